Source: an optimization exercise on an open RTL-to-GDS flow (aim: a short achievable clock period and few clock cycles per item). Production flows keep margins and buffers that such runs may drop. Only simulation tests tie the RTL to the original design; equivalence was not proved. Runs are listed by start time; runs that overlapped did not see each other's results, and the first one shown may already differ from the original design. Some runs may be left out. An edit can pass the tests and still lose a function that they never use. No activity file was given, so power comes from the tool's default toggle rates.

### flow/design.v
package crf_pkg;
    localparam int CHAN_W  = 2;
    localparam int BTN_W   = 9;
    localparam int DPAD_W  = 4;
    localparam int AXIS_W  = 10;
    localparam int LEVEL_W = 10;
    localparam int MODE_W  = 8;
    localparam int RPT_W   = 13;
    localparam int VAL_W   = 8;
    localparam int BTN_A     = 0;
    localparam int BTN_B     = 1;
    localparam int BTN_X     = 2;
    localparam int BTN_Y     = 3;
    localparam int BTN_SHR   = 4;
    localparam int BTN_TL    = 5;
    localparam int BTN_TR    = 6;
    localparam int BTN_START = 7;
    localparam int BTN_SYS   = 8;
    localparam int PAD_UP = 0;
    localparam int PAD_DN = 1;
    localparam int PAD_RT = 2;
    localparam int PAD_LT = 3;
    localparam int STICK_GAIN   = 55;
    localparam int STICK_OFFSET = 127 * 256;
    localparam int STICK_NUM_W  = 18;
    localparam int TRIG_SHIFT  = 20;
    localparam int TRIG_RECIP  = 523240;
    localparam int TRIG_PROD_W = LEVEL_W + TRIG_SHIFT;
    localparam logic [VAL_W-1:0] VAL_MAX     = 8'd255;
    localparam logic [VAL_W-1:0] TRIG_KNEE   = 8'd245;
    localparam logic [MODE_W-1:0] MODE_TRIG_NIB  = 8'd0;
    localparam logic [MODE_W-1:0] MODE_STICK_NIB = 8'd1;
    localparam logic [MODE_W-1:0] MODE_BOTH_NIB  = 8'd2;
    localparam logic [MODE_W-1:0] MODE_AB_ZERO   = 8'd4;
    typedef struct packed {
        logic [CHAN_W-1:0]         channel;
        logic [BTN_W-1:0]          button_bits;
        logic [DPAD_W-1:0]         dpad_bits;
        logic signed [AXIS_W-1:0]  axis_left_x;
        logic signed [AXIS_W-1:0]  axis_left_y;
        logic signed [AXIS_W-1:0]  axis_right_x;
        logic signed [AXIS_W-1:0]  axis_right_y;
        logic [LEVEL_W-1:0]        brake_level;
        logic [LEVEL_W-1:0]        throttle_level;
        logic [MODE_W-1:0]         analog_mode;
    } t_upd_item;
    typedef struct packed {
        logic [CHAN_W-1:0] out_channel;
        logic [RPT_W-1:0]  report_buttons;
        logic [VAL_W-1:0]  stick_lx;
        logic [VAL_W-1:0]  stick_ly;
        logic [VAL_W-1:0]  stick_rx;
        logic [VAL_W-1:0]  stick_ry;
        logic [VAL_W-1:0]  trig_left;
        logic [VAL_W-1:0]  trig_right;
    } t_rpt_item;
    typedef struct packed {
        logic [VAL_W-1:0] level;
        logic             btn;
    } t_trig;
endpackage
module crf_stick_scale (
    input  logic signed [crf_pkg::AXIS_W:0] i_axis,    
    output logic [crf_pkg::VAL_W-1:0]       o_value
);
    logic signed [crf_pkg::STICK_NUM_W-1:0] w_num;
    assign w_num = crf_pkg::STICK_NUM_W'(i_axis) * crf_pkg::STICK_NUM_W'(signed'(crf_pkg::STICK_GAIN))
                 + crf_pkg::STICK_NUM_W'(signed'(crf_pkg::STICK_OFFSET));
    always_comb begin
        if (w_num[crf_pkg::STICK_NUM_W-1]) begin
            o_value = '0;
        end else if (|w_num[crf_pkg::STICK_NUM_W-2:crf_pkg::VAL_W+8]) begin
            o_value = crf_pkg::VAL_MAX;
        end else begin
            o_value = w_num[crf_pkg::VAL_W+7:8];
        end
    end
endmodule
module crf_trig_scale (
    input  logic [crf_pkg::LEVEL_W-1:0] i_level,
    input  logic                        i_btn,
    output crf_pkg::t_trig              o_trig
);
    logic [crf_pkg::TRIG_PROD_W-1:0] w_prod;
    logic [crf_pkg::LEVEL_W-1:0]     w_scaled;
    logic [crf_pkg::VAL_W-1:0]       w_sat;
    assign w_prod   = crf_pkg::TRIG_PROD_W'(i_level) * crf_pkg::TRIG_PROD_W'(crf_pkg::TRIG_RECIP);
    assign w_scaled = w_prod[crf_pkg::TRIG_PROD_W-1:crf_pkg::TRIG_SHIFT];
    assign w_sat    = (w_scaled > crf_pkg::LEVEL_W'(crf_pkg::VAL_MAX)) ? crf_pkg::VAL_MAX : w_scaled[crf_pkg::VAL_W-1:0];
    always_comb begin
        if (w_sat > crf_pkg::TRIG_KNEE) begin
            o_trig.level = i_btn ? crf_pkg::VAL_MAX : w_sat;
            o_trig.btn   = 1'b1;
        end else if (w_sat != '0) begin
            o_trig.level = w_sat;
            o_trig.btn   = 1'b0;
        end else begin
            o_trig.level = i_btn ? crf_pkg::VAL_MAX : '0;
            o_trig.btn   = i_btn;
        end
    end
endmodule
module crf_report_build (
    input  logic [crf_pkg::CHAN_W-1:0] i_channel,
    input  logic [crf_pkg::BTN_W-1:0]  i_buttons,
    input  logic [crf_pkg::DPAD_W-1:0] i_dpad,
    input  logic [crf_pkg::MODE_W-1:0] i_mode,
    input  logic [crf_pkg::VAL_W-1:0]  i_lx,
    input  logic [crf_pkg::VAL_W-1:0]  i_ly,
    input  logic [crf_pkg::VAL_W-1:0]  i_rx,
    input  logic [crf_pkg::VAL_W-1:0]  i_ry,
    input  crf_pkg::t_trig             i_tl,
    input  crf_pkg::t_trig             i_tr,
    output crf_pkg::t_rpt_item         o_rpt
);
    always_comb begin
        o_rpt.out_channel    = i_channel;
        o_rpt.report_buttons = {1'b1,
                                i_dpad[crf_pkg::PAD_RT], i_dpad[crf_pkg::PAD_LT],
                                i_dpad[crf_pkg::PAD_DN], i_dpad[crf_pkg::PAD_UP],
                                i_tr.btn, i_tl.btn, i_buttons[crf_pkg::BTN_SHR],
                                i_buttons[crf_pkg::BTN_START] | i_buttons[crf_pkg::BTN_SYS],
                                i_buttons[crf_pkg::BTN_Y], i_buttons[crf_pkg::BTN_X],
                                i_buttons[crf_pkg::BTN_B], i_buttons[crf_pkg::BTN_A]};
        o_rpt.stick_lx   = i_lx;
        o_rpt.stick_ly   = i_ly;
        o_rpt.stick_rx   = i_rx;
        o_rpt.stick_ry   = i_ry;
        o_rpt.trig_left  = i_tl.level;
        o_rpt.trig_right = i_tr.level;
        case (i_mode)
            crf_pkg::MODE_TRIG_NIB: begin
                o_rpt.trig_left  = i_tl.level >> 4;
                o_rpt.trig_right = i_tr.level >> 4;
            end
            crf_pkg::MODE_STICK_NIB: begin
                o_rpt.stick_rx = i_rx >> 4;
                o_rpt.stick_ry = i_ry >> 4;
            end
            crf_pkg::MODE_BOTH_NIB: begin
                o_rpt.trig_left  = i_tl.level >> 4;
                o_rpt.trig_right = i_tr.level >> 4;
                o_rpt.stick_rx   = i_rx >> 4;
                o_rpt.stick_ry   = i_ry >> 4;
            end
            crf_pkg::MODE_AB_ZERO: begin
                o_rpt.trig_left  = '0;
                o_rpt.trig_right = '0;
            end
            default: begin
            end
        endcase
    end
endmodule
module controller_report_formatter_unit (
    input  logic                              i_clk,
    input  logic                              i_rst_n,
    input  logic                              i_upd_valid,
    output logic                              o_upd_ready,
    input  logic [crf_pkg::CHAN_W-1:0]        i_upd_channel,
    input  logic [crf_pkg::BTN_W-1:0]         i_upd_button_bits,
    input  logic [crf_pkg::DPAD_W-1:0]        i_upd_dpad_bits,
    input  logic signed [crf_pkg::AXIS_W-1:0] i_upd_axis_left_x,
    input  logic signed [crf_pkg::AXIS_W-1:0] i_upd_axis_left_y,
    input  logic signed [crf_pkg::AXIS_W-1:0] i_upd_axis_right_x,
    input  logic signed [crf_pkg::AXIS_W-1:0] i_upd_axis_right_y,
    input  logic [crf_pkg::LEVEL_W-1:0]       i_upd_brake_level,
    input  logic [crf_pkg::LEVEL_W-1:0]       i_upd_throttle_level,
    input  logic [crf_pkg::MODE_W-1:0]        i_upd_analog_mode,
    output logic                              o_rpt_valid,
    input  logic                              i_rpt_ready,
    output logic [crf_pkg::CHAN_W-1:0]        o_rpt_out_channel,
    output logic [crf_pkg::RPT_W-1:0]         o_rpt_report_buttons,
    output logic [crf_pkg::VAL_W-1:0]         o_rpt_stick_lx,
    output logic [crf_pkg::VAL_W-1:0]         o_rpt_stick_ly,
    output logic [crf_pkg::VAL_W-1:0]         o_rpt_stick_rx,
    output logic [crf_pkg::VAL_W-1:0]         o_rpt_stick_ry,
    output logic [crf_pkg::VAL_W-1:0]         o_rpt_trig_left,
    output logic [crf_pkg::VAL_W-1:0]         o_rpt_trig_right
);
    logic       r_s1_valid;
    crf_pkg::t_upd_item  r_s1_item;
    logic       r_s2_valid;
    crf_pkg::t_rpt_item  r_s2_item;
    logic       w_s1_ready;
    logic       w_s2_ready;
    crf_pkg::t_upd_item  w_upd;
    crf_pkg::t_rpt_item  n_s2_item;
    logic signed [crf_pkg::AXIS_W:0] w_lx;
    logic signed [crf_pkg::AXIS_W:0] w_ly;
    logic signed [crf_pkg::AXIS_W:0] w_rx;
    logic signed [crf_pkg::AXIS_W:0] w_ry;
    logic [crf_pkg::VAL_W-1:0]       w_lx_val;
    logic [crf_pkg::VAL_W-1:0]       w_ly_val;
    logic [crf_pkg::VAL_W-1:0]       w_rx_val;
    logic [crf_pkg::VAL_W-1:0]       w_ry_val;
    crf_pkg::t_trig                  w_tl;
    crf_pkg::t_trig                  w_tr;
    assign w_s2_ready  = !r_s2_valid || i_rpt_ready;
    assign w_s1_ready  = !r_s1_valid || w_s2_ready;
    assign o_upd_ready = w_s1_ready;
    assign w_upd.channel        = i_upd_channel;
    assign w_upd.button_bits    = i_upd_button_bits;
    assign w_upd.dpad_bits      = i_upd_dpad_bits;
    assign w_upd.axis_left_x    = i_upd_axis_left_x;
    assign w_upd.axis_left_y    = i_upd_axis_left_y;
    assign w_upd.axis_right_x   = i_upd_axis_right_x;
    assign w_upd.axis_right_y   = i_upd_axis_right_y;
    assign w_upd.brake_level    = i_upd_brake_level;
    assign w_upd.throttle_level = i_upd_throttle_level;
    assign w_upd.analog_mode    = i_upd_analog_mode;
    always_ff @(posedge i_clk) begin
        if (!i_rst_n) begin
            r_s1_valid <= 1'b0;
        end else if (w_s1_ready) begin
            r_s1_valid <= i_upd_valid;
        end
    end
    always_ff @(posedge i_clk) begin
        if (w_s1_ready && i_upd_valid) begin
            r_s1_item <= w_upd;
        end
    end
    assign w_lx = (crf_pkg::AXIS_W+1)'(r_s1_item.axis_left_x);
    assign w_ly = -((crf_pkg::AXIS_W+1)'(r_s1_item.axis_left_y));
    assign w_rx = (crf_pkg::AXIS_W+1)'(r_s1_item.axis_right_x);
    assign w_ry = -((crf_pkg::AXIS_W+1)'(r_s1_item.axis_right_y));
    crf_stick_scale u_lx (.i_axis(w_lx), .o_value(w_lx_val));
    crf_stick_scale u_ly (.i_axis(w_ly), .o_value(w_ly_val));
    crf_stick_scale u_rx (.i_axis(w_rx), .o_value(w_rx_val));
    crf_stick_scale u_ry (.i_axis(w_ry), .o_value(w_ry_val));
    crf_trig_scale u_tl (
        .i_level (r_s1_item.brake_level),
        .i_btn   (r_s1_item.button_bits[crf_pkg::BTN_TL]),
        .o_trig  (w_tl)
    );
    crf_trig_scale u_tr (
        .i_level (r_s1_item.throttle_level),
        .i_btn   (r_s1_item.button_bits[crf_pkg::BTN_TR]),
        .o_trig  (w_tr)
    );
    crf_report_build u_build (
        .i_channel (r_s1_item.channel),
        .i_buttons (r_s1_item.button_bits),
        .i_dpad    (r_s1_item.dpad_bits),
        .i_mode    (r_s1_item.analog_mode),
        .i_lx      (w_lx_val),
        .i_ly      (w_ly_val),
        .i_rx      (w_rx_val),
        .i_ry      (w_ry_val),
        .i_tl      (w_tl),
        .i_tr      (w_tr),
        .o_rpt     (n_s2_item)
    );
    always_ff @(posedge i_clk) begin
        if (!i_rst_n) begin
            r_s2_valid <= 1'b0;
        end else if (w_s2_ready) begin
            r_s2_valid <= r_s1_valid;
        end
    end
    always_ff @(posedge i_clk) begin
        if (w_s2_ready && r_s1_valid) begin
            r_s2_item <= n_s2_item;
        end
    end
    assign o_rpt_valid          = r_s2_valid;
    assign o_rpt_out_channel    = r_s2_item.out_channel;
    assign o_rpt_report_buttons = r_s2_item.report_buttons;
    assign o_rpt_stick_lx       = r_s2_item.stick_lx;
    assign o_rpt_stick_ly       = r_s2_item.stick_ly;
    assign o_rpt_stick_rx       = r_s2_item.stick_rx;
    assign o_rpt_stick_ry       = r_s2_item.stick_ry;
    assign o_rpt_trig_left      = r_s2_item.trig_left;
    assign o_rpt_trig_right     = r_s2_item.trig_right;
endmodule
### flow/run.sh
#!/bin/bash
# synth_recipe.tcl (not shown) runs the flow's synth.tcl, then flattens the netlist and writes it again
# the make line also repeats each setting of config.mk as NAME=value (left out here)
make -C /OpenROAD-flow-scripts/flow DESIGN_CONFIG=/design/flow/config.mk WORK_HOME=/design/flow/orfs CLKGATE_MAP_FILE= SYNTH_SCRIPT=/design/flow/synth_recipe.tcl finish
### flow/config.mk
export PLATFORM = sky130hd
export DESIGN_NAME = controller_report_formatter_unit
export DESIGN_NICKNAME = controller_report_formatter_unit
export VERILOG_FILES = /design/flow/design.v
export SDC_FILE = /design/flow/constraint.sdc
export NUM_CORES = 4
export LEC_CHECK = 0
export CAP_MARGIN = 20
export CORE_MARGIN = 2
export CORE_UTILIZATION = 40
export SLEW_MARGIN = 20
### flow/constraint.sdc
create_clock -name core_clock -period 6.8 [get_ports {i_clk}]
set_input_delay 1.3600 -clock core_clock [delete_from_list [all_inputs] [get_ports {i_clk}]]
set_output_delay 1.3600 -clock core_clock [all_outputs]
set_load 0.01 [all_outputs]
==> results of run 1 <==
## worst paths after layout
| path | startpoint | to | slack (ns) | depth (start not counted) |
|---|---|---|---|---|
| hold / removal | r_s1_item[81]$_DFFE_PP_ | r_s2_item[61]$_DFFE_PP_ | 0.42 | 0 |
| setup reg to reg | r_s1_item[17]$_DFFE_PP_ | r_s2_item[0]$_DFFE_PP_ | 0.36 | 20 |
| setup / recovery | r_s1_item[17]$_DFFE_PP_ | r_s2_item[0]$_DFFE_PP_ | 0.36 | 20 |
| hold reg to reg | r_s1_item[81]$_DFFE_PP_ | r_s2_item[61]$_DFFE_PP_ | 0.42 | 0 |
## worst max-delay path, delay by kind of cell (launching register included)
kind,cells,cell delay (ns)
XOR/XNOR,1,0.30
adder cells (fa/ha/maj),6,3.03
buffers and inverters,4,0.32
flip-flops,1,0.52
AND/OR/NAND/NOR,1,0.16
AO/OA/AOI/OAI,8,1.92
## power breakdown
| group | internal (uW) | switching (uW) | leakage (uW) |
|---|---|---|---|
| logic | 3620 | 4630 | 0.00797 |
| registers | 1350 | 102 | 0.00140 |
| clock network | 506 | 515 | 0.000302 |
| total | 5480 | 5250 | 0.00968 |
## kinds of logic after synthesis
kind of cell,Yosys count,share of synthesized area
fa+ha+maj,508,0.450
other cells,1,0.000208
xor+xnor,95,0.0462
compound gates,254,0.0976
simple gates,245,0.0697
mux,13,0.00764
buf+inv,405,0.0846
flops,147,0.244
## cell type report
cell class,count,area share
Inverter,390,0.0699
Multi-Input combinational cell,1116,0.580
Clock inverter,15,0.00914
Tap cell,592,0.0354
Clock buffer,17,0.0203
Sequential cell,147,0.210
Timing Repair Buffer,162,0.0760
## metal layers
metal	global-route usage	vias up	share of wire
met3	0.0413	49	0.046
met5	0	-	0.00032
li1	-	5913	-
met4	0.0616	2	0.021
met1	0.219	5820	0.45
met2	0.295	216	0.48
## through the flow
step,worst slack (ns),total power [uW],util,hold WS (ns)
global placement,0.326,9540,0.458,0.401
global route,0.00913,12000,0.473,0.432
detailed placement,0.219,9700,0.458,0.406
finish,0.359,10700,0.473,0.424
CTS,0.178,10800,0.472,0.425
floorplan,0.692,7800,-,0.400
## what timing repair did
| action | in CTS | in global routing |
|---|---|---|
| setup endpoints to repair | 0 | 14 |
| resized for setup | 0 | 4 |
| hold endpoints to repair | 0 | 0 |
## sequential cells by signal, indices dropped and copies added, names as in the netlist
signal and count:
r_s2_item 62, r_s2_valid 1, r_s1_valid 1, r_s1_item 83
## cells in the final DEF, fill, tap and decap left out, types with 9 or more instances in the layout
| master | synthesis | layout |
|---|---|---|
| a211oi_1 | 14 | 13 |
| a21o_1 | 24 | 24 |
| a21oi_1 | 68 | 68 |
| a31oi_1 | 22 | 22 |
| buf_4 | 1 | 12 |
| clkbuf_16 | 0 | 17 |
| clkdlybuf4s50_1 | 0 | 150 |
| edfxtp_1 | 145 | 145 |
| fa_1 | 234 | 231 |
| ha_1 | 274 | 274 |
| inv_1 | 390 | 390 |
| nand2_1 | 49 | 49 |
| nand2b_1 | 11 | 11 |
| nand3_1 | 18 | 18 |
| nor2_1 | 63 | 63 |
| nor2b_1 | 10 | 9 |
| nor3_1 | 30 | 29 |
| o21a_1 | 13 | 13 |
| o21ai_0 | 29 | 29 |
| o21ai_1 | 9 | 9 |
| or3_1 | 10 | 10 |
| xnor2_1 | 55 | 55 |
| xor2_1 | 40 | 40 |
==> qor.txt, run 1 <==
# H-tree levels: 4
Skew-Pair Late Insertion Delay: 0.50 ns
Row count: 77
Worst Path Arrival: 6.75 ns
Die Ht: 216 um
Fraction of layout cells with a size suffix above 1: 0.0493
Register area: 4390 sq um
Static Leak: 0.00968 uW
Initial antenna violation count: 1
YS warnings: 4
Max-Slew Margin vs Limit: 0.277
Die area: 46800 sq um
Synth area leader: fa_1
DIE WIDTH: 216 um
Post-CTS Setup Repair Bufs: 0
Number of synthesized flops with an enable pin: 145
CP Max Fanout: 7
Async SR Flop Fraction: 0
Initial Utilization: 0.407
Layout area overhead: 16.3%
CTS Buf Count: 17
Crit path launch type: register
GRT Resource Usage Total: 0.175
Critical-path cell list: fa_2 -> inv_1 -> fa_1 -> fa_1 -> inv_1 -> fa_1 -> inv_1 -> fa_1 -> inv_1 -> ha_1 -> a21o_1 -> a21o_1 -> a21oi_1 -> o21ai_1 -> o31a_1 -> xnor2_1 -> nand2_1 -> o41ai_4 -> a21oi_2 -> o221ai_1
Post-Synthesis Cells: 1668
Clock sink count: 147
I/O pin count: 152
CTS tree: built
Maximum clock insertion buffer count: 2
Synth Register Bits: 147
Placed insts: 2407
Clock slew at reported path FFs: 0.08 ns
RSZ-0062 raised after global routing: no
Ant diodes: 0
Final Max Slew Viols: 0
CP Data Required Time: 7.11 ns
Peak VDD IR: 0.270 mV
Via/cell ratio: 4.92
Final hold vios: 0
Largest net degree at the start of global routing: 49
Number of remaining DRC errors: 0
Fin cells: 2439
Syn_area_per_cell: 10.8 sq um
Number of global-route vias before repair: 13100
Multi-input gate area: 12100 sq um
Placer Congestion: 0.874
CTS Hold Buffers Added: 0
Total vias in the final route: 12000
Remaining antenna violation count: 0
First-pass GRT wire length: 64.5 mm
Crit. End Element: register
Core area: 44300 sq um
Hold Path Class: register to register
Finish-stage setup viols: 0
P per Cell Area: 512 nW/um^2
Max-cap violations: 0
Syn nets: 2263
Post-DP Area: 20300 sq um
DRT iter0 DRCs: 316
Crit path time final: 6.44 ns
PortBufs: 150
Sequential fraction of the synthesis area: 0.244
Post-Layout Inst Area: 21000 sq um
F_max: 155 MHz
Hpwl dp: 31.3 mm
WL/cell: 15.3 um
CTS root buffer: clkbuf_16
Critical Path Max Stage Delay: 0.77 ns
Final net count: 2429
Most common cell in the netlist: inv_1
1st-pass router iterations: 4
Slew @ Worst Pin: 1.08 ns
Status: timing/DRC/antenna clean
Fillcell total: 4073
Area contributors post-synth: fa_1, edfxtp_1, ha_1, inv_1, xnor2_1
Crit-path slowest cell: fa_2
Ys flop type: edfxtp_1
Area fraction of the dominant cell type after synthesis: 0.260
Final setup skew: 0.0148 ns
Final period utilization: 0.947
Most frequent cells after synthesis: inv_1, ha_1, fa_1, edfxtp_1, a21oi_1
Grt total ovfl: 0
Mapped Area: 18000 sq um
Drt total wl: 37.4 mm
Netlist cell types: 82
Setup_tns: 0 ns
CP Class: register to register
Testbench counts, summed over its fixed seeds: cycles 16,016, items 16,000.
## Run 2: large edit since run 1, in outline
flow/design.v: 276 -> 3353 lines; modules unchanged: 0
  crf_stick_scale: edited, 17 -> 2068 lines, shown in part
  crf_trig_scale: edited, 24 -> 1040 lines, not shown
  crf_report_build: edited, 52 -> 32 lines
  controller_report_formatter_unit: edited, 122 -> 184 lines
  code outside the modules changed too, not shown
==> module crf_stick_scale, changes in run 2, first 47 of 2082 lines <==
@@ -1,17 +1,2068 @@
-module crf_stick_scale (
-    input  logic signed [crf_pkg::AXIS_W:0] i_axis,    
-    output logic [crf_pkg::VAL_W-1:0]       o_value
+module crf_stick_scale #(
+    parameter bit NEG = 1'b0
+) (
+    input  logic [crf_pkg::AXIS_W-1:0] i_axis,
+    output logic [crf_pkg::VAL_W-1:0]  o_value
 );
-    logic signed [crf_pkg::STICK_NUM_W-1:0] w_num;
-    assign w_num = crf_pkg::STICK_NUM_W'(i_axis) * crf_pkg::STICK_NUM_W'(signed'(crf_pkg::STICK_GAIN))
-                 + crf_pkg::STICK_NUM_W'(signed'(crf_pkg::STICK_OFFSET));
+    logic [7:0] w_pos;
+    logic [7:0] w_neg;
     always_comb begin
-        if (w_num[crf_pkg::STICK_NUM_W-1]) begin
-            o_value = '0;
-        end else if (|w_num[crf_pkg::STICK_NUM_W-2:crf_pkg::VAL_W+8]) begin
-            o_value = crf_pkg::VAL_MAX;
-        end else begin
-            o_value = w_num[crf_pkg::VAL_W+7:8];
-        end
+        case (i_axis)
+            10'd0: w_pos = 8'd127;
+            10'd1: w_pos = 8'd127;
+            10'd2: w_pos = 8'd127;
+            10'd3: w_pos = 8'd127;
+            10'd4: w_pos = 8'd127;
+            10'd5: w_pos = 8'd128;
+            10'd6: w_pos = 8'd128;
+            10'd7: w_pos = 8'd128;
+            10'd8: w_pos = 8'd128;
+            10'd9: w_pos = 8'd128;
+            10'd10: w_pos = 8'd129;
+            10'd11: w_pos = 8'd129;
+            10'd12: w_pos = 8'd129;
+            10'd13: w_pos = 8'd129;
+            10'd14: w_pos = 8'd130;
+            10'd15: w_pos = 8'd130;
+            10'd16: w_pos = 8'd130;
+            10'd17: w_pos = 8'd130;
+            10'd18: w_pos = 8'd130;
+            10'd19: w_pos = 8'd131;
+            10'd20: w_pos = 8'd131;
+            10'd21: w_pos = 8'd131;
+            10'd22: w_pos = 8'd131;
==> module crf_report_build as of run 2 <==
module crf_report_build (
    input  logic [crf_pkg::CHAN_W-1:0]     i_channel,
    input  logic [crf_pkg::RPT_W-4:0]      i_buttons,    
    input  logic                           i_trig_nib,   
    input  logic                           i_stick_nib,  
    input  logic                           i_trig_zero,  
    input  logic [3:0][crf_pkg::VAL_W-1:0] i_stick,      
    input  logic [1:0][crf_pkg::VAL_W-1:0] i_ts,         
    input  logic [1:0]                     i_knee,       
    input  logic [1:0]                     i_nz,         
    input  logic [1:0]                     i_press,      
    output logic [crf_pkg::ITEM_W-1:0]     o_item
);
    logic [3:0][crf_pkg::VAL_W-1:0] w_stick;
    logic [1:0][crf_pkg::VAL_W-1:0] w_lvl;
    logic [1:0][crf_pkg::VAL_W-1:0] w_trig;
    logic [1:0]                     w_btn;
    always_comb begin
        w_stick = i_stick;
        if (i_stick_nib) begin
            w_stick[2] = i_stick[2] >> 4;
            w_stick[3] = i_stick[3] >> 4;
        end
        for (int i = 0; i < 2; i++) begin
            w_lvl[i]  = (i_press[i] & (i_knee[i] | !i_nz[i])) ? crf_pkg::VAL_MAX : i_ts[i];
            w_btn[i]  = i_knee[i] | (!i_nz[i] & i_press[i]);
            w_trig[i] = i_trig_zero ? 8'h00 : (i_trig_nib ? (w_lvl[i] >> 4) : w_lvl[i]);
        end
    end
    assign o_item = {i_channel, i_buttons[9:6], w_btn[1], w_btn[0], i_buttons[5:0],
                     w_stick[0], w_stick[1], w_stick[2], w_stick[3], w_trig[0], w_trig[1]};
endmodule
==> module controller_report_formatter_unit as of run 2 <==
module controller_report_formatter_unit (
    input  logic                              i_clk,
    input  logic                              i_rst_n,
    input  logic                              i_upd_valid,
    output logic                              o_upd_ready,
    input  logic [crf_pkg::CHAN_W-1:0]        i_upd_channel,
    input  logic [crf_pkg::BTN_W-1:0]         i_upd_button_bits,
    input  logic [crf_pkg::DPAD_W-1:0]        i_upd_dpad_bits,
    input  logic signed [crf_pkg::AXIS_W-1:0] i_upd_axis_left_x,
    input  logic signed [crf_pkg::AXIS_W-1:0] i_upd_axis_left_y,
    input  logic signed [crf_pkg::AXIS_W-1:0] i_upd_axis_right_x,
    input  logic signed [crf_pkg::AXIS_W-1:0] i_upd_axis_right_y,
    input  logic [crf_pkg::LEVEL_W-1:0]       i_upd_brake_level,
    input  logic [crf_pkg::LEVEL_W-1:0]       i_upd_throttle_level,
    input  logic [crf_pkg::MODE_W-1:0]        i_upd_analog_mode,
    output logic                              o_rpt_valid,
    input  logic                              i_rpt_ready,
    output logic [crf_pkg::CHAN_W-1:0]        o_rpt_out_channel,
    output logic [crf_pkg::RPT_W-1:0]         o_rpt_report_buttons,
    output logic [crf_pkg::VAL_W-1:0]         o_rpt_stick_lx,
    output logic [crf_pkg::VAL_W-1:0]         o_rpt_stick_ly,
    output logic [crf_pkg::VAL_W-1:0]         o_rpt_stick_rx,
    output logic [crf_pkg::VAL_W-1:0]         o_rpt_stick_ry,
    output logic [crf_pkg::VAL_W-1:0]         o_rpt_trig_left,
    output logic [crf_pkg::VAL_W-1:0]         o_rpt_trig_right
);
    localparam int IW = crf_pkg::ITEM_W;
    localparam int QN = 3;
    localparam int QA = 2;
    logic       r_rdy;
    logic [2:0] r_cnt;
    logic       ro_v;
    logic       w_acc;
    logic       w_deq;
    assign o_upd_ready = r_rdy;
    assign w_acc = i_upd_valid & r_rdy;
    assign w_deq = ro_v & i_rpt_ready;
    always_ff @(posedge i_clk) begin
        if (!i_rst_n) begin
            r_cnt <= '0;
            r_rdy <= 1'b1;
        end else begin
            case ({w_acc, w_deq})
                2'b10: begin
                    r_cnt <= r_cnt + 3'd1;
                    r_rdy <= r_cnt < 3'(QN);
                end
                2'b01: begin
                    r_cnt <= r_cnt - 3'd1;
                    r_rdy <= 1'b1;
                end
                default: begin
                    r_rdy <= r_cnt < 3'(QN + 1);
                end
            endcase
        end
    end
    logic                         r0_v;
    logic [crf_pkg::CHAN_W-1:0]   r0_ch;
    logic [crf_pkg::RPT_W-4:0]    r0_btn;        
    logic [1:0]                   r0_press;
    logic [crf_pkg::AXIS_W-1:0]   r0_lx, r0_ly, r0_rx, r0_ry;
    logic [crf_pkg::LEVEL_W-1:0]  r0_bl, r0_th;
    logic                         r0_trig_nib, r0_stick_nib, r0_trig_zero;
    always_ff @(posedge i_clk) begin
        if (!i_rst_n) r0_v <= 1'b0;
        else          r0_v <= w_acc;
    end
    always_ff @(posedge i_clk) begin
        r0_ch        <= i_upd_channel;
        r0_btn       <= {i_upd_dpad_bits[crf_pkg::PAD_RT], i_upd_dpad_bits[crf_pkg::PAD_LT],
                         i_upd_dpad_bits[crf_pkg::PAD_DN], i_upd_dpad_bits[crf_pkg::PAD_UP],
                         i_upd_button_bits[crf_pkg::BTN_SHR],
                         i_upd_button_bits[crf_pkg::BTN_START] | i_upd_button_bits[crf_pkg::BTN_SYS],
                         i_upd_button_bits[crf_pkg::BTN_Y], i_upd_button_bits[crf_pkg::BTN_X],
                         i_upd_button_bits[crf_pkg::BTN_B], i_upd_button_bits[crf_pkg::BTN_A]};
        r0_press     <= {i_upd_button_bits[crf_pkg::BTN_TR], i_upd_button_bits[crf_pkg::BTN_TL]};
        r0_lx        <= i_upd_axis_left_x;
        r0_ly        <= i_upd_axis_left_y;
        r0_rx        <= i_upd_axis_right_x;
        r0_ry        <= i_upd_axis_right_y;
        r0_bl        <= i_upd_brake_level;
        r0_th        <= i_upd_throttle_level;
        r0_trig_nib  <= (i_upd_analog_mode == crf_pkg::MODE_TRIG_NIB) ||
                        (i_upd_analog_mode == crf_pkg::MODE_BOTH_NIB);
        r0_stick_nib <= (i_upd_analog_mode == crf_pkg::MODE_STICK_NIB) ||
                        (i_upd_analog_mode == crf_pkg::MODE_BOTH_NIB);
        r0_trig_zero <= (i_upd_analog_mode == crf_pkg::MODE_AB_ZERO);
    end
    logic [3:0][crf_pkg::VAL_W-1:0] w_stick;
    logic [1:0][crf_pkg::VAL_W-1:0] w_ts;
    logic [1:0]                     w_knee;
    logic [1:0]                     w_nz;
    crf_stick_scale #(.NEG(1'b0)) u_lx (.i_axis(r0_lx), .o_value(w_stick[0]));
    crf_stick_scale #(.NEG(1'b1)) u_ly (.i_axis(r0_ly), .o_value(w_stick[1]));
    crf_stick_scale #(.NEG(1'b0)) u_rx (.i_axis(r0_rx), .o_value(w_stick[2]));
    crf_stick_scale #(.NEG(1'b1)) u_ry (.i_axis(r0_ry), .o_value(w_stick[3]));
    crf_trig_scale u_tl (.i_level(r0_bl), .o_s(w_ts[0]), .o_knee(w_knee[0]), .o_nz(w_nz[0]));
    crf_trig_scale u_tr (.i_level(r0_th), .o_s(w_ts[1]), .o_knee(w_knee[1]), .o_nz(w_nz[1]));
    logic                           r1_v;
    logic [crf_pkg::CHAN_W-1:0]     r1_ch;
    logic [crf_pkg::RPT_W-4:0]      r1_btn;
    logic [1:0]                     r1_press;
    logic                           r1_trig_nib, r1_stick_nib, r1_trig_zero;
    logic [3:0][crf_pkg::VAL_W-1:0] r1_stick;
    logic [1:0][crf_pkg::VAL_W-1:0] r1_ts;
    logic [1:0]                     r1_knee;
    logic [1:0]                     r1_nz;
    always_ff @(posedge i_clk) begin
        if (!i_rst_n) r1_v <= 1'b0;
        else          r1_v <= r0_v;
    end
    always_ff @(posedge i_clk) begin
        r1_ch        <= r0_ch;
        r1_btn       <= r0_btn;
        r1_press     <= r0_press;
        r1_trig_nib  <= r0_trig_nib;
        r1_stick_nib <= r0_stick_nib;
        r1_trig_zero <= r0_trig_zero;
        r1_stick     <= w_stick;
        r1_ts        <= w_ts;
        r1_knee      <= w_knee;
        r1_nz        <= w_nz;
    end
    logic [IW-1:0] w_fin;
    crf_report_build u_build (
        .i_channel   (r1_ch),
        .i_buttons   (r1_btn),
        .i_trig_nib  (r1_trig_nib),
        .i_stick_nib (r1_stick_nib),
        .i_trig_zero (r1_trig_zero),
        .i_stick     (r1_stick),
        .i_ts        (r1_ts),
        .i_knee      (r1_knee),
        .i_nz        (r1_nz),
        .i_press     (r1_press),
        .o_item      (w_fin)
    );
    logic [QN-1:0][IW-1:0] r_q;
    logic [QA-1:0]         r_wp;
    logic [QA-1:0]         r_rp;
    logic [QA:0]           r_qn;
    logic [IW-1:0]         ro_item;
    logic                  w_cand_v;
    logic [IW-1:0]         w_cand;
    logic                  w_load;
    logic                  w_take;
    assign w_cand_v = (r_qn != '0) | r1_v;
    assign w_cand   = (r_qn != '0) ? r_q[r_rp] : w_fin;
    assign w_load   = i_rpt_ready | !ro_v;
    assign w_take   = w_load & w_cand_v;
    always_ff @(posedge i_clk) begin
        if (r1_v) r_q[r_wp] <= w_fin;
    end
    always_ff @(posedge i_clk) begin
        if (!i_rst_n) begin
            r_wp <= '0;
            r_rp <= '0;
            r_qn <= '0;
            ro_v <= 1'b0;
        end else begin
            if (r1_v)   r_wp <= (r_wp == QA'(QN - 1)) ? '0 : r_wp + 1'b1;
            if (w_take) r_rp <= (r_rp == QA'(QN - 1)) ? '0 : r_rp + 1'b1;
            case ({r1_v, w_take})
                2'b10:   r_qn <= r_qn + 1'b1;
                2'b01:   r_qn <= r_qn - 1'b1;
                default: r_qn <= r_qn;
            endcase
            if (w_load) ro_v <= w_cand_v;
        end
    end
    always_ff @(posedge i_clk) begin
        ro_item <= i_rpt_ready ? w_cand : (ro_v ? ro_item : w_cand);
    end
    assign o_rpt_valid          = ro_v;
    assign o_rpt_out_channel    = ro_item[IW-1 -: crf_pkg::CHAN_W];
    assign o_rpt_report_buttons = {1'b1, ro_item[6*crf_pkg::VAL_W +: crf_pkg::RPT_W-1]};
    assign o_rpt_stick_lx       = ro_item[5*crf_pkg::VAL_W +: crf_pkg::VAL_W];
    assign o_rpt_stick_ly       = ro_item[4*crf_pkg::VAL_W +: crf_pkg::VAL_W];
    assign o_rpt_stick_rx       = ro_item[3*crf_pkg::VAL_W +: crf_pkg::VAL_W];
    assign o_rpt_stick_ry       = ro_item[2*crf_pkg::VAL_W +: crf_pkg::VAL_W];
    assign o_rpt_trig_left      = ro_item[1*crf_pkg::VAL_W +: crf_pkg::VAL_W];
    assign o_rpt_trig_right     = ro_item[0*crf_pkg::VAL_W +: crf_pkg::VAL_W];
endmodule
--- a/flow/config.mk
+++ b/flow/config.mk
@@ -10,2 +10,4 @@
 export CORE_UTILIZATION = 40
+export SETUP_SLACK_MARGIN = 4.5
 export SLEW_MARGIN = 20
+export SYNTH_MEMORY_MAX_BITS = 16384
==> run 2 against run 1 <==
  * Synthesized area is 60% higher
  * Still clean on timing, DRC and antenna
  * Non-clock buffer count rose by 145
  * Via count up 140%
  * Final area increased by 63%
  * Critical endpoint is now o_rpt_stick_rx[3]
  * Sequential share of layout area grew 11 points
  * Maximum frequency rose by 140%
  * First-iteration DRC count grew to 13 times the previous value
==> qor.txt, run 2 <==
FF-to-FF path depth: 8 (was 20)
DRT iter0 DRCs: 3964 (was 316)
Met2 GRT Util: 0.409 (was 0.295)
Async SR Flop Fraction: 0 (unchanged)
WL/cell: 23.2 um (was 15.3 um)
Worst Path Arrival: 1.27 ns (was 6.75 ns)
CTS tree: built (unchanged)
CTS Buf Count: 48 (was 17)
Max FFs per register: 186 (was 83)
Critical path depth in cells: 1 (was 20)
Most common cell in the netlist: nor2_1 (was inv_1)
Final period utilization: 0.387 (was 0.947)
Netlist cell types: 109 (was 82)
Status: timing/DRC/antenna clean (unchanged)
Max-cap violations: 0 (unchanged)
CTS root buffer: clkbuf_16 (unchanged)
CP startpoint: ro_item[27]$_DFFE_PP_ (was r_s1_item[17]$_DFFE_PP_)
First-pass GRT wire length: 154 mm (was 64.5 mm)
Setup_tns: 0 ns (unchanged)
I/O pin count: 152 (unchanged)
Total vias in the final route: 28200 (was 12000)
Drt total wl: 102 mm (was 37.4 mm)
Pre-CTS setup slack: 2.48 ns (was 0.219 ns)
Number of synthesized flops with an enable pin: 248 (was 145)
Max-Slew Margin vs Limit: 0.300 (was 0.277)
Launching point of the worst reg2reg path: r0_ry[4]$_DFF_P_ (was r_s1_item[17]$_DFFE_PP_)
Maximum clock insertion buffer count: 3 (was 2)
Post-DP Area: 30200 sq um (was 20300 sq um)
Most frequent cells in the layout: nor2_1, a21oi_1, nand2_1, edfxtp_1, o21ai_0 (was inv_1, ha_1, fa_1, clkdlybuf4s50_1, edfxtp_1)
Placer Congestion: 0.944 (was 0.874)
Final Max Slew Viols: 0 (unchanged)
Post-Layout Inst Area: 34000 sq um (was 21000 sq um)
P per Cell Area: 272 nW/um^2 (was 512 nW/um^2)
Slew @ Worst Pin: 1.05 ns (was 1.08 ns)
Grt total ovfl: 0 (unchanged)
Peak VDD IR: 0.334 mV (was 0.270 mV)
Ant diodes: 0 (unchanged)
Final setup skew: 0.0325 ns (was 0.0148 ns)
Area fraction of the dominant cell type after synthesis: 0.258 (was 0.260)
CP Class: register to primary output (was register to register)
CP Max Fanout: 1 (was 7)
Core area: 71400 sq um (was 44300 sq um)
Crit path launch type: register (unchanged)
F_max: 380 MHz (was 155 MHz)
Commonest non-fill, non-tap cell in the layout: nor2_1 (was inv_1)
Clock slew at reported path FFs: 0.06 ns (was 0.08 ns)
YS warnings: 5 (was 4)
Die area: 74200 sq um (was 46800 sq um)
Critical Path Max Stage Delay: 0.49 ns (was 0.77 ns)
Worst hold margin: 0.323 ns (was 0.424 ns)
WP buf/inv: 1 (was 4)
Initial Utilization: 0.404 (was 0.407)
Syn_area_per_cell: 8.55 sq um (was 10.8 sq um)
Clock sink count: 408 (was 147)
DIE WIDTH: 272 um (was 216 um)
Most frequent cells after synthesis: nor2_1, a21oi_1, nand2_1, edfxtp_1, o21ai_0 (was inv_1, ha_1, fa_1, edfxtp_1, a21oi_1)
Mapped Area: 28800 sq um (was 18000 sq um)
Fraction of layout cells with a size suffix above 1: 0.171 (was 0.0493)
Largest net degree at the start of global routing: 85 (was 49)
1st-pass router iterations: 7 (was 4)
GRT Resource Usage Total: 0.257 (was 0.175)
# H-tree levels: 2 (was 4)
Synth area leader: edfxtp_1 (was fa_1)
Met3 GRT Util: 0.0383 (was 0.0413)
Remaining antenna violation count: 0 (unchanged)
Finish-stage setup viols: 0 (unchanged)
Static Leak: 0.0120 uW (was 0.00968 uW)
Final net count: 3544 (was 2429)
Final WS setup: 4.17 ns (was 0.359 ns)
Critical-path cell list: buf_2 (was fa_2 -> inv_1 -> fa_1 -> fa_1 -> inv_1 -> fa_1 -> inv_1 -> fa_1 -> inv_1 -> ha_1 -> a21o_1 -> a21o_1 -> a21oi_1 -> o21ai_1 -> o31a_1 -> xnor2_1 -> nand2_1 -> o41ai_4 -> a21oi_2 -> o221ai_1)
Number of global-route vias before repair: 25600 (was 13100)
Via/cell ratio: 6.43 (was 4.92)
Syn nets: 3518 (was 2263)
Row count: 98 (was 77)
Number of remaining DRC errors: 0 (unchanged)
Crit path max-delay family: flip-flops (was adder cells)
Worst R2R Setup Slack: 4.49 ns (was 0.36 ns)
Hpwl dp: 58.8 mm (was 31.3 mm)
Worst setup path end: o_rpt_stick_rx[3] (was r_s2_item[0]$_DFFE_PP_)
Crit. End Element: primary output (was register)
Sequential fraction of the synthesis area: 0.370 (was 0.244)
Die Ht: 272 um (was 216 um)
Initial antenna violation count: 0 (was 1)
Skew-Pair Late Insertion Delay: 0.62 ns (was 0.50 ns)
GR peak layer: met2 (unchanged)
Crit-path slowest cell: edfxtp_1 (was fa_2)
Area contributors post-synth: edfxtp_1, dfxtp_1, a21oi_1, nor2_1, o21ai_0 (was fa_1, edfxtp_1, ha_1, inv_1, xnor2_1)
Most flops, register: r_q (was r_s1_item)
RSZ-0062 raised after global routing: yes (was no)
Ys flop type: edfxtp_1 (unchanged)
Largest regs: r_q x186, ro_item x62, r1_stick x32 (was r_s1_item x83, r_s2_item x62)
Post-Synthesis Cells: 3370 (was 1668)
Layout area overhead: 18.1% (was 16.3%)
PortBufs: 150 (unchanged)
Final hold vios: 0 (unchanged)
CTS Hold Buffers Added: 0 (unchanged)
Met1 usage: 0.361 (was 0.219)
Crit path time final: 2.63 ns (was 6.44 ns)
Hold Path Class: register to register (unchanged)
Synth Register Bits: 408 (was 147)
Fillcell total: 6857 (was 4073)
CP Data Required Time: 5.44 ns (was 7.11 ns)
Reg2reg end: r1_stick[25]$_DFF_P_ (was r_s2_item[0]$_DFFE_PP_)
run 2: final cells by class:
cell class / instances / area, sq um / area share
Timing Repair inverter: 5 / 36.3 / 0.00107
Inverter: 118 / 549 / 0.0161
Timing Repair Buffer: 307 / 3150 / 0.0926
Sequential cell: 408 / 10700 / 0.315
Tap cell: 950 / 1190 / 0.0349
Multi-Input combinational cell: 2508 / 16700 / 0.490
Clock inverter: 28 / 333 / 0.00977
Clock buffer: 62 / 1380 / 0.0405
run 2: how the worst min path moves through the flow:
stage                              to  slack, ns  cells past startpoint              start
finish              r1_btn[5]$_DFF_P_       0.32                      0  r0_btn[5]$_DFF_P_
global route        r1_btn[1]$_DFF_P_       0.33                      0  r0_btn[1]$_DFF_P_
CTS                 r1_btn[0]$_DFF_P_       0.33                      0  r0_btn[0]$_DFF_P_
detailed placement   r1_ch[1]$_DFF_P_       0.31                      0   r0_ch[1]$_DFF_P_
global placement    r1_btn[4]$_DFF_P_       0.31                      0  r0_btn[4]$_DFF_P_
floorplan           r1_btn[0]$_DFF_P_       0.31                      0  r0_btn[0]$_DFF_P_
run 2: kinds of logic after synthesis:
kind of cell               count (synthesis)  share of synthesized area
AOI/OAI and AO/OA                       1292                      0.304
and+or+nand+nor                          989                      0.157
buffers and inverters                    458                     0.0775
DFF                                      408                      0.370
muxes                                    148                     0.0612
adders and majority gates                 61                     0.0270
xor gates and xnor gates                  13                    0.00395
other                                      1                   0.000130
run 2: stage by stage:
| step | utilization | power [uW] | std cells |
|---|---|---|---|
| 2_1_floorplan | - | 5270 | 3370 |
| 3_3_place_gp | 0.424 | 6360 | 4174 |
| 3_5_place_dp | 0.424 | 6360 | 4175 |
| 4_1_cts | 0.462 | 9160 | 4330 |
| 5_1_grt | 0.477 | 9720 | 4386 |
| 6_report | 0.477 | 9270 | 4386 |
run 2: report_power, final:
part | total, uW | leakage, uW | switching [uW] | internal, uW
logic | 3130 | 0.00751 | 1920 | 1210
clock network | 2760 | 0.000842 | 1150 | 1610
registers | 3380 | 0.00368 | 273 | 3100
run 2: repair_timing:
item | 4_1_cts | 5_1_grt
setup buffers | 56 | 44
pin swaps | 16 | 26
gates resized for setup | 447 | 113
cloned | 9 | 12
hold endpoints to repair | 0 | 0
setup endpoints to repair | 481 | 206
run 2: per-layer routing:
layer / share of wire / up-vias
met3: 0.11 / 240
li1: - / 12800
met1: 0.41 / 13400
met4: 0.030 / 0
met5: 0 / -
met2: 0.45 / 1788
Testbench counts for the RTL of run 2, summed over its fixed seeds: cycles 16,024, items 16,000.
==> run 3, diff against run 2 <==
==> flow/design.v (replaced) <==
package crf_pkg;
    localparam int CHAN_W  = 2;
    localparam int BTN_W   = 9;
    localparam int DPAD_W  = 4;
    localparam int AXIS_W  = 10;
    localparam int LEVEL_W = 10;
    localparam int MODE_W  = 8;
    localparam int RPT_W   = 13;
    localparam int VAL_W   = 8;
    localparam int BTN_A     = 0;
    localparam int BTN_B     = 1;
    localparam int BTN_X     = 2;
    localparam int BTN_Y     = 3;
    localparam int BTN_SHR   = 4;
    localparam int BTN_TL    = 5;
    localparam int BTN_TR    = 6;
    localparam int BTN_START = 7;
    localparam int BTN_SYS   = 8;
    localparam int PAD_UP = 0;
    localparam int PAD_DN = 1;
    localparam int PAD_RT = 2;
    localparam int PAD_LT = 3;
    localparam logic [VAL_W-1:0] VAL_MAX = 8'd255;
    localparam logic [MODE_W-1:0] MODE_TRIG_NIB  = 8'd0;
    localparam logic [MODE_W-1:0] MODE_STICK_NIB = 8'd1;
    localparam logic [MODE_W-1:0] MODE_BOTH_NIB  = 8'd2;
    localparam logic [MODE_W-1:0] MODE_AB_ZERO   = 8'd4;
    localparam int ITEM_W = CHAN_W + (RPT_W - 1) + 6 * VAL_W;
endpackage
module crf_stick_scale_lo #(
    parameter bit NEG = 1'b0
) (
    input  logic [crf_pkg::AXIS_W-1:0] i_axis,
    output logic [7:0]                 o_mid     
);
    localparam logic [1535:0] Q_POS = 1536'hdb6db6d75d75d74d34d33cf3cf3cb2cb2cb1c71c70c30c30befbefbeebaebadb6db6db2cb2cb2baebaeaaaaaaaa69a69a68a28a279e79e79a69a69a59659649249248e38e38e28a28a186186182082081f7df7de79e79e75d75d75c71c71b6db6db69a69a6596596586186185d75d75965965955555555145144d34d34d249249245145141041040f3cf3cf38e38e34d34d34c30c30c2cb2cb28a28a2892492492082081c71c71c61861861451451041041030c30c3082082041041040000000;
    localparam logic [1535:0] Q_NEG = 1536'h0000000410410420820830c30c31041041051451461861861c71c71c820820924924928a28a28b2cb2cc30c30c34d34d34e38e38f3cf3cf4104104114514524924924d34d34d45145155555555965965975d75d861861865965965a69a69b6db6db71c71c75d75d75e79e79e7df7df8208208218618618a28a28e38e38e49249249659659a69a69a79e79e7a28a28a69a69a6aaaaaaaaebaebb2cb2cb2db6db6dbaebaebefbefbf0c30c30c71c71cb2cb2cb3cf3cf3d34d34d75d75d76db6db7;
    logic [5:0] w_q;
    assign w_q   = NEG ? Q_NEG[i_axis[7:0] * 6 +: 6] : Q_POS[i_axis[7:0] * 6 +: 6];
    assign o_mid = {NEG ? ~i_axis[9:8] : i_axis[9:8], w_q};
endmodule
module crf_stick_scale (
    input  logic [7:0]                i_mid,   
    output logic [crf_pkg::VAL_W-1:0] o_value
);
    localparam logic [2047:0] FIN = 2048'h87868584838281807f7e7d7c7b7a797877767574737271706f6e6d6c6b6a696867666564636261605f5e5d5c5b5a595857565554535251504f4e4d4c4b4a4948504f4e4d4c4b4a494847464544434241403f3e3d3c3b3a393837363534333231302f2e2d2c2b2a292827262524232221201f1e1d1c1b1a191817161514131211f5f4f3f2f1f0efeeedecebeae9e8e7e6e5e4e3e2e1e0dfdedddcdbdad9d8d7d6d5d4d3d2d1d0cfcecdcccbcac9c8c7c6c5c4c3c2c1c0bfbebdbcbbbab9b8b7b6bebdbcbbbab9b8b7b6b5b4b3b2b1b0afaeadacabaaa9a8a7a6a5a4a3a2a1a09f9e9d9c9b9a999897969594939291908f8e8d8c8b8a898887868584838281807f;
    assign o_value = FIN[i_mid * 8 +: 8];
endmodule
module crf_trig_scale_lo (
    input  logic [crf_pkg::LEVEL_W-1:0] i_level,
    output logic [9:0]                  o_mid,    
    output logic                        o_knee,
    output logic                        o_nz
);
    logic w_dec;
    assign w_dec  = i_level[0] ? (i_level[8:0] >= 9'd501) : (i_level[8:0] != 9'd0);
    assign o_mid  = {i_level[9], i_level[8:1], w_dec};
    assign o_knee = i_level >= 10'd493;
    assign o_nz   = i_level >= 10'd3;
endmodule
module crf_trig_scale (
    input  logic [9:0]                i_mid,   
    output logic [crf_pkg::VAL_W-1:0] o_s
);
    localparam logic [4095:0] DEC = 4096'hfefffdfefcfdfbfcfafbf9faf8f9f7f8f6f7f5f6f4f5f3f4f2f3f1f2f0f1eff0eeefedeeecedebeceaebe9eae8e9e7e8e6e7e5e6e4e5e3e4e2e3e1e2e0e1dfe0dedfdddedcdddbdcdadbd9dad8d9d7d8d6d7d5d6d4d5d3d4d2d3d1d2d0d1cfd0cecfcdcecccdcbcccacbc9cac8c9c7c8c6c7c5c6c4c5c3c4c2c3c1c2c0c1bfc0bebfbdbebcbdbbbcbabbb9bab8b9b7b8b6b7b5b6b4b5b3b4b2b3b1b2b0b1afb0aeafadaeacadabacaaaba9aaa8a9a7a8a6a7a5a6a4a5a3a4a2a3a1a2a0a19fa09e9f9d9e9c9d9b9c9a9b999a9899979896979596949593949293919290918f908e8f8d8e8c8d8b8c8a8b898a8889878886878586848583848283818280817f807e7f7d7e7c7d7b7c7a7b797a7879777876777576747573747273717270716f706e6f6d6e6c6d6b6c6a6b696a6869676866676566646563646263616260615f605e5f5d5e5c5d5b5c5a5b595a5859575856575556545553545253515250514f504e4f4d4e4c4d4b4c4a4b494a4849474846474546444543444243414240413f403e3f3d3e3c3d3b3c3a3b393a3839373836373536343533343233313230312f302e2f2d2e2c2d2b2c2a2b292a2829272826272526242523242223212220211f201e1f1d1e1c1d1b1c1a1b191a1819171816171516141513141213111210110f100e0f0d0e0c0d0b0c0a0b090a080907080607050604050304020301020001ff00;
    assign o_s = i_mid[9] ? crf_pkg::VAL_MAX : DEC[i_mid[8:0] * 8 +: 8];
endmodule
module crf_report_build (
    input  logic [crf_pkg::CHAN_W-1:0]     i_channel,
    input  logic [crf_pkg::RPT_W-4:0]      i_buttons,    
    input  logic                           i_trig_nib,   
    input  logic                           i_stick_nib,  
    input  logic                           i_trig_zero,  
    input  logic [3:0][crf_pkg::VAL_W-1:0] i_stick,      
    input  logic [1:0][crf_pkg::VAL_W-1:0] i_ts,         
    input  logic [1:0]                     i_knee,       
    input  logic [1:0]                     i_nz,         
    input  logic [1:0]                     i_press,      
    output logic [crf_pkg::ITEM_W-1:0]     o_item
);
    logic [3:0][crf_pkg::VAL_W-1:0] w_stick;
    logic [1:0][crf_pkg::VAL_W-1:0] w_lvl;
    logic [1:0][crf_pkg::VAL_W-1:0] w_trig;
    logic [1:0]                     w_btn;
    always_comb begin
        w_stick = i_stick;
        if (i_stick_nib) begin
            w_stick[2] = i_stick[2] >> 4;
            w_stick[3] = i_stick[3] >> 4;
        end
        for (int i = 0; i < 2; i++) begin
            w_lvl[i]  = (i_press[i] & (i_knee[i] | !i_nz[i])) ? crf_pkg::VAL_MAX : i_ts[i];
            w_btn[i]  = i_knee[i] | (!i_nz[i] & i_press[i]);
            w_trig[i] = i_trig_zero ? 8'h00 : (i_trig_nib ? (w_lvl[i] >> 4) : w_lvl[i]);
        end
    end
    assign o_item = {i_channel, i_buttons[9:6], w_btn[1], w_btn[0], i_buttons[5:0],
                     w_stick[0], w_stick[1], w_stick[2], w_stick[3], w_trig[0], w_trig[1]};
endmodule
module controller_report_formatter_unit (
    input  logic                              i_clk,
    input  logic                              i_rst_n,
    input  logic                              i_upd_valid,
    output logic                              o_upd_ready,
    input  logic [crf_pkg::CHAN_W-1:0]        i_upd_channel,
    input  logic [crf_pkg::BTN_W-1:0]         i_upd_button_bits,
    input  logic [crf_pkg::DPAD_W-1:0]        i_upd_dpad_bits,
    input  logic signed [crf_pkg::AXIS_W-1:0] i_upd_axis_left_x,
    input  logic signed [crf_pkg::AXIS_W-1:0] i_upd_axis_left_y,
    input  logic signed [crf_pkg::AXIS_W-1:0] i_upd_axis_right_x,
    input  logic signed [crf_pkg::AXIS_W-1:0] i_upd_axis_right_y,
    input  logic [crf_pkg::LEVEL_W-1:0]       i_upd_brake_level,
    input  logic [crf_pkg::LEVEL_W-1:0]       i_upd_throttle_level,
    input  logic [crf_pkg::MODE_W-1:0]        i_upd_analog_mode,
    output logic                              o_rpt_valid,
    input  logic                              i_rpt_ready,
    output logic [crf_pkg::CHAN_W-1:0]        o_rpt_out_channel,
    output logic [crf_pkg::RPT_W-1:0]         o_rpt_report_buttons,
    output logic [crf_pkg::VAL_W-1:0]         o_rpt_stick_lx,
    output logic [crf_pkg::VAL_W-1:0]         o_rpt_stick_ly,
    output logic [crf_pkg::VAL_W-1:0]         o_rpt_stick_rx,
    output logic [crf_pkg::VAL_W-1:0]         o_rpt_stick_ry,
    output logic [crf_pkg::VAL_W-1:0]         o_rpt_trig_left,
    output logic [crf_pkg::VAL_W-1:0]         o_rpt_trig_right
);
    localparam int IW = crf_pkg::ITEM_W;
    logic       r_rdy;       
    logic [1:0] r_cnt;       
    logic       r0_v;
    logic       rs_v;
    logic       ro_v;
    logic       w_acc;       
    logic       w_deq;       
    assign o_upd_ready = r_rdy;
    assign w_acc = i_upd_valid & r_rdy;
    assign w_deq = ro_v & i_rpt_ready;
    always_ff @(posedge i_clk) begin
        if (!i_rst_n) begin
            r_cnt <= '0;
            r_rdy <= 1'b1;
        end else begin
            case ({w_acc, w_deq})
                2'b10: begin
                    r_cnt <= r_cnt + 2'd1;
                    r_rdy <= r_cnt < 2'd2;
                end
                2'b01: begin
                    r_cnt <= r_cnt - 2'd1;
                    r_rdy <= 1'b1;
                end
                default: begin
                    r_rdy <= r_cnt < 2'd3;
                end
            endcase
        end
    end
    logic [3:0][7:0] w_smid;
    logic [1:0][9:0] w_tmid;
    logic [1:0]      w_knee;
    logic [1:0]      w_nz;
    crf_stick_scale_lo #(.NEG(1'b0)) u_lx_lo (.i_axis(i_upd_axis_left_x),  .o_mid(w_smid[0]));
    crf_stick_scale_lo #(.NEG(1'b1)) u_ly_lo (.i_axis(i_upd_axis_left_y),  .o_mid(w_smid[1]));
    crf_stick_scale_lo #(.NEG(1'b0)) u_rx_lo (.i_axis(i_upd_axis_right_x), .o_mid(w_smid[2]));
    crf_stick_scale_lo #(.NEG(1'b1)) u_ry_lo (.i_axis(i_upd_axis_right_y), .o_mid(w_smid[3]));
    crf_trig_scale_lo u_tl_lo (.i_level(i_upd_brake_level),    .o_mid(w_tmid[0]), .o_knee(w_knee[0]), .o_nz(w_nz[0]));
    crf_trig_scale_lo u_tr_lo (.i_level(i_upd_throttle_level), .o_mid(w_tmid[1]), .o_knee(w_knee[1]), .o_nz(w_nz[1]));
    logic [crf_pkg::CHAN_W-1:0]     r0_ch;
    logic [crf_pkg::RPT_W-4:0]      r0_btn;        
    logic [1:0]                     r0_press;
    logic                           r0_trig_nib, r0_stick_nib, r0_trig_zero;
    logic [3:0][7:0]                r0_smid;
    logic [1:0][9:0]                r0_tmid;
    logic [1:0]                     r0_knee;
    logic [1:0]                     r0_nz;
    always_ff @(posedge i_clk) begin
        if (r_rdy) begin
            r0_ch        <= i_upd_channel;
            r0_btn       <= {i_upd_dpad_bits[crf_pkg::PAD_RT], i_upd_dpad_bits[crf_pkg::PAD_LT],
                             i_upd_dpad_bits[crf_pkg::PAD_DN], i_upd_dpad_bits[crf_pkg::PAD_UP],
                             i_upd_button_bits[crf_pkg::BTN_SHR],
                             i_upd_button_bits[crf_pkg::BTN_START] | i_upd_button_bits[crf_pkg::BTN_SYS],
                             i_upd_button_bits[crf_pkg::BTN_Y], i_upd_button_bits[crf_pkg::BTN_X],
                             i_upd_button_bits[crf_pkg::BTN_B], i_upd_button_bits[crf_pkg::BTN_A]};
            r0_press     <= {i_upd_button_bits[crf_pkg::BTN_TR], i_upd_button_bits[crf_pkg::BTN_TL]};
            r0_trig_nib  <= (i_upd_analog_mode == crf_pkg::MODE_TRIG_NIB) ||
                            (i_upd_analog_mode == crf_pkg::MODE_BOTH_NIB);
            r0_stick_nib <= (i_upd_analog_mode == crf_pkg::MODE_STICK_NIB) ||
                            (i_upd_analog_mode == crf_pkg::MODE_BOTH_NIB);
            r0_trig_zero <= (i_upd_analog_mode == crf_pkg::MODE_AB_ZERO);
            r0_smid      <= w_smid;
            r0_tmid      <= w_tmid;
            r0_knee      <= w_knee;
            r0_nz        <= w_nz;
        end
    end
    logic [3:0][crf_pkg::VAL_W-1:0] w_stick;
    logic [1:0][crf_pkg::VAL_W-1:0] w_ts;
    crf_stick_scale u_lx (.i_mid(r0_smid[0]), .o_value(w_stick[0]));
    crf_stick_scale u_ly (.i_mid(r0_smid[1]), .o_value(w_stick[1]));
    crf_stick_scale u_rx (.i_mid(r0_smid[2]), .o_value(w_stick[2]));
    crf_stick_scale u_ry (.i_mid(r0_smid[3]), .o_value(w_stick[3]));
    crf_trig_scale u_tl (.i_mid(r0_tmid[0]), .o_s(w_ts[0]));
    crf_trig_scale u_tr (.i_mid(r0_tmid[1]), .o_s(w_ts[1]));
    logic [IW-1:0] w_fin;
    logic [IW-1:0] rs_item;
    logic [IW-1:0] ro_item;
    logic [IW-1:0] w_cand;
    logic          w_load;      
    crf_report_build u_build (
        .i_channel   (r0_ch),
        .i_buttons   (r0_btn),
        .i_trig_nib  (r0_trig_nib),
        .i_stick_nib (r0_stick_nib),
        .i_trig_zero (r0_trig_zero),
        .i_stick     (w_stick),
        .i_ts        (w_ts),
        .i_knee      (r0_knee),
        .i_nz        (r0_nz),
        .i_press     (r0_press),
        .o_item      (w_fin)
    );
    assign w_load = i_rpt_ready | !ro_v;
    assign w_cand = rs_v ? rs_item : w_fin;
    always_ff @(posedge i_clk) begin
        if (!i_rst_n) begin
            r0_v <= 1'b0;
            rs_v <= 1'b0;
            ro_v <= 1'b0;
        end else begin
            if (r_rdy)                  r0_v <= i_upd_valid;
            else if (w_load || !rs_v)   r0_v <= 1'b0;
            if (w_load) begin
                ro_v <= rs_v | r0_v;
                rs_v <= rs_v & r0_v;
            end else if (!rs_v) begin
                rs_v <= r0_v;
            end
        end
    end
    always_ff @(posedge i_clk) begin
        if (w_load || !rs_v) rs_item <= w_fin;
    end
    logic [IW-1:0] ro_hold;
    always_ff @(posedge i_clk) begin
        ro_item <= i_rpt_ready ? w_cand : (ro_v ? ro_hold : w_cand);
    end
    always_ff @(posedge i_clk) begin
        if (w_load) ro_hold <= w_cand;
    end
    assign o_rpt_valid          = ro_v;
    assign o_rpt_out_channel    = ro_item[IW-1 -: crf_pkg::CHAN_W];
    assign o_rpt_report_buttons = {1'b1, ro_item[6*crf_pkg::VAL_W +: crf_pkg::RPT_W-1]};
    assign o_rpt_stick_lx       = ro_item[5*crf_pkg::VAL_W +: crf_pkg::VAL_W];
    assign o_rpt_stick_ly       = ro_item[4*crf_pkg::VAL_W +: crf_pkg::VAL_W];
    assign o_rpt_stick_rx       = ro_item[3*crf_pkg::VAL_W +: crf_pkg::VAL_W];
    assign o_rpt_stick_ry       = ro_item[2*crf_pkg::VAL_W +: crf_pkg::VAL_W];
    assign o_rpt_trig_left      = ro_item[1*crf_pkg::VAL_W +: crf_pkg::VAL_W];
    assign o_rpt_trig_right     = ro_item[0*crf_pkg::VAL_W +: crf_pkg::VAL_W];
endmodule
--- a/flow/config.mk
+++ b/flow/config.mk
@@ -12,2 +12 @@
 export SLEW_MARGIN = 20
-export SYNTH_MEMORY_MAX_BITS = 16384
==> run 3 against run 2 <==
  * Still clean
  * Total power decreased by 45%
  * Wire length decreased by 60%
  * Flip-flop and latch count decreased by 143
  * Worst hold slack improved by 0.12 ns
  * Sequential share of layout area increased by 4.2 points
  * Final area decreased by 40%
  * Sequential power decreased by 32%
  * Clock-buffer cell count decreased by 20
  * Critical path type is now input port to register
  * Critical endpoint is now r0_smid[16]$_DFFE_PP_
  * Largest cell class unchanged
  * Largest power group unchanged
==> qor.txt, run 3 <==
Crit. End Element: register (was primary output)
Main combinational cell family by area after synthesis: compound AO/OA/AOI/OAI gates (unchanged)
Largest regs: ro_hold x62, ro_item x62, rs_item x62 (was r_q x186, ro_item x62, r1_stick x32)
Hpwl dp: 24.3 mm (was 58.8 mm)
Cell mode on critical path: nor2_1
Crit path time final: 2.44 ns (was 2.63 ns)
CTS tree: built (unchanged)
Area share of fa/ha/maj cells after synthesis: 0.0447 (was 0.0270)
CP Data Required Time: 7.15 ns (was 5.44 ns)
DIE WIDTH: 200 um (was 272 um)
Number of remaining DRC errors: 0 (unchanged)
Max-Slew Margin vs Limit: 0.515 (was 0.300)
Post-Synthesis Cells: 1575 (was 3370)
Number of global-route vias before repair: 12100 (was 25600)
Finish-stage setup viols: 0 (unchanged)
Peak VDD IR: 0.202 mV (was 0.334 mV)
Clock sink count: 265 (was 408)
Drt total wl: 41.2 mm (was 102 mm)
Fin util: 0.543 (was 0.477)
I/O pin count: 152 (unchanged)
Commonest non-fill, non-tap cell in the layout: edfxtp_1 (was nor2_1)
Pre-CTS setup slack: 2.47 ns (was 2.48 ns)
Design Power: 5080 uW (was 9270 uW)
Row count: 71 (was 98)
Fraction of layout cells with a size suffix above 1: 0.311 (was 0.171)
Grt total ovfl: 0 (unchanged)
Ys flop type: edfxtp_1 (unchanged)
Area contributors post-synth: edfxtp_1, dfxtp_1, mux2_2, ha_1, o21ai_0 (was edfxtp_1, dfxtp_1, a21oi_1, nor2_1, o21ai_0)
WL/cell: 17.9 um (was 23.2 um)
Initial Utilization: 0.406 (was 0.404)
RSZ-0062 raised after global routing: yes (unchanged)
Ant diodes: 0 (unchanged)
Status: timing/DRC/antenna clean (unchanged)
CTS root buffer: clkbuf_16 (unchanged)
Mapped Area: 15300 sq um (was 28800 sq um)
Max-cap violations: 0 (unchanged)
Area fraction of the dominant cell type after synthesis: 0.386 (was 0.258)
Synth Register Bits: 265 (was 408)
Slew @ Worst Pin: 0.725 ns (was 1.05 ns)
PortBufs: 150 (unchanged)
Sequential fraction of the synthesis area: 0.475 (was 0.370)
Largest net degree at the start of global routing: 55 (was 85)
Netlist cell types: 79 (was 109)
Core area: 37800 sq um (was 71400 sq um)
Final hold vios: 0 (unchanged)
Syn_area_per_cell: 9.74 sq um (was 8.55 sq um)
Hold Path Class: register to register (unchanged)
Critical Path Max Stage Delay: 0.44 ns (was 0.49 ns)
Fillcell total: 3305 (was 6857)
Most frequent cells in the layout: edfxtp_1, nor2_1, nand2_1, buf_4 (was nor2_1, a21oi_1, nand2_1, edfxtp_1, o21ai_0)
GRT Resource Usage Total: 0.194 (was 0.257)
Most frequent cells after synthesis: edfxtp_1, nor2_1, nand2_1, o21ai_0, a21oi_1 (was nor2_1, a21oi_1, nand2_1, edfxtp_1, o21ai_0)
Register area: 7330 sq um (was 10700 sq um)
Final setup skew: 0.00803 ns (was 0.0325 ns)
Final Max Slew Viols: 0 (unchanged)
DRT iter0 DRCs: 703 (was 3964)
Simple-gate share of the synthesized area: 0.141 (was 0.157)
WP buf/inv: 2 (was 1)
Async SR Flop Fraction: 0 (unchanged)
Remaining antenna violation count: 0 (unchanged)
Post-synthesis mux area share: 0.0729 (was 0.0612)
Static Leak: 0.00787 uW (was 0.0120 uW)
Most common cell in the netlist: edfxtp_1 (was nor2_1)
CP Max Fanout: 4 (was 1)
P per Cell Area: 248 nW/um^2 (was 272 nW/um^2)
Worst hold margin: 0.444 ns (was 0.323 ns)
Placer Congestion: 0.888 (was 0.944)
Maximum clock insertion buffer count: 3 (unchanged)
Syn nets: 1716 (was 3518)
# H-tree levels: 1 (was 2)
Die area: 39900 sq um (was 74200 sq um)
Compound-Gate Fraction of Synth Area: 0.207 (was 0.304)
Total vias in the final route: 13000 (was 28200)
Crit path max-delay family: multiplexers (was flip-flops)
Multi-input gate area: 8230 sq um (was 16700 sq um)
Initial antenna violation count: 1 (was 0)
Skew-Pair Late Insertion Delay: 0.53 ns (was 0.62 ns)
Via/cell ratio: 5.65 (was 6.43)
Worst Path Arrival: 2.79 ns (was 1.27 ns)
Crit-path slowest cell: mux4_2 (was edfxtp_1)
YS warnings: 2 (was 5)
First-pass GRT wire length: 63.6 mm (was 154 mm)
Die Ht: 200 um (was 272 um)
Final WS setup: 4.36 ns (was 4.17 ns)
Post-synthesis xor/xnor area fraction: 0.0103 (was 0.00395)
Final net count: 1907 (was 3544)
CP Class: input port to register (was register to primary output)
F_max: 411 MHz (was 380 MHz)
1st-pass router iterations: 5 (was 7)
CTS Buf Count: 29 (was 48)
Layout area overhead: 33.8% (was 18.1%)
Synth area leader: edfxtp_1 (unchanged)
Setup_tns: 0 ns (unchanged)
Clock slew at reported path FFs: 0.06 ns (about the same)
Crit path launch type: input port (was register)
Critical-path cell list: buf_12 -> nand2_8 -> ha_4 -> inv_2 -> mux4_2 -> nor2_1 -> nor2_1 -> a221o_1 -> o211ai_1 (was buf_2)
Final period utilization: 0.358 (was 0.387)
Number of synthesized flops with an enable pin: 197 (was 248)
## run 3: changes by cell type after synthesis, sizes merged, moves of 37 or more
cell	delta
a21oi	-256
nor2	-215
buf	-183
nand2	-166
o21ai	-116
o2bb2ai	-112
mux2i	-99
dfxtp	-92
mux2	+58
edfxtp	-51
a211oi	-44
inv	-40
nor3	-37
## run 3: through the flow
stage	instance area, sq um	cells
CTS	19800	2263
floorplan	16100	1575
global placement	17400	2126
global route	20500	2299
detailed placement	17400	2126
finish	20500	2299
## run 3: cell families (layout without fill, tap and decap cells)
logic type | count (synthesis) | count (layout)
adders and majority gates | 55 | 55
AOI/OAI and AO/OA | 486 | 486
and+or+nand+nor | 459 | 462
other | 1 | 1
muxes | 93 | 93
xor gates and xnor gates | 18 | 18
buffers and inverters | 198 | 408
DFF | 265 | 265
## run 3: repair_timing
action                     in CTS  in global routing
hold buffers                    0                  0
resized for setup             623                129
gates cloned                   20                  0
setup buffers                  64                 36
pin swaps                      38                 50
setup endpoints to repair     290                152
## run 3: path summary, 6_finish.rpt
kind	start	to	slack (ns)	cells after the start
worst max-delay path	i_upd_axis_right_x[1]	r0_smid[16]$_DFFE_PP_	4.36	9
worst min register to register	ro_hold[35]$_DFFE_PP_	ro_item[35]$_DFF_P_	0.44	2
worst min-delay path	ro_hold[35]$_DFFE_PP_	ro_item[35]$_DFF_P_	0.44	2
worst max register to register	r0_tmid[1]$_DFFE_PP_	ro_item[15]$_DFF_P_	4.46	8
## run 3: worst min-delay path, delay by kind of cell, from the launching register on
kind | cells | cell delay [ns]
DFF | 1 | 0.32
AOI/OAI and AO/OA | 1 | 0.05
and+or+nand+nor | 1 | 0.05
## run 3: routing by layer
layer / vias up / share of wire / routed length (um) / track usage
met2: 399 / 0.49 / 20100 / 0.338
li1: 6270 / - / - / -
met3: 82 / 0.049 / 2020 / 0.0203
met4: 2 / 0.024 / 983 / 0.0546
met1: 6237 / 0.44 / 18100 / 0.258
met5: - / 0.00027 / 11 / 0
## run 3: area by class of cell
cell class / instances / share of cell area
multi-input combinational: 1115 / 0.401
sequential: 265 / 0.357
timing repair buffer: 279 / 0.148
clock buffer: 42 / 0.0398
tap: 511 / 0.0312
inverter: 75 / 0.0188
clock inverter: 11 / 0.00323
timing repair inverter: 1 / 0.000427
## run 3: where the power goes
| group | total (uW) | switching [uW] | internal [uW] |
|---|---|---|---|
| registers | 2290 | 175 | 2120 |
| logic | 1350 | 674 | 672 |
| clock network | 1440 | 608 | 832 |
| total | 5080 | 1460 | 3620 |
Testbench counts for the RTL of run 3, summed over its fixed seeds: cycles 16,016, items 16,000.
==> run 4, diff against run 3 <==
==> flow/design.v (replaced) <==
package crf_pkg;
    localparam int CHAN_W  = 2;
    localparam int BTN_W   = 9;
    localparam int DPAD_W  = 4;
    localparam int AXIS_W  = 10;
    localparam int LEVEL_W = 10;
    localparam int MODE_W  = 8;
    localparam int RPT_W   = 13;
    localparam int VAL_W   = 8;
    localparam int BTN_A     = 0;
    localparam int BTN_B     = 1;
    localparam int BTN_X     = 2;
    localparam int BTN_Y     = 3;
    localparam int BTN_SHR   = 4;
    localparam int BTN_TL    = 5;
    localparam int BTN_TR    = 6;
    localparam int BTN_START = 7;
    localparam int BTN_SYS   = 8;
    localparam int PAD_UP = 0;
    localparam int PAD_DN = 1;
    localparam int PAD_RT = 2;
    localparam int PAD_LT = 3;
    localparam logic [VAL_W-1:0] VAL_MAX = 8'd255;
    localparam logic [MODE_W-1:0] MODE_TRIG_NIB  = 8'd0;
    localparam logic [MODE_W-1:0] MODE_STICK_NIB = 8'd1;
    localparam logic [MODE_W-1:0] MODE_BOTH_NIB  = 8'd2;
    localparam logic [MODE_W-1:0] MODE_AB_ZERO   = 8'd4;
    localparam int ITEM_W = CHAN_W + (RPT_W - 1) + 6 * VAL_W;
endpackage
module crf_stick_scale_lo #(
    parameter bit NEG = 1'b0
) (
    input  logic [crf_pkg::AXIS_W-1:0] i_axis,
    output logic [7:0]                 o_mid     
);
    logic [5:0] w_q;
    always_comb begin
        if (NEG) begin
            case (i_axis[7:0])
                8'd0: w_q = 6'd55;
                8'd1: w_q = 6'd54;
                8'd2: w_q = 6'd54;
                8'd3: w_q = 6'd54;
                8'd4: w_q = 6'd54;
                8'd5: w_q = 6'd53;
                8'd6: w_q = 6'd53;
                8'd7: w_q = 6'd53;
                8'd8: w_q = 6'd53;
                8'd9: w_q = 6'd53;
                8'd10: w_q = 6'd52;
                8'd11: w_q = 6'd52;
                8'd12: w_q = 6'd52;
                8'd13: w_q = 6'd52;
                8'd14: w_q = 6'd51;
                8'd15: w_q = 6'd51;
                8'd16: w_q = 6'd51;
                8'd17: w_q = 6'd51;
                8'd18: w_q = 6'd51;
                8'd19: w_q = 6'd50;
                8'd20: w_q = 6'd50;
                8'd21: w_q = 6'd50;
                8'd22: w_q = 6'd50;
                8'd23: w_q = 6'd50;
                8'd24: w_q = 6'd49;
                8'd25: w_q = 6'd49;
                8'd26: w_q = 6'd49;
                8'd27: w_q = 6'd49;
                8'd28: w_q = 6'd48;
                8'd29: w_q = 6'd48;
                8'd30: w_q = 6'd48;
                8'd31: w_q = 6'd48;
                8'd32: w_q = 6'd48;
                8'd33: w_q = 6'd47;
                8'd34: w_q = 6'd47;
                8'd35: w_q = 6'd47;
                8'd36: w_q = 6'd47;
                8'd37: w_q = 6'd47;
                8'd38: w_q = 6'd46;
                8'd39: w_q = 6'd46;
                8'd40: w_q = 6'd46;
                8'd41: w_q = 6'd46;
                8'd42: w_q = 6'd45;
                8'd43: w_q = 6'd45;
                8'd44: w_q = 6'd45;
                8'd45: w_q = 6'd45;
                8'd46: w_q = 6'd45;
                8'd47: w_q = 6'd44;
                8'd48: w_q = 6'd44;
                8'd49: w_q = 6'd44;
                8'd50: w_q = 6'd44;
                8'd51: w_q = 6'd44;
                8'd52: w_q = 6'd43;
                8'd53: w_q = 6'd43;
                8'd54: w_q = 6'd43;
                8'd55: w_q = 6'd43;
                8'd56: w_q = 6'd42;
                8'd57: w_q = 6'd42;
                8'd58: w_q = 6'd42;
                8'd59: w_q = 6'd42;
                8'd60: w_q = 6'd42;
                8'd61: w_q = 6'd41;
                8'd62: w_q = 6'd41;
                8'd63: w_q = 6'd41;
                8'd64: w_q = 6'd41;
                8'd65: w_q = 6'd41;
                8'd66: w_q = 6'd40;
                8'd67: w_q = 6'd40;
                8'd68: w_q = 6'd40;
                8'd69: w_q = 6'd40;
                8'd70: w_q = 6'd39;
                8'd71: w_q = 6'd39;
                8'd72: w_q = 6'd39;
                8'd73: w_q = 6'd39;
                8'd74: w_q = 6'd39;
                8'd75: w_q = 6'd38;
                8'd76: w_q = 6'd38;
                8'd77: w_q = 6'd38;
                8'd78: w_q = 6'd38;
                8'd79: w_q = 6'd38;
                8'd80: w_q = 6'd37;
                8'd81: w_q = 6'd37;
                8'd82: w_q = 6'd37;
                8'd83: w_q = 6'd37;
                8'd84: w_q = 6'd36;
                8'd85: w_q = 6'd36;
                8'd86: w_q = 6'd36;
                8'd87: w_q = 6'd36;
                8'd88: w_q = 6'd36;
                8'd89: w_q = 6'd35;
                8'd90: w_q = 6'd35;
                8'd91: w_q = 6'd35;
                8'd92: w_q = 6'd35;
                8'd93: w_q = 6'd35;
                8'd94: w_q = 6'd34;
                8'd95: w_q = 6'd34;
                8'd96: w_q = 6'd34;
                8'd97: w_q = 6'd34;
                8'd98: w_q = 6'd33;
                8'd99: w_q = 6'd33;
                8'd100: w_q = 6'd33;
                8'd101: w_q = 6'd33;
                8'd102: w_q = 6'd33;
                8'd103: w_q = 6'd32;
                8'd104: w_q = 6'd32;
                8'd105: w_q = 6'd32;
                8'd106: w_q = 6'd32;
                8'd107: w_q = 6'd32;
                8'd108: w_q = 6'd31;
                8'd109: w_q = 6'd31;
                8'd110: w_q = 6'd31;
                8'd111: w_q = 6'd31;
                8'd112: w_q = 6'd30;
                8'd113: w_q = 6'd30;
                8'd114: w_q = 6'd30;
                8'd115: w_q = 6'd30;
                8'd116: w_q = 6'd30;
                8'd117: w_q = 6'd29;
                8'd118: w_q = 6'd29;
                8'd119: w_q = 6'd29;
                8'd120: w_q = 6'd29;
                8'd121: w_q = 6'd29;
                8'd122: w_q = 6'd28;
                8'd123: w_q = 6'd28;
                8'd124: w_q = 6'd28;
                8'd125: w_q = 6'd28;
                8'd126: w_q = 6'd27;
                8'd127: w_q = 6'd27;
                8'd128: w_q = 6'd27;
                8'd129: w_q = 6'd27;
                8'd130: w_q = 6'd27;
                8'd131: w_q = 6'd26;
                8'd132: w_q = 6'd26;
                8'd133: w_q = 6'd26;
                8'd134: w_q = 6'd26;
                8'd135: w_q = 6'd25;
                8'd136: w_q = 6'd25;
                8'd137: w_q = 6'd25;
                8'd138: w_q = 6'd25;
                8'd139: w_q = 6'd25;
                8'd140: w_q = 6'd24;
                8'd141: w_q = 6'd24;
                8'd142: w_q = 6'd24;
                8'd143: w_q = 6'd24;
                8'd144: w_q = 6'd24;
                8'd145: w_q = 6'd23;
                8'd146: w_q = 6'd23;
                8'd147: w_q = 6'd23;
                8'd148: w_q = 6'd23;
                8'd149: w_q = 6'd22;
                8'd150: w_q = 6'd22;
                8'd151: w_q = 6'd22;
                8'd152: w_q = 6'd22;
                8'd153: w_q = 6'd22;
                8'd154: w_q = 6'd21;
                8'd155: w_q = 6'd21;
                8'd156: w_q = 6'd21;
                8'd157: w_q = 6'd21;
                8'd158: w_q = 6'd21;
                8'd159: w_q = 6'd20;
                8'd160: w_q = 6'd20;
                8'd161: w_q = 6'd20;
                8'd162: w_q = 6'd20;
                8'd163: w_q = 6'd19;
                8'd164: w_q = 6'd19;
                8'd165: w_q = 6'd19;
                8'd166: w_q = 6'd19;
                8'd167: w_q = 6'd19;
                8'd168: w_q = 6'd18;
                8'd169: w_q = 6'd18;
                8'd170: w_q = 6'd18;
                8'd171: w_q = 6'd18;
                8'd172: w_q = 6'd18;
                8'd173: w_q = 6'd17;
                8'd174: w_q = 6'd17;
                8'd175: w_q = 6'd17;
                8'd176: w_q = 6'd17;
                8'd177: w_q = 6'd16;
                8'd178: w_q = 6'd16;
                8'd179: w_q = 6'd16;
                8'd180: w_q = 6'd16;
                8'd181: w_q = 6'd16;
                8'd182: w_q = 6'd15;
                8'd183: w_q = 6'd15;
                8'd184: w_q = 6'd15;
                8'd185: w_q = 6'd15;
                8'd186: w_q = 6'd15;
                8'd187: w_q = 6'd14;
                8'd188: w_q = 6'd14;
                8'd189: w_q = 6'd14;
                8'd190: w_q = 6'd14;
                8'd191: w_q = 6'd13;
                8'd192: w_q = 6'd13;
                8'd193: w_q = 6'd13;
                8'd194: w_q = 6'd13;
                8'd195: w_q = 6'd13;
                8'd196: w_q = 6'd12;
                8'd197: w_q = 6'd12;
                8'd198: w_q = 6'd12;
                8'd199: w_q = 6'd12;
                8'd200: w_q = 6'd12;
                8'd201: w_q = 6'd11;
                8'd202: w_q = 6'd11;
                8'd203: w_q = 6'd11;
                8'd204: w_q = 6'd11;
                8'd205: w_q = 6'd10;
                8'd206: w_q = 6'd10;
                8'd207: w_q = 6'd10;
                8'd208: w_q = 6'd10;
                8'd209: w_q = 6'd10;
                8'd210: w_q = 6'd9;
                8'd211: w_q = 6'd9;
                8'd212: w_q = 6'd9;
                8'd213: w_q = 6'd9;
                8'd214: w_q = 6'd9;
                8'd215: w_q = 6'd8;
                8'd216: w_q = 6'd8;
                8'd217: w_q = 6'd8;
                8'd218: w_q = 6'd8;
                8'd219: w_q = 6'd7;
                8'd220: w_q = 6'd7;
                8'd221: w_q = 6'd7;
                8'd222: w_q = 6'd7;
                8'd223: w_q = 6'd7;
                8'd224: w_q = 6'd6;
                8'd225: w_q = 6'd6;
                8'd226: w_q = 6'd6;
                8'd227: w_q = 6'd6;
                8'd228: w_q = 6'd6;
                8'd229: w_q = 6'd5;
                8'd230: w_q = 6'd5;
                8'd231: w_q = 6'd5;
                8'd232: w_q = 6'd5;
                8'd233: w_q = 6'd4;
                8'd234: w_q = 6'd4;
                8'd235: w_q = 6'd4;
                8'd236: w_q = 6'd4;
                8'd237: w_q = 6'd4;
                8'd238: w_q = 6'd3;
                8'd239: w_q = 6'd3;
                8'd240: w_q = 6'd3;
                8'd241: w_q = 6'd3;
                8'd242: w_q = 6'd3;
                8'd243: w_q = 6'd2;
                8'd244: w_q = 6'd2;
                8'd245: w_q = 6'd2;
                8'd246: w_q = 6'd2;
                8'd247: w_q = 6'd1;
                8'd248: w_q = 6'd1;
                8'd249: w_q = 6'd1;
                8'd250: w_q = 6'd1;
                8'd251: w_q = 6'd1;
                8'd252: w_q = 6'd0;
                8'd253: w_q = 6'd0;
                8'd254: w_q = 6'd0;
                8'd255: w_q = 6'd0;
            endcase
        end else begin
            case (i_axis[7:0])
                8'd0: w_q = 6'd0;
                8'd1: w_q = 6'd0;
                8'd2: w_q = 6'd0;
                8'd3: w_q = 6'd0;
                8'd4: w_q = 6'd0;
                8'd5: w_q = 6'd1;
                8'd6: w_q = 6'd1;
                8'd7: w_q = 6'd1;
                8'd8: w_q = 6'd1;
                8'd9: w_q = 6'd1;
                8'd10: w_q = 6'd2;
                8'd11: w_q = 6'd2;
                8'd12: w_q = 6'd2;
                8'd13: w_q = 6'd2;
                8'd14: w_q = 6'd3;
                8'd15: w_q = 6'd3;
                8'd16: w_q = 6'd3;
                8'd17: w_q = 6'd3;
                8'd18: w_q = 6'd3;
                8'd19: w_q = 6'd4;
                8'd20: w_q = 6'd4;
                8'd21: w_q = 6'd4;
                8'd22: w_q = 6'd4;
                8'd23: w_q = 6'd4;
                8'd24: w_q = 6'd5;
                8'd25: w_q = 6'd5;
                8'd26: w_q = 6'd5;
                8'd27: w_q = 6'd5;
                8'd28: w_q = 6'd6;
                8'd29: w_q = 6'd6;
                8'd30: w_q = 6'd6;
                8'd31: w_q = 6'd6;
                8'd32: w_q = 6'd6;
                8'd33: w_q = 6'd7;
                8'd34: w_q = 6'd7;
                8'd35: w_q = 6'd7;
                8'd36: w_q = 6'd7;
                8'd37: w_q = 6'd7;
                8'd38: w_q = 6'd8;
                8'd39: w_q = 6'd8;
                8'd40: w_q = 6'd8;
                8'd41: w_q = 6'd8;
                8'd42: w_q = 6'd9;
                8'd43: w_q = 6'd9;
                8'd44: w_q = 6'd9;
                8'd45: w_q = 6'd9;
                8'd46: w_q = 6'd9;
                8'd47: w_q = 6'd10;
                8'd48: w_q = 6'd10;
                8'd49: w_q = 6'd10;
                8'd50: w_q = 6'd10;
                8'd51: w_q = 6'd10;
                8'd52: w_q = 6'd11;
                8'd53: w_q = 6'd11;
                8'd54: w_q = 6'd11;
                8'd55: w_q = 6'd11;
                8'd56: w_q = 6'd12;
                8'd57: w_q = 6'd12;
                8'd58: w_q = 6'd12;
                8'd59: w_q = 6'd12;
                8'd60: w_q = 6'd12;
                8'd61: w_q = 6'd13;
                8'd62: w_q = 6'd13;
                8'd63: w_q = 6'd13;
                8'd64: w_q = 6'd13;
                8'd65: w_q = 6'd13;
                8'd66: w_q = 6'd14;
                8'd67: w_q = 6'd14;
                8'd68: w_q = 6'd14;
                8'd69: w_q = 6'd14;
                8'd70: w_q = 6'd15;
                8'd71: w_q = 6'd15;
                8'd72: w_q = 6'd15;
                8'd73: w_q = 6'd15;
                8'd74: w_q = 6'd15;
                8'd75: w_q = 6'd16;
                8'd76: w_q = 6'd16;
                8'd77: w_q = 6'd16;
                8'd78: w_q = 6'd16;
                8'd79: w_q = 6'd16;
                8'd80: w_q = 6'd17;
                8'd81: w_q = 6'd17;
                8'd82: w_q = 6'd17;
                8'd83: w_q = 6'd17;
                8'd84: w_q = 6'd18;
                8'd85: w_q = 6'd18;
                8'd86: w_q = 6'd18;
                8'd87: w_q = 6'd18;
                8'd88: w_q = 6'd18;
                8'd89: w_q = 6'd19;
                8'd90: w_q = 6'd19;
                8'd91: w_q = 6'd19;
                8'd92: w_q = 6'd19;
                8'd93: w_q = 6'd19;
                8'd94: w_q = 6'd20;
                8'd95: w_q = 6'd20;
                8'd96: w_q = 6'd20;
                8'd97: w_q = 6'd20;
                8'd98: w_q = 6'd21;
                8'd99: w_q = 6'd21;
                8'd100: w_q = 6'd21;
                8'd101: w_q = 6'd21;
                8'd102: w_q = 6'd21;
                8'd103: w_q = 6'd22;
                8'd104: w_q = 6'd22;
                8'd105: w_q = 6'd22;
                8'd106: w_q = 6'd22;
                8'd107: w_q = 6'd22;
                8'd108: w_q = 6'd23;
                8'd109: w_q = 6'd23;
                8'd110: w_q = 6'd23;
                8'd111: w_q = 6'd23;
                8'd112: w_q = 6'd24;
                8'd113: w_q = 6'd24;
                8'd114: w_q = 6'd24;
                8'd115: w_q = 6'd24;
                8'd116: w_q = 6'd24;
                8'd117: w_q = 6'd25;
                8'd118: w_q = 6'd25;
                8'd119: w_q = 6'd25;
                8'd120: w_q = 6'd25;
                8'd121: w_q = 6'd25;
                8'd122: w_q = 6'd26;
                8'd123: w_q = 6'd26;
                8'd124: w_q = 6'd26;
                8'd125: w_q = 6'd26;
                8'd126: w_q = 6'd27;
                8'd127: w_q = 6'd27;
                8'd128: w_q = 6'd27;
                8'd129: w_q = 6'd27;
                8'd130: w_q = 6'd27;
                8'd131: w_q = 6'd28;
                8'd132: w_q = 6'd28;
                8'd133: w_q = 6'd28;
                8'd134: w_q = 6'd28;
                8'd135: w_q = 6'd29;
                8'd136: w_q = 6'd29;
                8'd137: w_q = 6'd29;
                8'd138: w_q = 6'd29;
                8'd139: w_q = 6'd29;
                8'd140: w_q = 6'd30;
                8'd141: w_q = 6'd30;
                8'd142: w_q = 6'd30;
                8'd143: w_q = 6'd30;
                8'd144: w_q = 6'd30;
                8'd145: w_q = 6'd31;
                8'd146: w_q = 6'd31;
                8'd147: w_q = 6'd31;
                8'd148: w_q = 6'd31;
                8'd149: w_q = 6'd32;
                8'd150: w_q = 6'd32;
                8'd151: w_q = 6'd32;
                8'd152: w_q = 6'd32;
                8'd153: w_q = 6'd32;
                8'd154: w_q = 6'd33;
                8'd155: w_q = 6'd33;
                8'd156: w_q = 6'd33;
                8'd157: w_q = 6'd33;
                8'd158: w_q = 6'd33;
                8'd159: w_q = 6'd34;
                8'd160: w_q = 6'd34;
                8'd161: w_q = 6'd34;
                8'd162: w_q = 6'd34;
                8'd163: w_q = 6'd35;
                8'd164: w_q = 6'd35;
                8'd165: w_q = 6'd35;
                8'd166: w_q = 6'd35;
                8'd167: w_q = 6'd35;
                8'd168: w_q = 6'd36;
                8'd169: w_q = 6'd36;
                8'd170: w_q = 6'd36;
                8'd171: w_q = 6'd36;
                8'd172: w_q = 6'd36;
                8'd173: w_q = 6'd37;
                8'd174: w_q = 6'd37;
                8'd175: w_q = 6'd37;
                8'd176: w_q = 6'd37;
                8'd177: w_q = 6'd38;
                8'd178: w_q = 6'd38;
                8'd179: w_q = 6'd38;
                8'd180: w_q = 6'd38;
                8'd181: w_q = 6'd38;
                8'd182: w_q = 6'd39;
                8'd183: w_q = 6'd39;
                8'd184: w_q = 6'd39;
                8'd185: w_q = 6'd39;
                8'd186: w_q = 6'd39;
                8'd187: w_q = 6'd40;
                8'd188: w_q = 6'd40;
                8'd189: w_q = 6'd40;
                8'd190: w_q = 6'd40;
                8'd191: w_q = 6'd41;
                8'd192: w_q = 6'd41;
                8'd193: w_q = 6'd41;
                8'd194: w_q = 6'd41;
                8'd195: w_q = 6'd41;
                8'd196: w_q = 6'd42;
                8'd197: w_q = 6'd42;
                8'd198: w_q = 6'd42;
                8'd199: w_q = 6'd42;
                8'd200: w_q = 6'd42;
                8'd201: w_q = 6'd43;
                8'd202: w_q = 6'd43;
                8'd203: w_q = 6'd43;
                8'd204: w_q = 6'd43;
                8'd205: w_q = 6'd44;
                8'd206: w_q = 6'd44;
                8'd207: w_q = 6'd44;
                8'd208: w_q = 6'd44;
                8'd209: w_q = 6'd44;
                8'd210: w_q = 6'd45;
                8'd211: w_q = 6'd45;
                8'd212: w_q = 6'd45;
                8'd213: w_q = 6'd45;
                8'd214: w_q = 6'd45;
                8'd215: w_q = 6'd46;
                8'd216: w_q = 6'd46;
                8'd217: w_q = 6'd46;
                8'd218: w_q = 6'd46;
                8'd219: w_q = 6'd47;
                8'd220: w_q = 6'd47;
                8'd221: w_q = 6'd47;
                8'd222: w_q = 6'd47;
                8'd223: w_q = 6'd47;
                8'd224: w_q = 6'd48;
                8'd225: w_q = 6'd48;
                8'd226: w_q = 6'd48;
                8'd227: w_q = 6'd48;
                8'd228: w_q = 6'd48;
                8'd229: w_q = 6'd49;
                8'd230: w_q = 6'd49;
                8'd231: w_q = 6'd49;
                8'd232: w_q = 6'd49;
                8'd233: w_q = 6'd50;
                8'd234: w_q = 6'd50;
                8'd235: w_q = 6'd50;
                8'd236: w_q = 6'd50;
                8'd237: w_q = 6'd50;
                8'd238: w_q = 6'd51;
                8'd239: w_q = 6'd51;
                8'd240: w_q = 6'd51;
                8'd241: w_q = 6'd51;
                8'd242: w_q = 6'd51;
                8'd243: w_q = 6'd52;
                8'd244: w_q = 6'd52;
                8'd245: w_q = 6'd52;
                8'd246: w_q = 6'd52;
                8'd247: w_q = 6'd53;
                8'd248: w_q = 6'd53;
                8'd249: w_q = 6'd53;
                8'd250: w_q = 6'd53;
                8'd251: w_q = 6'd53;
                8'd252: w_q = 6'd54;
                8'd253: w_q = 6'd54;
                8'd254: w_q = 6'd54;
                8'd255: w_q = 6'd54;
            endcase
        end
    end
    assign o_mid = {NEG ? ~i_axis[9:8] : i_axis[9:8], w_q};
endmodule
module crf_stick_scale (
    input  logic [7:0]                i_mid,   
    output logic [crf_pkg::VAL_W-1:0] o_value
);
    localparam logic [2047:0] FIN = 2048'h87868584838281807f7e7d7c7b7a797877767574737271706f6e6d6c6b6a696867666564636261605f5e5d5c5b5a595857565554535251504f4e4d4c4b4a4948504f4e4d4c4b4a494847464544434241403f3e3d3c3b3a393837363534333231302f2e2d2c2b2a292827262524232221201f1e1d1c1b1a191817161514131211f5f4f3f2f1f0efeeedecebeae9e8e7e6e5e4e3e2e1e0dfdedddcdbdad9d8d7d6d5d4d3d2d1d0cfcecdcccbcac9c8c7c6c5c4c3c2c1c0bfbebdbcbbbab9b8b7b6bebdbcbbbab9b8b7b6b5b4b3b2b1b0afaeadacabaaa9a8a7a6a5a4a3a2a1a09f9e9d9c9b9a999897969594939291908f8e8d8c8b8a898887868584838281807f;
    assign o_value = FIN[i_mid * 8 +: 8];
endmodule
module crf_trig_scale_lo (
    input  logic [crf_pkg::LEVEL_W-1:0] i_level,
    input  logic                        i_btn,
    input  logic                        i_zero,   
    output logic [8:0]                  o_mid,    
    output logic                        o_btn
);
    logic w_dec;
    logic w_knee;
    logic w_nz;
    logic w_full;
    assign w_dec  = i_level[0] ? (i_level[8:0] >= 9'd501) : (i_level[8:0] != 9'd0);
    assign w_knee = i_level >= 10'd493;
    assign w_nz   = i_level >= 10'd3;
    assign w_full = i_level[9] | (i_btn & (w_knee | !w_nz));
    assign o_btn  = w_knee | (!w_nz & i_btn);
    assign o_mid  = i_zero ? 9'd0 : (w_full ? {8'hFF, 1'b0} : {i_level[8:1], w_dec});
endmodule
module crf_trig_scale (
    input  logic [8:0]                i_mid,    
    output logic [crf_pkg::VAL_W-1:0] o_level
);
    localparam logic [4095:0] DEC = 4096'hfefffdfefcfdfbfcfafbf9faf8f9f7f8f6f7f5f6f4f5f3f4f2f3f1f2f0f1eff0eeefedeeecedebeceaebe9eae8e9e7e8e6e7e5e6e4e5e3e4e2e3e1e2e0e1dfe0dedfdddedcdddbdcdadbd9dad8d9d7d8d6d7d5d6d4d5d3d4d2d3d1d2d0d1cfd0cecfcdcecccdcbcccacbc9cac8c9c7c8c6c7c5c6c4c5c3c4c2c3c1c2c0c1bfc0bebfbdbebcbdbbbcbabbb9bab8b9b7b8b6b7b5b6b4b5b3b4b2b3b1b2b0b1afb0aeafadaeacadabacaaaba9aaa8a9a7a8a6a7a5a6a4a5a3a4a2a3a1a2a0a19fa09e9f9d9e9c9d9b9c9a9b999a9899979896979596949593949293919290918f908e8f8d8e8c8d8b8c8a8b898a8889878886878586848583848283818280817f807e7f7d7e7c7d7b7c7a7b797a7879777876777576747573747273717270716f706e6f6d6e6c6d6b6c6a6b696a6869676866676566646563646263616260615f605e5f5d5e5c5d5b5c5a5b595a5859575856575556545553545253515250514f504e4f4d4e4c4d4b4c4a4b494a4849474846474546444543444243414240413f403e3f3d3e3c3d3b3c3a3b393a3839373836373536343533343233313230312f302e2f2d2e2c2d2b2c2a2b292a2829272826272526242523242223212220211f201e1f1d1e1c1d1b1c1a1b191a1819171816171516141513141213111210110f100e0f0d0e0c0d0b0c0a0b090a080907080607050604050304020301020001ff00;
    assign o_level = DEC[i_mid * 8 +: 8];
endmodule
module crf_report_build (
    input  logic [crf_pkg::CHAN_W-1:0]     i_channel,
    input  logic [crf_pkg::RPT_W-2:0]      i_buttons,    
    input  logic                           i_trig_nib,   
    input  logic                           i_stick_nib,  
    input  logic [3:0][crf_pkg::VAL_W-1:0] i_stick,      
    input  logic [1:0][crf_pkg::VAL_W-1:0] i_trig,       
    output logic [crf_pkg::ITEM_W-1:0]     o_item
);
    logic [3:0][crf_pkg::VAL_W-1:0] w_stick;
    logic [1:0][crf_pkg::VAL_W-1:0] w_trig;
    always_comb begin
        w_stick = i_stick;
        if (i_stick_nib) begin
            w_stick[2] = i_stick[2] >> 4;
            w_stick[3] = i_stick[3] >> 4;
        end
        for (int i = 0; i < 2; i++) begin
            w_trig[i] = i_trig_nib ? (i_trig[i] >> 4) : i_trig[i];
        end
    end
    assign o_item = {i_channel, i_buttons, w_stick[0], w_stick[1], w_stick[2], w_stick[3],
                     w_trig[0], w_trig[1]};
endmodule
module controller_report_formatter_unit (
    input  logic                              i_clk,
    input  logic                              i_rst_n,
    input  logic                              i_upd_valid,
    output logic                              o_upd_ready,
    input  logic [crf_pkg::CHAN_W-1:0]        i_upd_channel,
    input  logic [crf_pkg::BTN_W-1:0]         i_upd_button_bits,
    input  logic [crf_pkg::DPAD_W-1:0]        i_upd_dpad_bits,
    input  logic signed [crf_pkg::AXIS_W-1:0] i_upd_axis_left_x,
    input  logic signed [crf_pkg::AXIS_W-1:0] i_upd_axis_left_y,
    input  logic signed [crf_pkg::AXIS_W-1:0] i_upd_axis_right_x,
    input  logic signed [crf_pkg::AXIS_W-1:0] i_upd_axis_right_y,
    input  logic [crf_pkg::LEVEL_W-1:0]       i_upd_brake_level,
    input  logic [crf_pkg::LEVEL_W-1:0]       i_upd_throttle_level,
    input  logic [crf_pkg::MODE_W-1:0]        i_upd_analog_mode,
    output logic                              o_rpt_valid,
    input  logic                              i_rpt_ready,
    output logic [crf_pkg::CHAN_W-1:0]        o_rpt_out_channel,
    output logic [crf_pkg::RPT_W-1:0]         o_rpt_report_buttons,
    output logic [crf_pkg::VAL_W-1:0]         o_rpt_stick_lx,
    output logic [crf_pkg::VAL_W-1:0]         o_rpt_stick_ly,
    output logic [crf_pkg::VAL_W-1:0]         o_rpt_stick_rx,
    output logic [crf_pkg::VAL_W-1:0]         o_rpt_stick_ry,
    output logic [crf_pkg::VAL_W-1:0]         o_rpt_trig_left,
    output logic [crf_pkg::VAL_W-1:0]         o_rpt_trig_right
);
    localparam int IW = crf_pkg::ITEM_W;
    localparam int QN = 3;       
    logic       r_rdy;       
    logic [1:0] r_cnt;       
    logic       r0_v;
    logic       ro_v;
    logic       w_acc;       
    logic       w_deq;       
    assign o_upd_ready = r_rdy;
    assign w_acc = i_upd_valid & r_rdy;
    assign w_deq = ro_v & i_rpt_ready;
    always_ff @(posedge i_clk) begin
        if (!i_rst_n) begin
            r_cnt <= '0;
            r_rdy <= 1'b1;
        end else begin
            case ({w_acc, w_deq})
                2'b10: begin
                    r_cnt <= r_cnt + 2'd1;
                    r_rdy <= r_cnt < 2'd2;
                end
                2'b01: begin
                    r_cnt <= r_cnt - 2'd1;
                    r_rdy <= 1'b1;
                end
                default: begin
                    r_rdy <= r_cnt < 2'd3;
                end
            endcase
        end
    end
    logic [3:0][7:0] w_smid;
    logic [1:0][8:0] w_tmid;
    logic            w_trig_zero;
    logic [1:0]      w_tbtn;
    crf_stick_scale_lo #(.NEG(1'b0)) u_lx_lo (.i_axis(i_upd_axis_left_x),  .o_mid(w_smid[0]));
    crf_stick_scale_lo #(.NEG(1'b1)) u_ly_lo (.i_axis(i_upd_axis_left_y),  .o_mid(w_smid[1]));
    crf_stick_scale_lo #(.NEG(1'b0)) u_rx_lo (.i_axis(i_upd_axis_right_x), .o_mid(w_smid[2]));
    crf_stick_scale_lo #(.NEG(1'b1)) u_ry_lo (.i_axis(i_upd_axis_right_y), .o_mid(w_smid[3]));
    assign w_trig_zero = i_upd_analog_mode == crf_pkg::MODE_AB_ZERO;
    crf_trig_scale_lo u_tl_lo (.i_level(i_upd_brake_level), .i_btn(i_upd_button_bits[crf_pkg::BTN_TL]),
                               .i_zero(w_trig_zero), .o_mid(w_tmid[0]), .o_btn(w_tbtn[0]));
    crf_trig_scale_lo u_tr_lo (.i_level(i_upd_throttle_level), .i_btn(i_upd_button_bits[crf_pkg::BTN_TR]),
                               .i_zero(w_trig_zero), .o_mid(w_tmid[1]), .o_btn(w_tbtn[1]));
    logic [crf_pkg::CHAN_W-1:0]     r0_ch;
    logic [crf_pkg::RPT_W-2:0]      r0_btn;        
    logic                           r0_trig_nib, r0_stick_nib;
    logic [3:0][7:0]                r0_smid;
    logic [1:0][8:0]                r0_tmid;
    always_ff @(posedge i_clk) begin
        if (!i_rst_n) r0_v <= 1'b0;
        else          r0_v <= w_acc;
    end
    always_ff @(posedge i_clk) begin
        r0_ch        <= i_upd_channel;
        r0_btn       <= {i_upd_dpad_bits[crf_pkg::PAD_RT], i_upd_dpad_bits[crf_pkg::PAD_LT],
                         i_upd_dpad_bits[crf_pkg::PAD_DN], i_upd_dpad_bits[crf_pkg::PAD_UP],
                         w_tbtn[1], w_tbtn[0], i_upd_button_bits[crf_pkg::BTN_SHR],
                         i_upd_button_bits[crf_pkg::BTN_START] | i_upd_button_bits[crf_pkg::BTN_SYS],
                         i_upd_button_bits[crf_pkg::BTN_Y], i_upd_button_bits[crf_pkg::BTN_X],
                         i_upd_button_bits[crf_pkg::BTN_B], i_upd_button_bits[crf_pkg::BTN_A]};
        r0_trig_nib  <= (i_upd_analog_mode == crf_pkg::MODE_TRIG_NIB) ||
                        (i_upd_analog_mode == crf_pkg::MODE_BOTH_NIB);
        r0_stick_nib <= (i_upd_analog_mode == crf_pkg::MODE_STICK_NIB) ||
                        (i_upd_analog_mode == crf_pkg::MODE_BOTH_NIB);
        r0_smid      <= w_smid;
        r0_tmid      <= w_tmid;
    end
    logic [3:0][crf_pkg::VAL_W-1:0] w_stick;
    logic [1:0][crf_pkg::VAL_W-1:0] w_trig;
    logic [IW-1:0]                  w_fin;
    crf_stick_scale u_lx (.i_mid(r0_smid[0]), .o_value(w_stick[0]));
    crf_stick_scale u_ly (.i_mid(r0_smid[1]), .o_value(w_stick[1]));
    crf_stick_scale u_rx (.i_mid(r0_smid[2]), .o_value(w_stick[2]));
    crf_stick_scale u_ry (.i_mid(r0_smid[3]), .o_value(w_stick[3]));
    crf_trig_scale u_tl (.i_mid(r0_tmid[0]), .o_level(w_trig[0]));
    crf_trig_scale u_tr (.i_mid(r0_tmid[1]), .o_level(w_trig[1]));
    crf_report_build u_build (
        .i_channel   (r0_ch),
        .i_buttons   (r0_btn),
        .i_trig_nib  (r0_trig_nib),
        .i_stick_nib (r0_stick_nib),
        .i_stick     (w_stick),
        .i_trig      (w_trig),
        .o_item      (w_fin)
    );
    logic [QN-1:0][IW-1:0] r_q;
    logic [1:0]            r_wp;
    logic [1:0]            r_rp;
    logic [1:0]            r_rp1;    
    logic [1:0]            r_qn;
    logic [IW-1:0]         ro_item;
    logic                  w_sel_fin;
    logic [IW-1:0]         w_head;
    always_ff @(posedge i_clk) begin
        for (int k = 0; k < QN; k++) begin
            if (r0_v && r_wp == 2'(k)) r_q[k] <= w_fin;
        end
    end
    always_ff @(posedge i_clk) begin
        if (!i_rst_n) begin
            r_wp  <= '0;
            r_rp  <= '0;
            r_rp1 <= 2'd1;
            r_qn  <= '0;
            ro_v  <= 1'b0;
        end else begin
            if (r0_v) r_wp <= (r_wp == 2'(QN - 1)) ? '0 : r_wp + 2'd1;
            if (w_deq) begin
                r_rp  <= r_rp1;
                r_rp1 <= (r_rp1 == 2'(QN - 1)) ? '0 : r_rp1 + 2'd1;
            end
            case ({r0_v, w_deq})
                2'b10: begin
                    r_qn <= r_qn + 2'd1;
                    ro_v <= 1'b1;
                end
                2'b01: begin
                    r_qn <= r_qn - 2'd1;
                    ro_v <= r_qn != 2'd1;
                end
                default: begin
                    ro_v <= r_qn != 2'd0;
                end
            endcase
        end
    end
    assign w_sel_fin = w_deq ? (r_qn == 2'd1) : (r_qn == 2'd0);
    assign w_head    = w_deq ? r_q[r_rp1] : r_q[r_rp];
    always_ff @(posedge i_clk) begin
        ro_item <= w_sel_fin ? w_fin : w_head;
    end
    assign o_rpt_valid          = ro_v;
    assign o_rpt_out_channel    = ro_item[IW-1 -: crf_pkg::CHAN_W];
    assign o_rpt_report_buttons = {1'b1, ro_item[6*crf_pkg::VAL_W +: crf_pkg::RPT_W-1]};
    assign o_rpt_stick_lx       = ro_item[5*crf_pkg::VAL_W +: crf_pkg::VAL_W];
    assign o_rpt_stick_ly       = ro_item[4*crf_pkg::VAL_W +: crf_pkg::VAL_W];
    assign o_rpt_stick_rx       = ro_item[3*crf_pkg::VAL_W +: crf_pkg::VAL_W];
    assign o_rpt_stick_ry       = ro_item[2*crf_pkg::VAL_W +: crf_pkg::VAL_W];
    assign o_rpt_trig_left      = ro_item[1*crf_pkg::VAL_W +: crf_pkg::VAL_W];
    assign o_rpt_trig_right     = ro_item[0*crf_pkg::VAL_W +: crf_pkg::VAL_W];
endmodule
--- a/flow/config.mk
+++ b/flow/config.mk
@@ -9,3 +9,3 @@
 export CORE_MARGIN = 2
-export CORE_UTILIZATION = 40
+export CORE_UTILIZATION = 60
 export SETUP_SLACK_MARGIN = 4.5
==> run 4 against run 3 <==
  * Still clean on timing, DRC and antenna
  * Flip-flop and latch count grew 62
  * Via count rose by 16%
  * Final area up 9.7%
  * Cell count grew 4.2%
  * Register-to-register slack improved by 0.11 ns
  * Synthesized area increased by 11%
  * Critical path type unchanged
==> qor.txt, run 4 <==
Max-cap violations: 0 (unchanged)
Number of global-route vias before repair: 14200 (was 12100)
Most frequent cells after synthesis: nand2_1, a21oi_1, edfxtp_1, dfxtp_1, o21ai_0 (was edfxtp_1, nor2_1, nand2_1, o21ai_0, a21oi_1)
Maximum clock insertion buffer count: 3 (unchanged)
Setup_tns: 0 ns (unchanged)
Most frequent cells in the layout: nand2_1, edfxtp_1, a21oi_1, nor2_1, dfxtp_1 (was edfxtp_1, nor2_1, nand2_1, buf_4)
Initial Utilization: 0.612 (was 0.406)
Syn nets: 1968 (was 1716)
I/O pin count: 152 (unchanged)
Peak VDD IR: 0.171 mV (was 0.202 mV)
F_max: 414 MHz (was 411 MHz)
DRT iter0 DRCs: 1291 (was 703)
P_int: 4390 uW (was 3620 uW)
Syn_area_per_cell: 9.38 sq um (was 9.74 sq um)
CP Max Fanout: 8 (was 4)
Remaining antenna violation count: 0 (unchanged)
Initial antenna violation count: 0 (was 1)
Status: timing/DRC/antenna clean (unchanged)
Number of synthesized flops with an enable pin: 186 (was 197)
RSZ-0062 raised after global routing: yes (unchanged)
Fraction of layout cells with a size suffix above 1: 0.277 (was 0.311)
Static Leak: 0.00858 uW (was 0.00787 uW)
CTS tree: built (unchanged)
WL/cell: 20.5 um (was 17.9 um)
Crit-path slowest cell: mux4_2 (unchanged)
Synth area leader: edfxtp_1 (unchanged)
Drt total wl: 49.2 mm (was 41.2 mm)
Placer Congestion: 0.922 (was 0.888)
Critical-path cell list: buf_16 -> ha_4 -> mux4_2 -> mux4_2 -> a22oi_1 -> nand2_1 (was buf_12 -> nand2_8 -> ha_4 -> inv_2 -> mux4_2 -> nor2_1 -> nor2_1 -> a221o_1 -> o211ai_1)
Hpwl dp: 24.8 mm (was 24.3 mm)
Max-Slew Margin vs Limit: 0.334 (was 0.515)
1st-pass router iterations: 9 (was 5)
Skew-Pair Late Insertion Delay: 0.53 ns (about the same)
YS warnings: 4 (was 2)
Ant diodes: 0 (unchanged)
Hold Path Class: register to register (unchanged)
Largest regs: r_q x186, ro_item x62, r0_smid x32 (was ro_hold x62, ro_item x62, rs_item x62)
Post-Synthesis Cells: 1817 (was 1575)
Crit path launch type: input port (unchanged)
Number of remaining DRC errors: 0 (unchanged)
Grt total ovfl: 0 (unchanged)
Final WS setup: 4.38 ns (was 4.36 ns)
Sequential fraction of the synthesis area: 0.493 (was 0.475)
CTS Buf Count: 34 (was 29)
Most flops, register: r_q
Clock slew at reported path FFs: 0.06 ns (about the same)
Post-Layout Inst Area: 22500 sq um (was 20500 sq um)
Worst R2R Setup Slack: 4.57 ns (was 4.46 ns)
Gate power share: 0.293 (was 0.265)
Final setup skew: 0.0228 ns (was 0.00803 ns)
Multi-input gate area: 8980 sq um (was 8230 sq um)
DIE WIDTH: 173 um (was 200 um)
Ys flop type: edfxtp_1 (unchanged)
Final Max Slew Viols: 0 (unchanged)
Area fraction of the dominant cell type after synthesis: 0.328 (was 0.386)
Reg power frac: 0.409 (was 0.451)
GRT Resource Usage Total: 0.301 (was 0.194)
CTS root buffer: clkbuf_16 (unchanged)
Sw frac: 0.307 (was 0.287)
CTS Hold Buffers Added: 0 (unchanged)
Psw: 1940 uW (was 1460 uW)
Clock power share: 0.298 (was 0.284)
Core area: 27900 sq um (was 37800 sq um)
Crit. End Element: register (unchanged)
Pre-CTS setup slack: 2.70 ns (was 2.47 ns)
Most common cell in the netlist: nand2_1 (was edfxtp_1)
FF-to-FF path depth: 8 (unchanged)
Crit path time final: 2.42 ns (was 2.44 ns)
Worst setup path end: r0_smid[25]$_DFF_P_ (was r0_smid[16]$_DFFE_PP_)
CP Data Required Time: 7.21 ns (was 7.15 ns)
Layout area overhead: 32.0% (was 33.8%)
Register area: 8490 sq um (was 7330 sq um)
Post-DP Area: 19200 sq um (was 17400 sq um)
Cell mode on critical path: mux4_2 (was nor2_1)
Launching point of the worst reg2reg path: r0_tmid[1]$_SDFF_PP0_ (was r0_tmid[1]$_DFFE_PP_)
# H-tree levels: 2 (was 1)
Clock sink count: 327 (was 265)
Final hold vios: 0 (unchanged)
Critical Path Max Stage Delay: 0.46 ns (was 0.44 ns)
Reg2reg end: ro_item[11]$_DFF_P_ (was ro_item[15]$_DFF_P_)
Finish-stage setup viols: 0 (unchanged)
Mapped Area: 17000 sq um (was 15300 sq um)
CP startpoint: i_upd_axis_right_y[2] (was i_upd_axis_right_x[1])
Netlist cell types: 73 (was 79)
Via/cell ratio: 6.28 (was 5.65)
Final net count: 2142 (was 1907)
PortBufs: 150 (unchanged)
CP Class: input port to register (unchanged)
Die area: 29800 sq um (was 39900 sq um)
Final period utilization: 0.355 (was 0.358)
First-pass GRT wire length: 74.1 mm (was 63.6 mm)
Largest net degree at the start of global routing: 55 (unchanged)
Worst Path Arrival: 2.82 ns (was 2.79 ns)
Die Ht: 173 um (was 200 um)
Commonest non-fill, non-tap cell in the layout: nand2_1 (was edfxtp_1)
Slew @ Worst Pin: 0.997 ns (was 0.725 ns)
Synth Register Bits: 327 (was 265)
Async SR Flop Fraction: 0 (unchanged)
Fillcell total: 1638 (was 3305)
Row count: 61 (was 71)
Max FFs per register: 186
P per Cell Area: 281 nW/um^2 (was 248 nW/um^2)
Area contributors post-synth: edfxtp_1, dfxtp_1, a21oi_1, nand2_1, ha_1 (was edfxtp_1, dfxtp_1, mux2_2, ha_1, o21ai_0)
Total vias in the final route: 15000 (was 13000)
[run 4: power groups by stage]
stage               Sequential (uW)  Clock, uW  Combinational, uW
floorplan                      2580          0                909
global placement               2560          0               1510
detailed placement             2570          0               1540
global route                   2610       1980               1980
finish                         2590       1890               1850
CTS                            2570       1890               1660
[run 4: what timing repair did]
| action | CTS | global route |
|---|---|---|
| setup buffers | 50 | 30 |
| pin swaps | 33 | 41 |
| endpoints found under the setup margin | 222 | 172 |
| resized for setup | 589 | 160 |
| cloned | 20 | 10 |
[run 4: logic make-up (layout without fill, tap and decap cells)]
group,Yosys count,count (layout),share of synthesized area
mux,41,47,0.0338
fa+ha+maj,64,64,0.0470
flops,327,327,0.493
simple gates,540,545,0.142
other cells,1,1,0.000220
xor+xnor,22,22,0.0113
buf+inv,211,400,0.0487
compound gates,611,611,0.223
[run 4: through the flow]
stage	instances	utilization	hold WS, ns	total power [uW]
after floorplan	1817	-	0.443	3490
after global placement	2223	0.688	0.466	4070
after detailed placement	2223	0.688	0.475	4110
after CTS	2355	0.772	0.480	6120
after global routing	2395	0.808	0.510	6570
final	2395	0.808	0.475	6330
[run 4: layer usage]
layer / track usage / routed length [um]
met4: 0.0958 / 1850
met5: 0 / 0
met2: 0.521 / 23900
met3: 0.0482 / 3990
met1: 0.390 / 19500
[run 4: final cells by class]
type                       count  area share
clock buffer                  46      0.0425
clock inverter                16     0.00806
inverter                      76      0.0156
multi-input combinational   1290       0.399
sequential                   327       0.377
tap                          378      0.0210
timing repair buffer         262       0.137
[run 4: critical path: cells and delay by family]
family	cells	cell delay (ns)
AND/OR/NAND/NOR	1	0.06
multiplexers	2	0.91
adder cells (fa/ha/maj)	1	0.18
buffers and inverters	1	0.13
AO/OA/AOI/OAI	1	0.18
[run 4: worst min-delay path by stage]
stage                           start             endpoint  cells past startpoint
floorplan           r0_btn[0]$_DFF_P_   r_q[110]$_DFFE_PP_                      0
global placement    r0_btn[1]$_DFF_P_  ro_item[49]$_DFF_P_                      2
detailed placement  r0_btn[9]$_DFF_P_  ro_item[57]$_DFF_P_                      2
CTS                 r0_btn[7]$_DFF_P_  ro_item[55]$_DFF_P_                      2
global route        r0_btn[7]$_DFF_P_    r_q[55]$_DFFE_PP_                      0
finish              r0_btn[7]$_DFF_P_  ro_item[55]$_DFF_P_                      2
Testbench counts for the RTL of run 4, summed over its fixed seeds: cycles 16,016, items 16,000.
==> run 5, diff against run 4 <==
--- a/flow/design.v
+++ b/flow/design.v
@@ -570,9 +570,12 @@
     input  logic                        i_zero,   
-    output logic [8:0]                  o_mid,    
+    output logic [16:0]                 o_mid,    
     output logic                        o_btn
 );
-    logic w_dec;
-    logic w_knee;
-    logic w_nz;
-    logic w_full;
+    logic [7:0] w_h;
+    logic [7:1] w_z;
+    logic       w_dec;
+    logic       w_knee;
+    logic       w_nz;
+    logic       w_full;
+    assign w_h    = i_level[8:1];
     assign w_dec  = i_level[0] ? (i_level[8:0] >= 9'd501) : (i_level[8:0] != 9'd0);
@@ -582,10 +585,22 @@
     assign o_btn  = w_knee | (!w_nz & i_btn);
-    assign o_mid  = i_zero ? 9'd0 : (w_full ? {8'hFF, 1'b0} : {i_level[8:1], w_dec});
+    always_comb begin
+        for (int i = 1; i < 8; i++) begin
+            w_z[i] = (w_h & ((8'd1 << i) - 8'd1)) == 8'd0;
+        end
+    end
+    assign o_mid = {w_full & !i_zero, w_z, w_h & {8{!i_zero}}, w_dec & !i_zero};
 endmodule
 module crf_trig_scale (
-    input  logic [8:0]                i_mid,    
+    input  logic [16:0]               i_mid,    
     output logic [crf_pkg::VAL_W-1:0] o_level
 );
-    localparam logic [4095:0] DEC = 4096'hfefffdfefcfdfbfcfafbf9faf8f9f7f8f6f7f5f6f4f5f3f4f2f3f1f2f0f1eff0eeefedeeecedebeceaebe9eae8e9e7e8e6e7e5e6e4e5e3e4e2e3e1e2e0e1dfe0dedfdddedcdddbdcdadbd9dad8d9d7d8d6d7d5d6d4d5d3d4d2d3d1d2d0d1cfd0cecfcdcecccdcbcccacbc9cac8c9c7c8c6c7c5c6c4c5c3c4c2c3c1c2c0c1bfc0bebfbdbebcbdbbbcbabbb9bab8b9b7b8b6b7b5b6b4b5b3b4b2b3b1b2b0b1afb0aeafadaeacadabacaaaba9aaa8a9a7a8a6a7a5a6a4a5a3a4a2a3a1a2a0a19fa09e9f9d9e9c9d9b9c9a9b999a9899979896979596949593949293919290918f908e8f8d8e8c8d8b8c8a8b898a8889878886878586848583848283818280817f807e7f7d7e7c7d7b7c7a7b797a7879777876777576747573747273717270716f706e6f6d6e6c6d6b6c6a6b696a6869676866676566646563646263616260615f605e5f5d5e5c5d5b5c5a5b595a5859575856575556545553545253515250514f504e4f4d4e4c4d4b4c4a4b494a4849474846474546444543444243414240413f403e3f3d3e3c3d3b3c3a3b393a3839373836373536343533343233313230312f302e2f2d2e2c2d2b2c2a2b292a2829272826272526242523242223212220211f201e1f1d1e1c1d1b1c1a1b191a1819171816171516141513141213111210110f100e0f0d0e0c0d0b0c0a0b090a080907080607050604050304020301020001ff00;
-    assign o_level = DEC[i_mid * 8 +: 8];
+    logic       w_full;
+    logic [7:0] w_z;
+    logic [7:0] w_h;
+    logic       w_dec;
+    assign w_full = i_mid[16];
+    assign w_z    = {i_mid[15:9], 1'b1};
+    assign w_h    = i_mid[8:1];
+    assign w_dec  = i_mid[0];
+    assign o_level = (w_h ^ (w_z & {8{w_dec}})) | {8{w_full}};
 endmodule
@@ -673,3 +688,3 @@
     logic [3:0][7:0] w_smid;
-    logic [1:0][8:0] w_tmid;
+    logic [1:0][16:0] w_tmid;
     logic            w_trig_zero;
@@ -689,3 +704,3 @@
     logic [3:0][7:0]                r0_smid;
-    logic [1:0][8:0]                r0_tmid;
+    logic [1:0][16:0]               r0_tmid;
     always_ff @(posedge i_clk) begin
@@ -734,3 +749,4 @@
     logic                  w_sel_fin;
-    logic [IW-1:0]         w_head;
+    logic                  w_sel_rp;
+    logic                  w_sel_rp1;
     always_ff @(posedge i_clk) begin
@@ -768,6 +784,8 @@
     end
-    assign w_sel_fin = w_deq ? (r_qn == 2'd1) : (r_qn == 2'd0);
-    assign w_head    = w_deq ? r_q[r_rp1] : r_q[r_rp];
+    assign w_sel_fin = (r_qn == 2'd0) | ((r_qn == 2'd1) & i_rpt_ready);
+    assign w_sel_rp  = (r_qn != 2'd0) & !i_rpt_ready;
+    assign w_sel_rp1 = (r_qn[1]) & i_rpt_ready;
     always_ff @(posedge i_clk) begin
-        ro_item <= w_sel_fin ? w_fin : w_head;
+        ro_item <= ({IW{w_sel_fin}} & w_fin) | ({IW{w_sel_rp}} & r_q[r_rp]) |
+                   ({IW{w_sel_rp1}} & r_q[r_rp1]);
     end
==> run 5 against run 4 <==
  * Sequential share of layout area grew 0.069 points
  * Die area grew 12%
  * Flip-flop and latch count grew 16
  * First-iteration DRC count shrank 7.6%
  * Via count grew 9.8%
  * Synthesized cell count grew 11%
  * Sequential power grew 2%
  * Maximum frequency shrank 5.5%
  * Worst hold slack gained 0.027 ns
  * Largest power group unchanged
==> qor.txt, run 5 <==
Max-cap violations: 0 (unchanged)
Total vias in the final route: 16500 (was 15000)
Post-Synthesis Cells: 2009 (was 1817)
I/O pin count: 152 (unchanged)
Final Max Slew Viols: 0 (unchanged)
Cell mode on critical path: mux4_2 (unchanged)
Area contributors post-synth: edfxtp_1, dfxtp_1, mux2i_1, o21ai_0, ha_1 (was edfxtp_1, dfxtp_1, a21oi_1, nand2_1, ha_1)
Initial Utilization: 0.607 (was 0.612)
Maximum clock insertion buffer count: 3 (unchanged)
Clock sink count: 343 (was 327)
Post-synthesis xor/xnor area fraction: 0.0156 (was 0.0113)
Core area: 31400 sq um (was 27900 sq um)
Initial antenna violation count: 0 (unchanged)
CTS Buf Count: 36 (was 34)
Final hold vios: 0 (unchanged)
Most frequent cells after synthesis: nand2_1, o21ai_0, edfxtp_1, nor2_1, dfxtp_1 (was nand2_1, a21oi_1, edfxtp_1, dfxtp_1, o21ai_0)
Compound-Gate Fraction of Synth Area: 0.214 (was 0.223)
CTS root buffer: clkbuf_16 (unchanged)
Final period utilization: 0.376 (was 0.355)
Hpwl dp: 30.0 mm (was 24.8 mm)
Sequential fraction of the synthesis area: 0.458 (was 0.493)
DIE WIDTH: 182 um (was 173 um)
Post-synthesis mux area share: 0.0865 (was 0.0338)
Synth area leader: edfxtp_1 (unchanged)
First-pass GRT wire length: 80.5 mm (was 74.1 mm)
YS warnings: 5 (was 4)
Number of remaining DRC errors: 0 (unchanged)
Peak VDD IR: 0.191 mV (was 0.171 mV)
Worst hold margin: 0.502 ns (was 0.475 ns)
Max-Slew Margin vs Limit: 0.328 (was 0.334)
PortBufs: 150 (unchanged)
Die Ht: 182 um (was 173 um)
Layout area overhead: 22.3% (was 32.0%)
Crit path time final: 2.56 ns (was 2.42 ns)
Syn nets: 2157 (was 1968)
Area share of fa/ha/maj cells after synthesis: 0.0400 (was 0.0470)
Synth Register Bits: 343 (was 327)
Area fraction of the dominant cell type after synthesis: 0.293 (was 0.328)
Largest net degree at the start of global routing: 68 (was 55)
CP Data Required Time: 7.20 ns (was 7.21 ns)
Fin cells: 2555 (was 2395)
Critical-path cell list: buf_12 -> or2_4 -> ha_4 -> mux4_2 -> mux4_2 -> o32a_1 (was buf_16 -> ha_4 -> mux4_2 -> mux4_2 -> a22oi_1 -> nand2_1)
Max FFs per register: 186 (unchanged)
Number of synthesized flops with an enable pin: 186 (unchanged)
Placed insts: 2420 (was 2223)
Static Leak: 0.00848 uW (was 0.00858 uW)
F_max: 391 MHz (was 414 MHz)
Largest regs: r_q x186, ro_item x62, r0_tmid x34 (was r_q x186, ro_item x62, r0_smid x32)
Drt total wl: 51.8 mm (was 49.2 mm)
Most frequent cells in the layout: o21ai_0, nand2_1, edfxtp_1, nor2_1, mux2i_1 (was nand2_1, edfxtp_1, a21oi_1, nor2_1, dfxtp_1)
Crit-path slowest cell: mux4_2 (unchanged)
WL/cell: 20.3 um (was 20.5 um)
GRT Resource Usage Total: 0.297 (was 0.301)
Async SR Flop Fraction: 0 (unchanged)
Grt total ovfl: 0 (unchanged)
CP Max Fanout: 4 (was 8)
Final net count: 2273 (was 2142)
Status: timing/DRC/antenna clean (unchanged)
DRT iter0 DRCs: 1193 (was 1291)
Setup_tns: 0 ns (unchanged)
Final setup skew: 0.0179 ns (was 0.0228 ns)
Simple-gate share of the synthesized area: 0.137 (was 0.142)
CTS Hold Buffers Added: 0 (unchanged)
CP Class: input port to register (unchanged)
RSZ-0062 raised after global routing: yes (unchanged)
Skew-Pair Late Insertion Delay: 0.52 ns (was 0.53 ns)
P per Cell Area: 260 nW/um^2 (was 281 nW/um^2)
Die area: 33200 sq um (was 29800 sq um)
# H-tree levels: 2 (unchanged)
Worst Path Arrival: 2.96 ns (was 2.82 ns)
Crit path launch type: input port (unchanged)
CTS tree: built (unchanged)
Remaining antenna violation count: 0 (unchanged)
Finish-stage setup viols: 0 (unchanged)
Placer Congestion: 0.899 (was 0.922)
Critical Path Max Stage Delay: 0.46 ns (about the same)
Fraction of layout cells with a size suffix above 1: 0.204 (was 0.277)
Netlist cell types: 75 (was 73)
Via/cell ratio: 6.46 (was 6.28)
Mapped Area: 19100 sq um (was 17000 sq um)
Clock slew at reported path FFs: 0.06 ns (about the same)
Slew @ Worst Pin: 1.01 ns (was 0.997 ns)
Ys flop type: edfxtp_1 (unchanged)
Most flops, register: r_q (unchanged)
Crit. End Element: register (unchanged)
Syn_area_per_cell: 9.49 sq um (was 9.38 sq um)
Row count: 65 (was 61)
1st-pass router iterations: 5 (was 9)
Number of global-route vias before repair: 15700 (was 14200)
Ant diodes: 0 (unchanged)
Main combinational cell family by area after synthesis: compound AO/OA/AOI/OAI gates (unchanged)
Hold Path Class: register to register (unchanged)
Design Power: 6070 uW (was 6330 uW)
run 5: routing by layer:
layer / share of wire / global-route usage / up-vias
met2: 0.49 / 0.519 / 704
met4: 0.027 / 0.0965 / 0
li1: - / - / 7665
met5: 0 / 0 / -
met3: 0.071 / 0.0439 / 108
met1: 0.41 / 0.381 / 8028
run 5: kinds of logic (layout without fill, tap and decap cells):
| logic type | count (synthesis) | count (layout) |
|---|---|---|
| and+or+nand+nor | 562 | 565 |
| adders and majority gates | 61 | 61 |
| buffers and inverters | 234 | 375 |
| DFF | 343 | 343 |
| xor gates and xnor gates | 34 | 34 |
| muxes | 153 | 153 |
| other | 1 | 1 |
| AOI/OAI and AO/OA | 621 | 621 |
run 5: layout make-up:
cell class,instances,area (sq um)
flip-flops and latches,343,8810
clock buffers,46,970
clock inverters,20,139
inverters,73,329
multi-input cells,1435,10100
repair buffers,236,2430
fillers,2210,8070
well taps,402,503
run 5: worst paths after layout:
| path | start | cells past startpoint | to | slack, ns |
|---|---|---|---|---|
| min reg2reg | r0_btn[6]$_DFF_P_ | 0 | r_q[178]$_DFFE_PP_ | 0.50 |
| max | i_upd_axis_right_x[0] | 6 | r0_smid[16]$_DFF_P_ | 4.24 |
| max reg2reg | r0_smid[25]$_DFF_P_ | 7 | ro_item[17]$_DFF_P_ | 4.58 |
| min | r0_btn[6]$_DFF_P_ | 0 | r_q[178]$_DFFE_PP_ | 0.50 |
run 5: power by group:
| part | internal (uW) | total [uW] | switching (uW) |
|---|---|---|---|
| clock network | 1050 | 1850 | 794 |
| logic | 727 | 1590 | 867 |
| registers | 2460 | 2630 | 174 |
run 5: critical path, delay by kind of cell:
family / cells / cell delay, ns
compound gates: 1 / 0.16
simple gates: 1 / 0.26
mux: 2 / 0.90
buf+inv: 1 / 0.10
fa+ha+maj: 1 / 0.18
run 5: per-stage QoR:
step | worst slack, ns | util | instance area (sq um)
after floorplan | 3.75 | - | 19700
after detailed placement | 2.69 | 0.668 | 21000
after global placement | 2.75 | 0.668 | 21000
after CTS | 4.25 | 0.726 | 22800
final | 4.24 | 0.743 | 23300
after global routing | 4.22 | 0.743 | 23300
run 5: repair_timing:
action                                  CTS  global route
endpoints found under the hold margin     0             0
endpoints found under the setup margin  183           180
gates resized for setup                 571           106
cloned                                   13             1
pin swaps                                36            30
setup buffers                            28            27
Testbench counts for the RTL of run 5, summed over its fixed seeds: cycles 16,016, items 16,000.
==> run 6, diff against run 5 <==
==> flow/design.v (replaced) <==
package crf_pkg;
    localparam int CHAN_W  = 2;
    localparam int BTN_W   = 9;
    localparam int DPAD_W  = 4;
    localparam int AXIS_W  = 10;
    localparam int LEVEL_W = 10;
    localparam int MODE_W  = 8;
    localparam int RPT_W   = 13;
    localparam int VAL_W   = 8;
    localparam int BTN_A     = 0;
    localparam int BTN_B     = 1;
    localparam int BTN_X     = 2;
    localparam int BTN_Y     = 3;
    localparam int BTN_SHR   = 4;
    localparam int BTN_TL    = 5;
    localparam int BTN_TR    = 6;
    localparam int BTN_START = 7;
    localparam int BTN_SYS   = 8;
    localparam int PAD_UP = 0;
    localparam int PAD_DN = 1;
    localparam int PAD_RT = 2;
    localparam int PAD_LT = 3;
    localparam logic [VAL_W-1:0] VAL_MAX = 8'd255;
    localparam logic [MODE_W-1:0] MODE_TRIG_NIB  = 8'd0;
    localparam logic [MODE_W-1:0] MODE_STICK_NIB = 8'd1;
    localparam logic [MODE_W-1:0] MODE_BOTH_NIB  = 8'd2;
    localparam logic [MODE_W-1:0] MODE_AB_ZERO   = 8'd4;
    localparam int ITEM_W = CHAN_W + (RPT_W - 1) + 6 * VAL_W;
endpackage
module crf_stick_scale_lo #(
    parameter bit NEG = 1'b0
) (
    input  logic [crf_pkg::AXIS_W-1:0] i_axis,
    output logic [9:0]                 o_mid     
);
    logic [6:0] w_t;     
    always_comb begin
        if (NEG) begin
            case (i_axis[7:1])
                7'd0: w_t = 7'd111;
                7'd1: w_t = 7'd108;
                7'd2: w_t = 7'd109;
                7'd3: w_t = 7'd106;
                7'd4: w_t = 7'd106;
                7'd5: w_t = 7'd104;
                7'd6: w_t = 7'd104;
                7'd7: w_t = 7'd102;
                7'd8: w_t = 7'd102;
                7'd9: w_t = 7'd103;
                7'd10: w_t = 7'd100;
                7'd11: w_t = 7'd100;
                7'd12: w_t = 7'd98;
                7'd13: w_t = 7'd98;
                7'd14: w_t = 7'd96;
                7'd15: w_t = 7'd96;
                7'd16: w_t = 7'd97;
                7'd17: w_t = 7'd94;
                7'd18: w_t = 7'd94;
                7'd19: w_t = 7'd92;
                7'd20: w_t = 7'd92;
                7'd21: w_t = 7'd90;
                7'd22: w_t = 7'd90;
                7'd23: w_t = 7'd91;
                7'd24: w_t = 7'd88;
                7'd25: w_t = 7'd88;
                7'd26: w_t = 7'd86;
                7'd27: w_t = 7'd86;
                7'd28: w_t = 7'd84;
                7'd29: w_t = 7'd84;
                7'd30: w_t = 7'd85;
                7'd31: w_t = 7'd82;
                7'd32: w_t = 7'd82;
                7'd33: w_t = 7'd80;
                7'd34: w_t = 7'd80;
                7'd35: w_t = 7'd78;
                7'd36: w_t = 7'd78;
                7'd37: w_t = 7'd79;
                7'd38: w_t = 7'd76;
                7'd39: w_t = 7'd76;
                7'd40: w_t = 7'd74;
                7'd41: w_t = 7'd74;
                7'd42: w_t = 7'd72;
                7'd43: w_t = 7'd72;
                7'd44: w_t = 7'd73;
                7'd45: w_t = 7'd70;
                7'd46: w_t = 7'd70;
                7'd47: w_t = 7'd68;
                7'd48: w_t = 7'd68;
                7'd49: w_t = 7'd66;
                7'd50: w_t = 7'd66;
                7'd51: w_t = 7'd67;
                7'd52: w_t = 7'd64;
                7'd53: w_t = 7'd64;
                7'd54: w_t = 7'd62;
                7'd55: w_t = 7'd62;
                7'd56: w_t = 7'd60;
                7'd57: w_t = 7'd60;
                7'd58: w_t = 7'd61;
                7'd59: w_t = 7'd58;
                7'd60: w_t = 7'd58;
                7'd61: w_t = 7'd56;
                7'd62: w_t = 7'd56;
                7'd63: w_t = 7'd54;
                7'd64: w_t = 7'd54;
                7'd65: w_t = 7'd55;
                7'd66: w_t = 7'd52;
                7'd67: w_t = 7'd53;
                7'd68: w_t = 7'd50;
                7'd69: w_t = 7'd50;
                7'd70: w_t = 7'd48;
                7'd71: w_t = 7'd48;
                7'd72: w_t = 7'd49;
                7'd73: w_t = 7'd46;
                7'd74: w_t = 7'd47;
                7'd75: w_t = 7'd44;
                7'd76: w_t = 7'd44;
                7'd77: w_t = 7'd42;
                7'd78: w_t = 7'd42;
                7'd79: w_t = 7'd43;
                7'd80: w_t = 7'd40;
                7'd81: w_t = 7'd41;
                7'd82: w_t = 7'd38;
                7'd83: w_t = 7'd38;
                7'd84: w_t = 7'd36;
                7'd85: w_t = 7'd36;
                7'd86: w_t = 7'd37;
                7'd87: w_t = 7'd34;
                7'd88: w_t = 7'd35;
                7'd89: w_t = 7'd32;
                7'd90: w_t = 7'd32;
                7'd91: w_t = 7'd30;
                7'd92: w_t = 7'd30;
                7'd93: w_t = 7'd31;
                7'd94: w_t = 7'd28;
                7'd95: w_t = 7'd29;
                7'd96: w_t = 7'd26;
                7'd97: w_t = 7'd26;
                7'd98: w_t = 7'd24;
                7'd99: w_t = 7'd24;
                7'd100: w_t = 7'd25;
                7'd101: w_t = 7'd22;
                7'd102: w_t = 7'd23;
                7'd103: w_t = 7'd20;
                7'd104: w_t = 7'd20;
                7'd105: w_t = 7'd18;
                7'd106: w_t = 7'd18;
                7'd107: w_t = 7'd19;
                7'd108: w_t = 7'd16;
                7'd109: w_t = 7'd17;
                7'd110: w_t = 7'd14;
                7'd111: w_t = 7'd14;
                7'd112: w_t = 7'd12;
                7'd113: w_t = 7'd12;
                7'd114: w_t = 7'd13;
                7'd115: w_t = 7'd10;
                7'd116: w_t = 7'd11;
                7'd117: w_t = 7'd8;
                7'd118: w_t = 7'd8;
                7'd119: w_t = 7'd6;
                7'd120: w_t = 7'd6;
                7'd121: w_t = 7'd7;
                7'd122: w_t = 7'd4;
                7'd123: w_t = 7'd5;
                7'd124: w_t = 7'd2;
                7'd125: w_t = 7'd2;
                7'd126: w_t = 7'd0;
                7'd127: w_t = 7'd0;
            endcase
        end else begin
            case (i_axis[7:1])
                7'd0: w_t = 7'd0;
                7'd1: w_t = 7'd0;
                7'd2: w_t = 7'd1;
                7'd3: w_t = 7'd2;
                7'd4: w_t = 7'd2;
                7'd5: w_t = 7'd4;
                7'd6: w_t = 7'd4;
                7'd7: w_t = 7'd6;
                7'd8: w_t = 7'd6;
                7'd9: w_t = 7'd7;
                7'd10: w_t = 7'd8;
                7'd11: w_t = 7'd8;
                7'd12: w_t = 7'd10;
                7'd13: w_t = 7'd10;
                7'd14: w_t = 7'd12;
                7'd15: w_t = 7'd12;
                7'd16: w_t = 7'd13;
                7'd17: w_t = 7'd14;
                7'd18: w_t = 7'd14;
                7'd19: w_t = 7'd16;
                7'd20: w_t = 7'd16;
                7'd21: w_t = 7'd18;
                7'd22: w_t = 7'd18;
                7'd23: w_t = 7'd19;
                7'd24: w_t = 7'd20;
                7'd25: w_t = 7'd20;
                7'd26: w_t = 7'd22;
                7'd27: w_t = 7'd22;
                7'd28: w_t = 7'd24;
                7'd29: w_t = 7'd24;
                7'd30: w_t = 7'd25;
                7'd31: w_t = 7'd26;
                7'd32: w_t = 7'd26;
                7'd33: w_t = 7'd28;
                7'd34: w_t = 7'd28;
                7'd35: w_t = 7'd30;
                7'd36: w_t = 7'd30;
                7'd37: w_t = 7'd31;
                7'd38: w_t = 7'd32;
                7'd39: w_t = 7'd32;
                7'd40: w_t = 7'd34;
                7'd41: w_t = 7'd34;
                7'd42: w_t = 7'd36;
                7'd43: w_t = 7'd36;
                7'd44: w_t = 7'd37;
                7'd45: w_t = 7'd38;
                7'd46: w_t = 7'd38;
                7'd47: w_t = 7'd40;
                7'd48: w_t = 7'd40;
                7'd49: w_t = 7'd42;
                7'd50: w_t = 7'd42;
                7'd51: w_t = 7'd43;
                7'd52: w_t = 7'd44;
                7'd53: w_t = 7'd44;
                7'd54: w_t = 7'd46;
                7'd55: w_t = 7'd46;
                7'd56: w_t = 7'd48;
                7'd57: w_t = 7'd48;
                7'd58: w_t = 7'd49;
                7'd59: w_t = 7'd50;
                7'd60: w_t = 7'd50;
                7'd61: w_t = 7'd52;
                7'd62: w_t = 7'd52;
                7'd63: w_t = 7'd54;
                7'd64: w_t = 7'd54;
                7'd65: w_t = 7'd55;
                7'd66: w_t = 7'd56;
                7'd67: w_t = 7'd57;
                7'd68: w_t = 7'd58;
                7'd69: w_t = 7'd58;
                7'd70: w_t = 7'd60;
                7'd71: w_t = 7'd60;
                7'd72: w_t = 7'd61;
                7'd73: w_t = 7'd62;
                7'd74: w_t = 7'd63;
                7'd75: w_t = 7'd64;
                7'd76: w_t = 7'd64;
                7'd77: w_t = 7'd66;
                7'd78: w_t = 7'd66;
                7'd79: w_t = 7'd67;
                7'd80: w_t = 7'd68;
                7'd81: w_t = 7'd69;
                7'd82: w_t = 7'd70;
                7'd83: w_t = 7'd70;
                7'd84: w_t = 7'd72;
                7'd85: w_t = 7'd72;
                7'd86: w_t = 7'd73;
                7'd87: w_t = 7'd74;
                7'd88: w_t = 7'd75;
                7'd89: w_t = 7'd76;
                7'd90: w_t = 7'd76;
                7'd91: w_t = 7'd78;
                7'd92: w_t = 7'd78;
                7'd93: w_t = 7'd79;
                7'd94: w_t = 7'd80;
                7'd95: w_t = 7'd81;
                7'd96: w_t = 7'd82;
                7'd97: w_t = 7'd82;
                7'd98: w_t = 7'd84;
                7'd99: w_t = 7'd84;
                7'd100: w_t = 7'd85;
                7'd101: w_t = 7'd86;
                7'd102: w_t = 7'd87;
                7'd103: w_t = 7'd88;
                7'd104: w_t = 7'd88;
                7'd105: w_t = 7'd90;
                7'd106: w_t = 7'd90;
                7'd107: w_t = 7'd91;
                7'd108: w_t = 7'd92;
                7'd109: w_t = 7'd93;
                7'd110: w_t = 7'd94;
                7'd111: w_t = 7'd94;
                7'd112: w_t = 7'd96;
                7'd113: w_t = 7'd96;
                7'd114: w_t = 7'd97;
                7'd115: w_t = 7'd98;
                7'd116: w_t = 7'd99;
                7'd117: w_t = 7'd100;
                7'd118: w_t = 7'd100;
                7'd119: w_t = 7'd102;
                7'd120: w_t = 7'd102;
                7'd121: w_t = 7'd103;
                7'd122: w_t = 7'd104;
                7'd123: w_t = 7'd105;
                7'd124: w_t = 7'd106;
                7'd125: w_t = 7'd106;
                7'd126: w_t = 7'd108;
                7'd127: w_t = 7'd108;
            endcase
        end
    end
    assign o_mid = {NEG ? ~i_axis[9:8] : i_axis[9:8], w_t, i_axis[0]};
endmodule
module crf_stick_scale #(
    parameter bit NEG = 1'b0
) (
    input  logic [9:0]                i_mid,     
    output logic [crf_pkg::VAL_W-1:0] o_value
);
    localparam logic [4095:0] FIN_POS = 4096'h88878786868585848483838282818180807f7f7e7e7d7d7c7c7b7b7a7a79797878777776767575747473737272717170706f6f6e6e6d6d6c6c6b6b6a6a69696868676766666565646463636262616160605f5f5e5e5d5d5c5c5b5b5a5a59595858575756565555545453535252515150504f4f4e4e4d4d4c4c4b4b4a4a4949485150504f4f4e4e4d4d4c4c4b4b4a4a49494848474746464545444443434242414140403f3f3e3e3d3d3c3c3b3b3a3a39393838373736363535343433333232313130302f2f2e2e2d2d2c2c2b2b2a2a29292828272726262525242423232222212120201f1f1e1e1d1d1c1c1b1b1a1a1919181817171616151514141313121211f6f5f5f4f4f3f3f2f2f1f1f0f0efefeeeeededececebebeaeae9e9e8e8e7e7e6e6e5e5e4e4e3e3e2e2e1e1e0e0dfdfdededddddcdcdbdbdadad9d9d8d8d7d7d6d6d5d5d4d4d3d3d2d2d1d1d0d0cfcfcececdcdcccccbcbcacac9c9c8c8c7c7c6c6c5c5c4c4c3c3c2c2c1c1c0c0bfbfbebebdbdbcbcbbbbbabab9b9b8b8b7b7b6bfbebebdbdbcbcbbbbbabab9b9b8b8b7b7b6b6b5b5b4b4b3b3b2b2b1b1b0b0afafaeaeadadacacababaaaaa9a9a8a8a7a7a6a6a5a5a4a4a3a3a2a2a1a1a0a09f9f9e9e9d9d9c9c9b9b9a9a99999898979796969595949493939292919190908f8f8e8e8d8d8c8c8b8b8a8a89898888878786868585848483838282818180807f;
    localparam logic [4095:0] FIN_NEG = 4096'h86878586848583848283818280817f807e7f7d7e7c7d7b7c7a7b797a7879777876777576747573747273717270716f706e6f6d6e6c6d6b6c6a6b696a6869676866676566646563646263616260615f605e5f5d5e5c5d5b5c5a5b595a5859575856575556545553545253515250514f504e4f4d4e4c4d4b4c4a4b494a484947484f504e4f4d4e4c4d4b4c4a4b494a4849474846474546444543444243414240413f403e3f3d3e3c3d3b3c3a3b393a3839373836373536343533343233313230312f302e2f2d2e2c2d2b2c2a2b292a2829272826272526242523242223212220211f201e1f1d1e1c1d1b1c1a1b191a181917181617151614151314121311121011f4f5f3f4f2f3f1f2f0f1eff0eeefedeeecedebeceaebe9eae8e9e7e8e6e7e5e6e4e5e3e4e2e3e1e2e0e1dfe0dedfdddedcdddbdcdadbd9dad8d9d7d8d6d7d5d6d4d5d3d4d2d3d1d2d0d1cfd0cecfcdcecccdcbcccacbc9cac8c9c7c8c6c7c5c6c4c5c3c4c2c3c1c2c0c1bfc0bebfbdbebcbdbbbcbabbb9bab8b9b7b8b6b7b5b6bdbebcbdbbbcbabbb9bab8b9b7b8b6b7b5b6b4b5b3b4b2b3b1b2b0b1afb0aeafadaeacadabacaaaba9aaa8a9a7a8a6a7a5a6a4a5a3a4a2a3a1a2a0a19fa09e9f9d9e9c9d9b9c9a9b999a9899979896979596949593949293919290918f908e8f8d8e8c8d8b8c8a8b898a8889878886878586848583848283818280817f807e7f;
    logic [8:0] w_i;
    assign w_i     = {i_mid[9:2], i_mid[1] & i_mid[0]};
    assign o_value = NEG ? FIN_NEG[w_i * 8 +: 8] : FIN_POS[w_i * 8 +: 8];
endmodule
module crf_trig_scale_lo (
    input  logic [crf_pkg::LEVEL_W-1:0] i_level,
    input  logic                        i_btn,
    input  logic                        i_zero,   
    output logic [16:0]                 o_mid,    
    output logic                        o_btn
);
    logic [7:0] w_h;
    logic [7:1] w_z;
    logic       w_dec;
    logic       w_knee;
    logic       w_nz;
    logic       w_full;
    assign w_h    = i_level[8:1];
    assign w_dec  = i_level[0] ? (i_level[8:0] >= 9'd501) : (i_level[8:0] != 9'd0);
    assign w_knee = i_level >= 10'd493;
    assign w_nz   = i_level >= 10'd3;
    assign w_full = i_level[9] | (i_btn & (w_knee | !w_nz));
    assign o_btn  = w_knee | (!w_nz & i_btn);
    always_comb begin
        for (int i = 1; i < 8; i++) begin
            w_z[i] = (w_h & ((8'd1 << i) - 8'd1)) == 8'd0;
        end
    end
    assign o_mid = {w_full & !i_zero, w_z, w_h & {8{!i_zero}}, w_dec & !i_zero};
endmodule
module crf_trig_scale (
    input  logic [16:0]               i_mid,    
    output logic [crf_pkg::VAL_W-1:0] o_level
);
    logic       w_full;
    logic [7:0] w_z;
    logic [7:0] w_h;
    logic       w_dec;
    assign w_full = i_mid[16];
    assign w_z    = {i_mid[15:9], 1'b1};
    assign w_h    = i_mid[8:1];
    assign w_dec  = i_mid[0];
    assign o_level = (w_h ^ (w_z & {8{w_dec}})) | {8{w_full}};
endmodule
module crf_report_build (
    input  logic [crf_pkg::CHAN_W-1:0]     i_channel,
    input  logic [crf_pkg::RPT_W-2:0]      i_buttons,    
    input  logic                           i_trig_nib,   
    input  logic                           i_stick_nib,  
    input  logic [3:0][crf_pkg::VAL_W-1:0] i_stick,      
    input  logic [1:0][crf_pkg::VAL_W-1:0] i_trig,       
    output logic [crf_pkg::ITEM_W-1:0]     o_item
);
    logic [3:0][crf_pkg::VAL_W-1:0] w_stick;
    logic [1:0][crf_pkg::VAL_W-1:0] w_trig;
    always_comb begin
        w_stick = i_stick;
        if (i_stick_nib) begin
            w_stick[2] = i_stick[2] >> 4;
            w_stick[3] = i_stick[3] >> 4;
        end
        for (int i = 0; i < 2; i++) begin
            w_trig[i] = i_trig_nib ? (i_trig[i] >> 4) : i_trig[i];
        end
    end
    assign o_item = {i_channel, i_buttons, w_stick[0], w_stick[1], w_stick[2], w_stick[3],
                     w_trig[0], w_trig[1]};
endmodule
module controller_report_formatter_unit (
    input  logic                              i_clk,
    input  logic                              i_rst_n,
    input  logic                              i_upd_valid,
    output logic                              o_upd_ready,
    input  logic [crf_pkg::CHAN_W-1:0]        i_upd_channel,
    input  logic [crf_pkg::BTN_W-1:0]         i_upd_button_bits,
    input  logic [crf_pkg::DPAD_W-1:0]        i_upd_dpad_bits,
    input  logic signed [crf_pkg::AXIS_W-1:0] i_upd_axis_left_x,
    input  logic signed [crf_pkg::AXIS_W-1:0] i_upd_axis_left_y,
    input  logic signed [crf_pkg::AXIS_W-1:0] i_upd_axis_right_x,
    input  logic signed [crf_pkg::AXIS_W-1:0] i_upd_axis_right_y,
    input  logic [crf_pkg::LEVEL_W-1:0]       i_upd_brake_level,
    input  logic [crf_pkg::LEVEL_W-1:0]       i_upd_throttle_level,
    input  logic [crf_pkg::MODE_W-1:0]        i_upd_analog_mode,
    output logic                              o_rpt_valid,
    input  logic                              i_rpt_ready,
    output logic [crf_pkg::CHAN_W-1:0]        o_rpt_out_channel,
    output logic [crf_pkg::RPT_W-1:0]         o_rpt_report_buttons,
    output logic [crf_pkg::VAL_W-1:0]         o_rpt_stick_lx,
    output logic [crf_pkg::VAL_W-1:0]         o_rpt_stick_ly,
    output logic [crf_pkg::VAL_W-1:0]         o_rpt_stick_rx,
    output logic [crf_pkg::VAL_W-1:0]         o_rpt_stick_ry,
    output logic [crf_pkg::VAL_W-1:0]         o_rpt_trig_left,
    output logic [crf_pkg::VAL_W-1:0]         o_rpt_trig_right
);
    localparam int IW = crf_pkg::ITEM_W;
    localparam int QN = 3;       
    logic       r_rdy;       
    logic [1:0] r_cnt;       
    logic       r0_v;
    logic       ro_v;
    logic       w_acc;       
    logic       w_deq;       
    assign o_upd_ready = r_rdy;
    assign w_acc = i_upd_valid & r_rdy;
    assign w_deq = ro_v & i_rpt_ready;
    always_ff @(posedge i_clk) begin
        if (!i_rst_n) begin
            r_cnt <= '0;
            r_rdy <= 1'b1;
        end else begin
            case ({w_acc, w_deq})
                2'b10: begin
                    r_cnt <= r_cnt + 2'd1;
                    r_rdy <= r_cnt < 2'd2;
                end
                2'b01: begin
                    r_cnt <= r_cnt - 2'd1;
                    r_rdy <= 1'b1;
                end
                default: begin
                    r_rdy <= r_cnt < 2'd3;
                end
            endcase
        end
    end
    logic [3:0][9:0] w_smid;
    logic [1:0][16:0] w_tmid;
    logic            w_trig_zero;
    logic [1:0]      w_tbtn;
    crf_stick_scale_lo #(.NEG(1'b0)) u_lx_lo (.i_axis(i_upd_axis_left_x),  .o_mid(w_smid[0]));
    crf_stick_scale_lo #(.NEG(1'b1)) u_ly_lo (.i_axis(i_upd_axis_left_y),  .o_mid(w_smid[1]));
    crf_stick_scale_lo #(.NEG(1'b0)) u_rx_lo (.i_axis(i_upd_axis_right_x), .o_mid(w_smid[2]));
    crf_stick_scale_lo #(.NEG(1'b1)) u_ry_lo (.i_axis(i_upd_axis_right_y), .o_mid(w_smid[3]));
    assign w_trig_zero = i_upd_analog_mode == crf_pkg::MODE_AB_ZERO;
    crf_trig_scale_lo u_tl_lo (.i_level(i_upd_brake_level), .i_btn(i_upd_button_bits[crf_pkg::BTN_TL]),
                               .i_zero(w_trig_zero), .o_mid(w_tmid[0]), .o_btn(w_tbtn[0]));
    crf_trig_scale_lo u_tr_lo (.i_level(i_upd_throttle_level), .i_btn(i_upd_button_bits[crf_pkg::BTN_TR]),
                               .i_zero(w_trig_zero), .o_mid(w_tmid[1]), .o_btn(w_tbtn[1]));
    logic [crf_pkg::CHAN_W-1:0]     r0_ch;
    logic [crf_pkg::RPT_W-2:0]      r0_btn;        
    logic                           r0_trig_nib, r0_stick_nib;
    logic [3:0][9:0]                r0_smid;
    logic [1:0][16:0]               r0_tmid;
    always_ff @(posedge i_clk) begin
        if (!i_rst_n) r0_v <= 1'b0;
        else          r0_v <= w_acc;
    end
    always_ff @(posedge i_clk) begin
        r0_ch        <= i_upd_channel;
        r0_btn       <= {i_upd_dpad_bits[crf_pkg::PAD_RT], i_upd_dpad_bits[crf_pkg::PAD_LT],
                         i_upd_dpad_bits[crf_pkg::PAD_DN], i_upd_dpad_bits[crf_pkg::PAD_UP],
                         w_tbtn[1], w_tbtn[0], i_upd_button_bits[crf_pkg::BTN_SHR],
                         i_upd_button_bits[crf_pkg::BTN_START] | i_upd_button_bits[crf_pkg::BTN_SYS],
                         i_upd_button_bits[crf_pkg::BTN_Y], i_upd_button_bits[crf_pkg::BTN_X],
                         i_upd_button_bits[crf_pkg::BTN_B], i_upd_button_bits[crf_pkg::BTN_A]};
        r0_trig_nib  <= (i_upd_analog_mode == crf_pkg::MODE_TRIG_NIB) ||
                        (i_upd_analog_mode == crf_pkg::MODE_BOTH_NIB);
        r0_stick_nib <= (i_upd_analog_mode == crf_pkg::MODE_STICK_NIB) ||
                        (i_upd_analog_mode == crf_pkg::MODE_BOTH_NIB);
        r0_smid      <= w_smid;
        r0_tmid      <= w_tmid;
    end
    logic [3:0][crf_pkg::VAL_W-1:0] w_stick;
    logic [1:0][crf_pkg::VAL_W-1:0] w_trig;
    logic [IW-1:0]                  w_fin;
    crf_stick_scale #(.NEG(1'b0)) u_lx (.i_mid(r0_smid[0]), .o_value(w_stick[0]));
    crf_stick_scale #(.NEG(1'b1)) u_ly (.i_mid(r0_smid[1]), .o_value(w_stick[1]));
    crf_stick_scale #(.NEG(1'b0)) u_rx (.i_mid(r0_smid[2]), .o_value(w_stick[2]));
    crf_stick_scale #(.NEG(1'b1)) u_ry (.i_mid(r0_smid[3]), .o_value(w_stick[3]));
    crf_trig_scale u_tl (.i_mid(r0_tmid[0]), .o_level(w_trig[0]));
    crf_trig_scale u_tr (.i_mid(r0_tmid[1]), .o_level(w_trig[1]));
    crf_report_build u_build (
        .i_channel   (r0_ch),
        .i_buttons   (r0_btn),
        .i_trig_nib  (r0_trig_nib),
        .i_stick_nib (r0_stick_nib),
        .i_stick     (w_stick),
        .i_trig      (w_trig),
        .o_item      (w_fin)
    );
    logic [QN-1:0][IW-1:0] r_q;
    logic [1:0]            r_wp;
    logic [1:0]            r_rp;
    logic [1:0]            r_rp1;    
    logic [1:0]            r_qn;
    logic [IW-1:0]         ro_item;
    logic                  w_sel_fin;
    logic                  w_sel_rp;
    logic                  w_sel_rp1;
    always_ff @(posedge i_clk) begin
        for (int k = 0; k < QN; k++) begin
            if (r0_v && r_wp == 2'(k)) r_q[k] <= w_fin;
        end
    end
    always_ff @(posedge i_clk) begin
        if (!i_rst_n) begin
            r_wp  <= '0;
            r_rp  <= '0;
            r_rp1 <= 2'd1;
            r_qn  <= '0;
            ro_v  <= 1'b0;
        end else begin
            if (r0_v) r_wp <= (r_wp == 2'(QN - 1)) ? '0 : r_wp + 2'd1;
            if (w_deq) begin
                r_rp  <= r_rp1;
                r_rp1 <= (r_rp1 == 2'(QN - 1)) ? '0 : r_rp1 + 2'd1;
            end
            case ({r0_v, w_deq})
                2'b10: begin
                    r_qn <= r_qn + 2'd1;
                    ro_v <= 1'b1;
                end
                2'b01: begin
                    r_qn <= r_qn - 2'd1;
                    ro_v <= r_qn != 2'd1;
                end
                default: begin
                    ro_v <= r_qn != 2'd0;
                end
            endcase
        end
    end
    assign w_sel_fin = (r_qn == 2'd0) | ((r_qn == 2'd1) & i_rpt_ready);
    assign w_sel_rp  = (r_qn != 2'd0) & !i_rpt_ready;
    assign w_sel_rp1 = (r_qn[1]) & i_rpt_ready;
    always_ff @(posedge i_clk) begin
        ro_item <= ({IW{w_sel_fin}} & w_fin) | ({IW{w_sel_rp}} & r_q[r_rp]) |
                   ({IW{w_sel_rp1}} & r_q[r_rp1]);
    end
    assign o_rpt_valid          = ro_v;
    assign o_rpt_out_channel    = ro_item[IW-1 -: crf_pkg::CHAN_W];
    assign o_rpt_report_buttons = {1'b1, ro_item[6*crf_pkg::VAL_W +: crf_pkg::RPT_W-1]};
    assign o_rpt_stick_lx       = ro_item[5*crf_pkg::VAL_W +: crf_pkg::VAL_W];
    assign o_rpt_stick_ly       = ro_item[4*crf_pkg::VAL_W +: crf_pkg::VAL_W];
    assign o_rpt_stick_rx       = ro_item[3*crf_pkg::VAL_W +: crf_pkg::VAL_W];
    assign o_rpt_stick_ry       = ro_item[2*crf_pkg::VAL_W +: crf_pkg::VAL_W];
    assign o_rpt_trig_left      = ro_item[1*crf_pkg::VAL_W +: crf_pkg::VAL_W];
    assign o_rpt_trig_right     = ro_item[0*crf_pkg::VAL_W +: crf_pkg::VAL_W];
endmodule
==> flow/flow/run.sh (new file) <==
#!/bin/bash
# Layout flow: the standard layout (standard.sh, all ORFS steps from synthesis to
# finish, with the standard flow's config.mk, constraints and synthesis script), with one change:
# synthesis runs with ADDER_MAP_FILE empty, so Yosys's adder step (extract_fa and the
# mapping to full/half-adder cells) is skipped and the scaling tables are mapped by ABC
# as plain gates. Registers, floorplan, power grid, placement, clock tree, routing and
# the final DEF are standard.sh's.
set -euo pipefail
sed 's/ CLKGATE_MAP_FILE= / CLKGATE_MAP_FILE= ADDER_MAP_FILE= /' standard.sh > flow_noadder.sh
grep -q ' ADDER_MAP_FILE= ' flow_noadder.sh
bash flow_noadder.sh finish > flow_make.log 2>&1
test -s out/final.def
==> flow/standard.sh (new file) <==
#!/bin/bash
# synth_recipe.tcl (not shown) runs the flow's synth.tcl, then flattens the netlist and writes it again
# the make line also repeats each setting of config.mk as NAME=value (left out here)
make -C /OpenROAD-flow-scripts/flow DESIGN_CONFIG=/design/flow/config.mk WORK_HOME=/design/flow/orfs CLKGATE_MAP_FILE= SYNTH_SCRIPT=/design/flow/synth_recipe.tcl "${@:-finish}"
removed: flow/run.sh
==> run 6 against run 5 <==
  * Maximum frequency up 7.9%
  * Still clean on timing, DRC and antenna
  * Sequential power about the same
  * Largest power group unchanged
  * Via count shrank 4.2%
  * Largest cell class unchanged
  * Critical path type is now register to primary output
  * Worst hold slack got worse by 0.088 ns
==> qor.txt, run 6 <==
Area fraction of the dominant cell type after synthesis: 0.302 (was 0.293)
Row count: 64 (was 65)
Worst hold margin: 0.414 ns (was 0.502 ns)
Multi-input gate area: 9170 sq um (was 10100 sq um)
Mapped Area: 18500 sq um (was 19100 sq um)
Async SR Flop Fraction: 0 (unchanged)
Reg power frac: 0.454 (was 0.433)
Maximum clock insertion buffer count: 3 (unchanged)
Remaining antenna violation count: 0 (unchanged)
DIE WIDTH: 180 um (was 182 um)
Initial antenna violation count: 0 (unchanged)
# H-tree levels: 2 (unchanged)
Clock power share: 0.334 (was 0.304)
Grt total ovfl: 0 (unchanged)
Fraction of layout cells with a size suffix above 1: 0.173 (was 0.204)
Die area: 32300 sq um (was 33200 sq um)
RSZ-0062 raised after global routing: yes (unchanged)
GRT Resource Usage Total: 0.283 (was 0.297)
Die Ht: 180 um (was 182 um)
Crit-path slowest cell: dfxtp_4 (was mux4_2)
Netlist cell types: 86 (was 75)
WL/cell: 19.7 um (was 20.3 um)
Crit. End Element: primary output (was register)
Number of synthesized flops with an enable pin: 186 (unchanged)
CTS Buf Count: 38 (was 36)
Initial Utilization: 0.607 (about the same)
Setup_tns: 0 ns (unchanged)
Crit path time final: 2.37 ns (was 2.56 ns)
Fillcell total: 2260 (was 2210)
Commonest non-fill, non-tap cell in the layout: nor2_1
YS warnings: 5 (unchanged)
Via/cell ratio: 6.36 (was 6.46)
Max-Slew Margin vs Limit: 0.354 (was 0.328)
Final Max Slew Viols: 0 (unchanged)
Largest net degree at the start of global routing: 51 (was 68)
Register area: 8970 sq um (was 8810 sq um)
Number of global-route vias before repair: 14600 (was 15700)
Most frequent cells in the layout: nor2_1, a21oi_1, edfxtp_1, nand2_1, o21ai_0 (was o21ai_0, nand2_1, edfxtp_1, nor2_1, mux2i_1)
CP Class: register to primary output (was input port to register)
Total vias in the final route: 15800 (was 16500)
CTS root buffer: clkbuf_16 (unchanged)
Hold Path Class: register to register (unchanged)
Syn nets: 2088 (was 2157)
Most flops, register: r_q (unchanged)
Post-Synthesis Cells: 2001 (was 2009)
F_max: 422 MHz (was 391 MHz)
Area contributors post-synth: edfxtp_1, dfxtp_1, mux2i_1, a21oi_1, o21ai_0 (was edfxtp_1, dfxtp_1, mux2i_1, o21ai_0, ha_1)
Worst Path Arrival: 1.01 ns (was 2.96 ns)
1st-pass router iterations: 6 (was 5)
DRT iter0 DRCs: 1320 (was 1193)
Skew-Pair Late Insertion Delay: 0.53 ns (was 0.52 ns)
Fin cells: 2488 (was 2555)
Peak VDD IR: 0.161 mV (was 0.191 mV)
Final hold vios: 0 (unchanged)
Finish-stage setup viols: 0 (unchanged)
I/O pin count: 152 (unchanged)
Gate power share: 0.213 (was 0.262)
First-pass GRT wire length: 75.8 mm (was 80.5 mm)
P per Cell Area: 268 nW/um^2 (was 260 nW/um^2)
Max-cap violations: 0 (unchanged)
Synth Register Bits: 351 (was 343)
Slew @ Worst Pin: 0.968 ns (was 1.01 ns)
Sequential fraction of the synthesis area: 0.480 (was 0.458)
Max FFs per register: 186 (unchanged)
Crit path launch type: register (was input port)
Most common cell in the netlist: nor2_1
Ys flop type: edfxtp_1 (unchanged)
CP Data Required Time: 5.44 ns (was 7.20 ns)
Placed insts: 2397 (was 2420)
Synth area leader: edfxtp_1 (unchanged)
Fin util: 0.716 (was 0.743)
Largest regs: r_q x186, ro_item x62, r0_smid x40 (was r_q x186, ro_item x62, r0_tmid x34)
Most frequent cells after synthesis: nor2_1, a21oi_1, edfxtp_1, nand2_1, o21ai_0 (was nand2_1, o21ai_0, edfxtp_1, nor2_1, dfxtp_1)
Critical-path cell list: buf_6 (was buf_12 -> or2_4 -> ha_4 -> mux4_2 -> mux4_2 -> o32a_1)
Critical Path Max Stage Delay: 0.36 ns (was 0.46 ns)
P_int: 4170 uW (was 4240 uW)
Final period utilization: 0.348 (was 0.376)
CP Max Fanout: 1 (was 4)
Number of remaining DRC errors: 0 (unchanged)
Layout area overhead: 18.1% (was 22.3%)
Syn_area_per_cell: 9.25 sq um (was 9.49 sq um)
Status: timing/DRC/antenna clean (unchanged)
Static Leak: 0.00788 uW (was 0.00848 uW)
Ant diodes: 0 (unchanged)
Clock slew at reported path FFs: 0.06 ns (about the same)
WP buf/inv: 1 (unchanged)
CTS tree: built (unchanged)
Core area: 30500 sq um (was 31400 sq um)
Crit path max-delay family: flip-flops (was multiplexers)
Placer Congestion: 0.888 (was 0.899)
Psw: 1680 uW (was 1840 uW)
Sw frac: 0.288 (was 0.302)
PortBufs: 150 (unchanged)
Drt total wl: 49.0 mm (was 51.8 mm)
Final setup skew: 0.0253 ns (was 0.0179 ns)
Final net count: 2150 (was 2273)
Clock sink count: 351 (was 343)
Hpwl dp: 28.8 mm (was 30.0 mm)
==> run 6: cell types whose count changed after synthesis, sizes merged, moves of 15 or more <==
cell / previous run / this run
a22oi: 50 / 28
xnor2: 22 / 40
inv: 72 / 38
a21oi: 116 / 196
a211oi: 11 / 30
nand2: 200 / 185
ha: 61 / 0
nor2b: 54 / 31
nor3: 23 / 53
nor2: 158 / 230
o21ai: 200 / 173
a221o: 34 / 15
o221ai: 7 / 22
==> run 6: what timing repair did <==
action | CTS | global route
hold buffers | 0 | 0
gates cloned | 2 | 5
resized for setup | 475 | 94
pin swaps | 1 | 9
setup buffers | 6 | 9
endpoints found under the setup margin | 226 | 155
==> run 6: final cells by class <==
cell class	count	share of cell area
Multi-Input combinational cell	1446	0.419
Sequential cell	351	0.410
Timing Repair Buffer	185	0.0852
Clock buffer	55	0.0493
Tap cell	396	0.0227
Inverter	40	0.00807
Clock inverter	14	0.00469
Timing Repair inverter	1	0.000229
==> run 6: kinds of logic (layout without fill, tap and decap cells) <==
group | after synthesis | after routing | share of synthesized area
multiplexers | 145 | 145 | 0.0787
buffers and inverters | 206 | 295 | 0.0469
other | 1 | 1 | 0.000203
flip-flops | 351 | 351 | 0.480
AO/OA/AOI/OAI | 618 | 619 | 0.213
AND/OR/NAND/NOR | 620 | 621 | 0.153
adder cells (fa/ha/maj) | 1 | 1 | 0.000541
XOR/XNOR | 59 | 59 | 0.0279
==> run 6: routing by layer <==
metal / vias to the layer above / routed length (um) / global-route usage
met5: - / 0 / 0
met4: 0 / 1320 / 0.0950
met3: 88 / 3340 / 0.0336
met2: 668 / 23900 / 0.476
met1: 7623 / 20400 / 0.383
li1: 7439 / - / -
==> run 6: worst reg2reg max path: stages, from the launching register on <==
cell	delay [ns]
dfxtp_1	0.58
a21boi_0	0.22
a21oi_1	0.08
nor4_1	0.31
a311oi_2	0.09
xnor2_1	0.52
a221o_1	0.32
==> run 6: final timing paths <==
path              cells after the start             startpoint             endpoint  slack [ns]
hold / removal                        1  r_cnt[1]$_SDFFE_PN0N_     r_rdy$_SDFF_PN1_        0.41
setup reg to reg                      6    r0_smid[18]$_DFF_P_  ro_item[37]$_DFF_P_        4.60
hold reg to reg                       1  r_cnt[1]$_SDFFE_PN0N_     r_rdy$_SDFF_PN1_        0.41
setup / recovery                      1    ro_item[30]$_DFF_P_    o_rpt_stick_rx[6]        4.43
==> run 6: stage by stage <==
stage | total power (uW) | setup slack [ns] | instance area [sq um]
floorplan | 3400 | 4.26 | 19200
global placement | 3840 | 2.93 | 20200
detailed placement | 3870 | 2.82 | 20200
CTS | 5820 | 4.42 | 21400
global route | 6090 | 4.42 | 21900
finish | 5850 | 4.43 | 21900
==> run 6: power groups by stage <==
stage	registers, uW	logic [uW]	clock network, uW
global route	2670	1350	2070
finish	2650	1240	1950
detailed placement	2670	1190	0
floorplan	2610	785	0
CTS	2640	1200	1980
global placement	2670	1170	0
Testbench counts for the RTL of run 6, summed over its fixed seeds: cycles 16,016, items 16,000.
==> run 7, diff against run 6 <==
==> flow/run.sh (new file) <==
#!/bin/bash
# synth_recipe.tcl (not shown) runs the flow's synth.tcl, then flattens the netlist and writes it again
# the make line also repeats each setting of config.mk as NAME=value (left out here)
make -C /OpenROAD-flow-scripts/flow DESIGN_CONFIG=/design/flow/config.mk WORK_HOME=/design/flow/orfs CLKGATE_MAP_FILE= SYNTH_SCRIPT=/design/flow/synth_recipe.tcl finish
removed: flow/flow/run.sh
removed: flow/standard.sh
==> run 7 against run 6 <==
  * Utilization grew 3.1 points
  * Global-route usage is 1.2 points higher
  * Sequential power increased by 2%
  * Critical path type is now input port to register
  * Synthesized area increased by 6.8%
  * Highest routed layer unchanged
  * Worst setup slack lost 0.075 ns
  * Wire length is 8.5% higher
  * Clock-buffer cell count is 2 lower
  * Maximum frequency shrank 3.1%
  * Combinational power rose by 34%
  * Cell count grew 6.7%
  * Clock skew shrank 0.0036 ns
  * Via count is 7.7% higher
  * Still clean on timing, DRC and antenna
==> qor.txt, run 7 <==
Reg power frac: 0.421 (was 0.454)
1st-pass router iterations: 6 (unchanged)
Crit-path slowest cell: mux4_2 (was dfxtp_4)
PortBufs: 150 (unchanged)
FF-to-FF path depth: 6 (unchanged)
Placed insts: 2519 (was 2397)
Most common cell in the netlist: edfxtp_1 (was nor2_1)
Final Max Slew Viols: 0 (unchanged)
Via/cell ratio: 6.42 (was 6.36)
Final WS setup: 4.36 ns (was 4.43 ns)
Commonest non-fill, non-tap cell in the layout: edfxtp_1 (was nor2_1)
Grt total ovfl: 0 (unchanged)
Initial Utilization: 0.608 (was 0.607)
Final setup skew: 0.0217 ns (was 0.0253 ns)
Worst Path Arrival: 2.87 ns (was 1.01 ns)
Setup_tns: 0 ns (unchanged)
Fraction of layout cells with a size suffix above 1: 0.213 (was 0.173)
Final period utilization: 0.360 (was 0.348)
Max FFs per register: 186 (unchanged)
Most flops, register: r_q (unchanged)
Crit path time final: 2.44 ns (was 2.37 ns)
Worst setup path end: r0_smid[21]$_DFF_P_ (was o_rpt_stick_rx[6])
Finish-stage setup viols: 0 (unchanged)
Crit path launch type: input port (was register)
Peak VDD IR: 0.173 mV (was 0.161 mV)
CTS Hold Buffers Added: 0 (unchanged)
Synth area leader: edfxtp_1 (unchanged)
Sequential fraction of the synthesis area: 0.450 (was 0.480)
Critical Path Max Stage Delay: 0.47 ns (was 0.36 ns)
Number of synthesized flops with an enable pin: 186 (unchanged)
Crit. End Element: register (was primary output)
Hold Path Class: register to register (unchanged)
CP Max Fanout: 5 (was 1)
Async SR Flop Fraction: 0 (unchanged)
CTS tree: built (unchanged)
Final net count: 2318 (was 2150)
Fillcell total: 2254 (was 2260)
Reg2reg end: r_q[148]$_DFFE_PP_ (was ro_item[37]$_DFF_P_)
Design Power: 6420 uW (was 5850 uW)
Critical-path cell list: buf_12 -> clkinv_8 -> ha_4 -> mux4_2 -> mux4_2 -> mux2_4 (was buf_6)
Clock slew at reported path FFs: 0.07 ns (was 0.06 ns)
Area fraction of the dominant cell type after synthesis: 0.282 (was 0.302)
Area contributors post-synth: edfxtp_1, dfxtp_1, mux2i_1, o21ai_0, nand2_1 (was edfxtp_1, dfxtp_1, mux2i_1, a21oi_1, o21ai_0)
CP Class: input port to register (was register to primary output)
Status: timing/DRC/antenna clean (unchanged)
Number of remaining DRC errors: 0 (unchanged)
Psw: 1950 uW (was 1680 uW)
Ant diodes: 0 (unchanged)
Cell mode on critical path: mux4_2
Synth Register Bits: 351 (unchanged)
Most frequent cells after synthesis: edfxtp_1, nand2_1, nor2_1, o21ai_0, dfxtp_1 (was nor2_1, a21oi_1, edfxtp_1, nand2_1, o21ai_0)
# H-tree levels: 2 (unchanged)
Final hold vios: 0 (unchanged)
Post-Synthesis Cells: 2084 (was 2001)
I/O pin count: 152 (unchanged)
DRT iter0 DRCs: 1588 (was 1320)
Drt total wl: 53.2 mm (was 49.0 mm)
GRT Resource Usage Total: 0.295 (was 0.283)
Pre-CTS setup slack: 2.60 ns (was 2.82 ns)
First-pass GRT wire length: 82.1 mm (was 75.8 mm)
Syn nets: 2221 (was 2088)
RSZ-0062 raised after global routing: yes (unchanged)
Mapped Area: 19800 sq um (was 18500 sq um)
Placer Congestion: 0.932 (was 0.888)
Max-Slew Margin vs Limit: 0.297 (was 0.354)
Most frequent cells in the layout: edfxtp_1, nand2_1, nor2_1, o21ai_0, mux2i_1 (was nor2_1, a21oi_1, edfxtp_1, nand2_1, o21ai_0)
Die area: 34400 sq um (was 32300 sq um)
CTS Buf Count: 39 (was 38)
Worst hold margin: 0.498 ns (was 0.414 ns)
Sw frac: 0.303 (was 0.288)
Core area: 32500 sq um (was 30500 sq um)
Hpwl dp: 30.6 mm (was 28.8 mm)
Max-cap violations: 0 (unchanged)
Largest net degree at the start of global routing: 66 (was 51)
Ys flop type: edfxtp_1 (unchanged)
CTS root buffer: clkbuf_16 (unchanged)
P per Cell Area: 264 nW/um^2 (was 268 nW/um^2)
WL/cell: 20.0 um (was 19.7 um)
Maximum clock insertion buffer count: 3 (unchanged)
Netlist cell types: 86 (unchanged)
P_int: 4470 uW (was 4170 uW)
CP Data Required Time: 7.22 ns (was 5.44 ns)
Static Leak: 0.00879 uW (was 0.00788 uW)
Largest regs: r_q x186, ro_item x62, r0_smid x40 (unchanged)
Initial antenna violation count: 1 (was 0)
Number of global-route vias before repair: 16100 (was 14600)
Clock sink count: 351 (unchanged)
Total vias in the final route: 17000 (was 15800)
CP startpoint: i_upd_axis_right_x[1] (was ro_item[30]$_DFF_P_)
Syn_area_per_cell: 9.49 sq um (was 9.25 sq um)
Row count: 66 (was 64)
Worst R2R Setup Slack: 4.54 ns (was 4.60 ns)
Slew @ Worst Pin: 1.05 ns (was 0.968 ns)
Remaining antenna violation count: 0 (unchanged)
Layout area overhead: 23.0% (was 18.1%)
Fin cells: 2654 (was 2488)
YS warnings: 5 (unchanged)
Skew-Pair Late Insertion Delay: 0.54 ns (was 0.53 ns)
Worst hold start: r0_btn[10]$_DFF_P_ (was r_cnt[1]$_SDFFE_PN0N_)
Die Ht: 186 um (was 180 um)
Clock power share: 0.320 (was 0.334)
Launching point of the worst reg2reg path: r0_smid[22]$_DFF_P_ (was r0_smid[18]$_DFF_P_)
DIE WIDTH: 186 um (was 180 um)
F_max: 409 MHz (was 422 MHz)
Gate power share: 0.258 (was 0.213)
-- run 7: cell count changes after synthesis, sizes merged, moves of 15 or more --
cell	previous run	this run
buf	37	52
o21ai	173	213
inv	38	78
mux4	0	26
nor2	230	179
ha	0	50
a21oi	196	119
a31oi	10	25
mux2i	140	163
o221a	15	0
xnor2	40	22
a22oi	28	54
-- run 7: worst min-delay path by stage --
stage	to	slack (ns)	depth (start not counted)
6_report	r_q[182]$_DFFE_PP_	0.50	0
5_1_grt	r_q[53]$_DFFE_PP_	0.51	0
4_1_cts	r_q[120]$_DFFE_PP_	0.50	0
3_5_place_dp	r_q[53]$_DFFE_PP_	0.48	0
3_3_place_gp	r_q[120]$_DFFE_PP_	0.47	0
2_1_floorplan	r_q[110]$_DFFE_PP_	0.44	0
-- run 7: power by group through the flow --
stage                     Combinational (uW)  Clock [uW]  Sequential, uW
after floorplan                          968           0            2680
after global placement                  1530           0            2700
after detailed placement                1560           0            2710
after CTS                               1580        2080            2690
after global routing                    1790        2170            2730
final                                   1660        2060            2700
-- run 7: worst max-delay path, delay by kind of cell --
family	cells	cell delay, ns
adder cells (fa/ha/maj)	1	0.15
buffers and inverters	2	0.17
multiplexers	3	1.17
-- run 7: cells by family (layout without fill, tap and decap cells) --
kind of cell	Yosys count	count (layout)	synth area share
AO/OA/AOI/OAI	617	617	0.201
XOR/XNOR	30	30	0.0133
adder cells (fa/ha/maj)	52	52	0.0327
buffers and inverters	259	387	0.0515
flip-flops	351	351	0.450
multiplexers	195	195	0.116
other	1	1	0.000190
AND/OR/NAND/NOR	579	579	0.136
-- run 7: metrics by stage --
stage / utilization / cell area [sq um]
after floorplan: - / 20500
after global placement: 0.666 / 21700
after detailed placement: 0.666 / 21700
after CTS: 0.729 / 23700
after global routing: 0.748 / 24300
final: 0.748 / 24300
-- run 7: cell type report --
class,instances,area (sq um),share of cell area
multi-input cells,1474,10700,0.440
clock inverters,19,164,0.00674
inverters,80,427,0.0175
clock buffers,53,1090,0.0448
repair buffers,235,2440,0.100
flip-flops and latches,351,8950,0.368
well taps,442,553,0.0227
-- run 7: repair_timing --
item	4_1_cts	5_1_grt
endpoints found under the hold margin	0	0
gates cloned	8	3
pin swaps	21	18
gates resized for setup	571	128
setup endpoints to repair	234	148
setup buffers	37	15
-- run 7: layer usage --
| layer | up-vias | part of all wire | GRT usage |
|---|---|---|---|
| met4 | 0 | 0.025 | 0.107 |
| met5 | - | 0 | 0 |
| met3 | 122 | 0.071 | 0.0370 |
| met1 | 8231 | 0.41 | 0.387 |
| li1 | 7895 | - | - |
| met2 | 782 | 0.49 | 0.505 |
==> run 8, diff against run 7 <==
--- a/flow/design.v
+++ b/flow/design.v
@@ -406,3 +406,3 @@
     localparam int IW = crf_pkg::ITEM_W;
-    localparam int QN = 3;       
+    localparam int QN = 2;       
     logic       r_rdy;       
@@ -492,13 +492,18 @@
     logic [QN-1:0][IW-1:0] r_q;
-    logic [1:0]            r_wp;
-    logic [1:0]            r_rp;
-    logic [1:0]            r_rp1;    
+    logic                  r_wp;
+    logic                  r_rp;
     logic [1:0]            r_qn;
     logic [IW-1:0]         ro_item;
+    logic                  w_load;      
+    logic                  w_cand_v;
+    logic                  w_take;
     logic                  w_sel_fin;
-    logic                  w_sel_rp;
-    logic                  w_sel_rp1;
+    logic                  w_sel_q;
+    logic                  w_sel_hold;
+    assign w_load   = !ro_v | i_rpt_ready;
+    assign w_cand_v = (r_qn != 2'd0) | r0_v;
+    assign w_take   = w_load & w_cand_v;
     always_ff @(posedge i_clk) begin
         for (int k = 0; k < QN; k++) begin
-            if (r0_v && r_wp == 2'(k)) r_q[k] <= w_fin;
+            if (r0_v && r_wp == 1'(k)) r_q[k] <= w_fin;
         end
@@ -507,34 +512,23 @@
         if (!i_rst_n) begin
-            r_wp  <= '0;
-            r_rp  <= '0;
-            r_rp1 <= 2'd1;
-            r_qn  <= '0;
-            ro_v  <= 1'b0;
+            r_wp <= '0;
+            r_rp <= '0;
+            r_qn <= '0;
+            ro_v <= 1'b0;
         end else begin
-            if (r0_v) r_wp <= (r_wp == 2'(QN - 1)) ? '0 : r_wp + 2'd1;
-            if (w_deq) begin
-                r_rp  <= r_rp1;
-                r_rp1 <= (r_rp1 == 2'(QN - 1)) ? '0 : r_rp1 + 2'd1;
-            end
-            case ({r0_v, w_deq})
-                2'b10: begin
-                    r_qn <= r_qn + 2'd1;
-                    ro_v <= 1'b1;
-                end
-                2'b01: begin
-                    r_qn <= r_qn - 2'd1;
-                    ro_v <= r_qn != 2'd1;
-                end
-                default: begin
-                    ro_v <= r_qn != 2'd0;
-                end
+            if (r0_v)   r_wp <= !r_wp;
+            if (w_take) r_rp <= !r_rp;
+            case ({r0_v, w_take})
+                2'b10:   r_qn <= r_qn + 2'd1;
+                2'b01:   r_qn <= r_qn - 2'd1;
+                default: r_qn <= r_qn;
             endcase
+            if (w_load) ro_v <= w_cand_v;
         end
     end
-    assign w_sel_fin = (r_qn == 2'd0) | ((r_qn == 2'd1) & i_rpt_ready);
-    assign w_sel_rp  = (r_qn != 2'd0) & !i_rpt_ready;
-    assign w_sel_rp1 = (r_qn[1]) & i_rpt_ready;
+    assign w_sel_fin  = w_load & (r_qn == 2'd0);
+    assign w_sel_q    = w_load & (r_qn != 2'd0);
+    assign w_sel_hold = !w_load;
     always_ff @(posedge i_clk) begin
-        ro_item <= ({IW{w_sel_fin}} & w_fin) | ({IW{w_sel_rp}} & r_q[r_rp]) |
-                   ({IW{w_sel_rp1}} & r_q[r_rp1]);
+        ro_item <= ({IW{w_sel_fin}} & w_fin) | ({IW{w_sel_q}} & r_q[r_rp]) |
+                   ({IW{w_sel_hold}} & ro_item);
     end
==> flow/flow/run.sh (new file) <==
#!/bin/bash
# Layout flow: the standard layout (standard.sh, all ORFS steps from synthesis to
# finish, with the standard flow's config.mk, constraints and synthesis script), with one change:
# synthesis runs with ADDER_MAP_FILE empty, so Yosys's adder step (extract_fa and the
# mapping to full/half-adder cells) is skipped and the scaling tables are mapped by ABC
# as plain gates. Registers, floorplan, power grid, placement, clock tree, routing and
# the final DEF are standard.sh's.
set -euo pipefail
sed 's/ CLKGATE_MAP_FILE= / CLKGATE_MAP_FILE= ADDER_MAP_FILE= /' standard.sh > flow_noadder.sh
grep -q ' ADDER_MAP_FILE= ' flow_noadder.sh
bash flow_noadder.sh finish > flow_make.log 2>&1
test -s out/final.def
==> flow/standard.sh (new file) <==
#!/bin/bash
# synth_recipe.tcl (not shown) runs the flow's synth.tcl, then flattens the netlist and writes it again
# the make line also repeats each setting of config.mk as NAME=value (left out here)
make -C /OpenROAD-flow-scripts/flow DESIGN_CONFIG=/design/flow/config.mk WORK_HOME=/design/flow/orfs CLKGATE_MAP_FILE= SYNTH_SCRIPT=/design/flow/synth_recipe.tcl "${@:-finish}"
removed: flow/run.sh
==> run 8 against run 7 <==
  * Worst setup slack improved by 0.066 ns
  * Critical path depth is 5 lower
  * Sequential share of layout area up 2.2 points
  * Largest cell class unchanged
==> qor.txt, run 8 <==
Status: timing/DRC/antenna clean (unchanged)
Row count: 57 (was 66)
Fin util: 0.740 (was 0.748)
Via/cell ratio: 6.05 (was 6.42)
Static Leak: 0.00666 uW (was 0.00879 uW)
Remaining antenna violation count: 0 (unchanged)
Initial antenna violation count: 0 (was 1)
Total vias in the final route: 12700 (was 17000)
Area share of fa/ha/maj cells after synthesis: 0.00209 (was 0.0326)
Syn nets: 1760 (was 2221)
WL/cell: 17.3 um (was 20.0 um)
Crit-path slowest cell: dfxtp_4 (was mux4_2)
Netlist cell types: 99 (was 86)
Most common cell in the netlist: nor2_1 (was edfxtp_1)
CTS Buf Count: 30 (was 39)
Crit. End Element: primary output (was register)
First-pass GRT wire length: 57.2 mm (was 82.1 mm)
DRT iter0 DRCs: 1212 (was 1588)
Skew-Pair Late Insertion Delay: 0.54 ns (about the same)
Area contributors post-synth: edfxtp_1, dfxtp_1, a21oi_1, o21ai_0, nor2_1 (was edfxtp_1, dfxtp_1, mux2i_1, o21ai_0, nand2_1)
Crit path max-delay family: flip-flops (was multiplexers)
Fraction of layout cells with a size suffix above 1: 0.198 (was 0.213)
Post-synthesis mux area share: 0.0512 (was 0.116)
Main combinational cell family by area after synthesis: compound AO/OA/AOI/OAI gates (unchanged)
Mapped Area: 15000 sq um (was 19800 sq um)
Most flops, register: r_q (unchanged)
Hold Path Class: register to register (unchanged)
CTS root buffer: clkbuf_16 (unchanged)
Final net count: 1831 (was 2318)
DIE WIDTH: 162 um (was 186 um)
Largest net degree at the start of global routing: 70 (was 66)
Setup_tns: 0 ns (unchanged)
PortBufs: 150 (unchanged)
Die Ht: 162 um (was 186 um)
Maximum clock insertion buffer count: 3 (unchanged)
Launching point of the worst reg2reg path: r0_smid[32]$_DFF_P_ (was r0_smid[22]$_DFF_P_)
Largest regs: r_q x124, ro_item x62, r0_smid x40 (was r_q x186, ro_item x62, r0_smid x40)
Design Power: 4970 uW (was 6420 uW)
Clock slew at reported path FFs: 0.06 ns (was 0.07 ns)
Sequential fraction of the synthesis area: 0.465 (was 0.450)
Pre-CTS setup slack: 3.00 ns (was 2.60 ns)
Worst Path Arrival: 1.02 ns (was 2.87 ns)
Ant diodes: 0 (unchanged)
Finish-stage setup viols: 0 (unchanged)
P per Cell Area: 275 nW/um^2 (was 264 nW/um^2)
Core area: 24400 sq um (was 32500 sq um)
1st-pass router iterations: 5 (was 6)
Commonest non-fill, non-tap cell in the layout: nor2_1 (was edfxtp_1)
Compound-Gate Fraction of Synth Area: 0.218 (was 0.201)
Final WS setup: 4.42 ns (was 4.36 ns)
Synth Register Bits: 285 (was 351)
Max FFs per register: 124 (was 186)
Peak VDD IR: 0.216 mV (was 0.173 mV)
Final setup skew: 0.0105 ns (was 0.0217 ns)
# H-tree levels: 1 (was 2)
Clock sink count: 285 (was 351)
Hpwl dp: 22.4 mm (was 30.6 mm)
CP Class: register to primary output (was input port to register)
Worst hold margin: 0.418 ns (was 0.498 ns)
Critical-path cell list: buf_6 (was buf_12 -> clkinv_8 -> ha_4 -> mux4_2 -> mux4_2 -> mux2_4)
YS warnings: 5 (unchanged)
CP Max Fanout: 2 (was 5)
Critical Path Max Stage Delay: 0.36 ns (was 0.47 ns)
Number of remaining DRC errors: 0 (unchanged)
Grt total ovfl: 0 (unchanged)
Crit path time final: 2.38 ns (was 2.44 ns)
Initial Utilization: 0.613 (was 0.608)
Async SR Flop Fraction: 0 (unchanged)
Crit path launch type: register (was input port)
Most frequent cells in the layout: nor2_1, nand2_1, a21oi_1, edfxtp_1, o21ai_0 (was edfxtp_1, nand2_1, nor2_1, o21ai_0, mux2i_1)
Ys flop type: dfxtp_1 (was edfxtp_1)
CTS Hold Buffers Added: 0 (unchanged)
Number of global-route vias before repair: 11400 (was 16100)
GRT Resource Usage Total: 0.262 (was 0.295)
Slew @ Worst Pin: 0.743 ns (was 1.05 ns)
Die area: 26200 sq um (was 34400 sq um)
Syn_area_per_cell: 8.94 sq um (was 9.49 sq um)
RSZ-0062 raised after global routing: yes (unchanged)
CP startpoint: ro_item[44]$_DFF_P_ (was i_upd_axis_right_x[1])
WP buf/inv: 1 (was 2)
F_max: 420 MHz (was 409 MHz)
Post-synthesis xor/xnor area fraction: 0.0328 (was 0.0133)
Most frequent cells after synthesis: nor2_1, nand2_1, dfxtp_1, a21oi_1, o21ai_0 (was edfxtp_1, nand2_1, nor2_1, o21ai_0, dfxtp_1)
Drt total wl: 36.1 mm (was 53.2 mm)
Area fraction of the dominant cell type after synthesis: 0.249 (was 0.282)
Final hold vios: 0 (unchanged)
Worst hold start: r_cnt[1]$_SDFFE_PN0N_ (was r0_btn[10]$_DFF_P_)
I/O pin count: 152 (unchanged)
Post-Synthesis Cells: 1673 (was 2084)
Worst R2R Setup Slack: 4.68 ns (was 4.54 ns)
Final period utilization: 0.350 (was 0.360)
Simple-gate share of the synthesized area: 0.177 (was 0.136)
Layout area overhead: 20.7% (was 23.0%)
Max-cap violations: 0 (unchanged)
CP Data Required Time: 5.44 ns (was 7.22 ns)
CTS tree: built (unchanged)
Final Max Slew Viols: 0 (unchanged)
Number of synthesized flops with an enable pin: 124 (was 186)
Max-Slew Margin vs Limit: 0.503 (was 0.297)
Placer Congestion: 0.869 (was 0.932)
Synth area leader: edfxtp_1 (unchanged)
==> run 8: cell families (layout without fill, tap and decap cells) <==
kind of cell,Yosys count,after routing
multiplexers,75,75
AND/OR/NAND/NOR,558,561
XOR/XNOR,56,56
other,1,1
AO/OA/AOI/OAI,513,513
flip-flops,285,285
buffers and inverters,182,274
adder cells (fa/ha/maj),3,3
==> run 8: layout make-up <==
cell class	instances	area (sq um)
fill	1838	6350
timing repair buffer	180	1870
clock inverter	19	181
sequential	285	7050
clock buffer	37	840
multi-input combinational	1209	7550
tap	324	405
inverter	38	146
==> run 8: timing repair <==
action | in CTS | in global routing
gates cloned | 4 | 3
gates resized for setup | 537 | 53
setup buffers | 11 | 5
endpoints found under the setup margin | 158 | 156
pin swaps | 1 | 6
==> run 8: path summary, 6_finish.rpt <==
check             cells past startpoint                end
hold / removal                        1   r_rdy$_SDFF_PN1_
setup / recovery                      1  o_rpt_stick_lx[4]
setup reg to reg                      6  r_q[79]$_DFFE_PP_
hold reg to reg                       1   r_rdy$_SDFF_PN1_
==> run 8: where the power goes <==
part	internal (uW)	leakage [uW]	switching [uW]	total [uW]
logic	551	0.00367	554	1100
clock network	990	0.000509	657	1650
registers	2020	0.00248	198	2220
==> run 8: per-layer routing <==
| layer | track usage | vias to the layer above | wire length, um |
|---|---|---|---|
| li1 | - | 6210 | - |
| met1 | 0.356 | 6017 | 16000 |
| met2 | 0.452 | 390 | 17800 |
| met3 | 0.0306 | 42 | 1830 |
| met4 | 0.0603 | 0 | 490 |
| met5 | 0 | - | 0 |
==> run 8: through the flow <==
step,instances,instance area [sq um]
after floorplan,1673,15600
after detailed placement,2013,16500
after CTS,2084,17900
final,2092,18000
after global routing,2092,18000
after global placement,2013,16500
Testbench counts for the RTL of run 8, summed over its fixed seeds: cycles 16,016, items 16,000.

## re-timing with driven ports
No port has a modelled driver above. Below, the same layouts with a new extraction and two added sets of constraints.
Step 1, drivers: a clkbuf_16 drives i_clk and a buf_2 each remaining input, both assumed.
Step 2 times the ports against the registers' clock, not the clock port: input delays grow and output delays shrink by t, the midpoint of the rising clock arrivals with the driver on.
a / b / c = no drivers / after step 1 / after step 2; a / b = the first two.
run | t, ns | slack for setup (ns) | hold WS [ns] | worst data-port slew with drivers (ns)
run 1 | 0.540 | 0.359 / 0.359 / 0.359 | 0.424 / 0.424 / 0.424 | 0.09
run 2 | 0.669 | 4.168 / 4.101 / 3.862 | 0.323 / 0.323 / 0.323 | 0.05
run 3 | 0.576 | 4.365 / 4.319 / 3.743 | 0.444 / 0.444 / 0.444 | 0.13
run 4 | 0.565 | 4.383 / 4.310 / 3.745 | 0.475 / 0.475 / 0.475 | 0.12
run 5 | 0.558 | 4.242 / 4.242 / 3.684 | 0.502 / 0.502 / 0.502 | 0.06
run 6 | 0.561 | 4.430 / 4.383 / 3.974 | 0.414 / 0.414 / 0.414 | 0.04
run 7 | 0.581 | 4.355 / 4.344 / 3.763 | 0.498 / 0.498 / 0.498 | 0.09
run 8 | 0.585 | 4.421 / 4.369 / 3.963 | 0.418 / 0.418 / 0.418 | 0.07
After both steps setup and hold are still met in every run listed. The setup slack of run 4, which loses most, moves by -0.073 ns with the drivers and by -0.638 ns with both steps.
